This is an optimization exercise on Yosys and OpenROAD, whose aim is small area and a short achievable clock period, not a production implementation. Where RTL was checked, it was by simulation tests only, not by an equivalence proof against the original. Runs are listed by start time; runs that overlapped did not see each other's results, and the first one shown may already differ from the original design. Some runs may be left out. An edit can pass the tests and still lose a function that they never use. Only the layout flow was run in runs 6 to 11, 14, 16, 17 and 21; the RTL was not checked for function there. Power and IR drop assume default switching activity.

==> config.mk <==
export PLATFORM = sky130hd
export DESIGN_NAME = ex_top
export DESIGN_NICKNAME = ex_top
export VERILOG_FILES = /design/flow/design.v
export SDC_FILE = /design/flow/constraint.sdc
export NUM_CORES = 4
export LEC_CHECK = 0
export CAP_MARGIN = 20
export CORE_MARGIN = 2
export CORE_UTILIZATION = 40
export SETUP_SLACK_MARGIN = 0.2
export SLEW_MARGIN = 20
==> constraint.sdc <==
create_clock -name core_clock -period 6.5 [get_ports {clk}]
set_input_delay 1.3000 -clock core_clock [delete_from_list [all_inputs] [get_ports {clk}]]
set_output_delay 1.3000 -clock core_clock [all_outputs]
set_load 0.01 [all_outputs]
==> design.v <==
package ex_bus_pkg;
    localparam int XLEN = 32;
    localparam int ADDR_W = 32;
    localparam int REG_ADDR_W = 5;
    localparam int BYTES_PER_WORD = XLEN / 8;
    typedef logic [XLEN-1:0] word_t;
    typedef logic [ADDR_W-1:0] addr_t;
    typedef logic [REG_ADDR_W-1:0] reg_addr_t;
    typedef logic [BYTES_PER_WORD-1:0] byte_sel_t;
    localparam int SHAMT_W = 5;
    localparam addr_t INST_STEP = 32'd4;
endpackage
package rv_isa_pkg;
    typedef logic [6:0] opcode_t;
    typedef logic [2:0] funct3_t;
    typedef logic [6:0] funct7_t;
    localparam int OPCODE_LSB = 0;
    localparam int OPCODE_W = 7;
    localparam int FUNCT3_LSB = 12;
    localparam int FUNCT3_W = 3;
    localparam int FUNCT7_LSB = 25;
    localparam int FUNCT7_W = 7;
    localparam int ALT_BIT = 30;
    localparam opcode_t OP_R = 7'b0110011;
    localparam opcode_t OP_I = 7'b0010011;
    localparam opcode_t OP_S = 7'b0100011;
    localparam opcode_t OP_L = 7'b0000011;
    localparam opcode_t OP_B = 7'b1100011;
    localparam opcode_t OP_LUI = 7'b0110111;
    localparam opcode_t OP_AUIPC = 7'b0010111;
    localparam opcode_t OP_JAL = 7'b1101111;
    localparam opcode_t OP_JALR = 7'b1100111;
    localparam funct7_t FUNCT7_ZERO = 7'b0000000;
    localparam funct7_t FUNCT7_ALT = 7'b0100000;
    localparam funct3_t FUNCT3_ADD_SUB = 3'b000;
    localparam funct3_t FUNCT3_SLL = 3'b001;
    localparam funct3_t FUNCT3_SLT = 3'b010;
    localparam funct3_t FUNCT3_SLTU = 3'b011;
    localparam funct3_t FUNCT3_XOR = 3'b100;
    localparam funct3_t FUNCT3_SRL_SRA = 3'b101;
    localparam funct3_t FUNCT3_OR = 3'b110;
    localparam funct3_t FUNCT3_AND = 3'b111;
    localparam funct3_t FUNCT3_BEQ = 3'b000;
    localparam funct3_t FUNCT3_BNE = 3'b001;
    localparam funct3_t FUNCT3_BLT = 3'b100;
    localparam funct3_t FUNCT3_BGE = 3'b101;
    localparam funct3_t FUNCT3_BLTU = 3'b110;
    localparam funct3_t FUNCT3_BGEU = 3'b111;
    localparam funct3_t FUNCT3_SB = 3'b000;
    localparam funct3_t FUNCT3_SH = 3'b001;
    localparam funct3_t FUNCT3_SW = 3'b010;
    localparam funct3_t FUNCT3_LB = 3'b000;
    localparam funct3_t FUNCT3_LH = 3'b001;
    localparam funct3_t FUNCT3_LW = 3'b010;
    localparam funct3_t FUNCT3_LBU = 3'b100;
    localparam funct3_t FUNCT3_LHU = 3'b101;
    typedef enum logic [3:0] {
        ALU,
        LUI,
        AUIPC,
        LOAD,
        STORE,
        BRANCH,
        JAL,
        JALR,
        NONE
    } op_class_t;
endpackage
module ex_decode (
    input ex_bus_pkg::word_t inst,
    output rv_isa_pkg::op_class_t ctrl_op_class,
    output rv_isa_pkg::funct3_t ctrl_funct3,
    output logic ctrl_alt,
    output logic ctrl_use_imm
);
    rv_isa_pkg::opcode_t opcode;
    rv_isa_pkg::funct7_t funct7;
    assign opcode = inst[rv_isa_pkg::OPCODE_LSB +: rv_isa_pkg::OPCODE_W];
    assign funct7 = inst[rv_isa_pkg::FUNCT7_LSB +: rv_isa_pkg::FUNCT7_W];
    assign ctrl_funct3 = inst[rv_isa_pkg::FUNCT3_LSB +: rv_isa_pkg::FUNCT3_W];
    assign ctrl_alt = inst[rv_isa_pkg::ALT_BIT];
    assign ctrl_use_imm = (opcode == rv_isa_pkg::OP_I);
    always_comb begin
        case (opcode)
            rv_isa_pkg::OP_R: begin
                if (funct7 == rv_isa_pkg::FUNCT7_ZERO || funct7 == rv_isa_pkg::FUNCT7_ALT) begin
                    ctrl_op_class = rv_isa_pkg::ALU;
                end else begin
                    ctrl_op_class = rv_isa_pkg::NONE;
                end
            end
            rv_isa_pkg::OP_I: begin
                ctrl_op_class = rv_isa_pkg::ALU;
            end
            rv_isa_pkg::OP_S: begin
                ctrl_op_class = rv_isa_pkg::STORE;
            end
            rv_isa_pkg::OP_L: begin
                ctrl_op_class = rv_isa_pkg::LOAD;
            end
            rv_isa_pkg::OP_B: begin
                ctrl_op_class = rv_isa_pkg::BRANCH;
            end
            rv_isa_pkg::OP_LUI: begin
                ctrl_op_class = rv_isa_pkg::LUI;
            end
            rv_isa_pkg::OP_AUIPC: begin
                ctrl_op_class = rv_isa_pkg::AUIPC;
            end
            rv_isa_pkg::OP_JAL: begin
                ctrl_op_class = rv_isa_pkg::JAL;
            end
            rv_isa_pkg::OP_JALR: begin
                ctrl_op_class = rv_isa_pkg::JALR;
            end
            default: begin
                ctrl_op_class = rv_isa_pkg::NONE;
            end
        endcase
    end
endmodule
module ex_alu (
    input rv_isa_pkg::op_class_t ctrl_op_class,
    input rv_isa_pkg::funct3_t ctrl_funct3,
    input logic ctrl_alt,
    input logic ctrl_use_imm,
    input ex_bus_pkg::word_t reg1,
    input ex_bus_pkg::word_t reg2,
    input ex_bus_pkg::word_t imm,
    output ex_bus_pkg::word_t alu_result
);
    ex_bus_pkg::word_t op_b;
    logic [ex_bus_pkg::SHAMT_W-1:0] shamt;
    logic lt_s;
    logic lt_u;
    logic do_sub;
    assign op_b = ctrl_use_imm ? imm : reg2;
    assign shamt = op_b[ex_bus_pkg::SHAMT_W-1:0];
    assign lt_s = $signed(reg1) < $signed(op_b);
    assign lt_u = reg1 < op_b;
    assign do_sub = ctrl_alt && !ctrl_use_imm;
    always_comb begin
        case (ctrl_funct3)
            rv_isa_pkg::FUNCT3_ADD_SUB: begin
                alu_result = do_sub ? reg1 - op_b : reg1 + op_b;
            end
            rv_isa_pkg::FUNCT3_SLL: begin
                alu_result = reg1 << shamt;
            end
            rv_isa_pkg::FUNCT3_SLT: begin
                alu_result = {{(ex_bus_pkg::XLEN-1){1'b0}}, lt_s};
            end
            rv_isa_pkg::FUNCT3_SLTU: begin
                alu_result = {{(ex_bus_pkg::XLEN-1){1'b0}}, lt_u};
            end
            rv_isa_pkg::FUNCT3_XOR: begin
                alu_result = reg1 ^ op_b;
            end
            rv_isa_pkg::FUNCT3_SRL_SRA: begin
                if (ctrl_alt) begin
                    alu_result = $signed(reg1) >>> shamt;
                end else begin
                    alu_result = reg1 >> shamt;
                end
            end
            rv_isa_pkg::FUNCT3_OR: begin
                alu_result = reg1 | op_b;
            end
            rv_isa_pkg::FUNCT3_AND: begin
                alu_result = reg1 & op_b;
            end
            default: begin
                alu_result = '0;
            end
        endcase
    end
endmodule
module ex_branch (
    input rv_isa_pkg::op_class_t ctrl_op_class,
    input rv_isa_pkg::funct3_t ctrl_funct3,
    input logic ctrl_alt,
    input logic ctrl_use_imm,
    input ex_bus_pkg::addr_t pc,
    input ex_bus_pkg::word_t reg1,
    input ex_bus_pkg::word_t reg2,
    input ex_bus_pkg::word_t imm,
    output logic take,
    output ex_bus_pkg::addr_t target,
    output ex_bus_pkg::word_t link
);
    logic cond;
    always_comb begin
        case (ctrl_funct3)
            rv_isa_pkg::FUNCT3_BEQ: cond = (reg1 == reg2);
            rv_isa_pkg::FUNCT3_BNE: cond = (reg1 != reg2);
            rv_isa_pkg::FUNCT3_BLT: cond = ($signed(reg1) < $signed(reg2));
            rv_isa_pkg::FUNCT3_BGE: cond = ($signed(reg1) >= $signed(reg2));
            rv_isa_pkg::FUNCT3_BLTU: cond = (reg1 < reg2);
            rv_isa_pkg::FUNCT3_BGEU: cond = (reg1 >= reg2);
            default: cond = 1'b0;
        endcase
    end
    always_comb begin
        case (ctrl_op_class)
            rv_isa_pkg::BRANCH: take = cond;
            rv_isa_pkg::JAL, rv_isa_pkg::JALR: take = 1'b1;
            default: take = 1'b0;
        endcase
    end
    always_comb begin
        if (ctrl_op_class == rv_isa_pkg::JALR) begin
            target = (reg1 + imm) & ~ex_bus_pkg::addr_t'(1);
        end else begin
            target = pc + imm;
        end
    end
    assign link = pc + ex_bus_pkg::INST_STEP;
endmodule
module ex_lsu (
    input rv_isa_pkg::op_class_t ctrl_op_class,
    input rv_isa_pkg::funct3_t ctrl_funct3,
    input logic ctrl_alt,
    input logic ctrl_use_imm,
    input ex_bus_pkg::word_t reg1,
    input ex_bus_pkg::word_t reg2,
    input ex_bus_pkg::word_t imm,
    input ex_bus_pkg::word_t ram_rdata,
    output logic ram_req,
    output logic ram_we,
    output ex_bus_pkg::byte_sel_t ram_sel,
    output ex_bus_pkg::addr_t ram_addr,
    output ex_bus_pkg::word_t ram_wdata,
    output ex_bus_pkg::word_t load_result
);
    ex_bus_pkg::addr_t addr;
    logic [7:0] rd_byte;
    logic [15:0] rd_half;
    logic half_ok;
    assign addr = reg1 + imm;
    assign rd_byte = ram_rdata[addr[1:0]*8 +: 8];
    assign rd_half = ram_rdata[addr[1]*16 +: 16];
    assign half_ok = (addr[0] == 1'b0);
    always_comb begin
        ram_req = 1'b0;
        ram_we = 1'b0;
        ram_sel = '0;
        ram_addr = '0;
        ram_wdata = '0;
        if (ctrl_op_class == rv_isa_pkg::STORE) begin
            case (ctrl_funct3)
                rv_isa_pkg::FUNCT3_SB: begin
                    ram_req = 1'b1;
                    ram_we = 1'b1;
                    ram_addr = addr;
                    ram_wdata = {4{reg2[7:0]}};
                    ram_sel = ex_bus_pkg::byte_sel_t'(1) << addr[1:0];
                end
                rv_isa_pkg::FUNCT3_SH: begin
                    ram_req = 1'b1;
                    ram_we = 1'b1;
                    ram_addr = addr;
                    ram_wdata = {2{reg2[15:0]}};
                    if (half_ok) begin
                        ram_sel = addr[1] ? 4'b1100 : 4'b0011;
                    end
                end
                rv_isa_pkg::FUNCT3_SW: begin
                    ram_req = 1'b1;
                    ram_we = 1'b1;
                    ram_addr = addr;
                    ram_wdata = reg2;
                    ram_sel = '1;
                end
                default: begin
                end
            endcase
        end else if (ctrl_op_class == rv_isa_pkg::LOAD) begin
            case (ctrl_funct3)
                rv_isa_pkg::FUNCT3_LB, rv_isa_pkg::FUNCT3_LH, rv_isa_pkg::FUNCT3_LW, rv_isa_pkg::FUNCT3_LBU, rv_isa_pkg::FUNCT3_LHU: begin
                    ram_req = 1'b1;
                    ram_addr = addr;
                end
                default: begin
                end
            endcase
        end
    end
    always_comb begin
        case (ctrl_funct3)
            rv_isa_pkg::FUNCT3_LB: load_result = {{24{rd_byte[7]}}, rd_byte};
            rv_isa_pkg::FUNCT3_LBU: load_result = {24'h0, rd_byte};
            rv_isa_pkg::FUNCT3_LH: load_result = half_ok ? {{16{rd_half[15]}}, rd_half} : '0;
            rv_isa_pkg::FUNCT3_LHU: load_result = half_ok ? {16'h0, rd_half} : '0;
            rv_isa_pkg::FUNCT3_LW: load_result = ram_rdata;
            default: load_result = '0;
        endcase
    end
endmodule
module ex_writeback (
    input logic clk,
    input logic arst_n,
    input rv_isa_pkg::op_class_t ctrl_op_class,
    input rv_isa_pkg::funct3_t ctrl_funct3,
    input logic ctrl_alt,
    input logic ctrl_use_imm,
    input ex_bus_pkg::addr_t pc,
    input ex_bus_pkg::word_t imm,
    input ex_bus_pkg::reg_addr_t id_rd_addr,
    input logic id_rd_we,
    input ex_bus_pkg::word_t alu_result,
    input ex_bus_pkg::word_t load_result,
    input ex_bus_pkg::word_t link,
    input logic take,
    input ex_bus_pkg::addr_t target,
    output ex_bus_pkg::reg_addr_t rd_addr,
    output ex_bus_pkg::word_t rd_wdata,
    output logic rd_we,
    output logic jump_flag,
    output ex_bus_pkg::addr_t jump_addr
);
    ex_bus_pkg::word_t result;
    logic valid_op;
    assign valid_op = (ctrl_op_class != rv_isa_pkg::NONE);
    always_comb begin
        case (ctrl_op_class)
            rv_isa_pkg::ALU: result = alu_result;
            rv_isa_pkg::LUI: result = imm;
            rv_isa_pkg::AUIPC: result = pc + imm;
            rv_isa_pkg::LOAD: result = load_result;
            rv_isa_pkg::JAL, rv_isa_pkg::JALR: result = link;
            default: result = '0;
        endcase
    end
    always_ff @(posedge clk or negedge arst_n) begin
        if (!arst_n) begin
            rd_addr <= '0;
            rd_wdata <= '0;
            rd_we <= 1'b0;
            jump_flag <= 1'b0;
            jump_addr <= '0;
        end else begin
            rd_addr <= valid_op ? id_rd_addr : '0;
            rd_wdata <= result;
            rd_we <= id_rd_we && valid_op;
            jump_flag <= take;
            jump_addr <= take ? target : '0;
        end
    end
endmodule
module ex_top (
    input logic clk,
    input logic arst_n,
    input ex_bus_pkg::addr_t pc,
    input ex_bus_pkg::word_t inst,
    input ex_bus_pkg::word_t reg1,
    input ex_bus_pkg::word_t reg2,
    input ex_bus_pkg::word_t imm,
    input ex_bus_pkg::reg_addr_t id_rd_addr,
    input logic id_rd_we,
    input ex_bus_pkg::word_t ram_rdata,
    output logic ram_req,
    output logic ram_we,
    output ex_bus_pkg::byte_sel_t ram_sel,
    output ex_bus_pkg::addr_t ram_addr,
    output ex_bus_pkg::word_t ram_wdata,
    output ex_bus_pkg::reg_addr_t rd_addr,
    output ex_bus_pkg::word_t rd_wdata,
    output logic rd_we,
    output logic jump_flag,
    output ex_bus_pkg::addr_t jump_addr
);
    ex_bus_pkg::word_t alu_result;
    ex_bus_pkg::word_t load_result;
    ex_bus_pkg::word_t link;
    logic take;
    ex_bus_pkg::addr_t target;
    rv_isa_pkg::op_class_t ctrl_op_class;
    rv_isa_pkg::funct3_t ctrl_funct3;
    logic ctrl_alt;
    logic ctrl_use_imm;
    ex_decode u_decode (
        .inst (inst),
        .ctrl_op_class (ctrl_op_class),
        .ctrl_funct3 (ctrl_funct3),
        .ctrl_alt (ctrl_alt),
        .ctrl_use_imm (ctrl_use_imm)
    );
    ex_alu u_alu (
        .ctrl_op_class (ctrl_op_class),
        .ctrl_funct3 (ctrl_funct3),
        .ctrl_alt (ctrl_alt),
        .ctrl_use_imm (ctrl_use_imm),
        .reg1       (reg1),
        .reg2       (reg2),
        .imm        (imm),
        .alu_result (alu_result)
    );
    ex_branch u_branch (
        .ctrl_op_class (ctrl_op_class),
        .ctrl_funct3 (ctrl_funct3),
        .ctrl_alt (ctrl_alt),
        .ctrl_use_imm (ctrl_use_imm),
        .pc     (pc),
        .reg1   (reg1),
        .reg2   (reg2),
        .imm    (imm),
        .take   (take),
        .target (target),
        .link   (link)
    );
    ex_lsu u_lsu (
        .ctrl_op_class (ctrl_op_class),
        .ctrl_funct3 (ctrl_funct3),
        .ctrl_alt (ctrl_alt),
        .ctrl_use_imm (ctrl_use_imm),
        .reg1        (reg1),
        .reg2        (reg2),
        .imm         (imm),
        .ram_rdata   (ram_rdata),
        .ram_req     (ram_req),
        .ram_we      (ram_we),
        .ram_sel     (ram_sel),
        .ram_addr    (ram_addr),
        .ram_wdata   (ram_wdata),
        .load_result (load_result)
    );
    ex_writeback u_writeback (
        .clk         (clk),
        .arst_n      (arst_n),
        .ctrl_op_class (ctrl_op_class),
        .ctrl_funct3 (ctrl_funct3),
        .ctrl_alt (ctrl_alt),
        .ctrl_use_imm (ctrl_use_imm),
        .pc          (pc),
        .imm         (imm),
        .id_rd_addr  (id_rd_addr),
        .id_rd_we    (id_rd_we),
        .alu_result  (alu_result),
        .load_result (load_result),
        .link        (link),
        .take        (take),
        .target      (target),
        .rd_addr     (rd_addr),
        .rd_wdata    (rd_wdata),
        .rd_we       (rd_we),
        .jump_flag   (jump_flag),
        .jump_addr   (jump_addr)
    );
endmodule
==> run.sh <==
#!/bin/bash
# synth_recipe.tcl (not shown) runs the flow's synth.tcl, then flattens the netlist and writes it again
# the make line also repeats each setting of config.mk as NAME=value (left out here)
make -C /OpenROAD-flow-scripts/flow DESIGN_CONFIG=/design/flow/config.mk WORK_HOME=/design/flow/orfs CLKGATE_MAP_FILE= SYNTH_SCRIPT=/design/flow/synth_recipe.tcl finish
==> results.txt, run 1 <==
Arrival @ worst endpoint 4960 ps; total global-route track usage 44.9%; Worst Tran Pin Value 1080 ps; CTS H-tree lvls 3; Worst Setup Path Type input port to primary output; post-DP HPWL 94800 um; top_reg_cell synth dfrtp_1; Post-synth EDFFs 0; largest net degree at the start of global routing 65; CP Launch Type input port; Post-Place Worst Slack -551 ps; XOR/XNOR Fraction of Synth Area 4.97%; clock-pin transition on the worst setup and hold timing paths 60 ps; Seq/Total Area, Yosys 9.42%; Syn Inst Count 2816; GRT overflow 0; Initial Utilization 40.5%; GP Congestion 1.12; average size of a mapped cell 6.70 um2; vias in the first global route 23460; Sink Count 71; fin nets 3541; number of library cell types mapped by synthesis 92; io pins 341; # DRC 0; Area after DPL 23600 um2; Pins Over Slew Limit 0; endpoint type of the worst setup path primary output; mux cell area share after synthesis 4.80%; Pwr Total 2.96 mW; total CTS buffers 9; CTS Buffer Depth 2; RSZ-0062 raised after global routing true; CTS Root Cell clkbuf_16; Post-CTS Hold Fix Bufs 0; final core utilization 51.6%; Mapped Area 18900 um2; Starting DRT DRC Count 3883; post-synthesis compound-gate area fraction 36.9%; fin worst setup slack 239 ps; via count 25894; final setup vio count 0; largest family of logic cells by synthesized area compound AO/OA/AOI/OAI gates; status finished clean; Vert. Die Dim 221 um; Worst Path Required 5200 ps; Max Freq 160 MHz; drt via density 6.87; pwr dens 123 nW/um2; row count 79; # Max-Cap Violations 0; Placed Cells incl. Taps 3749; PortBufs 325; Tcrit/Tclk final 96.3%; Pre-antenna DRT Iters 7; post-layout min period 6260 ps; Syn. warnings 5; wire per inst 30.7 um; ys async rst share 100%; initial antenna violation count 6; first-pass GRT wire length 164000 um; Hold Path Class input port to async pin; Simple-Gate Fraction of Synth Area 23.9%; post-synthesis adder-cell area fraction 12.6%; Core ar. 46600 um2; fraction of layout cells with a size suffix above 1 9.53%; Chip Width 221 um; Pleak 10.3 nW; wirelength, routed 116000 um; die area 48900 um2; Post-Layout Cell Count 3767; number of synthesized register bits 71; design area 24000 um2; Final ANT Viol Nets 0; Area growth, synth to finish 27.4%; Hold Vio Cnt, Final 0; Peak VDD IR 0.000145 V; Relative slew margins 28.0%; CP Max Fanout 3; CTS tree built
==> registers in the layout, indices dropped and copies added, names as in the netlist <==
name and cells:
u_writeback.rd_addr 5, u_writeback.jump_flag 1, u_writeback.rd_wdata 32, u_writeback.rd_we 1
u_writeback.jump_addr 32
==> per-stage QoR <==
step	setup TNS, ps	hold slack [ps]
2_1_floorplan	0	1000
3_3_place_gp	-1330	1220
3_5_place_dp	-1510	1230
4_1_cts	0	827
5_1_grt	0	837
6_report	0	824
==> power breakdown <==
part	switching, mW	leakage [nW]	internal, mW
sequential	0.00426	0.986	0.451
clock	0.244	0.143	0.301
combinational	1.25	9.12	0.712
==> critical path, stage by stage <==
cell,delay (ps)
clkdlybuf4s50_1,530
ha_1,400
nand3_1,110
nor3b_1,280
a221oi_2,150
buf_4,180
buf_4,140
o21ai_0,250
nand2_1,120
o22ai_1,250
nor2_1,100
xnor2_1,340
and2_1,260
clkdlybuf4s50_1,560
==> area by class of cell <==
type / instances / area [um2]
timing repair buffer: 524 / 4760
tap: 607 / 759
clock buffer: 9 / 225
clock inverter: 7 / 80.1
antenna: 2 / 5.00
inverter: 155 / 582
fill: 4687 / 22500
sequential: 71 / 1780
multi-input combinational: 2392 / 15800
==> logic make-up after synthesis <==
logic type	count (synthesis)
XOR/XNOR	107
buffers and inverters	353
AO/OA/AOI/OAI	1067
flip-flops	71
multiplexers	77
AND/OR/NAND/NOR	953
adder cells (fa/ha/maj)	188
==> routing by layer <==
layer	share of wire, %	track usage [%]	up-vias
li1	-	-	11137
met3	13	10.9	382
met4	6.0	21.9	6
met1	39	58.5	12337
met2	42	69.1	2032
met5	0.029	0	-
==> cells in the mapped netlist, drive strengths merged (34+ instances only) <==
cell type | count | area, um2
nor2 | 295 | 1110
nor3 | 49 | 245
buf | 55 | 280
o21ai | 235 | 1180
nand3 | 118 | 591
xnor2 | 73 | 639
and2 | 42 | 263
xor2 | 34 | 298
a31oi | 40 | 250
clkbuf | 143 | 537
a211oi | 69 | 518
inv | 154 | 578
a21o | 74 | 556
o211ai | 53 | 398
dfrtp | 71 | 1780
ha | 185 | 2310
nand2b | 34 | 213
mux2i | 51 | 510
a221oi | 36 | 315
a21oi | 282 | 1420
nand2 | 255 | 957
==> placed cells by master, fill, tap and decap left out, drive strengths merged, types with 36 or more instances in the layout <==
| cell | Yosys | final |
|---|---|---|
| clkdlybuf4s50 | 0 | 315 |
| nor2 | 295 | 295 |
| nand3 | 118 | 118 |
| o211ai | 53 | 53 |
| xnor2 | 73 | 73 |
| nor3 | 49 | 49 |
| o21ai | 235 | 235 |
| mux2i | 51 | 51 |
| a221oi | 36 | 36 |
| a21o | 74 | 74 |
| and2 | 42 | 42 |
| ha | 185 | 185 |
| dfrtp | 71 | 71 |
| a21oi | 282 | 282 |
| buf | 55 | 201 |
| inv | 154 | 156 |
| nand2 | 255 | 255 |
| a211oi | 69 | 69 |
| a31oi | 40 | 40 |
==> what timing repair did <==
action / CTS / global route
resized for setup: 15 / 22
pin swaps: 3 / 8
setup endpoints to repair: 13 / 13
setup buffers: 0 / 0
==> worst max path at each step <==
stage / startpoint / end / cells after the start
after floorplan: reg1[0] / ram_addr[30] / 12
after global placement: reg1[0] / ram_addr[30] / 16
after detailed placement: reg1[0] / ram_addr[30] / 16
after CTS: reg1[0] / ram_addr[30] / 16
after global routing: reg1[0] / ram_addr[30] / 16
final: imm[7] / ram_addr[16] / 14
==> run 2, diff against run 1 <==
==> design.v (replaced) <==
package ex_bus_pkg;
    localparam int XLEN = 32;
    localparam int ADDR_W = 32;
    localparam int REG_ADDR_W = 5;
    localparam int BYTES_PER_WORD = XLEN / 8;
    typedef logic [XLEN-1:0] word_t;
    typedef logic [ADDR_W-1:0] addr_t;
    typedef logic [REG_ADDR_W-1:0] reg_addr_t;
    typedef logic [BYTES_PER_WORD-1:0] byte_sel_t;
    localparam int SHAMT_W = 5;
    localparam addr_t INST_STEP = 32'd4;
endpackage
package rv_isa_pkg;
    typedef logic [6:0] opcode_t;
    typedef logic [2:0] funct3_t;
    typedef logic [6:0] funct7_t;
    localparam int OPCODE_LSB = 0;
    localparam int OPCODE_W = 7;
    localparam int FUNCT3_LSB = 12;
    localparam int FUNCT3_W = 3;
    localparam int FUNCT7_LSB = 25;
    localparam int FUNCT7_W = 7;
    localparam int ALT_BIT = 30;
    localparam opcode_t OP_R = 7'b0110011;
    localparam opcode_t OP_I = 7'b0010011;
    localparam opcode_t OP_S = 7'b0100011;
    localparam opcode_t OP_L = 7'b0000011;
    localparam opcode_t OP_B = 7'b1100011;
    localparam opcode_t OP_LUI = 7'b0110111;
    localparam opcode_t OP_AUIPC = 7'b0010111;
    localparam opcode_t OP_JAL = 7'b1101111;
    localparam opcode_t OP_JALR = 7'b1100111;
    localparam funct7_t FUNCT7_ZERO = 7'b0000000;
    localparam funct7_t FUNCT7_ALT = 7'b0100000;
    localparam funct3_t FUNCT3_ADD_SUB = 3'b000;
    localparam funct3_t FUNCT3_SLL = 3'b001;
    localparam funct3_t FUNCT3_SLT = 3'b010;
    localparam funct3_t FUNCT3_SLTU = 3'b011;
    localparam funct3_t FUNCT3_XOR = 3'b100;
    localparam funct3_t FUNCT3_SRL_SRA = 3'b101;
    localparam funct3_t FUNCT3_OR = 3'b110;
    localparam funct3_t FUNCT3_AND = 3'b111;
    localparam funct3_t FUNCT3_BEQ = 3'b000;
    localparam funct3_t FUNCT3_BNE = 3'b001;
    localparam funct3_t FUNCT3_BLT = 3'b100;
    localparam funct3_t FUNCT3_BGE = 3'b101;
    localparam funct3_t FUNCT3_BLTU = 3'b110;
    localparam funct3_t FUNCT3_BGEU = 3'b111;
    localparam funct3_t FUNCT3_SB = 3'b000;
    localparam funct3_t FUNCT3_SH = 3'b001;
    localparam funct3_t FUNCT3_SW = 3'b010;
    localparam funct3_t FUNCT3_LB = 3'b000;
    localparam funct3_t FUNCT3_LH = 3'b001;
    localparam funct3_t FUNCT3_LW = 3'b010;
    localparam funct3_t FUNCT3_LBU = 3'b100;
    localparam funct3_t FUNCT3_LHU = 3'b101;
    typedef enum logic [3:0] {
        ALU,
        LUI,
        AUIPC,
        LOAD,
        STORE,
        BRANCH,
        JAL,
        JALR,
        NONE
    } op_class_t;
endpackage
module ex_top (
    input logic clk,
    input logic arst_n,
    input logic [31:0] pc,
    input logic [31:0] inst,
    input logic [31:0] reg1,
    input logic [31:0] reg2,
    input logic [31:0] imm,
    input logic [4:0] id_rd_addr,
    input logic id_rd_we,
    input logic [31:0] ram_rdata,
    output logic ram_req,
    output logic ram_we,
    output logic [3:0] ram_sel,
    output logic [31:0] ram_addr,
    output logic [31:0] ram_wdata,
    output logic [4:0] rd_addr,
    output logic [31:0] rd_wdata,
    output logic rd_we,
    output logic jump_flag,
    output logic [31:0] jump_addr
);
    logic [6:0] opc;
    logic [2:0] f3;
    logic alt;
    assign opc = inst[6:0];
    assign f3 = inst[14:12];
    assign alt = inst[30];
    logic is_r, r_ok, is_i, is_lui, is_auipc, is_ld, is_st, is_br, is_jal, is_jalr;
    logic valid;
    assign is_r = (opc == 7'b0110011);
    assign r_ok = is_r && (inst[29:25] == 5'b00000) && !inst[31];
    assign is_i = (opc == 7'b0010011);
    assign is_lui = (opc == 7'b0110111);
    assign is_auipc = (opc == 7'b0010111);
    assign is_ld = (opc == 7'b0000011);
    assign is_st = (opc == 7'b0100011);
    assign is_br = (opc == 7'b1100011);
    assign is_jal = (opc == 7'b1101111);
    assign is_jalr = (opc == 7'b1100111);
    assign valid = r_ok | is_i | is_lui | is_auipc | is_ld | is_st | is_br | is_jal | is_jalr;
    logic sel_r1, sel_pc;
    logic [31:0] base, xsum;
    assign sel_r1 = !inst[4] && !inst[3] && (!inst[6] || inst[2]);
    assign sel_pc = (inst[4] && !inst[5]) || (inst[6] && !inst[2]) || inst[3];
    assign base = ({32{sel_r1}} & reg1) | ({32{sel_pc}} & pc);
    assign xsum = base + imm;
    logic [31:0] b, bx, ysum;
    logic sub, cout, lt_u, lt_s, eq;
    logic [33:0] yfull;
    assign b = inst[5] ? reg2 : imm;
    assign sub = (|f3) | (inst[5] & (inst[30] | inst[6]));
    assign bx = b ^ {32{sub}};
    assign yfull = {1'b0, reg1, 1'b1} + {1'b0, bx, sub};
    assign ysum = yfull[32:1];
    assign cout = yfull[33];
    assign lt_u = !cout;
    assign lt_s = lt_u ^ reg1[31] ^ b[31];
    assign eq = (ysum == 32'd0);
    logic [31:0] r1_rev, s0, s1, s2, s3, s4, s5, sr, sl;
    logic fill;
    logic [4:0] sh;
    always_comb begin
        for (int i = 0; i < 32; i++) r1_rev[i] = reg1[31-i];
    end
    assign sh = b[4:0];
    assign fill = f3[2] & alt & reg1[31];
    assign s0 = f3[2] ? reg1 : r1_rev;
    assign s1 = sh[0] ? {{1{fill}}, s0[31:1]} : s0;
    assign s2 = sh[1] ? {{2{fill}}, s1[31:2]} : s1;
    assign s3 = sh[2] ? {{4{fill}}, s2[31:4]} : s2;
    assign s4 = sh[3] ? {{8{fill}}, s3[31:8]} : s3;
    assign s5 = sh[4] ? {{16{fill}}, s4[31:16]} : s4;
    assign sr = s5;
    always_comb begin
        for (int i = 0; i < 32; i++) sl[i] = sr[31-i];
    end
    logic [31:0] alu;
    always_comb begin
        case (f3)
            3'b000: alu = ysum;
            3'b001: alu = sl;
            3'b010: alu = {31'd0, lt_s};
            3'b011: alu = {31'd0, lt_u};
            3'b100: alu = reg1 ^ b;
            3'b101: alu = sr;
            3'b110: alu = reg1 | b;
            default: alu = reg1 & b;
        endcase
    end
    logic [1:0] a;
    logic [7:0] rbyte;
    logic [15:0] rhalf;
    logic [31:0] ld;
    assign a = xsum[1:0];
    assign rbyte = ram_rdata[a*8 +: 8];
    assign rhalf = a[1] ? ram_rdata[31:16] : ram_rdata[15:0];
    always_comb begin
        case (f3)
            3'b000: ld = {{24{rbyte[7]}}, rbyte};
            3'b100: ld = {24'd0, rbyte};
            3'b001: ld = a[0] ? 32'd0 : {{16{rhalf[15]}}, rhalf};
            3'b101: ld = a[0] ? 32'd0 : {16'd0, rhalf};
            3'b010: ld = ram_rdata;
            default: ld = 32'd0;
        endcase
    end
    logic cond, take;
    logic [31:0] link;
    assign cond = f3[2] ? ((f3[1] ? lt_u : lt_s) ^ f3[0]) : (!f3[1] & (eq ^ f3[0]));
    assign take = (is_br & cond) | is_jal | is_jalr;
    assign link = {pc[31:2] + 30'd1, pc[1:0]};
    logic use_alu, use_x, use_ld, use_link;
    logic [31:0] result;
    assign use_alu = inst[4] & !inst[2];
    assign use_x = inst[4] & inst[2];
    assign use_ld = !inst[4] & !inst[6] & !inst[5];
    assign use_link = inst[6] & inst[2];
    assign result = ({32{use_alu}} & alu) | ({32{use_x}} & xsum)
                  | ({32{use_ld}} & ld) | ({32{use_link}} & link);
    logic st_ok, ld_ok, sb, sh_, sw;
    assign st_ok = is_st & !f3[2] & !(f3[1] & f3[0]);
    assign ld_ok = is_ld & !(f3[1] & (f3[0] | f3[2]));
    assign ram_req = st_ok | ld_ok;
    assign ram_we = st_ok;
    assign ram_addr = xsum;
    assign sb = !f3[1] & !f3[0];
    assign sh_ = f3[0];
    assign sw = f3[1];
    assign ram_sel[0] = sw | (!a[1] & !a[0]);
    assign ram_sel[1] = sw | (sb & !a[1] & a[0]) | (sh_ & !a[1] & !a[0]);
    assign ram_sel[2] = sw | (a[1] & !a[0]);
    assign ram_sel[3] = sw | (sb & a[1] & a[0]) | (sh_ & a[1] & !a[0]);
    assign ram_wdata[7:0] = reg2[7:0];
    assign ram_wdata[15:8] = sb ? reg2[7:0] : reg2[15:8];
    assign ram_wdata[23:16] = sw ? reg2[23:16] : reg2[7:0];
    assign ram_wdata[31:24] = sw ? reg2[31:24] : (sh_ ? reg2[15:8] : reg2[7:0]);
    always_ff @(posedge clk or negedge arst_n) begin
        if (!arst_n) begin
            rd_we <= 1'b0;
            jump_flag <= 1'b0;
        end else begin
            rd_we <= id_rd_we && valid;
            jump_flag <= take;
        end
    end
    always_ff @(posedge clk) begin
        rd_addr <= id_rd_addr;
        rd_wdata <= result;
        jump_addr <= {xsum[31:1], xsum[0] & !(inst[2] & !inst[3])};
    end
endmodule
==> run 2 against run 1 <==
  * Still clean on timing, DRC and antenna
  * Final area down 24%
  * First-iteration DRC count is 49% lower
  * Synthesized area fell by 32%
  * Critical endpoint is now jump_flag
  * Largest cell class unchanged
  * Largest power group unchanged
==> results.txt, run 2 <==
status finished clean; design area 18300 um2 (-24%); fin nets 2471 (-30%); met2 usage 67.7% (-1.4 points); post-DP HPWL 62000 um (-35%); die area 33700 um2 (-31%); Clk pwr share 15.8% (-2.6 points); Hold Path Class input port to async pin; Relative slew margins 31.2% (+3.2 points); Syn. warnings 1 (-4); CP Depth 18 (+4); Peak VDD IR 0.000120 V (-17%); Placed Cells incl. Taps 2519 (-33%); drt via density 6.46 (-6.1%); Syn Inst Count 1706 (-39%); CTS Buffer Depth 2 (unchanged); average size of a mapped cell 7.55 um2 (+13%); Logic pwr share 67.8% (+1.6 points); gr busiest metal met2; Post-synth EDFFs 0 (unchanged); Sw Ratio 45.1% (-5.4 points); Max Freq 162 MHz (+1.2%); post-layout min period 6190 ps (-74.5 ps); post-synthesis adder-cell area fraction 12.7% (+0.094 points); Worst Tran Pin Value 1020 ps (-59.4 ps); Chip Width 183 um (-17%); Pwr Total 3.40 mW (+15%); Initial Utilization 40.7% (+0.21 points); via count 16463 (-36%); total global-route track usage 43.7% (-1.2 points); total CTS buffers 9 (unchanged); first-pass GRT wire length 106000 um (-35%); Area after DPL 17700 um2 (-25%); final core utilization 58.0% (+6.3 points); Worst Setup SP inst[5]; Worst Path Buf+Inv 4 (unchanged); synth cell count leaders 150 x a21oi_1, 145 x o21ai_0, 137 x nand2_1, 129 x ha_1, 109 x nor2_1; GRT overflow 0 (unchanged); Hold Slack 1090 ps (+265 ps); top_reg_cell synth dfxtp_1; top post-synthesis cells by area ha_1 13%, dfxtp_1 11%, mux2i_1 7.8%; Pre-antenna DRT Iters 8 (+1); fraction of layout cells with a size suffix above 1 16.8% (+7.2 points); CTS H-tree lvls 3 (unchanged); Mapped Area 12900 um2 (-32%); number of library cell types mapped by synthesis 77 (-16%); pwr dens 186 nW/um2 (+51%); post-synthesis compound-gate area fraction 29.4% (-7.4 points); NetSw 1.53 mW (+2.7%); mux cell area share after synthesis 16.5% (+12 points); number of synthesized register bits 71 (unchanged); Post-Place Worst Slack -1310 ps (-757 ps); GP Congestion 1.06 (-4.8%); largest family of logic cells by synthesized area compound AO/OA/AOI/OAI gates; final setup vio count 0 (unchanged); wirelength, routed 75600 um (-35%); max incr delay on CP 750 ps (+190 ps); Core ar. 31600 um2 (-32%); Post-CTS Hold Fix Bufs 0 (unchanged); RSZ-0062 raised after global routing false; CP cell instances buf_2 -> buf_4 -> o21ai_1 -> nand2_2 -> buf_12 -> xnor2_1 -> ha_1 -> nand2_1 -> nor2_1 -> nand3_1 -> a211oi_1 -> nor2_1 -> buf_4 -> xor2_1 -> and4bb_1 -> and4_1 -> a31oi_1 -> or3b_1; Worst Path Required 6740 ps (+1540 ps); ys async rst share 2.82% (-97 points); GR Util met1 53.9% (-4.6 points); most frequent cells in the layout 302 x clkdlybuf4s50_1, 212 x buf_4, 146 x a21oi_1; Int Power 1.87 mW (+28%); fin worst setup slack 313 ps (+74.5 ps); total negative slack 0 ps (unchanged); CP Launch Type input port; Synth top area share 12.5% (+0.26 points); clock-pin transition on the worst setup and hold timing paths 70 ps (about the same); initial antenna violation count 7 (+1); vias in the first global route 15564 (-34%); Synth area leader ha_1; Post-Layout Cell Count 2550 (-32%); Arrival @ worst endpoint 6430 ps (+1470 ps); Worst Setup Path Type input port to flip-flop; Hold Vio Cnt, Final 0 (unchanged); most common cell after layout, fill and taps aside clkdlybuf4s50_1; Vert. Die Dim 183 um (-17%); CTS tree built; Simple-Gate Fraction of Synth Area 15.4% (-8.5 points); XOR/XNOR Fraction of Synth Area 8.09% (+3.1 points); io pins 341 (unchanged); met3 Use GR 10.9% (-0.039 points); Sink Count 71 (unchanged); Pins Over Slew Limit 0 (unchanged); Starting DRT DRC Count 1969 (-49%); cell family with most CP delay simple AND/OR/NAND/NOR gates; wire per inst 29.6 um (-3.5%); count leader, synth a21oi_1; Worst Setup EP jump_flag; CP max-delay cell a211oi_1; register share of total power 16.3% (+0.9 points); Tcrit/Tclk final 95.2% (-1.1 points); CP Max Fanout 37 (+34); largest net degree at the start of global routing 53 (-18%); Area growth, synth to finish 42.3%; # DRC 0 (unchanged); Final ANT Viol Nets 0 (unchanged); PortBufs 325 (unchanged); endpoint type of the worst setup path flip-flop; CTS Root Cell clkbuf_16; row count 65 (-18%); Regs by FF count jump_addr (32), rd_wdata (32), rd_addr (5); Pleak 8.01 nW (-22%); # Max-Cap Violations 0 (unchanged); Seq/Total Area, Yosys 11.1% (+1.7 points)
run 2: cell types whose count changed after synthesis, sizes merged, moves of 56 or more:
cell	change
inv	-62
dfxtp	+69
nand3	-78
dfrtp	-69
a21oi	-132
ha	-56
o21ai	-85
nand2	-118
nor2	-186
clkbuf	-61
run 2: cell type report:
class | count | area, um2
sequential | 71 | 1430
inverter | 93 | 349
clock inverter | 7 | 81.3
fill | 2975 | 13300
multi-input combinational | 1422 | 10800
clock buffer | 9 | 225
tap | 402 | 503
timing repair buffer | 544 | 4900
antenna | 2 | 5.00
run 2: worst min-delay path by stage:
stage,start,endpoint,cells past startpoint
after CTS,arst_n,jump_flag,1
after floorplan,arst_n,jump_flag,0
after global placement,arst_n,rd_we,1
final,arst_n,jump_flag,1
after global routing,arst_n,jump_flag,1
after detailed placement,arst_n,jump_flag,1
run 2: power groups by stage:
stage | combinational, mW | sequential, mW | clock [mW]
after CTS | 2.23 | 0.556 | 0.541
final | 2.31 | 0.555 | 0.539
after detailed placement | 2.21 | 0.566 | 0
after global placement | 2.20 | 0.564 | 0
after global routing | 2.42 | 0.562 | 0.555
after floorplan | 1.04 | 0.610 | 0
run 2: routing by layer:
metal	wire length [um]	vias to the layer above
li1	-	7229
met1	28600	7798
met2	32400	1177
met3	8940	253
met4	5700	6
met5	34	-
run 2: cell families (layout without fill, tap and decap cells):
group | after synthesis | count (layout)
AO/OA/AOI/OAI | 590 | 590
multiplexers | 164 | 164
AND/OR/NAND/NOR | 419 | 419
flip-flops | 71 | 71
XOR/XNOR | 119 | 119
adder cells (fa/ha/maj) | 130 | 130
other | 0 | 2
buffers and inverters | 213 | 653
run 2: timing repair:
item | in CTS | in global routing
setup endpoints to repair | 24 | 15
pin swaps | 14 | 14
gates cloned | 1 | 1
setup buffers | 7 | 4
resized for setup | 70 | 21
==> run 3, diff against run 2 <==
==> flow/run.sh (new file) <==
#!/bin/bash
# Standard layout, with the port buffers made from the smallest plain buffer.
cp standard.sh standard_sh_copy.txt
cp config.mk config_mk_copy.txt
export BUFFER_PORTS_ARGS="-buffer_cell sky130_fd_sc_hd__buf_1"
bash standard.sh > standard.log 2>&1
==> standard.sh (new file) <==
#!/bin/bash
# synth_recipe.tcl (not shown) runs the flow's synth.tcl, then flattens the netlist and writes it again
# the make line also repeats each setting of config.mk as NAME=value (left out here)
make -C /OpenROAD-flow-scripts/flow DESIGN_CONFIG=/design/flow/config.mk WORK_HOME=/design/flow/orfs CLKGATE_MAP_FILE= SYNTH_SCRIPT=/design/flow/synth_recipe.tcl "${@:-finish}"
removed: run.sh
==> run 3 against run 2 <==
  * Still clean
  * Sequential share of layout area increased by 0.99 points
  * Global-route usage shrank 1.9 points
  * Combinational power fell by 11%
  * Fmax decreased by 0.62%
  * Worst setup slack got worse by 38 ps
  * Final area fell by 11%
  * Count of clock-buffer cells in the layout is the same
  * Utilization is 6.5 points lower
  * Via count is 1.7% lower
  * Hold slack got worse by 380 ps
  * Largest cell class unchanged
  * Highest routed layer unchanged
==> results.txt, run 3 <==
largest net degree at the start of global routing 56 (+5.7%); Worst Path Required 5200 ps (-1540 ps); Regs by FF count jump_addr (32), rd_wdata (32), rd_addr (5); Area after DPL 15700 um2 (-12%); fin worst setup slack 275 ps (-38.4 ps); Synth top area share 12.5% (unchanged); GP Congestion 1.08 (+1.3%); via count 16188 (-1.7%); Seq/Total Area, Yosys 11.1% (unchanged); count leader, synth a21oi_1; Placed Cells incl. Taps 2514 (-0.20%); Hold Path Class input port to async pin; Post-synth EDFFs 0 (unchanged); Arrival @ worst endpoint 4930 ps (-1500 ps); wirelength, routed 72400 um (-4.2%); # DRC 0 (unchanged); first-pass GRT wire length 102000 um (-3.7%); Pre-antenna DRT Iters 5 (-3); post-DP HPWL 60000 um (-3.2%); Initial Utilization 40.7% (unchanged); Post-Layout Cell Count 2539 (-0.43%); CTS Buffer Depth 2 (unchanged); vias in the first global route 15049 (-3.3%); Worst Tran Pin Value 1050 ps (+25.8 ps); status finished clean; Pleak 7.12 nW (-11%); PortBufs 325 (unchanged); ys async rst share 2.82% (unchanged); most common cell after layout, fill and taps aside buf_1; Pwr Total 3.23 mW (-5.2%); most frequent cells in the layout 317 x buf_1, 203 x buf_4, 147 x a21oi_1; RSZ-0062 raised after global routing true; CP Launch Type input port; average size of a mapped cell 7.55 um2 (unchanged); clock-pin transition on the worst setup and hold timing paths 70 ps (about the same); fin nets 2461 (-0.40%); Sink Count 71 (unchanged); Synth area leader ha_1; Relative slew margins 30.0% (-1.3 points); # Max-Cap Violations 0 (unchanged); number of synthesized register bits 71 (unchanged); Final ANT Viol Nets 0 (unchanged); Max Freq 161 MHz (-0.62%); Post-CTS Hold Fix Bufs 0 (unchanged); post-layout min period 6230 ps (+38.4 ps); Syn. warnings 1 (unchanged); final setup vio count 0 (unchanged); Syn Inst Count 1706 (unchanged); Tcrit/Tclk final 95.8% (+0.59 points); Chip Width 183 um (unchanged); Worst Setup Path Type input port to primary output; CTS tree built; Hold Vio Cnt, Final 0 (unchanged); total CTS buffers 9 (unchanged); fraction of layout cells with a size suffix above 1 15.8% (-0.95 points); Worst Setup SP inst[2]; Pins Over Slew Limit 0 (unchanged); io pins 341 (unchanged); synth cell count leaders 150 x a21oi_1, 145 x o21ai_0, 137 x nand2_1, 129 x ha_1, 109 x nor2_1; Starting DRT DRC Count 1918 (-2.6%); top post-synthesis cells by area ha_1 13%, dfxtp_1 11%, mux2i_1 7.8%; GRT overflow 0 (unchanged); endpoint type of the worst setup path primary output; number of library cell types mapped by synthesis 77 (unchanged); Vert. Die Dim 183 um (unchanged); top_reg_cell synth dfxtp_1; Mapped Area 12900 um2 (unchanged); Area growth, synth to finish 26.3%; pwr dens 198 nW/um2 (+6.9%); Core ar. 31600 um2 (unchanged); design area 16300 um2 (-11%); total global-route track usage 41.8% (-1.9 points); die area 33700 um2 (unchanged); initial antenna violation count 3 (-4); row count 65 (unchanged); CP Max Fanout 5 (-86%); CTS H-tree lvls 3 (unchanged); CTS Root Cell clkbuf_16; Peak VDD IR 0.000133 V (+11%); wire per inst 28.5 um (-3.8%); drt via density 6.38 (-1.2%); Post-Place Worst Slack -202 ps (+1110 ps)
==> run 3: cell counts after synthesis <==
No cell type changed its count.
==> run 3: power by group <==
part           internal, mW  switching, mW
Combinational         0.795           1.27
Clock                 0.381          0.224
Sequential            0.528         0.0274
Total                  1.70           1.52
==> run 3: path summary, 6_finish.rpt <==
| path | endpoint | slack (ps) | depth (start not counted) |
|---|---|---|---|
| max | ram_addr[30] | 270 | 23 |
| min | rd_we | 710 | 1 |
| max in group asynchronous | jump_flag | 5660 | 1 |
| min in group core_clock | rd_addr[4] | 1030 | 1 |
==> run 3: per-layer routing <==
| layer | vias to the layer above | track usage, % | share of wire (%) |
|---|---|---|---|
| li1 | 7204 | - | - |
| met1 | 7735 | 53.4 | 39 |
| met2 | 1031 | 65.4 | 44 |
| met3 | 214 | 7.21 | 9.5 |
| met4 | 4 | 26.5 | 7.3 |
| met5 | - | 0 | 0.036 |
==> run 3: worst max-delay path, cell delays in order <==
cell and delay, ps:
buf_1 110, inv_2 70, a21oi_4 180, buf_6 140
buf_4 110, o21ai_4 90, buf_4 190, a22o_1 180
ha_1 290, nor2b_2 170, o21ai_2 190, a2111oi_2 90
buf_4 150, o31ai_2 230, buf_4 180, nor3_1 50
a311oi_1 240, buf_4 190, o221ai_4 130, o221a_4 260
nor2_4 100, xnor2_2 130, buf_2 160
==> run 3: repair_timing <==
item | 4_1_cts | 5_1_grt
pin swaps | 5 | 10
setup endpoints to repair | 8 | 7
hold endpoints to repair | 0 | 0
gates cloned | 0 | 1
gates resized for setup | 19 | 23
setup buffers | 1 | 6
==> run 3: per-stage QoR <==
step	setup TNS [ps]	hold WS (ps)	util [%]
floorplan	0	1000	-
global placement	-486	1090	49.5
detailed placement	-493	1090	49.5
CTS	0	705	50.9
global route	0	717	51.4
finish	0	711	51.4
==> run 3: logic make-up after synthesis <==
kind of cell / synth area share (%)
muxes: 16.5
adders and majority gates: 12.7
AOI/OAI and AO/OA: 29.4
DFF: 11.1
buffers and inverters: 6.75
and+or+nand+nor: 15.4
xor gates and xnor gates: 8.09
==> run 3: cell type report <==
class / count / area [um2]
inverter: 93 / 349
clock inverter: 7 / 128
multi-input combinational: 1422 / 10800
antenna: 1 / 2.50
fill: 3245 / 15400
tap: 402 / 503
clock buffer: 9 / 225
sequential: 71 / 1430
timing repair buffer: 534 / 2860
==> run 4, diff against run 3 <==
--- a/config.mk
+++ b/config.mk
@@ -9,4 +9,4 @@
 export CORE_MARGIN = 2
-export CORE_UTILIZATION = 40
-export SETUP_SLACK_MARGIN = 0.2
+export CORE_UTILIZATION = 55
+export SETUP_SLACK_MARGIN = 2.5
 export SLEW_MARGIN = 20
==> run 4 against run 3 <==
  * Final area rose by 16%
  * Highest routed layer is now met4
  * Fmax is 4.3% higher
  * Wire length shrank 0.63%
  * Largest power group unchanged
  * Sequential share of layout area down 1.2 points
  * Critical path type unchanged
  * Combinational power rose by 23%
==> results.txt, run 4 <==
design area 18800 um2 (+16%); drt via density 7.21 (+13%); clock-pin transition on the worst setup and hold timing paths 60 ps (about the same); Starting DRT DRC Count 3105 (+62%); Vert. Die Dim 157 um (-14%); cell family with most CP delay compound AO/OA/AOI/OAI gates; pwr dens 192 nW/um2 (-3.3%); Final ANT Viol Nets 0 (unchanged); CTS Buffer Depth 2 (unchanged); GP Congestion 1.11 (+2.7%); CP Launch Type input port; # DRC 0 (unchanged); Peak VDD IR 0.000151 V (+13%); CP max-delay cell a221o_1; die area 24700 um2 (-27%); Syn. warnings 1 (unchanged); most frequent cells in the layout 284 x buf_1, 166 x buf_4, 127 x nand2_1; fraction of layout cells with a size suffix above 1 29.6% (+14 points); row count 56 (-14%); number of synthesized register bits 71 (unchanged); ys async rst share 2.82% (unchanged); CTS Root Cell clkbuf_16; status finished clean; CP cell instances buf_6 -> a21oi_4 -> buf_6 -> o21ai_4 -> buf_12 -> a22o_4 -> ha_4 -> a21o_1 -> a21o_1 -> a21o_1 -> a31o_2 -> a221o_1 -> a21oi_4 -> o221ai_4 -> o22ai_2 -> o21ai_2 -> nor2_2 -> xnor2_2 -> buf_2; post-layout min period 5970 ps (-256 ps); Post-synth EDFFs 0 (unchanged); Pins Over Slew Limit 0 (unchanged); via count 17839 (+10%); Placed Cells incl. Taps 2306 (-8.3%); Worst Tran Pin Value 1200 ps (+158 ps); first-pass GRT wire length 98900 um (-3.4%); Syn Inst Count 1706 (unchanged); Pre-antenna DRT Iters 19 (+14); final core utilization 80.9% (+29 points); total negative slack 0 ps (unchanged); Initial Utilization 55.4% (+15 points); RSZ-0062 raised after global routing true; count leader, synth a21oi_1; Seq/Total Area, Yosys 11.1% (unchanged); Max Freq 168 MHz (+4.3%); GRT overflow 0 (unchanged); post-DP HPWL 50300 um (-16%); total CTS buffers 9 (unchanged); top_reg_cell synth dfxtp_1; Chip Width 157 um (-14%); Synth top area share 12.5% (unchanged); max incr delay on CP 350 ps (+60 ps); Arrival @ worst endpoint 4670 ps (-260 ps); total global-route track usage 54.0% (+12 points); fin nets 2479 (+0.73%); Regs by FF count jump_addr (32), rd_wdata (32), rd_addr (5); Worst Path Buf+Inv 4 (-5); Worst Setup Path Type input port to primary output; wirelength, routed 72000 um (-0.63%); final setup vio count 0 (unchanged); Area growth, synth to finish 46.1%; CP Depth 19 (-17%); most common cell after layout, fill and taps aside buf_1; Hold Vio Cnt, Final 0 (unchanged); Tcrit/Tclk final 91.8% (-3.9 points); vias in the first global route 16216 (+7.8%); Synth area leader ha_1; Post-Layout Cell Count 2474 (-2.6%); synth cell count leaders 150 x a21oi_1, 145 x o21ai_0, 137 x nand2_1, 129 x ha_1, 109 x nor2_1; Worst Path Required 5200 ps (about the same); Pleak 7.91 nW (+11%); wire per inst 29.1 um (+2.0%); # Max-Cap Violations 0 (unchanged); number of library cell types mapped by synthesis 77 (unchanged); Crit path top cell by count a21o_1; Mapped Area 12900 um2 (unchanged); CP Max Fanout 13 (+8); Hold Path Class input port to async pin; average size of a mapped cell 7.55 um2 (unchanged); io pins 341 (unchanged); largest net degree at the start of global routing 62 (+11%); initial antenna violation count 2 (-1); endpoint type of the worst setup path primary output; CTS H-tree lvls 3 (unchanged); fillcell total 1579 (-51%); Relative slew margins 19.7% (-10 points); top post-synthesis cells by area ha_1 13%, dfxtp_1 11%, mux2i_1 7.8%; Sink Count 71 (unchanged); Core ar. 23300 um2 (-26%); PortBufs 325 (unchanged); Area after DPL 15200 um2 (-3.3%); CTS tree built
## run 4: cell counts after synthesis
Identical to the previous run, type by type.
## run 4: worst paths after layout
path                          startpoint            to  slack, ps
worst min-delay path              arst_n     jump_flag        730
max in group asynchronous         arst_n         rd_we       5640
worst max-delay path             inst[6]  ram_addr[31]        530
min in group core_clock    id_rd_addr[0]    rd_addr[0]       1040
## run 4: final cells by class
cell class / count / area, um2 / area share [%]
multi-input cells: 1423 / 12600 / 67.2
inverters: 93 / 398 / 2.11
diodes: 1 / 2.50 / 0.0133
repair buffers: 547 / 3620 / 19.2
clock inverters: 6 / 67.6 / 0.359
well taps: 319 / 399 / 2.12
clock buffers: 10 / 229 / 1.22
repair inverters: 4 / 32.5 / 0.173
flip-flops and latches: 71 / 1430 / 7.61
## run 4: through the flow
step	hold WS, ps	setup WS [ps]	total power, mW
floorplan	1000	884	1.77
global placement	1090	324	2.36
detailed placement	1090	275	2.38
CTS	734	684	3.28
global route	732	470	3.72
finish	725	530	3.61
## run 4: kinds of logic after synthesis
group / count (synthesis) / share of synthesized area, %
adder cells (fa/ha/maj): 130 / 12.7
buffers and inverters: 213 / 6.75
flip-flops: 71 / 11.1
AND/OR/NAND/NOR: 419 / 15.4
multiplexers: 164 / 16.5
AO/OA/AOI/OAI: 590 / 29.4
XOR/XNOR: 119 / 8.09
## run 4: what timing repair did
action / CTS / global route
resized for setup: 287 / 141
hold buffers: 0 / 0
setup endpoints to repair: 105 / 82
setup buffers: 91 / 44
gates cloned: 10 / 6
pin swaps: 90 / 71
## run 4: report_power, final
group	switching, mW	leakage (nW)	total, mW	internal (mW)
clock	0.226	0.139	0.526	0.300
combinational	1.48	7.16	2.53	1.05
sequential	0.0264	0.608	0.555	0.528
total	1.73	7.91	3.61	1.88
## run 4: per-layer routing
layer  GRT usage [%]  part of all wire, %  up-vias
met5               0                    0        -
met3            18.9                   15      570
met1            63.9                   34     8232
met2            78.6                   40     1775
met4            44.0                   11        0
li1                -                    -     7262
==> run 5, diff against run 4 <==
--- a/config.mk
+++ b/config.mk
@@ -10,3 +10,3 @@
 export CORE_UTILIZATION = 55
-export SETUP_SLACK_MARGIN = 2.5
+export SETUP_SLACK_MARGIN = 1.5
 export SLEW_MARGIN = 20
==> run 5 against run 4 <==
  * Sequential cell count did not move
  * Still clean
  * Global-route usage rose by 0.066 points
  * Sequential power rose by 0.7%
  * Largest power group unchanged
  * Fmax fell by 5.1%
  * Hold slack improved by 0.69 ps
  * Wire length rose by 2.3%
  * Utilization fell by 7.4 points
  * Final cell count fell by 1.3%
  * First-iteration DRC count rose by 7.0%
  * Critical path depth rose by 1
==> results.txt, run 5 <==
Worst Tran Pin Value 1030 ps (-172 ps); PortBufs 325 (unchanged); Pre-antenna DRT Iters 10 (-9); Max Freq 159 MHz (-5.1%); average size of a mapped cell 7.55 um2 (unchanged); clock-pin transition on the worst setup and hold timing paths 70 ps (about the same); Vert. Die Dim 157 um (unchanged); total negative slack 0 ps (unchanged); GP Congestion 1.09 (-1.1%); Starting DRT DRC Count 3322 (+7.0%); most frequent cells in the layout 289 x buf_1, 160 x buf_4, 133 x a21oi_1, 133 x nand2_1, 128 x o21ai_0; status finished clean; fin worst setup slack 210 ps (-320 ps); Core ar. 23300 um2 (unchanged); largest net degree at the start of global routing 81 (+31%); Hold Vio Cnt, Final 0 (unchanged); pwr dens 200 nW/um2 (+4.1%); Seq/Total Area, Yosys 11.1% (unchanged); fillcell total 1778 (+13%); via count 17765 (-0.41%); number of synthesized register bits 71 (unchanged); Relative slew margins 31.1% (+11 points); GRT overflow 0 (unchanged); top post-synthesis cells by area ha_1 13%, dfxtp_1 11%, mux2i_1 7.8%; vias in the first global route 15489 (-4.5%); count leader, synth a21oi_1; Initial Utilization 55.4% (unchanged); Synth top area share 12.5% (unchanged); initial antenna violation count 12 (+10); fin nets 2438 (-1.7%); Syn Inst Count 1706 (unchanged); ys async rst share 2.82% (unchanged); CTS H-tree lvls 3 (unchanged); Tcrit/Tclk final 96.8% (+4.9 points); CTS tree built; most common cell after layout, fill and taps aside buf_1; row count 56 (unchanged); design area 17100 um2 (-9.1%); synth cell count leaders 150 x a21oi_1, 145 x o21ai_0, 137 x nand2_1, 129 x ha_1, 109 x nor2_1; CP Launch Type input port; Post-synth EDFFs 0 (unchanged); Arrival @ worst endpoint 4990 ps (+320 ps); Sink Count 71 (unchanged); CTS Buffer Depth 2 (unchanged); Synth area leader ha_1; fraction of layout cells with a size suffix above 1 21.6% (-8.0 points); CP max-delay cell o31ai_4; total CTS buffers 9 (unchanged); drt via density 7.27 (+0.89%); Register Area 1430 um2 (unchanged); Peak VDD IR 0.000190 V (+26%); io pins 341 (unchanged); Mapped Area 12900 um2 (unchanged); area taken by multi-input logic gates 11600 um2 (-8.0%); post-DP HPWL 51500 um (+2.4%); Hold Path Class input port to async pin; cell family with most CP delay compound AO/OA/AOI/OAI gates; top_reg_cell synth dfxtp_1; Area after DPL 14900 um2 (-1.6%); Worst Path Required 5200 ps (about the same); CTS Root Cell clkbuf_16; # DRC 0 (unchanged); total global-route track usage 54.0% (+0.066 points); wirelength, routed 73600 um (+2.3%); number of library cell types mapped by synthesis 77 (unchanged); Post-Place Worst Slack 136 ps (-139 ps); Syn. warnings 1 (unchanged); Worst Setup Path Type input port to primary output; Worst Path Buf+Inv 8 (+4); first-pass GRT wire length 98000 um (-0.92%); final setup vio count 0 (unchanged); wire per inst 30.1 um (+3.7%); # Max-Cap Violations 0 (unchanged); Pleak 7.32 nW (-7.4%); Pins Over Slew Limit 0 (unchanged); Regs by FF count jump_addr (32), rd_wdata (32), rd_addr (5); die area 24700 um2 (unchanged); Worst Setup SP inst[2]; RSZ-0062 raised after global routing true; post-layout min period 6290 ps (+320 ps); CP cell instances buf_8 -> inv_6 -> a21oi_4 -> and2_4 -> buf_12 -> buf_12 -> a22o_4 -> ha_4 -> nor2b_4 -> o21ai_4 -> a2111oi_4 -> o31ai_4 -> buf_4 -> buf_6 -> nor2_4 -> a221oi_4 -> buf_4 -> o21bai_1 -> xor2_1 -> buf_2; Area growth, synth to finish 32.7%; max incr delay on CP 460 ps (+110 ps); CP Max Fanout 7 (-6); Chip Width 157 um (unchanged); endpoint type of the worst setup path primary output; Final ANT Viol Nets 0 (unchanged)
run 5: power by group:
group          internal [mW]  total [mW]  switching, mW
logic                  0.886        2.27           1.38
clock network          0.340       0.589          0.249
registers              0.528       0.559         0.0304
run 5: cell families (layout without fill, tap and decap cells):
| kind of cell | Yosys count | count (layout) | synth area share [%] |
|---|---|---|---|
| flip-flops | 71 | 71 | 11.1 |
| XOR/XNOR | 119 | 119 | 8.09 |
| multiplexers | 164 | 164 | 16.5 |
| other | 0 | 10 | 0 |
| AO/OA/AOI/OAI | 590 | 590 | 29.4 |
| buffers and inverters | 213 | 620 | 6.75 |
| AND/OR/NAND/NOR | 419 | 419 | 15.4 |
| adder cells (fa/ha/maj) | 130 | 130 | 12.7 |
run 5: final cells by class:
class | instances | share of cell area, %
multi-input cells | 1422 | 68.0
well taps | 319 | 2.33
flip-flops and latches | 71 | 8.37
clock inverters | 6 | 0.541
repair buffers | 511 | 17.2
diodes | 10 | 0.146
clock buffers | 10 | 1.34
inverters | 93 | 2.10
run 5: final timing paths:
| check | to | slack (ps) | cells after the start |
|---|---|---|---|
| worst max-delay path | ram_addr[20] | 210 | 20 |
| worst min-delay path | rd_we | 730 | 1 |
| min in group core_clock | rd_addr[0] | 1040 | 1 |
| max in group asynchronous | jump_flag | 5640 | 1 |
run 5: repair_timing:
item | CTS | global route
resized for setup | 131 | 99
setup buffers | 58 | 39
pin swaps | 67 | 88
hold buffers | 0 | 0
gates cloned | 2 | 1
endpoints found under the setup margin | 40 | 46
run 5: layer usage:
metal | wire (um) | track usage, % | vias up
li1 | - | - | 7185
met1 | 24800 | 66.4 | 8145
met2 | 29000 | 78.0 | 1854
met3 | 12300 | 19.4 | 579
met4 | 7510 | 38.4 | 2
met5 | 13 | 0 | -
run 5: metrics by stage:
step	power (mW)	utilization (%)	hold WS [ps]	instances
2_1_floorplan	1.69	-	1000	1706
5_1_grt	3.50	73.4	737	2434
6_report	3.42	73.5	726	2442
3_5_place_dp	2.35	64.1	1110	2316
4_1_cts	3.09	70.1	746	2392
3_3_place_gp	2.33	64.1	1110	2316
==> run 6, diff against run 5 <==
--- a/design.v
+++ b/design.v
@@ -109,2 +109,4 @@
     assign valid = r_ok | is_i | is_lui | is_auipc | is_ld | is_st | is_br | is_jal | is_jalr;
+    logic [31:0] maddr;
+    assign maddr = reg1 + imm;
     logic sel_r1, sel_pc;
@@ -114,15 +116,22 @@
     assign base = ({32{sel_r1}} & reg1) | ({32{sel_pc}} & pc);
-    assign xsum = base + imm;
+    logic [31:0] xp, xg, xc;
+    assign xp = base ^ imm;
+    assign xg = base & imm;
+    ex_prefix u_xpfx (.p(xp), .g(xg), .c(xc));
+    assign xsum = xp ^ {xc[30:0], 1'b0};
     logic [31:0] b, bx, ysum;
     logic sub, cout, lt_u, lt_s, eq;
-    logic [33:0] yfull;
     assign b = inst[5] ? reg2 : imm;
-    assign sub = (|f3) | (inst[5] & (inst[30] | inst[6]));
+    assign sub = inst[6] | (!f3[2] & f3[1]) | (!f3[2] & !f3[1] & !f3[0] & inst[5] & alt);
     assign bx = b ^ {32{sub}};
-    assign yfull = {1'b0, reg1, 1'b1} + {1'b0, bx, sub};
-    assign ysum = yfull[32:1];
-    assign cout = yfull[33];
+    logic [31:0] yp, yg, yg0, yc;
+    assign yp = reg1 ^ bx;
+    assign yg = reg1 & bx;
+    assign yg0 = {yg[31:1], yg[0] | (yp[0] & sub)};
+    ex_prefix u_ypfx (.p(yp), .g(yg0), .c(yc));
+    assign ysum = yp ^ {yc[30:0], sub};
+    assign cout = yc[31];
     assign lt_u = !cout;
     assign lt_s = lt_u ^ reg1[31] ^ b[31];
-    assign eq = (ysum == 32'd0);
+    assign eq = &yp;
     logic [31:0] r1_rev, s0, s1, s2, s3, s4, s5, sr, sl;
@@ -152,6 +161,6 @@
             3'b011: alu = {31'd0, lt_u};
-            3'b100: alu = reg1 ^ b;
+            3'b100: alu = yp;
             3'b101: alu = sr;
-            3'b110: alu = reg1 | b;
-            default: alu = reg1 & b;
+            3'b110: alu = yp | yg;
+            default: alu = yg;
         endcase
@@ -162,3 +171,3 @@
     logic [31:0] ld;
-    assign a = xsum[1:0];
+    assign a = maddr[1:0];
     assign rbyte = ram_rdata[a*8 +: 8];
@@ -193,3 +202,3 @@
     assign ram_we = st_ok;
-    assign ram_addr = xsum;
+    assign ram_addr = maddr;
     assign sb = !f3[1] & !f3[0];
@@ -220 +229,25 @@
 endmodule
+module ex_prefix (
+    input logic [31:0] p,
+    input logic [31:0] g,
+    output logic [31:0] c
+);
+    logic [31:0] gg, pp, gn, pn;
+    always_comb begin
+        gg = g;
+        pp = p;
+        for (int l = 0; l < 5; l++) begin
+            gn = gg;
+            pn = pp;
+            for (int i = 0; i < 32; i++) begin
+                if (((i >> l) & 1) == 1) begin
+                    gn[i] = gg[i] | (pp[i] & gg[((i >> l) << l) - 1]);
+                    pn[i] = pp[i] & pp[((i >> l) << l) - 1];
+                end
+            end
+            gg = gn;
+            pp = pn;
+        end
+        c = gg;
+    end
+endmodule
--- a/config.mk
+++ b/config.mk
@@ -9,4 +9,4 @@
 export CORE_MARGIN = 2
-export CORE_UTILIZATION = 55
-export SETUP_SLACK_MARGIN = 1.5
+export CORE_UTILIZATION = 40
+export SETUP_SLACK_MARGIN = 0.2
 export SLEW_MARGIN = 20
==> run 6 against run 5 <==
  * Critical path depth is 6 lower
  * Die area is 38% higher
  * Critical path type unchanged
  * First-iteration DRC count is 40% lower
  * Largest cell class unchanged
  * Fmax is 2.1% higher
  * Sequential cell count stayed put
  * Worst setup slack better by 130 ps
  * Sequential power hardly changed
  * Hold slack worse by 30 ps
  * Synthesized cell count is 0.29% higher
  * Via count is 11% lower
  * Final area is 9.9% lower
  * Still clean
  * Final cell count is 1.6% higher
==> results.txt, run 6 <==
status finished clean; met3 Use GR 10.4% (-9.0 points); Core ar. 32300 um2 (+39%); number of synthesized register bits 71 (unchanged); CTS tree built; top post-synthesis cells by area ha_1 12%, dfxtp_1 11%, mux2i_1 7.1%; Hold Path Class input port to async pin; CP Max Fanout 6 (-1); count leader, synth nor2_1; met2 usage 60.6% (-17 points); CTS Root Cell clkbuf_16; Relative slew margins 30.3% (-0.74 points); CTS H-tree lvls 3 (unchanged); GP Congestion 1.06 (-3.6%); Setup Fix Bufs, Post-CTS 0 (-100%); NetSw 1.44 mW (-13%); Int Power 1.50 mW (-15%); via count 15812 (-11%); post_cts resized 0 (-100%); Chip Width 184 um (+17%); Syn. warnings 2 (+1); synth cell count leaders 157 x nor2_1, 142 x a21oi_1, 138 x nand2_1, 126 x ha_1, 120 x o21ai_0; io pins 341 (unchanged); most common cell after layout, fill and taps aside buf_1; total global-route track usage 40.6% (-13 points); # Max-Cap Violations 0 (unchanged); number of library cell types mapped by synthesis 76 (-1.3%); Synth area leader ha_1; average size of a mapped cell 7.61 um2 (+0.82%); first-pass GRT wire length 98700 um (+0.70%); initial antenna violation count 5 (-7); CP Launch Type input port; Clk pwr share 18.4% (+1.2 points); Sink Count 71 (unchanged); Regs by FF count jump_addr (32), rd_wdata (32), rd_addr (5); top_reg_cell synth dfxtp_1; pwr dens 190 nW/um2 (-4.6%); ys async rst share 2.82% (unchanged); Peak VDD IR 0.000199 V (+4.7%); clock-pin transition on the worst setup and hold timing paths 60 ps (about the same); PortBufs 325 (unchanged); largest net degree at the start of global routing 110 (+36%); Worst Path Required 5200 ps (about the same); Arrival @ worst endpoint 4860 ps (-130 ps); Hold Vio Cnt, Final 0 (unchanged); post-DP HPWL 56800 um (+10%); # DRC 0 (unchanged); Final ANT Viol Nets 0 (unchanged); Logic pwr share 62.5% (-3.9 points); gr busiest metal met2; Post-CTS Hold Fix Bufs 0 (unchanged); wirelength, routed 70600 um (-4.1%); Syn Inst Count 1711 (+0.29%); Pleak 6.59 nW (-10%); drt via density 6.37 (-12%); Tcrit/Tclk final 94.8% (-2.0 points); Vert. Die Dim 184 um (+17%); Post-synth EDFFs 0 (unchanged); Pins Over Slew Limit 0 (unchanged); GRT overflow 0 (unchanged); RSZ-0062 raised after global routing false; Worst Setup Path Type input port to primary output; Initial Utilization 40.3% (-15 points); Mapped Area 13000 um2 (+1.1%); GR Util met1 51.3% (-15 points); endpoint type of the worst setup path primary output; die area 34000 um2 (+38%); fraction of layout cells with a size suffix above 1 9.22% (-12 points); Max Freq 162 MHz (+2.1%); total CTS buffers 9 (unchanged); Synth top area share 12.1% (-0.43 points); Hold Slack 696 ps (-30.0 ps); Sw Ratio 49.1% (+0.44 points); row count 66 (+18%); Starting DRT DRC Count 1980 (-40%); Area growth, synth to finish 18.3%; register share of total power 19.0% (+2.6 points); CTS Buffer Depth 2 (unchanged); fin nets 2370 (-2.8%); most frequent cells in the layout 321 x buf_1, 155 x nor2_1, 142 x a21oi_1; vias in the first global route 14613 (-5.7%); Seq/Total Area, Yosys 11.0% (-0.12 points); wire per inst 28.5 um (-5.6%); post-layout min period 6160 ps (-128 ps); total negative slack 0 ps (unchanged); Pre-antenna DRT Iters 9 (-1); final setup vio count 0 (unchanged); Worst Tran Pin Value 1040 ps (+6.06 ps)
==> run 6: changes by cell type in the layout (fill, tap and decap cells not counted), sizes merged, moves of 11 or more <==
cell   before  now
buf       504  415
nor2      109  157
xor2       34   71
o21ai     150  122
xnor2      85   57
a21o       45   34
==> run 6: logic make-up after synthesis <==
kind of cell | count (synthesis) | share of synthesized area (%)
AO/OA/AOI/OAI | 570 | 28.8
AND/OR/NAND/NOR | 451 | 15.8
buffers and inverters | 201 | 6.27
multiplexers | 153 | 15.8
adder cells (fa/ha/maj) | 137 | 13.8
XOR/XNOR | 128 | 8.61
flip-flops | 71 | 11.0
==> run 6: power groups by stage <==
stage | Sequential, mW | Clock (mW) | Combinational, mW
6_report | 0.559 | 0.542 | 1.84
5_1_grt | 0.566 | 0.561 | 1.94
4_1_cts | 0.559 | 0.546 | 1.78
3_5_place_dp | 0.566 | 0 | 1.77
3_3_place_gp | 0.566 | 0 | 1.76
2_1_floorplan | 0.612 | 0 | 1.04
==> run 6: metal layers <==
metal	vias to the layer above	wire (um)
li1	7014	-
met1	7482	27400
met2	1094	29800
met3	218	7970
met4	4	5520
met5	-	26
==> run 6: area by class of cell <==
cell class / count / area [um2]
fillers: 3359 / 16900
multi-input cells: 1439 / 10800
repair buffers: 419 / 1960
flip-flops and latches: 71 / 1430
well taps: 442 / 553
inverters: 93 / 349
clock buffers: 10 / 239
clock inverters: 6 / 67.6
diodes: 2 / 5.00
==> run 6: per-stage QoR <==
stage	cells	worst slack (ps)	area (um2)	total power, mW	util [%]
global route	2480	272	15400	3.07	47.7
floorplan	1711	648	13000	1.65	-
global placement	2464	481	15100	2.33	46.8
CTS	2480	456	15400	2.88	47.7
detailed placement	2464	478	15100	2.33	46.8
finish	2482	338	15400	2.94	47.7
==> run 6: critical path, cell delays in order <==
cell	delay, ps
buf_1	200
ha_1	310
fa_1	400
a21oi_1	250
o22ai_1	190
o211a_1	300
a221oi_1	350
o21ai_0	330
nor3b_1	290
o41ai_1	310
buf_4	190
nor2_1	50
a211oi_1	210
buf_1	180
==> run 6: worst max path at each step <==
stage	from	end	slack, ps
3_5_place_dp	reg1[0]	ram_addr[30]	480
4_1_cts	reg1[0]	ram_addr[30]	460
6_report	reg1[0]	ram_addr[30]	340
2_1_floorplan	inst[14]	rd_wdata[17]	650
3_3_place_gp	reg1[0]	ram_addr[30]	480
5_1_grt	reg1[0]	ram_addr[30]	270
==> run 7, diff against run 6 <==
--- a/config.mk
+++ b/config.mk
@@ -10,3 +10,3 @@
 export CORE_UTILIZATION = 40
-export SETUP_SLACK_MARGIN = 0.2
+export SETUP_SLACK_MARGIN = 1.0
 export SLEW_MARGIN = 20
==> run 7 against run 6 <==
  * Still clean
  * Sequential power barely moved
  * Combinational power barely moved
  * Critical path depth did not move
  * Highest routed layer is now met4
==> results.txt, run 7 <==
die area 34000 um2 (unchanged); Starting DRT DRC Count 2296 (+16%); Pre-antenna DRT Iters 6 (-3); row count 66 (unchanged); Max Freq 183 MHz (+13%); largest net degree at the start of global routing 110 (unchanged); Hold Path Class input port to async pin; Syn Inst Count 1711 (unchanged); CP max-delay cell fa_2; Core ar. 32300 um2 (unchanged); clock-pin transition on the worst setup and hold timing paths 60 ps (about the same); Arrival @ worst endpoint 4150 ps (-710 ps); Synth top area share 12.1% (unchanged); count leader, synth nor2_1; RSZ-0062 raised after global routing false; Tcrit/Tclk final 83.9% (-11 points); Crit path top cell by count buf_2; fillcell total 3311 (-1.4%); drt via density 6.43 (+0.93%); CTS tree built; wirelength, routed 70100 um (-0.79%); top_reg_cell synth dfxtp_1; vias in the first global route 14533 (-0.55%); top post-synthesis cells by area ha_1 12%, dfxtp_1 11%, mux2i_1 7.1%; io pins 341 (unchanged); Sink Count 71 (unchanged); cell family with most CP delay compound AO/OA/AOI/OAI gates; final setup vio count 0 (unchanged); fin nets 2373 (+0.13%); Seq/Total Area, Yosys 11.0% (unchanged); average size of a mapped cell 7.61 um2 (unchanged); CTS Buffer Depth 2 (unchanged); total negative slack 0 ps (unchanged); Worst Path Required 5200 ps (about the same); number of library cell types mapped by synthesis 76 (unchanged); CP Launch Type input port; Pleak 6.63 nW (+0.62%); most frequent cells in the layout 315 x buf_1, 155 x nor2_1, 138 x nand2_1; CP Max Fanout 6 (unchanged); post-DP HPWL 56000 um (-1.5%); area taken by multi-input logic gates 11000 um2 (+1.5%); most common cell after layout, fill and taps aside buf_1; CP cell instances buf_2 -> ha_4 -> fa_2 -> a21oi_4 -> o22ai_2 -> o211a_1 -> a221oi_4 -> o21ai_2 -> nor3b_2 -> o41ai_2 -> buf_4 -> nor2_1 -> a211oi_2 -> buf_2; Post-CTS Hold Fix Bufs 0 (unchanged); CTS Root Cell clkbuf_16; wire per inst 28.2 um (-0.87%); max incr delay on CP 370 ps (-30 ps); # Max-Cap Violations 0 (unchanged); final core utilization 48.3% (+0.52 points); ys async rst share 2.82% (unchanged); Peak VDD IR 0.000137 V (-31%); Pins Over Slew Limit 0 (unchanged); Relative slew margins 21.4% (-8.9 points); first-pass GRT wire length 97900 um (-0.78%); Synth area leader ha_1; Regs by FF count jump_addr (32), rd_wdata (32), rd_addr (5); Final ANT Viol Nets 0 (unchanged); Chip Width 184 um (unchanged); CTS H-tree lvls 3 (unchanged); # DRC 0 (unchanged); Worst Path Buf+Inv 3 (unchanged); Mapped Area 13000 um2 (unchanged); via count 15972 (+1.0%); status finished clean; fraction of layout cells with a size suffix above 1 11.0% (+1.8 points); Initial Utilization 40.3% (unchanged); Register Area 1430 um2 (unchanged); synth cell count leaders 157 x nor2_1, 142 x a21oi_1, 138 x nand2_1, 126 x ha_1, 120 x o21ai_0; Area growth, synth to finish 19.6%; total CTS buffers 9 (unchanged); number of synthesized register bits 71 (unchanged); Vert. Die Dim 184 um (unchanged); Pwr Total 2.94 mW (about the same); post-layout min period 5450 ps (-711 ps); PortBufs 325 (unchanged); Hold Vio Cnt, Final 0 (unchanged); Post-synth EDFFs 0 (unchanged); pwr dens 189 nW/um2 (-0.99%); total global-route track usage 40.0% (-0.62 points); initial antenna violation count 1 (-4); endpoint type of the worst setup path primary output; GP Congestion 1.10 (+3.8%); Worst Setup Path Type input port to primary output; Worst Tran Pin Value 1180 ps (+140 ps); Syn. warnings 2 (unchanged); GRT overflow 0 (unchanged)
[run 7: layer usage]
layer  global-route usage (%)  share of wire (%)  wire length, um  vias up
met3                     6.52                 11             7800      213
met4                     24.5                7.6             5340        0
met1                     53.3                 39            27300     7595
met5                        0                  0                0        -
met2                     60.4                 42            29700     1155
li1                         -                  -                -     7009
[run 7: repair_timing]
item,CTS,global route
pin swaps,5,6
setup endpoints to repair,14,18
gates resized for setup,13,33
setup buffers,6,3
[run 7: cell type report]
| type | count | share of cell area, % |
|---|---|---|
| antenna | 1 | 0.0161 |
| multi-input combinational | 1439 | 70.4 |
| sequential | 71 | 9.19 |
| inverter | 93 | 2.24 |
| tap | 442 | 3.55 |
| clock inverter | 4 | 0.193 |
| timing repair buffer | 422 | 12.8 |
| clock buffer | 12 | 1.58 |
[run 7: stage by stage]
| step | worst slack (ps) | instance area (um2) | instances | hold WS (ps) |
|---|---|---|---|---|
| floorplan | 1000 | 13000 | 1711 | 1000 |
| global placement | 516 | 15000 | 2458 | 1090 |
| detailed placement | 512 | 15000 | 2458 | 1090 |
| CTS | 975 | 15400 | 2480 | 717 |
| global route | 935 | 15600 | 2483 | 727 |
| finish | 1050 | 15600 | 2484 | 711 |
[run 7: power breakdown]
group / total, mW / switching (mW) / internal [mW]
clock network: 0.509 / 0.237 / 0.271
registers: 0.560 / 0.0303 / 0.530
logic: 1.87 / 1.20 / 0.673
[run 7: worst paths after layout]
check | startpoint | endpoint | slack [ps] | cells past startpoint
setup / recovery | reg1[0] | ram_addr[30] | 1050 | 14
hold / removal | arst_n | rd_we | 710 | 1
min in group core_clock | id_rd_addr[0] | rd_addr[0] | 1020 | 1
max in group asynchronous | arst_n | jump_flag | 5660 | 1
[run 7: logic make-up after synthesis]
kind of cell	synth area share, %
compound gates	28.8
buf+inv	6.27
simple gates	15.8
flops	11.0
mux	15.8
fa+ha+maj	13.8
xor+xnor	8.61
==> run 8, diff against run 7 <==
--- a/config.mk
+++ b/config.mk
@@ -10,3 +10,3 @@
 export CORE_UTILIZATION = 40
-export SETUP_SLACK_MARGIN = 1.0
+export SETUP_SLACK_MARGIN = 2.0
 export SLEW_MARGIN = 20
==> run 8 against run 7 <==
  * Sequential power is essentially flat
  * Hold slack improved by 9.4 ps
  * Combinational power up 23%
  * Power up 15%
  * Critical path type unchanged
  * Largest cell class unchanged
==> results.txt, run 8 <==
status finished clean; met2 usage 65.2% (+4.8 points); total global-route track usage 42.3% (+2.3 points); most common cell after layout, fill and taps aside buf_1; Placed Cells incl. Taps 2440 (-0.73%); CTS Buffer Depth 2 (unchanged); Arrival @ worst endpoint 3910 ps (-240 ps); row count 66 (unchanged); Tcrit/Tclk final 80.1% (-3.8 points); endpoint type of the worst setup path primary output; wire per inst 28.9 um (+2.4%); met3 Use GR 9.31% (+2.8 points); gr busiest metal met2; Area after DPL 15400 um2 (+2.5%); Pwr Total 3.39 mW (+15%); Worst Setup Path Type input port to primary output; CP max-delay cell o41ai_4; pwr dens 182 nW/um2 (-3.5%); Vert. Die Dim 184 um (unchanged); CTS tree built; Final ANT Viol Nets 0 (unchanged); Worst Path Required 5200 ps (about the same); via count 16837 (+5.4%); Max Freq 192 MHz (+4.7%); Hold Vio Cnt, Final 0 (unchanged); Sink Count 71 (unchanged); final core utilization 57.7% (+9.5 points); clock-pin transition on the worst setup and hold timing paths 60 ps (about the same); CP Launch Type input port; Pins Over Slew Limit 0 (unchanged); CP cell instances clkbuf_2 -> ha_1 -> a21oi_1 -> o21ai_0 -> a221o_1 -> a21o_1 -> o41ai_4 -> nor2_1 -> a211oi_2 -> buf_2; drt via density 6.48 (+0.79%); synth cell count leaders 157 x nor2_1, 142 x a21oi_1, 138 x nand2_1, 126 x ha_1, 120 x o21ai_0; Synth area leader ha_1; die area 34000 um2 (unchanged); Hold Slack 720 ps (+9.37 ps); Core ar. 32300 um2 (unchanged); design area 18600 um2 (+20%); # DRC 0 (unchanged); vias in the first global route 15508 (+6.7%); Peak VDD IR 0.000145 V (+6.2%); first-pass GRT wire length 104000 um (+5.9%); total negative slack 0 ps (unchanged); Pleak 7.67 nW (+16%); fin nets 2483 (+4.6%); Post-Place Worst Slack 681 ps (+169 ps); average size of a mapped cell 7.61 um2 (unchanged); GRT overflow 0 (unchanged); Chip Width 184 um (unchanged); Worst Tran Pin Value 1300 ps (+126 ps); initial antenna violation count 5 (+4); Synth top area share 12.1% (unchanged); count leader, synth nor2_1; Post-synth EDFFs 0 (unchanged); post-DP HPWL 57200 um (+2.1%); PortBufs 325 (unchanged); GP Congestion 1.04 (-5.0%); ys async rst share 2.82% (unchanged); io pins 341 (unchanged); total CTS buffers 9 (unchanged); number of synthesized register bits 71 (unchanged); CTS H-tree lvls 3 (unchanged); Post-Layout Cell Count 2598 (+4.6%); Relative slew margins 13.0% (-8.4 points); wirelength, routed 75100 um (+7.1%); max incr delay on CP 470 ps (+100 ps); GR Util met1 53.0% (-0.25 points); post-layout min period 5210 ps (-245 ps); final setup vio count 0 (unchanged); Mapped Area 13000 um2 (unchanged); fraction of layout cells with a size suffix above 1 27.3% (+16 points); # Max-Cap Violations 0 (unchanged); number of library cell types mapped by synthesis 76 (unchanged); most frequent cells in the layout 273 x buf_1, 151 x buf_4, 147 x nor2_1; Initial Utilization 40.3% (unchanged); Seq/Total Area, Yosys 11.0% (unchanged); CP Max Fanout 5 (-1); fin worst setup slack 1290 ps (+245 ps); Regs by FF count jump_addr (32), rd_wdata (32), rd_addr (5); top post-synthesis cells by area ha_1 12%, dfxtp_1 11%, mux2i_1 7.1%; Hold Path Class input port to async pin; Pre-antenna DRT Iters 6 (unchanged); Worst Setup SP reg1[19]; CTS Root Cell clkbuf_16; largest net degree at the start of global routing 110 (unchanged); Syn. warnings 2 (unchanged); Syn Inst Count 1711 (unchanged); RSZ-0062 raised after global routing true; Area growth, synth to finish 43.1%; Starting DRT DRC Count 2207 (-3.9%); top_reg_cell synth dfxtp_1
run 8: report_power, final:
| group | switching [mW] | internal [mW] | total [mW] |
|---|---|---|---|
| clock | 0.239 | 0.295 | 0.534 |
| combinational | 1.36 | 0.932 | 2.30 |
| sequential | 0.0310 | 0.530 | 0.561 |
| total | 1.63 | 1.76 | 3.39 |
run 8: cell families after synthesis:
kind of cell    share of synthesized area [%]
flops                                    11.0
simple gates                             15.8
mux                                      15.8
compound gates                           28.8
buf+inv                                  6.27
fa+ha+maj                                13.8
xor+xnor                                 8.61
run 8: repair_timing:
item                                    CTS  global route
setup buffers                            78            55
hold buffers                              0             0
gates resized for setup                 171           218
endpoints found under the setup margin   70            50
pin swaps                                68           104
cloned                                    4             0
run 8: area by class of cell:
cell class | instances | area [um2]
Clock buffer | 9 | 225
Timing Repair Buffer | 530 | 3270
Inverter | 93 | 358
Tap cell | 442 | 553
Multi-Input combinational cell | 1441 | 12700
Clock inverter | 6 | 61.3
Fill cell | 3051 | 13700
Sequential cell | 71 | 1430
Antenna cell | 6 | 15.0
run 8: worst max-delay path by stage:
stage	depth (start not counted)	slack, ps	to
final	10	1290	ram_addr[30]
after global routing	13	1180	ram_addr[30]
after CTS	13	1250	ram_addr[30]
after detailed placement	19	680	rd_wdata[17]
after global placement	19	700	rd_wdata[17]
after floorplan	11	1640	ram_addr[30]
run 8: layer usage:
metal,vias up,routed length (um)
met5,-,12
met4,2,6230
met3,299,9050
met2,1287,32400
met1,8014,27400
li1,7235,-
run 8: worst max-delay path: cells and delay by family:
| kind | cells | cell delay [ps] |
|---|---|---|
| fa+ha+maj | 1 | 410 |
| simple gates | 1 | 90 |
| buf+inv | 2 | 310 |
| compound gates | 6 | 1800 |
==> run 9, diff against run 8 <==
--- a/config.mk
+++ b/config.mk
@@ -10,3 +10,3 @@
 export CORE_UTILIZATION = 40
-export SETUP_SLACK_MARGIN = 2.0
+export SETUP_SLACK_MARGIN = 1.5
 export SLEW_MARGIN = 20
==> run 9 against run 8 <==
  * Fmax is 1.1% higher
  * Worst setup slack improved by 54 ps
  * Sequential share of layout area grew 0.78 points
  * Critical path type unchanged
  * Power is 8.2% lower
  * Combinational power shrank 11%
  * Highest routed layer unchanged
==> results.txt, run 9 <==
Seq/Total Area, Yosys 11.0% (unchanged); Pre-antenna DRT Iters 6 (unchanged); CP Max Fanout 4 (-1); number of synthesized register bits 71 (unchanged); Clk pwr share 16.3% (+0.6 points); Hold Path Class input port to async pin; final core utilization 52.4% (-5.3 points); Starting DRT DRC Count 2268 (+2.8%); status finished clean; most common cell after layout, fill and taps aside buf_1; CTS Buffer Depth 2 (unchanged); Syn. warnings 2 (unchanged); PortBufs 325 (unchanged); design area 16900 um2 (-9.2%); top_reg_cell synth dfxtp_1; Hold Slack 700 ps (-20.1 ps); Initial Utilization 40.3% (unchanged); CP Launch Type input port; Syn Inst Count 1711 (unchanged); Peak VDD IR 0.000154 V (+5.9%); average size of a mapped cell 7.61 um2 (unchanged); fillcell total 3203 (+5.0%); ys async rst share 2.82% (unchanged); # Max-Cap Violations 0 (unchanged); met3 Use GR 11.7% (+2.4 points); Area after DPL 15100 um2 (-2.3%); synth cell count leaders 157 x nor2_1, 142 x a21oi_1, 138 x nand2_1, 126 x ha_1, 120 x o21ai_0; Register Area 1430 um2 (unchanged); wirelength, routed 73300 um (-2.3%); CTS tree built; gr busiest metal met2; via count 16249 (-3.5%); fraction of layout cells with a size suffix above 1 18.4% (-9.0 points); Worst Setup Path Type input port to primary output; Int Power 1.57 mW (-10%); Worst Tran Pin Value 1110 ps (-190 ps); post-layout min period 5150 ps (-54.1 ps); cell family with most CP delay compound AO/OA/AOI/OAI gates; CP max-delay cell a21oi_1; GP Congestion 1.05 (+0.78%); Mapped Area 13000 um2 (unchanged); number of library cell types mapped by synthesis 76 (unchanged); count leader, synth nor2_1; first-pass GRT wire length 102000 um (-1.5%); Core ar. 32300 um2 (unchanged); total CTS buffers 9 (unchanged); Hold Vio Cnt, Final 0 (unchanged); Pwr Total 3.11 mW (-8.2%); GR Util met1 52.8% (-0.21 points); CTS Root Cell clkbuf_16; fin nets 2411 (-2.9%); met2 usage 63.2% (-2.0 points); max incr delay on CP 320 ps (-150 ps); Sw Ratio 49.4% (+1.2 points); NetSw 1.54 mW (-6.0%); Sink Count 71 (unchanged); CP cell instances buf_1 -> ha_4 -> a21oi_1 -> o22ai_4 -> o211a_1 -> a221oi_4 -> o21ai_2 -> nor3b_4 -> o41ai_2 -> buf_4 -> nor2_2 -> a211oi_2 -> buf_2; post-DP HPWL 58100 um (+1.7%); Worst Path Buf+Inv 3 (+1); Tcrit/Tclk final 79.3% (-0.83 points); register share of total power 18.1% (+1.6 points); Synth top area share 12.1% (unchanged); most frequent cells in the layout 281 x buf_1, 150 x nor2_1, 138 x nand2_1; area taken by multi-input logic gates 11700 um2 (-7.7%); die area 34000 um2 (unchanged); initial antenna violation count 6 (+1); endpoint type of the worst setup path primary output; # DRC 0 (unchanged); Logic pwr share 65.6% (-2.1 points); Vert. Die Dim 184 um (unchanged); Pins Over Slew Limit 0 (unchanged); Worst Path Required 5200 ps (about the same); vias in the first global route 15018 (-3.2%); Final ANT Viol Nets 0 (unchanged); clock-pin transition on the worst setup and hold timing paths 70 ps (about the same); Post-synth EDFFs 0 (unchanged); largest net degree at the start of global routing 67 (-39%); Synth area leader ha_1; total negative slack 0 ps (unchanged); GRT overflow 0 (unchanged); wire per inst 29.0 um (+0.53%); drt via density 6.44 (-0.70%); Relative slew margins 25.7% (+13 points); Max Freq 194 MHz (+1.1%); CTS H-tree lvls 3 (unchanged); pwr dens 184 nW/um2 (+1.0%); io pins 341 (unchanged); Area growth, synth to finish 29.9%; Pleak 7.08 nW (-7.6%); top post-synthesis cells by area ha_1 12%, dfxtp_1 11%, mux2i_1 7.1%; row count 66 (unchanged); final setup vio count 0 (unchanged); Regs by FF count jump_addr (32), rd_wdata (32), rd_addr (5); Chip Width 184 um (unchanged); RSZ-0062 raised after global routing true; total global-route track usage 42.1% (-0.25 points); Arrival @ worst endpoint 3850 ps (-60 ps)
[run 9: cell counts after synthesis]
No cell type changed its count.
[run 9: routing by layer]
metal | wire length [um] | vias to the layer above
li1 | - | 7101
met1 | 27700 | 7738
met2 | 31300 | 1181
met3 | 8780 | 225
met4 | 5590 | 4
met5 | 34 | -
[run 9: area by class of cell]
cell class              instances  share of cell area (%)
flip-flops and latches         71                    8.46
diodes                          4                  0.0591
clock inverters                 6                   0.251
well taps                     442                    3.27
inverters                      93                    2.08
repair buffers                460                    15.1
clock buffers                  10                    1.41
multi-input cells            1439                    69.4
[run 9: worst max-delay path by stage]
stage,from,end,cells past startpoint
6_report,reg1[4],ram_addr[30],13
5_1_grt,reg1[4],ram_addr[30],13
4_1_cts,imm[0],ram_addr[30],14
3_5_place_dp,reg1[0],ram_addr[30],13
3_3_place_gp,reg1[0],ram_addr[30],13
2_1_floorplan,inst[4],rd_wdata[17],20
[run 9: metrics by stage]
stage	worst slack, ps	std cells
floorplan	1460	1711
global placement	543	2453
detailed placement	540	2453
CTS	1280	2507
global route	1300	2521
finish	1350	2525
[run 9: cells by family (layout without fill, tap and decap cells)]
group | after synthesis | in the layout | synth area share [%]
buffers and inverters | 201 | 569 | 6.27
AND/OR/NAND/NOR | 451 | 451 | 15.8
flip-flops | 71 | 71 | 11.0
adder cells (fa/ha/maj) | 137 | 137 | 13.8
other | 0 | 4 | 0
AO/OA/AOI/OAI | 570 | 570 | 28.8
XOR/XNOR | 128 | 128 | 8.61
multiplexers | 153 | 153 | 15.8
[run 9: timing repair]
action	CTS	global route
setup endpoints to repair	29	31
setup buffers	38	13
hold buffers	0	0
resized for setup	139	118
pin swaps	37	41
gates cloned	0	1
[run 9: power groups by stage]
stage | clock network (mW) | registers [mW] | logic (mW)
2_1_floorplan | 0 | 0.612 | 1.05
3_3_place_gp | 0 | 0.571 | 1.77
3_5_place_dp | 0 | 0.569 | 1.78
4_1_cts | 0.511 | 0.563 | 1.88
5_1_grt | 0.529 | 0.572 | 2.15
6_report | 0.508 | 0.564 | 2.04
==> run 10, diff against run 9 <==
--- a/design.v
+++ b/design.v
@@ -116,7 +116,3 @@
     assign base = ({32{sel_r1}} & reg1) | ({32{sel_pc}} & pc);
-    logic [31:0] xp, xg, xc;
-    assign xp = base ^ imm;
-    assign xg = base & imm;
-    ex_prefix u_xpfx (.p(xp), .g(xg), .c(xc));
-    assign xsum = xp ^ {xc[30:0], 1'b0};
+    assign xsum = base + imm;
     logic [31:0] b, bx, ysum;
@@ -126,9 +122,9 @@
     assign bx = b ^ {32{sub}};
-    logic [31:0] yp, yg, yg0, yc;
+    logic [31:0] yp, yg;
+    logic [33:0] yfull;
     assign yp = reg1 ^ bx;
     assign yg = reg1 & bx;
-    assign yg0 = {yg[31:1], yg[0] | (yp[0] & sub)};
-    ex_prefix u_ypfx (.p(yp), .g(yg0), .c(yc));
-    assign ysum = yp ^ {yc[30:0], sub};
-    assign cout = yc[31];
+    assign yfull = {1'b0, reg1, 1'b1} + {1'b0, bx, sub};
+    assign ysum = yfull[32:1];
+    assign cout = yfull[33];
     assign lt_u = !cout;
@@ -229,25 +225 @@
 endmodule
-module ex_prefix (
-    input logic [31:0] p,
-    input logic [31:0] g,
-    output logic [31:0] c
-);
-    logic [31:0] gg, pp, gn, pn;
-    always_comb begin
-        gg = g;
-        pp = p;
-        for (int l = 0; l < 5; l++) begin
-            gn = gg;
-            pn = pp;
-            for (int i = 0; i < 32; i++) begin
-                if (((i >> l) & 1) == 1) begin
-                    gn[i] = gg[i] | (pp[i] & gg[((i >> l) << l) - 1]);
-                    pn[i] = pp[i] & pp[((i >> l) << l) - 1];
-                end
-            end
-            gg = gn;
-            pp = pn;
-        end
-        c = gg;
-    end
-endmodule
--- a/config.mk
+++ b/config.mk
@@ -10,3 +10,3 @@
 export CORE_UTILIZATION = 40
-export SETUP_SLACK_MARGIN = 1.5
+export SETUP_SLACK_MARGIN = 1.0
 export SLEW_MARGIN = 20
==> run 10 against run 9 <==
  * Sequential share of layout area increased by 0.28 points
  * Hold slack lost 4.5 ps
  * Wire length is 4.1% higher
  * Combinational power rose by 2%
  * First-iteration DRC count increased by 3.9%
  * Power rose by 2.8%
  * Still clean on timing, DRC and antenna
  * Final cell count grew 7.2%
  * Largest power group unchanged
  * Non-clock buffer count is 54 lower
  * Clock power grew 8.1%
  * Sequential cell count unchanged
  * Die area grew 7.2%
==> results.txt, run 10 <==
CTS tree built; number of synthesized register bits 71 (unchanged); vias in the first global route 16044 (+6.8%); total global-route track usage 40.6% (-1.5 points); # Max-Cap Violations 0 (unchanged); Hold Vio Cnt, Final 0 (unchanged); row count 68 (+3.0%); Syn Inst Count 1955 (+14%); Seq/Total Area, Yosys 10.2% (-0.75 points); first-pass GRT wire length 107000 um (+5.1%); Simple-Gate Fraction of Synth Area 18.1% (+2.3 points); CP Depth 17 (+4); post-synthesis adder-cell area fraction 11.6% (-2.1 points); pwr dens 195 nW/um2 (+6.2%); post-layout min period 5450 ps (+294 ps); fraction of layout cells with a size suffix above 1 9.87% (-8.5 points); number of library cell types mapped by synthesis 75 (-1.3%); CP cell instances buf_4 -> ha_4 -> fa_2 -> a211oi_2 -> o311ai_1 -> a31oi_1 -> buf_4 -> o21ai_2 -> buf_4 -> and2_4 -> o21ai_4 -> a211oi_2 -> buf_4 -> a211oi_4 -> a21oi_2 -> xor2_1 -> buf_2; Worst Tran Pin Value 1140 ps (+26.8 ps); wire per inst 28.2 um (-2.8%); top post-synthesis cells by area ha_1 11%, dfxtp_1 9.9%, mux2i_1 6.9%; # DRC 0 (unchanged); Relative slew margins 23.7% (-2.0 points); Logic pwr share 65.3% (-0.3 points); Max Freq 184 MHz (-5.4%); Synth top area share 11.4% (-0.74 points); XOR/XNOR Fraction of Synth Area 9.02% (+0.41 points); cell family with most CP delay compound AO/OA/AOI/OAI gates; Mapped Area 14000 um2 (+7.4%); synth cell count leaders 200 x nand2_1, 190 x a21oi_1, 181 x nor2_1, 130 x o21ai_0, 127 x ha_1; Post-synth EDFFs 0 (unchanged); Area growth, synth to finish 17.1%; Arrival @ worst endpoint 4150 ps (+300 ps); Initial Utilization 40.6% (+0.24 points); Synth area leader ha_1; RSZ-0062 raised after global routing true; Worst Setup Path Type input port to primary output; max incr delay on CP 390 ps (+70 ps); wirelength, routed 76400 um (+4.1%); Regs by FF count jump_addr (32), rd_wdata (32), rd_addr (5); mux cell area share after synthesis 13.7% (-2.1 points); largest family of logic cells by synthesized area compound AO/OA/AOI/OAI gates; CP max-delay cell fa_2; GP Congestion 1.02 (-2.4%); count leader, synth nand2_1; Pwr Total 3.20 mW (+2.8%); initial antenna violation count 3 (-3); Placed Cells incl. Taps 2682 (+9.3%); Pins Over Slew Limit 0 (unchanged); PortBufs 325 (unchanged); Sink Count 71 (unchanged); CP Launch Type input port; clock-pin transition on the worst setup and hold timing paths 50 ps (-20 ps); register share of total power 17.6% (-0.5 points); CP Max Fanout 3 (-1); NetSw 1.63 mW (+6.3%); final core utilization 47.5% (-4.9 points); Peak VDD IR 0.000154 V (+0.36%); total CTS buffers 9 (unchanged); die area 36500 um2 (+7.2%); post-DP HPWL 61200 um (+5.2%); Worst Path Buf+Inv 5 (+2); Syn. warnings 1 (-1); Hold Path Class input port to async pin; Pre-antenna DRT Iters 6 (unchanged); Post-Layout Cell Count 2706 (+7.2%); endpoint type of the worst setup path primary output; io pins 341 (unchanged); GRT overflow 0 (unchanged); Int Power 1.57 mW (-0.55%); via count 17435 (+7.3%); CTS Root Cell clkbuf_16; Vert. Die Dim 191 um (+3.5%); CTS Buffer Depth 2 (unchanged); ys async rst share 2.82% (unchanged); Clk pwr share 17.1% (+0.8 points); Chip Width 191 um (+3.5%); CTS H-tree lvls 3 (unchanged); most frequent cells in the layout 308 x buf_1, 200 x nand2_1, 185 x a21oi_1; most common cell after layout, fill and taps aside buf_1; top_reg_cell synth dfxtp_1; Worst Path Required 5200 ps (about the same); total negative slack 0 ps (unchanged); Worst Setup SP reg1[0]; fin nets 2573 (+6.7%); final setup vio count 0 (unchanged); Post-CTS Hold Fix Bufs 0 (unchanged); Tcrit/Tclk final 83.8% (+4.5 points); largest net degree at the start of global routing 50 (-25%); Core ar. 34500 um2 (+6.7%); Sw Ratio 51.1% (+1.7 points); Crit path top cell by count buf_4; status finished clean; Starting DRT DRC Count 2356 (+3.9%); average size of a mapped cell 7.15 um2 (-6.0%); Pleak 6.95 nW (-2.0%); post-synthesis compound-gate area fraction 30.8% (+2.0 points); drt via density 6.44 (+0.12%); Worst Setup EP ram_addr[30]; Hold Slack 696 ps (-4.46 ps); Final ANT Viol Nets 0 (unchanged)
run 10: cell type report:
class | instances | area, um2
fillers | 3629 | 18100
multi-input cells | 1659 | 11800
repair buffers | 406 | 1890
flip-flops and latches | 71 | 1430
well taps | 455 | 569
inverters | 97 | 364
clock buffers | 11 | 233
clock inverters | 5 | 57.6
diodes | 2 | 5.00
run 10: power groups by stage:
stage               combinational, mW  sequential (mW)  clock, mW
global route                     2.21            0.569      0.568
finish                           2.09            0.563      0.549
CTS                              2.00            0.563      0.556
global placement                 1.98            0.570          0
floorplan                        1.20            0.614          0
detailed placement               1.97            0.570          0
run 10: per-stage QoR:
step                setup WS, ps  instance area, um2
global placement             386               15900
floorplan                   1110               14000
detailed placement           404               15900
CTS                          950               16200
global route                 895               16400
finish                      1050               16400
run 10: worst min-delay path by stage:
stage,start,endpoint,slack [ps]
after floorplan,arst_n,jump_flag,1000
after CTS,arst_n,jump_flag,690
after detailed placement,arst_n,jump_flag,1090
after global placement,arst_n,jump_flag,1080
final,arst_n,jump_flag,700
after global routing,arst_n,rd_we,700
run 10: cells by family after synthesis:
| family | Yosys count |
|---|---|
| buffers and inverters | 225 |
| flip-flops | 71 |
| AND/OR/NAND/NOR | 568 |
| XOR/XNOR | 144 |
| adder cells (fa/ha/maj) | 129 |
| multiplexers | 151 |
| AO/OA/AOI/OAI | 667 |
run 10: layer usage:
metal / track usage [%] / vias up / wire length, um
met5: 0 / - / 9
met4: 23.0 / 2 / 5000
met2: 60.3 / 1204 / 32000
met1: 53.7 / 8224 / 31000
met3: 9.45 / 246 / 8300
li1: - / 7759 / -
run 10: timing repair:
action / CTS / global route
setup buffers: 1 / 5
setup endpoints to repair: 10 / 16
resized for setup: 21 / 41
pin swaps: 2 / 11
==> run 11, diff against run 10 <==
--- a/design.v
+++ b/design.v
@@ -116,3 +116,7 @@
     assign base = ({32{sel_r1}} & reg1) | ({32{sel_pc}} & pc);
-    assign xsum = base + imm;
+    logic [31:0] xp, xg, xc;
+    assign xp = base ^ imm;
+    assign xg = base & imm;
+    ex_prefix u_xpfx (.p(xp), .g(xg), .c(xc));
+    assign xsum = xp ^ {xc[30:0], 1'b0};
     logic [31:0] b, bx, ysum;
@@ -122,9 +126,9 @@
     assign bx = b ^ {32{sub}};
-    logic [31:0] yp, yg;
-    logic [33:0] yfull;
+    logic [31:0] yp, yg, yg0, yc;
     assign yp = reg1 ^ bx;
     assign yg = reg1 & bx;
-    assign yfull = {1'b0, reg1, 1'b1} + {1'b0, bx, sub};
-    assign ysum = yfull[32:1];
-    assign cout = yfull[33];
+    assign yg0 = {yg[31:1], yg[0] | (yp[0] & sub)};
+    ex_prefix u_ypfx (.p(yp), .g(yg0), .c(yc));
+    assign ysum = yp ^ {yc[30:0], sub};
+    assign cout = yc[31];
     assign lt_u = !cout;
@@ -225 +229,30 @@
 endmodule
+module ex_prefix (
+    input logic [31:0] p,
+    input logic [31:0] g,
+    output logic [31:0] c
+);
+    logic [31:0] gg, pp, gn, pn;
+    always_comb begin
+        gg = g;
+        pp = p;
+        for (int l = 0; l < 5; l++) begin
+            gn = gg;
+            pn = pp;
+            for (int i = 0; i < 32; i++) begin
+                if (((i >> l) & 1) == 1) begin
+                    if (l >= 1 && i == (1 << l)) begin
+                        gn[i] = g[i] | (p[i] & g[i-1]) | (p[i] & p[i-1] & gg[i-2]);
+                        pn[i] = p[i] & p[i-1] & pp[i-2];
+                    end else begin
+                        gn[i] = gg[i] | (pp[i] & gg[((i >> l) << l) - 1]);
+                        pn[i] = pp[i] & pp[((i >> l) << l) - 1];
+                    end
+                end
+            end
+            gg = gn;
+            pp = pn;
+        end
+        c = gg;
+    end
+endmodule
==> run 11 against run 10 <==
  * Die area shrank 4.9%
  * Count of clock-buffer cells in the layout grew 2
  * Sequential power shrank 2%
  * Power shrank 7.8%
  * Clock power shrank 4.6%
  * Worst setup slack lost 24 ps
  * Sequential cell count is the same
  * Largest cell class unchanged
==> results.txt, run 11 <==
status finished clean; fin nets 2422 (-5.9%); total CTS buffers 9 (unchanged); pwr dens 188 nW/um2 (-3.8%); synth cell count leaders 167 x nor2_1, 157 x a21oi_1, 146 x nand2_1, 127 x ha_1, 96 x o21ai_0; drt via density 6.51 (+1.1%); Area growth, synth to finish 18.2%; Regs by FF count jump_addr (32), rd_wdata (32), rd_addr (5); endpoint type of the worst setup path primary output; first-pass GRT wire length 103000 um (-4.5%); Placed Cells incl. Taps 2521 (-6.0%); io pins 341 (unchanged); fillcell total 3439 (-5.2%); most common cell after layout, fill and taps aside buf_1; NetSw 1.43 mW (-13%); GRT overflow 0 (unchanged); Sw Ratio 48.4% (-2.7 points); initial antenna violation count 1 (-2); average size of a mapped cell 7.45 um2 (+4.2%); Starting DRT DRC Count 2184 (-7.3%); CTS Buffer Depth 2 (unchanged); via count 16534 (-5.2%); Hold Slack 717 ps (+21.0 ps); wirelength, routed 73200 um (-4.2%); count leader, synth nor2_1; CTS tree built; total global-route track usage 41.0% (+0.40 points); Worst Tran Pin Value 1120 ps (-21.6 ps); row count 66 (-2.9%); Arrival @ worst endpoint 4170 ps (+20 ps); Final ANT Viol Nets 0 (unchanged); Synth area leader ha_1; CP Max Fanout 5 (+2); number of synthesized register bits 71 (unchanged); Worst Setup SP imm[10]; Hold Path Class input port to async pin; Pwr Total 2.95 mW (-7.8%); ys async rst share 2.82% (unchanged); Antenna Diode Count 0 (-2); Post-Place Worst Slack 732 ps (+329 ps); Tcrit/Tclk final 84.1% (+0.37 points); CP Launch Type input port; Post-Layout Cell Count 2539 (-6.2%); Post-synth EDFFs 0 (unchanged); top post-synthesis cells by area ha_1 12%, dfxtp_1 10%, a21oi_1 5.9%; final setup vio count 0 (unchanged); Relative slew margins 24.7% (+1.0 points); register share of total power 18.7% (+1.1 points); Seq/Total Area, Yosys 10.8% (+0.54 points); fraction of layout cells with a size suffix above 1 9.78% (-0.095 points); Max Freq 183 MHz (-0.44%); Worst Setup Path Type input port to primary output; PortBufs 325 (unchanged); Chip Width 186 um (-2.5%); GP Congestion 1.04 (+2.1%); clock-pin transition on the worst setup and hold timing paths 60 ps (about the same); CTS H-tree lvls 3 (unchanged); number of library cell types mapped by synthesis 81 (+8.0%); CTS Root Cell clkbuf_16; total negative slack 0 ps (unchanged); Pleak 6.57 nW (-5.4%); Peak VDD IR 0.000155 V (+0.59%); top_reg_cell synth dfxtp_1; Sink Count 71 (unchanged); Hold Vio Cnt, Final 0 (unchanged); fin worst setup slack 1030 ps (-23.9 ps); post-DP HPWL 59400 um (-2.8%); # DRC 0 (unchanged); Initial Utilization 40.7% (+0.15 points); Synth top area share 12.0% (+0.60 points); Int Power 1.52 mW (-2.7%); wire per inst 28.8 um (+2.1%); Pins Over Slew Limit 0 (unchanged); Worst Path Required 5200 ps (about the same); vias in the first global route 14895 (-7.2%); Clk pwr share 17.8% (+0.7 points); Core ar. 32600 um2 (-5.3%); Vert. Die Dim 186 um (-2.5%); die area 34700 um2 (-4.9%); RSZ-0062 raised after global routing true; Logic pwr share 63.5% (-1.8 points); Syn Inst Count 1783 (-8.8%); Mapped Area 13300 um2 (-5.0%); most frequent cells in the layout 314 x buf_1, 164 x nor2_1, 155 x a21oi_1; # Max-Cap Violations 0 (unchanged); largest net degree at the start of global routing 48 (-4.0%); post-layout min period 5470 ps (+24.0 ps); Syn. warnings 2 (+1); Pre-antenna DRT Iters 6 (unchanged)
==> run 11: cell count changes after synthesis, sizes merged, moves of 15 or more <==
cell / delta
nand2: -55
a21oi: -33
xnor2: -37
nor2: -15
xor2: +23
mux2i: -24
o22ai: +20
clkbuf: -25
o21ai: -35
==> run 11: power groups by stage <==
stage	Combinational, mW	Clock [mW]	Sequential [mW]
floorplan	1.08	0	0.608
global placement	1.79	0	0.559
detailed placement	1.80	0	0.560
CTS	1.81	0.529	0.553
global route	1.98	0.545	0.561
finish	1.87	0.524	0.553
==> run 11: repair_timing <==
action | 4_1_cts | 5_1_grt
setup endpoints to repair | 6 | 15
pin swaps | 0 | 2
setup buffers | 0 | 2
gates resized for setup | 7 | 20
hold buffers | 0 | 0
gates cloned | 0 | 0
==> run 11: how the worst max path moves through the flow <==
| stage | endpoint | depth (start not counted) |
|---|---|---|
| after floorplan | rd_wdata[18] | 19 |
| after global placement | ram_addr[31] | 11 |
| after detailed placement | ram_addr[31] | 11 |
| after CTS | ram_addr[29] | 11 |
| after global routing | ram_addr[29] | 11 |
| final | ram_addr[29] | 11 |
==> run 11: area by class of cell <==
type                    instances  area, um2  area share, %
inverters                      97        364           2.32
clock inverters                 3       40.0          0.255
clock buffers                  13        270           1.72
well taps                     442        553           3.52
multi-input cells            1508      11200           71.2
repair buffers                405       1860           11.8
flip-flops and latches         71       1430           9.11
==> run 11: critical path: stages <==
cell	delay (ps)
buf_1	260
ha_4	280
and3_2	250
a221o_1	370
a2111o_1	460
a41oi_4	290
nor4_4	100
o2111ai_2	310
nor3b_2	240
xnor2_1	130
buf_1	190
==> run 11: kinds of logic (layout without fill, tap and decap cells) <==
family / count (synthesis) / count (layout) / share of synthesized area (%)
DFF: 71 / 71 / 10.8
AOI/OAI and AO/OA: 616 / 616 / 31.0
muxes: 129 / 129 / 13.4
and+or+nand+nor: 502 / 502 / 17.3
adders and majority gates: 130 / 130 / 12.4
xor gates and xnor gates: 131 / 131 / 8.74
buffers and inverters: 204 / 518 / 6.36
==> run 11: metal layers <==
layer	up-vias	share of wire, %	track usage (%)	wire length, um
li1	7342	-	-	-
met1	7936	40	52.7	29200
met2	1042	44	64.1	32500
met3	212	8.8	7.22	6410
met4	2	6.9	24.9	5060
met5	-	0.014	0	10
==> run 11: stage by stage <==
step | instance area (um2) | util (%)
after floorplan | 13300 | -
after global placement | 15200 | 46.7
after detailed placement | 15200 | 46.7
after CTS | 15600 | 47.8
after global routing | 15700 | 48.2
final | 15700 | 48.2
==> run 12, diff against run 11 <==
--- a/design.v
+++ b/design.v
@@ -154,15 +154,4 @@
     end
-    logic [31:0] alu;
-    always_comb begin
-        case (f3)
-            3'b000: alu = ysum;
-            3'b001: alu = sl;
-            3'b010: alu = {31'd0, lt_s};
-            3'b011: alu = {31'd0, lt_u};
-            3'b100: alu = yp;
-            3'b101: alu = sr;
-            3'b110: alu = yp | yg;
-            default: alu = yg;
-        endcase
-    end
+    logic [31:0] lg;
+    assign lg = (yp & {32{!(f3[1] & f3[0])}}) | (yg & {32{f3[1]}});
     logic [1:0] a;
@@ -195,4 +184,11 @@
     assign use_link = inst[6] & inst[2];
-    assign result = ({32{use_alu}} & alu) | ({32{use_x}} & xsum)
-                  | ({32{use_ld}} & ld) | ({32{use_link}} & link);
+    logic s_sum, s_sl, s_sr, s_lg, s_slt;
+    assign s_sum = use_alu & (f3 == 3'b000);
+    assign s_sl = use_alu & (f3 == 3'b001);
+    assign s_sr = use_alu & (f3 == 3'b101);
+    assign s_lg = use_alu & f3[2] & (f3[1] | !f3[0]);
+    assign s_slt = use_alu & !f3[2] & f3[1];
+    assign result = ({32{s_sum}} & ysum) | ({32{s_sl}} & sl) | ({32{s_sr}} & sr)
+                  | ({32{s_lg}} & lg) | {31'd0, s_slt & (f3[0] ? lt_u : lt_s)}
+                  | ({32{use_x}} & xsum) | ({32{use_ld}} & ld) | ({32{use_link}} & link);
     logic st_ok, ld_ok, sb, sh_, sw;
--- a/config.mk
+++ b/config.mk
@@ -9,4 +9,4 @@
 export CORE_MARGIN = 2
-export CORE_UTILIZATION = 40
-export SETUP_SLACK_MARGIN = 1.0
+export CORE_UTILIZATION = 50
+export SETUP_SLACK_MARGIN = 1.5
 export SLEW_MARGIN = 20
==> run 12 against run 11 <==
  * Still clean on timing, DRC and antenna
  * Utilization grew 14 points
  * Sequential power rose by 1%
  * Sequential cell count did not move
  * Combinational power is 6% lower
  * Clock power up 1%
  * Synthesized cell count down 16%
  * Hold slack worse by 1.2 ps
  * Non-clock buffer count is 2 lower
  * Sequential share of layout area is 0.62 points higher
  * Power shrank 3.9%
  * Final area is 6.3% lower
  * Critical endpoint is now ram_addr[31]
  * Largest cell class unchanged
  * Highest routed layer unchanged
==> results.txt, run 12 <==
GP Congestion 1.05 (+0.37%); drt via density 6.69 (+2.8%); CTS Buffer Depth 2 (unchanged); Hold Vio Cnt, Final 0 (unchanged); CP Max Fanout 5 (unchanged); fin nets 2113 (-13%); final core utilization 62.3% (+14 points); Mapped Area 12100 um2 (-9.0%); Hold Slack 715 ps (-1.23 ps); Sink Count 71 (unchanged); Pleak 6.05 nW (-7.9%); Placed Cells incl. Taps 2093 (-17%); Pwr Total 2.84 mW (-3.9%); Worst Path Required 5200 ps (about the same); Post-CTS Hold Fix Bufs 0 (unchanged); io pins 341 (unchanged); initial antenna violation count 4 (+3); fin worst setup slack 1300 ps (+268 ps); pwr dens 193 nW/um2 (+2.6%); wirelength, routed 56400 um (-23%); CTS tree built; vias in the first global route 13381 (-10%); count leader, synth a21oi_1; Syn. warnings 2 (unchanged); GRT overflow 0 (unchanged); max incr delay on CP 450 ps (about the same); design area 14700 um2 (-6.3%); clock-pin transition on the worst setup and hold timing paths 60 ps (about the same); via count 14332 (-13%); Seq/Total Area, Yosys 11.8% (+1.1 points); CP max-delay cell o41a_1; largest net degree at the start of global routing 66 (+38%); Post-synth EDFFs 0 (unchanged); most common cell after layout, fill and taps aside buf_1; row count 56 (-15%); Regs by FF count jump_addr (32), rd_wdata (32), rd_addr (5); # DRC 0 (unchanged); die area 25400 um2 (-27%); Crit path top cell by count a21o_1; Pre-antenna DRT Iters 5 (-1); Starting DRT DRC Count 1784 (-18%); Synth area leader dfxtp_1; Synth top area share 11.4% (-0.53 points); Worst Setup Path Type input port to primary output; Core ar. 23600 um2 (-28%); number of synthesized register bits 71 (unchanged); final setup vio count 0 (unchanged); total global-route track usage 42.1% (+1.1 points); Worst Tran Pin Value 1170 ps (+48.7 ps); status finished clean; Register Area 1430 um2 (unchanged); Max Freq 192 MHz (+5.2%); Vert. Die Dim 160 um (-14%); Syn Inst Count 1500 (-16%); CTS Root Cell clkbuf_16; # Max-Cap Violations 0 (unchanged); fillcell total 2206 (-36%); top_reg_cell synth dfxtp_1; first-pass GRT wire length 82000 um (-20%); Initial Utilization 51.2% (+10 points); Final ANT Viol Nets 0 (unchanged); total CTS buffers 9 (unchanged); CTS H-tree lvls 3 (unchanged); post-layout min period 5200 ps (-268 ps); Hold Path Class input port to async pin; CP Launch Type input port; Arrival @ worst endpoint 3900 ps (-270 ps); synth cell count leaders 127 x a21oi_1, 114 x mux2i_1, 96 x nand2_1, 95 x ha_1, 93 x nor2_1; Post-Place Worst Slack 555 ps (-178 ps); total negative slack 0 ps (unchanged); Area after DPL 13700 um2 (-10%); area taken by multi-input logic gates 10500 um2 (-6.3%); Pins Over Slew Limit 0 (unchanged); number of library cell types mapped by synthesis 79 (-2.5%); wire per inst 26.4 um (-8.6%); Area growth, synth to finish 21.7%; post-DP HPWL 43600 um (-27%); Post-Layout Cell Count 2141 (-16%); Relative slew margins 21.8% (-2.9 points); Chip Width 160 um (-14%); CP cell instances buf_8 -> ha_4 -> a21o_1 -> a21o_1 -> a21o_1 -> o311a_1 -> o21ai_1 -> buf_4 -> a21o_4 -> a311oi_4 -> o41a_1 -> xnor2_1 -> buf_2; PortBufs 325 (unchanged); RSZ-0062 raised after global routing true; top post-synthesis cells by area dfxtp_1 11%, ha_1 9.8%, mux2i_1 9.4%; average size of a mapped cell 8.06 um2 (+8.2%); endpoint type of the worst setup path primary output; Peak VDD IR 0.000129 V (-17%); ys async rst share 2.82% (unchanged); Tcrit/Tclk final 80.0% (-4.1 points); most frequent cells in the layout 291 x buf_1, 118 x a21oi_1, 112 x mux2i_1; fraction of layout cells with a size suffix above 1 13.7% (+4.0 points)
-- run 12: routing by layer --
layer,global-route usage [%],up-vias,routed length (um)
met5,0,-,9
met4,23.0,2,3500
met3,7.87,167,6670
met2,63.1,1045,23600
met1,57.1,6707,22600
li1,-,6411,-
-- run 12: logic make-up after synthesis --
group	Yosys count	share of synthesized area, %
buffers and inverters	131	4.90
XOR/XNOR	143	10.4
AO/OA/AOI/OAI	533	29.9
flip-flops	71	11.8
AND/OR/NAND/NOR	342	13.7
adder cells (fa/ha/maj)	98	10.3
multiplexers	182	19.0
-- run 12: timing repair --
action,CTS,global route
cloned,0,1
setup endpoints to repair,36,29
gates resized for setup,76,49
pin swaps,23,33
setup buffers,21,8
-- run 12: worst max-delay path by stage --
stage	start	slack, ps	cells after the start	end
floorplan	reg1[0]	1500	11	ram_addr[30]
global placement	reg1[1]	620	13	ram_addr[31]
CTS	imm[0]	1300	13	ram_addr[30]
detailed placement	reg1[1]	550	13	ram_addr[31]
finish	imm[6]	1300	13	ram_addr[31]
global route	reg1[8]	1190	13	ram_addr[31]
-- run 12: critical path, delay by kind of cell --
kind | cells | cell delay (ps)
AOI/OAI and AO/OA | 8 | 1760
xor gates and xnor gates | 1 | 170
adders and majority gates | 1 | 250
buffers and inverters | 3 | 410
-- run 12: power by group --
group          switching [mW]  internal (mW)
Sequential             0.0300          0.530
Combinational            1.07          0.679
Clock                   0.261          0.269
-- run 12: area by class of cell --
cell class / count / share of cell area [%]
Sequential cell: 71 / 9.73
Tap cell: 319 / 2.71
Clock buffer: 9 / 1.53
Multi-Input combinational cell: 1298 / 71.3
Antenna cell: 2 / 0.0340
Inverter: 32 / 0.816
Clock inverter: 7 / 0.425
Timing Repair Buffer: 403 / 13.5
==> run 13, diff against run 12 <==
--- a/config.mk
+++ b/config.mk
@@ -9,4 +9,4 @@
 export CORE_MARGIN = 2
-export CORE_UTILIZATION = 50
-export SETUP_SLACK_MARGIN = 1.5
+export CORE_UTILIZATION = 40
+export SETUP_SLACK_MARGIN = 1.0
 export SLEW_MARGIN = 20
==> run 13 against run 12 <==
  * Largest power group unchanged
  * Highest routed layer unchanged
  * Worst setup slack worse by 250 ps
  * Critical path type unchanged
  * Critical path depth is 1 higher
  * Wire length is 4.7% higher
  * Still clean
  * Utilization is 14 points lower
==> results.txt, run 13 <==
Hold Slack 708 ps (-7.35 ps); Starting DRT DRC Count 1719 (-3.6%); Arrival @ worst endpoint 4160 ps (+260 ps); CP Launch Type input port; number of library cell types mapped by synthesis 79 (unchanged); NetSw 1.35 mW (-0.62%); Worst Setup Path Type input port to primary output; count leader, synth a21oi_1; Max Freq 183 MHz (-4.7%); die area 31600 um2 (+24%); Int Power 1.47 mW (-0.15%); synth cell count leaders 127 x a21oi_1, 114 x mux2i_1, 96 x nand2_1, 95 x ha_1, 93 x nor2_1; # DRC 0 (unchanged); Syn Inst Count 1500 (unchanged); Pleak 5.84 nW (-3.5%); endpoint type of the worst setup path primary output; Post-CTS Hold Fix Bufs 0 (unchanged); vias in the first global route 13203 (-1.3%); top_reg_cell synth dfxtp_1; final setup vio count 0 (unchanged); pwr dens 198 nW/um2 (+2.5%); total negative slack 0 ps (unchanged); first-pass GRT wire length 84700 um (+3.3%); CTS H-tree lvls 3 (unchanged); Vert. Die Dim 178 um (+12%); Seq/Total Area, Yosys 11.8% (unchanged); Logic pwr share 59.8% (-1.8 points); Peak VDD IR 0.000124 V (-3.7%); ys async rst share 2.82% (unchanged); wirelength, routed 59100 um (+4.7%); CTS Root Cell clkbuf_16; GRT overflow 0 (unchanged); wire per inst 26.9 um (+2.1%); Pins Over Slew Limit 0 (unchanged); Pre-antenna DRT Iters 6 (+1); Sink Count 71 (unchanged); Hold Vio Cnt, Final 0 (unchanged); Initial Utilization 40.7% (-11 points); status finished clean; top post-synthesis cells by area dfxtp_1 11%, ha_1 9.8%, mux2i_1 9.4%; total global-route track usage 36.4% (-5.7 points); largest net degree at the start of global routing 49 (-26%); CTS Buffer Depth 2 (unchanged); Area growth, synth to finish 18.3%; total CTS buffers 9 (unchanged); io pins 341 (unchanged); Placed Cells incl. Taps 2177 (+4.0%); Tcrit/Tclk final 83.9% (+3.9 points); Synth top area share 11.4% (unchanged); Mapped Area 12100 um2 (unchanged); Worst Tran Pin Value 787 ps (-382 ps); drt via density 6.44 (-3.7%); Hold Path Class input port to async pin; PortBufs 325 (unchanged); via count 14146 (-1.3%); most common cell after layout, fill and taps aside buf_1; fraction of layout cells with a size suffix above 1 10.4% (-3.3 points); RSZ-0062 raised after global routing true; initial antenna violation count 2 (-2); Post-Layout Cell Count 2195 (+2.5%); Synth area leader dfxtp_1; Worst Setup SP imm[0]; Post-synth EDFFs 0 (unchanged); Sw Ratio 47.8% (-0.12 points); Clk pwr share 20.3% (+1.6 points); average size of a mapped cell 8.06 um2 (unchanged); # Max-Cap Violations 0 (unchanged); post-layout min period 5460 ps (+254 ps); Worst Path Required 5200 ps (about the same); fillcell total 3038 (+38%); Core ar. 29700 um2 (+26%); Final ANT Viol Nets 0 (unchanged); post-DP HPWL 47600 um (+9.2%); number of synthesized register bits 71 (unchanged); fin nets 2098 (-0.71%); register share of total power 20.0% (+0.3 points); Antenna Diode Count 0 (-2); clock-pin transition on the worst setup and hold timing paths 60 ps (about the same); Syn. warnings 2 (unchanged); Relative slew margins 47.6% (+26 points); CP Max Fanout 3 (-2); most frequent cells in the layout 313 x buf_1, 124 x a21oi_1, 112 x mux2i_1; Regs by FF count jump_addr (32), rd_wdata (32), rd_addr (5); GP Congestion 1.04 (-0.84%); CTS tree built; Chip Width 178 um (+12%); row count 63 (+13%)
-- run 13: cell counts after synthesis --
Identical to the previous run, type by type.
-- run 13: repair_timing --
action                     CTS  global route
setup endpoints to repair   10            22
setup buffers                1             1
pin swaps                    6            11
gates resized for setup     15            24
-- run 13: layer usage --
layer	up-vias	wire (um)	track usage, %
met5	-	25	0
met4	4	2630	14.8
met3	145	5460	7.22
met2	833	26400	57.9
met1	6773	24500	47.9
li1	6391	-	-
-- run 13: how the worst max path moves through the flow --
stage | slack, ps | to | depth (start not counted)
6_report | 1040 | ram_addr[30] | 14
5_1_grt | 880 | rd_wdata[27] | 16
4_1_cts | 1010 | ram_addr[30] | 14
3_5_place_dp | 570 | ram_addr[31] | 12
3_3_place_gp | 610 | ram_addr[31] | 12
2_1_floorplan | 1080 | rd_wdata[27] | 17
-- run 13: cell type report --
cell class                 count  area, um2  area share [%]
inverter                      32        120           0.840
multi-input combinational   1298      10200            71.6
sequential                    71       1430            10.0
clock inverter                 6       67.6           0.473
clock buffer                  10        239            1.67
timing repair buffer         388       1720            12.0
tap                          390        488            3.41
-- run 13: power by group through the flow --
stage / Sequential (mW) / Clock [mW] / Combinational (mW)
floorplan: 0.613 / 0 / 1.01
global placement: 0.570 / 0 / 1.62
detailed placement: 0.572 / 0 / 1.63
CTS: 0.563 / 0.580 / 1.64
global route: 0.569 / 0.594 / 1.81
finish: 0.564 / 0.573 / 1.69
-- run 13: per-stage QoR --
| step | utilization (%) | total power [mW] | instance area, um2 | worst slack, ps |
|---|---|---|---|---|
| after floorplan | - | 1.62 | 12100 | 1080 |
| after global placement | 46.6 | 2.19 | 13900 | 606 |
| after CTS | 47.8 | 2.79 | 14200 | 1010 |
| final | 48.1 | 2.83 | 14300 | 1040 |
| after global routing | 48.1 | 2.97 | 14300 | 879 |
| after detailed placement | 46.6 | 2.20 | 13900 | 569 |
-- run 13: worst max-delay path, stage by stage --
cell       delay (ps)
buf_4             140
ha_4              170
fa_2              410
a211oi_2          260
o21bai_1          140
a31o_2            330
nand4bb_1         140
a31oi_2           130
o2111ai_2         210
buf_6             150
a21oi_4            70
a21o_1            200
a311o_1           340
buf_2             140
-- run 13: logic make-up (layout without fill, tap and decap cells) --
family,Yosys count,after routing,synth area share (%)
adder cells (fa/ha/maj),98,98,10.3
flip-flops,71,71,11.8
AND/OR/NAND/NOR,342,342,13.7
buffers and inverters,131,436,4.90
XOR/XNOR,143,143,10.4
multiplexers,182,182,19.0
AO/OA/AOI/OAI,533,533,29.9
==> run 14, diff against run 13 <==
--- a/design.v
+++ b/design.v
@@ -109,4 +109,2 @@
     assign valid = r_ok | is_i | is_lui | is_auipc | is_ld | is_st | is_br | is_jal | is_jalr;
-    logic [31:0] maddr;
-    assign maddr = reg1 + imm;
     logic sel_r1, sel_pc;
@@ -116,7 +114,3 @@
     assign base = ({32{sel_r1}} & reg1) | ({32{sel_pc}} & pc);
-    logic [31:0] xp, xg, xc;
-    assign xp = base ^ imm;
-    assign xg = base & imm;
-    ex_prefix u_xpfx (.p(xp), .g(xg), .c(xc));
-    assign xsum = xp ^ {xc[30:0], 1'b0};
+    assign xsum = base + imm;
     logic [31:0] b, bx, ysum;
@@ -160,3 +154,3 @@
     logic [31:0] ld;
-    assign a = maddr[1:0];
+    assign a = xsum[1:0];
     assign rbyte = ram_rdata[a*8 +: 8];
@@ -198,3 +192,3 @@
     assign ram_we = st_ok;
-    assign ram_addr = maddr;
+    assign ram_addr = xsum;
     assign sb = !f3[1] & !f3[0];
==> run 14 against run 13 <==
  * Via count down 2.8%
  * Sequential cell count unchanged
  * Still clean
  * Largest power group unchanged
  * Final cell count is 4.1% lower
  * Sequential share of layout area about the same
  * Power rose by 4.6%
  * Highest routed layer is now met4
  * Fmax decreased by 6.0%
  * Combinational power rose by about 10%
  * Largest cell class unchanged
  * Non-clock buffer count rose by 40
==> results.txt, run 14 <==
fraction of layout cells with a size suffix above 1 16.5% (+6.0 points); wl on met1 22600 um (-7.9%); Worst Setup Path Type input port to primary output; CTS Root Cell clkbuf_16; Pwr Total 2.96 mW (+4.6%); Mapped Area 11200 um2 (-7.1%); GRT overflow 0 (unchanged); Relative slew margins 25.8% (-22 points); initial antenna violation count 2 (unchanged); io pins 341 (unchanged); RSZ-0062 raised after global routing true; Core ar. 27700 um2 (-6.8%); total global-route track usage 38.0% (+1.6 points); wirelength, routed 57800 um (-2.1%); synth cell count leaders 134 x mux2i_1, 102 x a21oi_1, 90 x nand2_1, 81 x nor2_1; PortBufs 325 (unchanged); Synth area leader dfxtp_1; Sink Count 71 (unchanged); most common cell after layout, fill and taps aside buf_1; Starting DRT DRC Count 1687 (-1.9%); pwr dens 208 nW/um2 (+5.1%); via count 13751 (-2.8%); Tcrit/Tclk final 89.2% (+5.3 points); top post-synthesis cells by area dfxtp_1 12%, mux2i_1 12%, ha_1 7.1%; Area after DPL 13100 um2 (-5.5%); post-layout min period 5800 ps (+346 ps); Worst Tran Pin Value 1110 ps (+323 ps); Worst Setup EP ram_addr[24]; # Max-Cap Violations 0 (unchanged); fin nets 1987 (-5.3%); top_reg_cell synth dfxtp_1; count leader, synth mux2i_1; total negative slack 0 ps (unchanged); highest metal used met4; Chip Width 172 um (-3.6%); Syn Inst Count 1389 (-7.4%); wire per inst 27.5 um (+2.1%); CTS Buffer Depth 2 (unchanged); ys async rst share 2.82% (unchanged); Worst Path Required 5200 ps (about the same); largest net degree at the start of global routing 50 (+2.0%); Initial Utilization 40.5% (-0.16 points); Seq/Total Area, Yosys 12.7% (+0.91 points); drt via density 6.53 (+1.4%); CTS tree built; Syn. warnings 2 (unchanged); CP Max Fanout 15 (+12); GP Congestion 1.08 (+4.0%); average size of a mapped cell 8.08 um2 (+0.29%); Vert. Die Dim 172 um (-3.6%); row count 61 (-3.2%); CP Launch Type input port; Regs by FF count jump_addr (32), rd_wdata (32), rd_addr (5); Pins Over Slew Limit 0 (unchanged); endpoint type of the worst setup path primary output; Final ANT Viol Nets 0 (unchanged); number of library cell types mapped by synthesis 80 (+1.3%); vias in the first global route 12663 (-4.1%); design area 14200 um2 (-0.45%); Hold Vio Cnt, Final 0 (unchanged); Area growth, synth to finish 26.8%; CTS H-tree lvls 3 (unchanged); Register Area 1430 um2 (unchanged); Pre-antenna DRT Iters 6 (unchanged); Max Freq 172 MHz (-6.0%); # DRC 0 (unchanged); Arrival @ worst endpoint 4500 ps (+340 ps); Post-CTS Hold Fix Bufs 0 (unchanged); post-DP HPWL 45400 um (-4.7%); length of routed met2 wiring 25300 um (-4.2%); final setup vio count 0 (unchanged); Peak VDD IR 0.000111 V (-11%); Post-synth EDFFs 0 (unchanged); Hold Path Class input port to async pin; total CTS buffers 9 (unchanged); Synth top area share 12.3% (+0.88 points); clock-pin transition on the worst setup and hold timing paths 70 ps (about the same); number of synthesized register bits 71 (unchanged); fillcell total 2794 (-8.0%); Pleak 5.66 nW (-3.0%); met3 routed WL 6020 um (+10%); most frequent cells in the layout 303 x buf_1, 132 x mux2i_1, 91 x a21oi_1; Worst Setup SP inst[6]; status finished clean; die area 29400 um2 (-7.0%); first-pass GRT wire length 81700 um (-3.6%); area taken by multi-input logic gates 9740 um2 (-4.8%)
==> run 14: cell count changes after synthesis, sizes merged, moves of 8 or more <==
cell / previous run / this run
a211oi: 21 / 11
a21o: 45 / 33
a21oi: 127 / 102
a31oi: 8 / 17
ha: 95 / 64
inv: 31 / 23
mux2: 35 / 26
mux2i: 116 / 137
nand2b: 19 / 11
nor2: 93 / 81
o21ai: 85 / 69
o21bai: 16 / 8
xnor2: 71 / 48
==> run 14: routing by layer <==
| layer | global-route usage (%) | vias to the layer above |
|---|---|---|
| met3 | 8.01 | 182 |
| met5 | 0 | - |
| met4 | 21.5 | 0 |
| met2 | 58.9 | 918 |
| met1 | 48.9 | 6599 |
| li1 | - | 6052 |
==> run 14: worst max-delay path: stages <==
cell and delay, ps:
buf_2 120, a21oi_4 160, o21ai_4 80, buf_12 150, bufbuf_16 300, a22o_1 190
ha_1 250, nor2_1 180, a311oi_2 60, buf_4 180, o211ai_1 520, nand2_2 180
buf_6 160, a31oi_4 160, xor2_1 160, buf_4 150, inv_1 40, buf_2 130
==> run 14: logic make-up after synthesis <==
logic type | after synthesis | share of synthesized area, %
AOI/OAI and AO/OA | 484 | 29.9
and+or+nand+nor | 327 | 14.2
muxes | 193 | 21.2
buffers and inverters | 131 | 5.34
xor gates and xnor gates | 117 | 9.13
DFF | 71 | 12.7
adders and majority gates | 66 | 7.49
==> run 14: power by group <==
part / switching (mW) / leakage, nW / total, mW / internal (mW)
Sequential: 0.0227 / 0.608 / 0.554 / 0.532
Clock: 0.243 / 0.147 / 0.545 / 0.302
Combinational: 1.12 / 4.91 / 1.86 / 0.735
==> run 14: area by class of cell <==
| cell class | instances | area share [%] |
|---|---|---|
| Antenna cell | 1 | 0.0176 |
| Clock buffer | 9 | 1.58 |
| Clock inverter | 7 | 0.545 |
| Inverter | 24 | 0.650 |
| Multi-Input combinational cell | 1187 | 68.4 |
| Sequential cell | 71 | 10.1 |
| Tap cell | 378 | 3.32 |
| Timing Repair Buffer | 428 | 15.4 |
==> run 14: metrics by stage <==
stage                     std cells  utilization [%]  setup slack (ps)  hold slack [ps]
after floorplan                1389                -               997             1000
after global placement         2060             47.3               467             1090
after detailed placement       2060             47.3               376             1090
after CTS                      2092             50.1               724              700
after global routing           2104             51.4               631              720
final                          2105             51.4               699              706
==> run 14: what timing repair did <==
item                       CTS  global route
pin swaps                   22            33
setup endpoints to repair   21            21
hold endpoints to repair     0             0
gates resized for setup     58            53
cloned                       3             0
setup buffers               13            12
==> run 14: how the worst min path moves through the flow <==
stage,startpoint,end,slack [ps],cells after the start
global route,arst_n,rd_we,720,1
finish,arst_n,rd_we,710,1
detailed placement,arst_n,rd_we,1090,1
CTS,arst_n,rd_we,700,1
global placement,arst_n,jump_flag,1090,1
floorplan,arst_n,jump_flag,1000,0
==> run 15, diff against run 14 <==
--- a/design.v
+++ b/design.v
@@ -109,2 +109,4 @@
     assign valid = r_ok | is_i | is_lui | is_auipc | is_ld | is_st | is_br | is_jal | is_jalr;
+    logic [31:0] maddr;
+    assign maddr = reg1 + imm;
     logic sel_r1, sel_pc;
@@ -114,3 +116,7 @@
     assign base = ({32{sel_r1}} & reg1) | ({32{sel_pc}} & pc);
-    assign xsum = base + imm;
+    logic [31:0] xp, xg, xc;
+    assign xp = base ^ imm;
+    assign xg = base & imm;
+    ex_prefix u_xpfx (.p(xp), .g(xg), .c(xc));
+    assign xsum = xp ^ {xc[30:0], 1'b0};
     logic [31:0] b, bx, ysum;
@@ -154,3 +160,3 @@
     logic [31:0] ld;
-    assign a = xsum[1:0];
+    assign a = maddr[1:0];
     assign rbyte = ram_rdata[a*8 +: 8];
@@ -192,3 +198,3 @@
     assign ram_we = st_ok;
-    assign ram_addr = xsum;
+    assign ram_addr = maddr;
     assign sb = !f3[1] & !f3[0];
--- a/config.mk
+++ b/config.mk
@@ -7,2 +7,3 @@
 export LEC_CHECK = 0
+export ABC_AREA = 1
 export CAP_MARGIN = 20
@@ -10,3 +11,3 @@
 export CORE_UTILIZATION = 40
-export SETUP_SLACK_MARGIN = 1.0
+export SETUP_SLACK_MARGIN = 2.0
 export SLEW_MARGIN = 20
==> run 15 against run 14 <==
  * Critical path type unchanged
  * Non-clock buffer count down 74
  * Via count up 36%
  * Fmax up 29%
==> results.txt, run 15 <==
status finished clean; PortBufs 325 (unchanged); post-synthesis adder-cell area fraction 9.24% (+1.8 points); CTS tree built; Relative slew margins 27.1% (+1.3 points); pwr dens 177 nW/um2 (-15%); Worst Tran Pin Value 1090 ps (-22.7 ps); wire per inst 23.3 um (-15%); RSZ-0062 raised after global routing true; largest net degree at the start of global routing 49 (-2.0%); Starting DRT DRC Count 2432 (+44%); Area growth, synth to finish 16.6%; count leader, synth nand2_1; ys async rst share 2.82% (unchanged); # Max-Cap Violations 0 (unchanged); Arrival @ worst endpoint 3190 ps (-1310 ps); fillcell total 3811 (+36%); Peak VDD IR 0.000170 V (+53%); Syn Inst Count 2444 (+76%); wirelength, routed 73700 um (+27%); die area 35300 um2 (+20%); top post-synthesis cells by area nand2_1 20%, nand3_1 16%, dfxtp_1 10%; Mapped Area 13500 um2 (+20%); average size of a mapped cell 5.53 um2 (-32%); via count 18644 (+36%); CP Max Fanout 5 (-10); Final ANT Viol Nets 0 (unchanged); post-synthesis compound-gate area fraction 16.3% (-14 points); synth cell count leaders 735 x nand2_1, 422 x nand3_1, 281 x inv_1, 125 x a21oi_1, 124 x nor2_1; Seq/Total Area, Yosys 10.6% (-2.2 points); XOR/XNOR Fraction of Synth Area 4.80% (-4.3 points); # DRC 0 (unchanged); Regs by FF count jump_addr (32), rd_wdata (32), rd_addr (5); io pins 341 (unchanged); final setup vio count 0 (unchanged); Worst Path Required 5200 ps (about the same); post-layout min period 4490 ps (-1310 ps); Hold Vio Cnt, Final 0 (unchanged); Post-CTS Hold Fix Bufs 0 (unchanged); Antenna Diode Count 0 (-1); largest family of logic cells by synthesized area simple AND/OR/NAND/NOR gates; GRT overflow 0 (unchanged); Synth top area share 20.4% (+8.1 points); post-DP HPWL 61300 um (+35%); drt via density 5.89 (-9.8%); Post-Place Worst Slack 1440 ps (+1070 ps); CTS Buffer Depth 2 (unchanged); CTS H-tree lvls 3 (unchanged); clock-pin transition on the worst setup and hold timing paths 50 ps (-20 ps); Tcrit/Tclk final 69.0% (-20 points); Vert. Die Dim 188 um (+9.5%); initial antenna violation count 1 (-1); Max Freq 223 MHz (+29%); Sink Count 71 (unchanged); area taken by multi-input logic gates 10800 um2 (+11%); total global-route track usage 40.2% (+2.2 points); most common cell after layout, fill and taps aside nand2_1; Core ar. 33400 um2 (+20%); CTS Root Cell clkbuf_16; total negative slack 0 ps (unchanged); endpoint type of the worst setup path primary output; Pre-antenna DRT Iters 9 (+3); Simple-Gate Fraction of Synth Area 46.7% (+33 points); fraction of layout cells with a size suffix above 1 8.07% (-8.4 points); number of synthesized register bits 71 (unchanged); first-pass GRT wire length 106000 um (+30%); Chip Width 188 um (+9.5%); Worst Setup Path Type input port to primary output; Hold Path Class input port to async pin; GP Congestion 1.10 (+2.3%); row count 67 (+9.8%); mux cell area share after synthesis 0% (-21 points); Initial Utilization 40.5% (about the same); Post-synth EDFFs 0 (unchanged); fin nets 3008 (+51%); CP Launch Type input port; Hold Slack 702 ps (-4.59 ps); Synth area leader nand2_1; fin worst setup slack 2010 ps (+1310 ps); vias in the first global route 17096 (+35%); Register Area 1430 um2 (unchanged); total CTS buffers 9 (unchanged); Pleak 7.77 nW (+37%); number of library cell types mapped by synthesis 53 (-34%); Syn. warnings 2 (unchanged); Pins Over Slew Limit 0 (unchanged); top_reg_cell synth dfxtp_1; most frequent cells in the layout 725 x nand2_1, 419 x nand3_1, 281 x inv_1
## run 15: cells by family after synthesis
| kind of cell | after synthesis |
|---|---|
| and+or+nand+nor | 1425 |
| buffers and inverters | 398 |
| AOI/OAI and AO/OA | 378 |
| adders and majority gates | 98 |
| xor gates and xnor gates | 74 |
| DFF | 71 |
## run 15: worst max-delay path, stage by stage
cell     delay (ps)
buf_1           440
ha_1            390
a21oi_1         200
o21ai_0         100
a221o_1         340
nor2_1          120
nand2_1          60
nand2_1          80
buf_1           150
## run 15: metrics by stage
step           area (um2)  utilization, %  power, mW  instances
6_report            15800            47.2       2.78       3163
4_1_cts             15400            46.2       2.70       3159
3_3_place_gp        14900            44.7       2.17       3139
2_1_floorplan       13500               -       1.62       2444
3_5_place_dp        14900            44.7       2.18       3139
5_1_grt             15800            47.2       2.96       3163
## run 15: power breakdown
part / internal [mW] / switching [mW] / total [mW]
logic: 0.544 / 1.20 / 1.75
clock network: 0.260 / 0.230 / 0.491
registers: 0.521 / 0.0235 / 0.545
total: 1.33 / 1.45 / 2.78
## run 15: final cells by class
type                            instances  area share [%]
Clock buffer                           10            1.45
Clock inverter                          6           0.278
Inverter                              298            7.13
Multi-Input combinational cell       1976            68.7
Sequential cell                        71            9.09
Tap cell                              448            3.56
Timing Repair Buffer                  354            9.82
## run 15: worst max path at each step
| stage | from | to | slack, ps | depth (start not counted) |
|---|---|---|---|---|
| 2_1_floorplan | reg1[0] | ram_addr[22] | 2210 | 11 |
| 3_3_place_gp | reg1[0] | ram_addr[22] | 1470 | 13 |
| 3_5_place_dp | reg1[0] | ram_addr[22] | 1440 | 13 |
| 4_1_cts | reg1[0] | ram_addr[30] | 1970 | 12 |
| 5_1_grt | reg1[4] | ram_addr[31] | 1970 | 14 |
| 6_report | reg1[28] | ram_addr[31] | 2010 | 9 |
## run 15: routing by layer
layer  GRT usage [%]  up-vias  routed length [um]
li1                -     8704                   -
met1            51.2     8617               30100
met2            64.0     1103               32300
met3            7.34      218                6710
met4            22.0        2                4540
met5               0        -                  13
## run 15: repair_timing
item / CTS / global route
hold endpoints to repair: 0 / 0
pin swaps: 5 / 12
setup buffers: 4 / 3
resized for setup: 58 / 86
gates cloned: 0 / 1
setup endpoints to repair: 30 / 41
==> run 16, diff against run 15 <==
--- a/design.v
+++ b/design.v
@@ -161,14 +161,24 @@
     assign a = maddr[1:0];
-    assign rbyte = ram_rdata[a*8 +: 8];
-    assign rhalf = a[1] ? ram_rdata[31:16] : ram_rdata[15:0];
-    always_comb begin
-        case (f3)
-            3'b000: ld = {{24{rbyte[7]}}, rbyte};
-            3'b100: ld = {24'd0, rbyte};
-            3'b001: ld = a[0] ? 32'd0 : {{16{rhalf[15]}}, rhalf};
-            3'b101: ld = a[0] ? 32'd0 : {16'd0, rhalf};
-            3'b010: ld = ram_rdata;
-            default: ld = 32'd0;
+    logic ld_b, ld_h, ld_w, lv_ok, ld_sgn, ld_sbit;
+    logic [1:0] lsel;
+    assign ld_b = !f3[1] & !f3[0];
+    assign ld_h = !f3[1] & f3[0];
+    assign ld_w = !f3[2] & f3[1] & !f3[0];
+    assign lv_ok = ld_w | ((ld_b | ld_h) & !(ld_h & a[0]));
+    assign ld_sgn = !f3[2];
+    assign lsel = {a[1] & !f3[1], a[0] & ld_b};
+    always_comb begin
+        case (lsel)
+            2'd0: rbyte = ram_rdata[7:0];
+            2'd1: rbyte = ram_rdata[15:8];
+            2'd2: rbyte = ram_rdata[23:16];
+            default: rbyte = ram_rdata[31:24];
         endcase
     end
+    assign rhalf[7:0] = rbyte;
+    assign rhalf[15:8] = a[1] & ld_h ? ram_rdata[31:24] : ram_rdata[15:8];
+    assign ld_sbit = ld_sgn & (ld_b ? rbyte[7] : rhalf[15]);
+    assign ld[7:0] = {8{lv_ok}} & rbyte;
+    assign ld[15:8] = ld_b ? {8{lv_ok & ld_sbit}} : ({8{lv_ok}} & rhalf[15:8]);
+    assign ld[31:16] = ld_w ? ram_rdata[31:16] : {16{lv_ok & ld_sbit}};
     logic cond, take;
==> run 16 against run 15 <==
  * Largest cell class unchanged
  * Count of clock-buffer cells in the layout down 1
  * Fmax decreased by 0.34%
  * Power up 3.5%
  * Sequential cell count unchanged
  * Sequential share of layout area hardly changed
  * Wire length is 5.3% higher
  * Combinational power is 3% higher
  * Largest power group unchanged
  * First-iteration DRC count is 5.7% lower
==> results.txt, run 16 <==
average size of a mapped cell 5.55 um2 (+0.37%); Post-CTS Hold Fix Bufs 0 (unchanged); Crit path top cell by count nand2_1; CTS tree built; CP Max Fanout 6 (+1); Arrival @ worst endpoint 3200 ps (about the same); Starting DRT DRC Count 2294 (-5.7%); initial antenna violation count 7 (+6); Hold Path Class input port to async pin; Peak VDD IR 0.000149 V (-12%); Core ar. 32600 um2 (-2.2%); final setup vio count 0 (unchanged); Pre-antenna DRT Iters 7 (-2); Worst Setup Path Type input port to primary output; status finished clean; endpoint type of the worst setup path primary output; post-synthesis adder-cell area fraction 9.42% (+0.18 points); Initial Utilization 40.6% (+0.13 points); post-layout min period 4500 ps (+15.4 ps); cell family with most CP delay buffers and inverters; GR Util met1 54.6% (+3.3 points); synth cell count leaders 647 x nand2_1, 458 x nand3_1, 284 x inv_1, 145 x nor2_1, 132 x o21ai_0; RSZ-0062 raised after global routing true; most frequent cells in the layout 637 x nand2_1, 455 x nand3_1, 282 x inv_1; CP cell instances buf_2 -> ha_2 -> nand2_1 -> nor2_1 -> inv_1 -> o21ai_1 -> a21oi_1 -> nand2_1 -> xor2_1 -> buf_1; PortBufs 325 (unchanged); wire per inst 24.8 um (+6.6%); CP max-delay cell ha_2; number of library cell types mapped by synthesis 57 (+7.5%); GRT overflow 0 (unchanged); total negative slack 0 ps (unchanged); Regs by FF count jump_addr (32), rd_wdata (32), rd_addr (5); top post-synthesis cells by area nand2_1 18%, nand3_1 17%, dfxtp_1 10%; io pins 341 (unchanged); CTS Buffer Depth 2 (unchanged); total global-route track usage 43.8% (+3.6 points); Hold Slack 683 ps (-18.2 ps); met2 usage 67.6% (+3.6 points); Vert. Die Dim 186 um (-0.95%); wirelength, routed 77600 um (+5.3%); die area 34600 um2 (-1.9%); fraction of layout cells with a size suffix above 1 8.92% (+0.85 points); drt via density 6.00 (+1.8%); fin nets 2972 (-1.2%); vias in the first global route 16826 (-1.6%); Max Freq 222 MHz (-0.34%); Synth top area share 18.3% (-2.1 points); total CTS buffers 9 (unchanged); Pins Over Slew Limit 0 (unchanged); Worst Path Buf+Inv 3 (+1); pwr dens 182 nW/um2 (+3.3%); clock-pin transition on the worst setup and hold timing paths 70 ps (+20 ps); Worst Tran Pin Value 1020 ps (-71.1 ps); Area after DPL 14700 um2 (-1.3%); Pleak 7.63 nW (-1.8%); Simple-Gate Fraction of Synth Area 45.2% (-1.6 points); ys async rst share 2.82% (unchanged); Final ANT Viol Nets 0 (unchanged); most common cell after layout, fill and taps aside nand2_1; post-DP HPWL 63700 um (+3.9%); CP Depth 10 (+1); XOR/XNOR Fraction of Synth Area 5.09% (+0.29 points); Mapped Area 13300 um2 (-1.9%); design area 15800 um2 (+0.15%); CTS Root Cell clkbuf_16; post-synthesis compound-gate area fraction 17.2% (+0.96 points); number of synthesized register bits 71 (unchanged); first-pass GRT wire length 109000 um (+2.6%); # DRC 0 (unchanged); GP Congestion 1.06 (-4.1%); via count 18739 (+0.51%); Chip Width 186 um (-0.95%); largest family of logic cells by synthesized area simple AND/OR/NAND/NOR gates; Area growth, synth to finish 19.0%; count leader, synth nand2_1; CP Launch Type input port; Sink Count 71 (unchanged); Synth area leader nand2_1; final core utilization 48.4% (+1.2 points); Relative slew margins 32.2% (+5.1 points); Worst Path Required 5200 ps (about the same); largest net degree at the start of global routing 59 (+20%); Post-synth EDFFs 0 (unchanged); CTS H-tree lvls 3 (unchanged); Syn. warnings 2 (unchanged); # Max-Cap Violations 0 (unchanged); mux cell area share after synthesis 0.170% (+0.17 points); max incr delay on CP 430 ps (about the same); Syn Inst Count 2388 (-2.3%); top_reg_cell synth dfxtp_1; Tcrit/Tclk final 69.3% (+0.24 points); Hold Vio Cnt, Final 0 (unchanged); met3 Use GR 12.2% (+4.9 points); row count 66 (-1.5%); gr busiest metal met2; Seq/Total Area, Yosys 10.8% (+0.21 points)
run 16: cell count changes in the layout (fill, tap and decap cells not counted), sizes merged, moves of 8 or more:
cell	previous run	this run
or2	12	4
nand2	748	657
nor2	129	151
nand3	437	461
o21bai	12	4
nor3	37	19
o21ai	129	142
buf	324	344
run 16: layer usage:
metal | up-vias | wire length (um)
met1 | 8584 | 30100
met3 | 288 | 9080
met4 | 10 | 5230
met5 | - | 75
li1 | 8603 | -
met2 | 1254 | 33100
run 16: area by class of cell:
class	instances	area (um2)
Fill cell	3676	16800
Multi-Input combinational cell	1925	10700
Timing Repair Buffer	370	1670
Sequential cell	71	1430
Inverter	297	1120
Tap cell	442	553
Clock buffer	9	225
Clock inverter	7	70.1
Antenna cell	3	7.51
run 16: power breakdown:
part / leakage, nW / internal [mW] / total (mW) / switching (mW)
clock network: 0.146 / 0.297 / 0.525 / 0.228
registers: 0.608 / 0.524 / 0.547 / 0.0225
logic: 6.88 / 0.556 / 1.80 / 1.25
total: 7.63 / 1.38 / 2.88 / 1.50
run 16: worst paths after layout:
| kind | start | to | slack, ps |
|---|---|---|---|
| setup / recovery | reg1[21] | ram_addr[22] | 2000 |
| hold / removal | arst_n | jump_flag | 680 |
| max in group asynchronous | arst_n | rd_we | 5680 |
| min in group core_clock | id_rd_addr[0] | rd_addr[0] | 1010 |
run 16: logic make-up (layout without fill, tap and decap cells):
kind of cell             after synthesis  count (layout)
AO/OA/AOI/OAI                        392             392
XOR/XNOR                              77              77
AND/OR/NAND/NOR                     1355            1356
adder cells (fa/ha/maj)               98              98
flip-flops                            71              71
other                                  0               3
buffers and inverters                393             683
multiplexers                           2               2
run 16: per-stage QoR:
step                std cells  power [mW]  worst slack, ps
finish                   3124        2.88             2000
global route             3121        3.04             1910
CTS                      3104        2.77             1960
detailed placement       3083        2.20             1150
global placement         3083        2.19             1180
floorplan                2388        1.61             2260
run 16: what timing repair did:
| action | 4_1_cts | 5_1_grt |
|---|---|---|
| pin swaps | 9 | 12 |
| gates cloned | 1 | 0 |
| resized for setup | 88 | 81 |
| setup buffers | 4 | 16 |
| endpoints found under the setup margin | 50 | 47 |
==> run 17, diff against run 16 <==
--- a/config.mk
+++ b/config.mk
@@ -11,3 +11,4 @@
 export CORE_UTILIZATION = 40
-export SETUP_SLACK_MARGIN = 2.0
+export SETUP_SLACK_MARGIN = 2.5
 export SLEW_MARGIN = 20
+export TNS_END_PERCENT = 0
==> run 17 against run 16 <==
  * Sequential power about the same
  * Via count up 2.5%
  * Critical endpoint is now ram_addr[21]
  * Final cell count up 0.67%
  * Combinational power up 6%
  * Worst setup slack better by 63 ps
  * Synthesized area unchanged
  * Largest cell class unchanged
  * Final area up 3.5%
==> results.txt, run 17 <==
Mapped Area 13300 um2 (unchanged); Regs by FF count jump_addr (32), rd_wdata (32), rd_addr (5); register share of total power 18.0% (-1.0 points); largest net degree at the start of global routing 59 (unchanged); wire per inst 26.1 um (+5.2%); Crit path top cell by count buf_2; io pins 341 (unchanged); Worst Setup Path Type input port to primary output; Sink Count 71 (unchanged); Seq/Total Area, Yosys 10.8% (unchanged); top post-synthesis cells by area nand2_1 18%, nand3_1 17%, dfxtp_1 10%; GP Congestion 1.02 (-3.7%); total global-route track usage 46.6% (+2.9 points); average size of a mapped cell 5.55 um2 (unchanged); Clk pwr share 19.6% (+1.3 points); count leader, synth nand2_1; wirelength, routed 82200 um (+5.9%); post-layout min period 4440 ps (-63.4 ps); final core utilization 50.0% (+1.7 points); total CTS buffers 9 (unchanged); fin worst setup slack 2060 ps (+63.4 ps); top_reg_cell synth dfxtp_1; CTS Buffer Depth 2 (unchanged); max incr delay on CP 260 ps (-170 ps); via count 19199 (+2.5%); Post-Place Worst Slack 1250 ps (+101 ps); most common cell after layout, fill and taps aside nand2_1; Logic pwr share 62.4% (-0.3 points); CP max-delay cell ha_4; Worst Path Required 5200 ps (about the same); # DRC 0 (unchanged); Worst Tran Pin Value 1150 ps (+134 ps); Syn. warnings 2 (unchanged); CTS H-tree lvls 3 (unchanged); Post-CTS Hold Fix Bufs 0 (unchanged); CTS tree built; Syn Inst Count 2388 (unchanged); initial antenna violation count 7 (unchanged); Area growth, synth to finish 23.2%; fillcell total 3523 (-4.2%); Peak VDD IR 0.000156 V (+4.7%); Tcrit/Tclk final 68.3% (-0.98 points); Pins Over Slew Limit 0 (unchanged); die area 34600 um2 (unchanged); row count 66 (unchanged); Synth area leader nand2_1; drt via density 6.10 (+1.8%); pwr dens 187 nW/um2 (+2.5%); endpoint type of the worst setup path primary output; Chip Width 186 um (unchanged); Arrival @ worst endpoint 3140 ps (-60 ps); total negative slack 0 ps (unchanged); post-DP HPWL 65400 um (+2.6%); PortBufs 325 (unchanged); fraction of layout cells with a size suffix above 1 11.0% (+2.0 points); Sw Ratio 51.9% (-0.24 points); Max Freq 225 MHz (+1.4%); # Max-Cap Violations 0 (unchanged); Core ar. 32600 um2 (unchanged); Final ANT Viol Nets 0 (unchanged); RSZ-0062 raised after global routing true; vias in the first global route 17645 (+4.9%); status finished clean; first-pass GRT wire length 115000 um (+5.8%); Int Power 1.47 mW (+6.6%); CTS Root Cell clkbuf_16; synth cell count leaders 647 x nand2_1, 458 x nand3_1, 284 x inv_1, 145 x nor2_1, 132 x o21ai_0; Pre-antenna DRT Iters 7 (unchanged); final setup vio count 0 (unchanged); Relative slew margins 23.2% (-9.0 points); Hold Path Class input port to async pin; number of synthesized register bits 71 (unchanged); CP Max Fanout 4 (-2); NetSw 1.58 mW (+5.6%); clock-pin transition on the worst setup and hold timing paths 60 ps (about the same); CP Launch Type input port; CP cell instances buf_2 -> ha_4 -> a21oi_1 -> o21ai_1 -> a21oi_2 -> o21ai_4 -> a21boi_2 -> o21ai_2 -> xor2_1 -> buf_2; fin nets 2992 (+0.67%); Starting DRT DRC Count 2399 (+4.6%); cell family with most CP delay compound AO/OA/AOI/OAI gates; ys async rst share 2.82% (unchanged); number of library cell types mapped by synthesis 57 (unchanged); most frequent cells in the layout 630 x nand2_1, 452 x nand3_1, 282 x inv_1; Synth top area share 18.3% (unchanged); Post-synth EDFFs 0 (unchanged); Worst Path Buf+Inv 2 (-1); Vert. Die Dim 186 um (unchanged); Initial Utilization 40.6% (unchanged); Pleak 7.86 nW (+2.9%); Hold Vio Cnt, Final 0 (unchanged); GRT overflow 0 (unchanged)
-- run 17: final timing paths --
path	end	cells past startpoint	startpoint
setup / recovery	ram_addr[21]	10	reg1[12]
hold / removal	rd_we	1	arst_n
max in group asynchronous	jump_flag	1	arst_n
min in group core_clock	rd_addr[4]	1	id_rd_addr[4]
-- run 17: per-layer routing --
layer	wire length [um]	share of wire (%)	GRT usage (%)
met1	31000	38	56.9
met2	34300	42	70.9
met3	10600	13	15.4
met4	6200	7.5	28.2
met5	33	0.040	0
-- run 17: cells by family (layout without fill, tap and decap cells) --
family | count (synthesis) | after routing | synth area share (%)
simple gates | 1355 | 1357 | 45.2
buf+inv | 393 | 702 | 12.2
compound gates | 392 | 392 | 17.2
fa+ha+maj | 98 | 98 | 9.42
xor+xnor | 77 | 77 | 5.09
flops | 71 | 71 | 10.8
mux | 2 | 2 | 0.170
other cells | 0 | 4 | 0
-- run 17: power groups by stage --
stage	logic [mW]	registers, mW	clock network, mW
final	1.91	0.549	0.598
after CTS	1.78	0.548	0.598
after global routing	2.04	0.556	0.617
after global placement	1.67	0.555	0
after detailed placement	1.68	0.557	0
after floorplan	1.01	0.602	0
-- run 17: stage by stage --
step	power [mW]	area, um2	hold slack (ps)	std cells
after floorplan	1.62	13300	1000	2388
after detailed placement	2.24	14900	1100	3089
after CTS	2.92	16000	693	3130
after global placement	2.23	14900	1090	3089
after global routing	3.21	16300	697	3141
final	3.05	16300	693	3145
-- run 17: layout make-up --
class                      instances  area (um2)  share of cell area, %
antenna                            4        10.0                 0.0613
clock buffer                      12         246                   1.51
clock inverter                     4        77.6                  0.475
inverter                         297        1130                   6.91
multi-input combinational       1926       10900                   67.0
sequential                        71        1430                   8.77
tap                              442         553                   3.39
timing repair buffer             389        1940                   11.9
-- run 17: timing repair --
action | 4_1_cts | 5_1_grt
gates cloned | 1 | 1
setup buffers | 24 | 10
pin swaps | 31 | 28
resized for setup | 163 | 80
setup endpoints to repair | 99 | 96
==> run 18, diff against run 17 <==
--- a/design.v
+++ b/design.v
@@ -110,3 +110,8 @@
     logic [31:0] maddr;
-    assign maddr = reg1 + imm;
+    logic [31:0] mp, mg, mgg, mc;
+    assign mp = reg1 ^ imm;
+    assign mg = reg1 & imm;
+    assign mgg = {mg[31:2], mg[1] | ((reg1[1] | imm[1]) & reg1[0] & imm[0]), mg[0]};
+    ex_prefix_ks u_mpfx (.p(mp), .g(mgg), .c(mc));
+    assign maddr = mp ^ {mc[30:0], 1'b0};
     logic sel_r1, sel_pc;
@@ -264 +269,25 @@
 endmodule
+module ex_prefix_ks (
+    input logic [31:0] p,
+    input logic [31:0] g,
+    output logic [31:0] c
+);
+    logic [31:0] gg, pp, gn, pn;
+    always_comb begin
+        gg = g;
+        pp = p;
+        for (int l = 0; l < 5; l++) begin
+            gn = gg;
+            pn = pp;
+            for (int i = 0; i < 32; i++) begin
+                if (i >= (1 << l)) begin
+                    gn[i] = gg[i] | (pp[i] & gg[i - (1 << l)]);
+                    pn[i] = pp[i] & pp[i - (1 << l)];
+                end
+            end
+            gg = gn;
+            pp = pn;
+        end
+        c = gg;
+    end
+endmodule
--- a/config.mk
+++ b/config.mk
@@ -13,2 +13 @@
 export SLEW_MARGIN = 20
-export TNS_END_PERCENT = 0
==> run 18 against run 17 <==
  * Wire length fell by 3.0%
  * Global-route usage decreased by 3.7 points
  * First-iteration DRC count grew 1.1%
  * Via count up 1.3%
  * Clock power down 3%
  * Fmax up 2.6%
  * Largest power group unchanged
==> results.txt, run 18 <==
fin nets 3054 (+2.1%); met3 routed WL 9870 um (-6.9%); Tcrit/Tclk final 66.6% (-1.7 points); Synth area leader nand2_1; Regs by FF count jump_addr (32), rd_wdata (32), rd_addr (5); drt via density 6.07 (-0.54%); fin worst setup slack 2170 ps (+114 ps); first-pass GRT wire length 112000 um (-2.5%); Max Freq 231 MHz (+2.6%); Vert. Die Dim 187 um (+0.39%); CP Max Fanout 4 (unchanged); CTS Buffer Depth 2 (unchanged); wl on met1 30800 um (-0.78%); Worst Path Required 5200 ps (about the same); highest metal used met5; wire per inst 24.9 um (-4.8%); Clk pwr share 18.3% (-1.3 points); Pwr Total 3.17 mW (+3.8%); Int Power 1.55 mW (+5.2%); Initial Utilization 40.8% (+0.22 points); clock-pin transition on the worst setup and hold timing paths 70 ps (about the same); wirelength, routed 79700 um (-3.0%); Logic pwr share 64.5% (+2.1 points); Worst Setup EP ram_addr[30]; Chip Width 187 um (+0.39%); Hold Path Class input port to async pin; area taken by multi-input logic gates 11700 um2 (+6.7%); GRT overflow 0 (unchanged); Hold Slack 726 ps (+33.3 ps); pwr dens 178 nW/um2 (-4.6%); Pre-antenna DRT Iters 6 (-1); Seq/Total Area, Yosys 10.7% (-0.085 points); Placed Cells incl. Taps 3084 (-0.16%); Core ar. 32700 um2 (+0.25%); PortBufs 325 (unchanged); Pleak 8.28 nW (+5.4%); CP Launch Type input port; row count 66 (unchanged); most frequent cells in the layout 585 x nand2_1, 431 x nand3_1, 250 x inv_1; Syn. warnings 3 (+1); register share of total power 17.2% (-0.8 points); Post-CTS Hold Fix Bufs 0 (unchanged); number of library cell types mapped by synthesis 58 (+1.8%); number of synthesized register bits 71 (unchanged); ys async rst share 2.82% (unchanged); post-layout min period 4330 ps (-114 ps); Final ANT Viol Nets 0 (unchanged); Sink Count 71 (unchanged); CP cell instances clkbuf_4 -> ha_4 -> nand2_2 -> o21ai_4 -> nand2_2 -> nand2_4 -> nand2_2 -> nand2_4 -> nand3_2 -> nand2_2 -> xor2_2 -> buf_2; initial antenna violation count 2 (-5); Synth top area share 17.8% (-0.54 points); length of routed met2 wiring 33600 um (-2.1%); Arrival @ worst endpoint 3030 ps (-110 ps); Area growth, synth to finish 32.9%; largest net degree at the start of global routing 70 (+19%); synth cell count leaders 633 x nand2_1, 446 x nand3_1, 267 x inv_1, 140 x nor2_1, 134 x a21oi_1; Starting DRT DRC Count 2426 (+1.1%); Syn Inst Count 2392 (+0.17%); CP max-delay cell ha_4; RSZ-0062 raised after global routing true; Pins Over Slew Limit 0 (unchanged); # DRC 0 (unchanged); endpoint type of the worst setup path primary output; Worst Setup SP reg1[3]; Post-Place Worst Slack 1160 ps (-83.4 ps); CTS H-tree lvls 3 (unchanged); fraction of layout cells with a size suffix above 1 18.8% (+7.8 points); Peak VDD IR 0.000160 V (+2.7%); final setup vio count 0 (unchanged); Register Area 1430 um2 (unchanged); average size of a mapped cell 5.58 um2 (+0.62%); max incr delay on CP 310 ps (+50 ps); CTS tree built; Worst Tran Pin Value 1020 ps (-129 ps); Worst Setup Path Type input port to primary output; top post-synthesis cells by area nand2_1 18%, nand3_1 17%, dfxtp_1 10%; final core utilization 54.3% (+4.3 points); Mapped Area 13400 um2 (+0.79%); # Max-Cap Violations 0 (unchanged); Crit path top cell by count nand2_2; Hold Vio Cnt, Final 0 (unchanged); total negative slack 0 ps (unchanged); post-DP HPWL 62600 um (-4.3%); CTS Root Cell clkbuf_16; most common cell after layout, fill and taps aside nand2_1; fillcell total 3453 (-2.0%); count leader, synth nand2_1; GP Congestion 1.06 (+4.4%); total global-route track usage 43.0% (-3.7 points); Sw Ratio 51.2% (-0.66 points); io pins 341 (unchanged); total CTS buffers 9 (unchanged); Relative slew margins 31.7% (+8.4 points); status finished clean; NetSw 1.62 mW (+2.5%); Post-synth EDFFs 0 (unchanged); via count 19447 (+1.3%); vias in the first global route 17634 (-0.062%); design area 17800 um2 (+8.8%); die area 34900 um2 (+0.78%); Area after DPL 14800 um2 (-0.30%); Post-Layout Cell Count 3203 (+1.8%); top_reg_cell synth dfxtp_1
## run 18: power groups by stage
stage / Clock, mW / Combinational (mW) / Sequential [mW]
3_3_place_gp: 0 / 1.64 / 0.553
6_report: 0.579 / 2.04 / 0.546
2_1_floorplan: 0 / 1.02 / 0.596
5_1_grt: 0.597 / 2.18 / 0.552
3_5_place_dp: 0 / 1.65 / 0.555
4_1_cts: 0.580 / 1.83 / 0.546
## run 18: worst min-delay path by stage
stage               startpoint         to  cells after the start
detailed placement      arst_n      rd_we                      1
finish                  arst_n  jump_flag                      1
global route            arst_n  jump_flag                      1
CTS                     arst_n  jump_flag                      1
global placement        arst_n      rd_we                      1
floorplan               arst_n  jump_flag                      0
## run 18: per-layer routing
metal  vias up  global-route usage [%]
li1       8794                       -
met1      8975                    54.7
met2      1412                    65.9
met3       262                    10.7
met4         4                    24.6
met5         -                       0
## run 18: cells by family (layout without fill, tap and decap cells)
group	count (synthesis)	in the layout	share of synthesized area, %
AND/OR/NAND/NOR	1351	1354	45.1
AO/OA/AOI/OAI	415	415	18.0
buffers and inverters	383	748	11.9
adder cells (fa/ha/maj)	99	99	9.39
flip-flops	71	71	10.7
XOR/XNOR	69	69	4.52
multiplexers	4	4	0.337
other	0	1	0
## run 18: area by class of cell
type                       count  area share [%]
clock buffer                   9            1.27
inverter                     283            6.19
clock inverter                 7           0.479
multi-input combinational   1941            65.7
timing repair buffer         448            15.1
sequential                    71            8.06
tap                          442            3.11
antenna                        1          0.0141
timing repair inverter         1          0.0423
## run 18: worst max-delay path, delay by kind of cell
kind                     cells  cell delay (ps)
AO/OA/AOI/OAI                1              310
XOR/XNOR                     1              130
adder cells (fa/ha/maj)      1              310
buffers and inverters        2              310
AND/OR/NAND/NOR              7              680
## run 18: repair_timing
action / CTS / global route
setup endpoints to repair: 94 / 68
pin swaps: 65 / 95
resized for setup: 302 / 183
setup buffers: 45 / 49
gates cloned: 4 / 4
==> run 19, diff against run 18 <==
--- a/config.mk
+++ b/config.mk
@@ -11,3 +11,3 @@
 export CORE_UTILIZATION = 40
-export SETUP_SLACK_MARGIN = 2.5
+export SETUP_SLACK_MARGIN = 2.0
 export SLEW_MARGIN = 20
==> run 19 against run 18 <==
  * Synthesized area stayed put
  * Sequential cell count stayed put
  * Wire length is 3.8% lower
  * Final area is 11% lower
  * Worst setup slack worse by 120 ps
  * Critical path depth is 1 higher
  * Hold slack better by 2.3 ps
  * Die area stayed put
  * Sequential share of layout area is 1.0 points higher
  * Power is 8.6% lower
  * Highest routed layer unchanged
==> results.txt, run 19 <==
CTS H-tree lvls 3 (unchanged); row count 66 (unchanged); Chip Width 187 um (unchanged); CTS Root Cell clkbuf_16; Pwr Total 2.90 mW (-8.6%); Pleak 7.49 nW (-9.6%); Seq/Total Area, Yosys 10.7% (unchanged); GRT overflow 0 (unchanged); NetSw 1.51 mW (-7.1%); die area 34900 um2 (unchanged); CP Max Fanout 4 (unchanged); CP cell instances buf_8 -> clkinvlp_4 -> ha_4 -> ha_2 -> nor2_2 -> o21ai_4 -> nand2_1 -> nand2_2 -> buf_4 -> nand3_1 -> o211ai_1 -> xor2_1 -> clkbuf_2; ys async rst share 2.82% (unchanged); Post-synth EDFFs 0 (unchanged); Int Power 1.39 mW (-10%); # DRC 0 (unchanged); pwr dens 184 nW/um2 (+2.9%); largest net degree at the start of global routing 70 (unchanged); clock-pin transition on the worst setup and hold timing paths 70 ps (about the same); count leader, synth nand2_1; number of library cell types mapped by synthesis 58 (unchanged); most common cell after layout, fill and taps aside nand2_1; io pins 341 (unchanged); fin nets 2972 (-2.7%); post-DP HPWL 62600 um (about the same); Pins Over Slew Limit 0 (unchanged); average size of a mapped cell 5.58 um2 (unchanged); Hold Vio Cnt, Final 0 (unchanged); Hold Path Class input port to async pin; Relative slew margins 21.9% (-9.8 points); Arrival @ worst endpoint 3150 ps (+120 ps); GP Congestion 1.07 (about the same); status finished clean; Antenna Diode Count 0 (-1); Synth top area share 17.8% (unchanged); CP Launch Type input port; total global-route track usage 42.1% (-0.85 points); Pre-antenna DRT Iters 8 (+2); PortBufs 325 (unchanged); Sw Ratio 52.1% (+0.84 points); wire per inst 24.6 um (-1.3%); Core ar. 32700 um2 (unchanged); post-layout min period 4450 ps (+123 ps); Syn Inst Count 2392 (unchanged); Mapped Area 13400 um2 (unchanged); Initial Utilization 40.8% (unchanged); most frequent cells in the layout 625 x nand2_1, 445 x nand3_1, 275 x buf_1; Worst Setup Path Type input port to primary output; Tcrit/Tclk final 68.4% (+1.9 points); Area growth, synth to finish 18.1%; CP max-delay cell ha_4; total CTS buffers 9 (unchanged); Logic pwr share 61.6% (-2.9 points); Worst Tran Pin Value 1170 ps (+147 ps); first-pass GRT wire length 110000 um (-1.7%); Worst Path Required 5200 ps (about the same); synth cell count leaders 633 x nand2_1, 446 x nand3_1, 267 x inv_1, 140 x nor2_1, 134 x a21oi_1; Hold Slack 728 ps (+2.33 ps); Starting DRT DRC Count 2490 (+2.6%); drt via density 5.98 (-1.5%); Syn. warnings 3 (unchanged); fillcell total 3679 (+6.5%); number of synthesized register bits 71 (unchanged); final setup vio count 0 (unchanged); CTS Buffer Depth 2 (unchanged); wirelength, routed 76700 um (-3.8%); fraction of layout cells with a size suffix above 1 9.19% (-9.6 points); max incr delay on CP 280 ps (-30 ps); register share of total power 18.8% (+1.6 points); Worst Setup EP ram_addr[22]; Final ANT Viol Nets 0 (unchanged); Synth area leader nand2_1; vias in the first global route 17212 (-2.4%); Clk pwr share 19.6% (+1.3 points); RSZ-0062 raised after global routing true; Max Freq 225 MHz (-2.8%); Peak VDD IR 0.000142 V (-11%); # Max-Cap Violations 0 (unchanged); endpoint type of the worst setup path primary output; via count 18657 (-4.1%); top post-synthesis cells by area nand2_1 18%, nand3_1 17%, dfxtp_1 10%; Vert. Die Dim 187 um (unchanged); total negative slack 0 ps (unchanged); top_reg_cell synth dfxtp_1; Worst Setup SP reg1[1]; CTS tree built; initial antenna violation count 2 (unchanged); Sink Count 71 (unchanged); Regs by FF count jump_addr (32), rd_wdata (32), rd_addr (5)
==> run 19: power by group through the flow <==
stage	Clock, mW	Combinational, mW	Sequential (mW)
global placement	0	1.64	0.552
global route	0.585	1.92	0.551
detailed placement	0	1.65	0.553
finish	0.566	1.78	0.546
floorplan	0	1.02	0.596
CTS	0.572	1.68	0.545
==> run 19: worst max-delay path, delay by kind of cell <==
kind	cells	cell delay [ps]
AO/OA/AOI/OAI	2	400
XOR/XNOR	1	180
adder cells (fa/ha/maj)	2	440
buffers and inverters	4	490
AND/OR/NAND/NOR	4	350
==> run 19: metrics by stage <==
| step | instances | worst slack (ps) | utilization, % | area (um2) |
|---|---|---|---|---|
| 2_1_floorplan | 2392 | 2460 | - | 13400 |
| 3_3_place_gp | 3085 | 1330 | 45.3 | 14800 |
| 3_5_place_dp | 3085 | 1360 | 45.3 | 14800 |
| 4_1_cts | 3109 | 1970 | 47.0 | 15400 |
| 5_1_grt | 3120 | 1990 | 48.2 | 15800 |
| 6_report | 3120 | 2050 | 48.2 | 15800 |
==> run 19: logic make-up (layout without fill, tap and decap cells) <==
kind of cell             count (synthesis)  count (layout)  synth area share, %
AND/OR/NAND/NOR                       1351            1354                 45.1
XOR/XNOR                                69              69                 4.52
flip-flops                              71              71                 10.7
buffers and inverters                  383             666                 11.9
adder cells (fa/ha/maj)                 99              99                 9.39
AO/OA/AOI/OAI                          415             415                 18.0
multiplexers                             4               4                0.337
==> run 19: worst min path at each step <==
stage and end:
2_1_floorplan jump_flag, 4_1_cts jump_flag, 6_report rd_we, 3_3_place_gp jump_flag, 3_5_place_dp jump_flag, 5_1_grt jump_flag
==> run 19: metal layers <==
metal  vias to the layer above  wire, um  global-route usage (%)
li1                       8621         -                       -
met1                      8568     30500                    54.5
met2                      1247     32700                    65.3
met3                       217      8800                    8.88
met4                         4      4630                    22.6
met5                         -        24                       0
==> run 19: timing repair <==
item | 4_1_cts | 5_1_grt
gates cloned | 1 | 2
setup buffers | 7 | 9
endpoints found under the setup margin | 54 | 43
pin swaps | 7 | 17
resized for setup | 56 | 83
hold buffers | 0 | 0
==> run 19: final cells by class <==
cell class                 instances  area (um2)  area share [%]
clock buffer                       9         225            1.43
inverter                         283        1070            6.79
sequential                        71        1430            9.08
timing repair buffer             367        1640            10.4
tap                              442         553            3.51
clock inverter                     7        77.6           0.492
multi-input combinational       1941       10800            68.3
==> run 20, diff against run 19 <==
--- a/config.mk
+++ b/config.mk
@@ -11,2 +11,3 @@
 export CORE_UTILIZATION = 40
+export GPL_TIMING_DRIVEN = 0
 export SETUP_SLACK_MARGIN = 2.0
==> run 20 against run 19 <==
  * Worst setup slack got worse by 66 ps
  * Critical endpoint is now ram_wdata[17]
  * Largest power group unchanged
  * Sequential cell count did not move
  * Count of clock-buffer cells in the layout rose by 1
  * Critical path type unchanged
  * Clock power is 3% lower
  * Largest cell class unchanged
==> results.txt, run 20 <==
top_reg_cell synth dfxtp_1; CTS tree built; initial antenna violation count 4 (+2); # DRC 0 (unchanged); CTS Root Cell clkbuf_16; Pwr Total 2.97 mW (+2.4%); number of library cell types mapped by synthesis 58 (unchanged); Initial Utilization 40.8% (unchanged); Peak VDD IR 0.000140 V (-1.8%); Area growth, synth to finish 20.7%; Pleak 7.73 nW (+3.3%); Worst Setup Path Type input port to primary output; Core ar. 32700 um2 (unchanged); PortBufs 319 (-1.8%); most common cell after layout, fill and taps aside nand2_1; via count 19357 (+3.8%); final setup vio count 0 (unchanged); # Max-Cap Violations 0 (unchanged); Sink Count 71 (unchanged); area taken by multi-input logic gates 10800 um2 (about the same); Hold Vio Cnt, Final 0 (unchanged); Register Area 1430 um2 (unchanged); status finished clean; most frequent cells in the layout 625 x nand2_1, 445 x nand3_1, 275 x buf_1; total negative slack 0 ps (unchanged); Worst Path Required 5200 ps (about the same); fin nets 3040 (+2.3%); post-layout min period 4520 ps (+66.1 ps); Area after DPL 15100 um2 (+2.0%); Final ANT Viol Nets 0 (unchanged); Mapped Area 13400 um2 (unchanged); fraction of layout cells with a size suffix above 1 10.6% (+1.4 points); clock-pin transition on the worst setup and hold timing paths 60 ps (about the same); fin worst setup slack 1980 ps (-66.1 ps); first-pass GRT wire length 116000 um (+5.7%); Max Freq 221 MHz (-1.5%); vias in the first global route 17780 (+3.3%); wire per inst 25.7 um (+4.7%); Pre-antenna DRT Iters 6 (-2); total global-route track usage 45.1% (+3.0 points); die area 34900 um2 (unchanged); CP Max Fanout 10 (+6); pwr dens 184 nW/um2 (+0.12%); post-DP HPWL 69000 um (+10%); Syn. warnings 3 (unchanged); Tcrit/Tclk final 69.5% (+1.0 points); ys async rst share 2.82% (unchanged); GP Congestion 1.11 (+3.8%); design area 16100 um2 (+2.3%); CTS H-tree lvls 3 (unchanged); row count 66 (unchanged); drt via density 6.07 (+1.5%); Regs by FF count jump_addr (32), rd_wdata (32), rd_addr (5); largest net degree at the start of global routing 14 (-80%); Synth area leader nand2_1; number of synthesized register bits 71 (unchanged); RSZ-0062 raised after global routing true; count leader, synth nand2_1; CP Launch Type input port; CTS Buffer Depth 2 (unchanged); fillcell total 3663 (-0.43%); Arrival @ worst endpoint 3220 ps (+70 ps); total CTS buffers 9 (unchanged); Synth top area share 17.8% (unchanged); final core utilization 49.3% (+1.1 points); top post-synthesis cells by area nand2_1 18%, nand3_1 17%, dfxtp_1 10%; Seq/Total Area, Yosys 10.7% (unchanged); Chip Width 187 um (unchanged); Hold Path Class input port to async pin; Post-Place Worst Slack 1100 ps (-256 ps); wirelength, routed 82100 um (+7.1%); Post-synth EDFFs 0 (unchanged); Post-CTS Hold Fix Bufs 0 (unchanged); GRT overflow 0 (unchanged); io pins 341 (unchanged); Starting DRT DRC Count 2786 (+12%); Vert. Die Dim 187 um (unchanged); Worst Tran Pin Value 1070 ps (-96.8 ps); Syn Inst Count 2392 (unchanged); Pins Over Slew Limit 0 (unchanged); endpoint type of the worst setup path primary output; average size of a mapped cell 5.58 um2 (unchanged); synth cell count leaders 633 x nand2_1, 446 x nand3_1, 267 x inv_1, 140 x nor2_1, 134 x a21oi_1; Relative slew margins 28.6% (+6.6 points)
[run 20: cell counts after synthesis]
No cell type changed its count.
[run 20: final cells by class]
| cell class | instances | area share [%] |
|---|---|---|
| inverter | 283 | 6.67 |
| sequential | 71 | 8.87 |
| antenna | 1 | 0.0155 |
| timing repair buffer | 338 | 8.84 |
| multi-input combinational | 1938 | 66.8 |
| clock inverter | 6 | 0.434 |
| buffer | 100 | 3.53 |
| clock buffer | 10 | 1.42 |
| tap | 442 | 3.43 |
[run 20: cell families (layout without fill, tap and decap cells)]
group / after synthesis / count (layout) / synth area share (%)
buffers and inverters: 383 / 737 / 11.9
xor gates and xnor gates: 69 / 69 / 4.52
DFF: 71 / 71 / 10.7
adders and majority gates: 99 / 99 / 9.39
and+or+nand+nor: 1351 / 1351 / 45.1
other: 0 / 1 / 0
muxes: 4 / 4 / 0.337
AOI/OAI and AO/OA: 415 / 415 / 18.0
[run 20: timing repair]
action	4_1_cts	5_1_grt
pin swaps	5	17
gates resized for setup	61	117
setup endpoints to repair	76	38
setup buffers	5	14
[run 20: through the flow]
stage,instances,hold WS [ps]
finish,3189,742
global route,3188,750
CTS,3174,730
detailed placement,3153,1130
global placement,3153,1130
floorplan,2392,1000
[run 20: worst paths after layout]
check                         startpoint            end  cells past startpoint
worst max-delay path            inst[13]  ram_wdata[17]                      8
worst min-delay path              arst_n          rd_we                      1
max in group asynchronous         arst_n      jump_flag                      1
min in group core_clock    id_rd_addr[4]     rd_addr[4]                      1
[run 20: worst max-delay path, stage by stage]
cell and delay (ps):
buf_6 150, inv_2 120, clkbuf_2 430, clkbuf_2 460, buf_2 360, nand2_1 90, nand2_1 110, buf_1 180
[run 20: where the power goes]
| part | internal, mW | switching [mW] |
|---|---|---|
| Combinational | 0.587 | 1.28 |
| Clock | 0.300 | 0.251 |
| Sequential | 0.521 | 0.0237 |
[run 20: layer usage]
layer  wire (um)  vias to the layer above  GRT usage, %
li1            -                     8771             -
met1       31600                     8841          57.7
met2       33900                     1432          67.9
met3       10900                      309          12.9
met4        5590                        4          25.5
met5          39                        -             0
==> run 21, diff against run 20 <==
--- a/design.v
+++ b/design.v
@@ -114,3 +114,3 @@
     assign mgg = {mg[31:2], mg[1] | ((reg1[1] | imm[1]) & reg1[0] & imm[0]), mg[0]};
-    ex_prefix_ks u_mpfx (.p(mp), .g(mgg), .c(mc));
+    ex_prefix_ks u_mpfx (.p(reg1 | imm), .g(mgg), .c(mc));
     assign maddr = mp ^ {mc[30:0], 1'b0};
--- a/config.mk
+++ b/config.mk
@@ -11,3 +11,2 @@
 export CORE_UTILIZATION = 40
-export GPL_TIMING_DRIVEN = 0
 export SETUP_SLACK_MARGIN = 2.0
==> run 21 against run 20 <==
  * Combinational power down 3%
  * Critical path depth up 2
  * Via count up 0.84%
  * Final cell count up 3.7%
  * Clock power down 3%
  * Hold slack worse by 57 ps
  * Worst setup slack better by 42 ps
  * Utilization down 0.98 points
  * Sequential power about the same
  * Sequential cell count unchanged
  * Critical path type unchanged
==> results.txt, run 21 <==
number of library cell types mapped by synthesis 51 (-12%); endpoint type of the worst setup path primary output; PortBufs 325 (+1.9%); pwr dens 173 nW/um2 (-6.0%); Pleak 8.24 nW (+6.5%); largest net degree at the start of global routing 55 (+41); CP max-delay cell nor4_2; Pins Over Slew Limit 0 (unchanged); drt via density 5.90 (-2.8%); fin nets 3174 (+4.4%); Seq/Total Area, Yosys 10.1% (-0.63 points); CTS tree built; first-pass GRT wire length 113000 um (-3.2%); Peak VDD IR 0.000156 V (+12%); CTS H-tree lvls 3 (unchanged); GR Util met1 54.1% (-3.6 points); row count 68 (+3.0%); synth cell count leaders 669 x nand2_1, 425 x nand3_1, 345 x inv_1, 183 x nor2_1, 136 x o21ai_0; Final ANT Viol Nets 0 (unchanged); Synth area leader nand2_1; Crit path top cell by count buf_1; top_reg_cell synth dfxtp_1; io pins 341 (unchanged); die area 37000 um2 (+6.1%); Regs by FF count jump_addr (32), rd_wdata (32), rd_addr (5); Core ar. 34700 um2 (+6.2%); fraction of layout cells with a size suffix above 1 11.3% (+0.73 points); count leader, synth nand2_1; Starting DRT DRC Count 2397 (-14%); CTS Buffer Depth 2 (unchanged); total CTS buffers 9 (unchanged); Worst Setup Path Type input port to primary output; Arrival @ worst endpoint 3170 ps (-50 ps); Area growth, synth to finish 18.3%; Hold Path Class input port to async pin; met2 usage 66.0% (-1.9 points); Post-CTS Hold Fix Bufs 0 (unchanged); Pwr Total 2.90 mW (-2.2%); RSZ-0062 raised after global routing true; Synth top area share 17.7% (-0.086 points); Antenna Diode Count 0 (-1); Syn. warnings 3 (unchanged); Mapped Area 14200 um2 (+6.2%); Initial Utilization 40.9% (about the same); max incr delay on CP 390 ps (-70 ps); Post-synth EDFFs 0 (unchanged); Tcrit/Tclk final 68.8% (-0.65 points); clock-pin transition on the worst setup and hold timing paths 70 ps (about the same); wire per inst 24.2 um (-5.8%); top post-synthesis cells by area nand2_1 18%, nand3_1 15%, ha_1 11%; CP cell instances buf_1 -> buf_6 -> clkinvlp_4 -> ha_2 -> nor2_2 -> inv_1 -> nor4_2 -> a21oi_4 -> xnor2_1 -> buf_1; vias in the first global route 17671 (-0.61%); Chip Width 192 um (+3.0%); # DRC 0 (unchanged); via count 19519 (+0.84%); gr busiest metal met2; Area after DPL 15700 um2 (+3.8%); most frequent cells in the layout 664 x nand2_1, 421 x nand3_1, 316 x inv_1; average size of a mapped cell 5.55 um2 (-0.69%); # Max-Cap Violations 0 (unchanged); ys async rst share 2.82% (unchanged); GP Congestion 1.05 (-5.0%); Hold Vio Cnt, Final 0 (unchanged); Worst Tran Pin Value 1230 ps (+154 ps); total negative slack 0 ps (unchanged); Relative slew margins 17.6% (-11 points); GRT overflow 0 (unchanged); total global-route track usage 42.3% (-2.9 points); initial antenna violation count 1 (-3); post-DP HPWL 65400 um (-5.3%); number of synthesized register bits 71 (unchanged); Max Freq 224 MHz (+0.94%); status finished clean; CTS Root Cell clkbuf_16; Sink Count 71 (unchanged); final setup vio count 0 (unchanged); Pre-antenna DRT Iters 9 (+3); CP Launch Type input port; design area 16800 um2 (+4.0%); met3 Use GR 7.24% (-5.7 points); wirelength, routed 80200 um (-2.3%); Worst Path Required 5200 ps (about the same); post-layout min period 4470 ps (-42.1 ps); Syn Inst Count 2558 (+6.9%); most common cell after layout, fill and taps aside nand2_1; Vert. Die Dim 192 um (+3.0%); CP Max Fanout 4 (-6)
-- run 21: what timing repair did --
item,4_1_cts,5_1_grt
resized for setup,92,131
setup buffers,13,11
endpoints found under the setup margin,33,32
pin swaps,7,13
-- run 21: power by group --
part	internal [mW]	switching, mW
Sequential	0.520	0.0221
Combinational	0.568	1.26
Clock	0.266	0.269
-- run 21: logic make-up (layout without fill, tap and decap cells) --
logic type | Yosys count | in the layout | synth area share, %
fa+ha+maj | 127 | 127 | 11.3
buf+inv | 460 | 754 | 13.2
compound gates | 400 | 400 | 16.1
simple gates | 1436 | 1436 | 45.3
flops | 71 | 71 | 10.1
xor+xnor | 64 | 64 | 3.95
-- run 21: routing by layer --
| layer | vias to the layer above | part of all wire, % |
|---|---|---|
| met2 | 1187 | 44 |
| met3 | 241 | 9.9 |
| met5 | - | 0.017 |
| met1 | 9053 | 39 |
| li1 | 9036 | - |
| met4 | 2 | 6.9 |
-- run 21: worst paths after layout --
path,start,to,slack (ps),depth (start not counted)
setup / recovery,reg1[26],ram_addr[28],2030,10
hold / removal,arst_n,jump_flag,690,1
max in group asynchronous,arst_n,rd_we,5690,1
min in group core_clock,id_rd_addr[0],rd_addr[0],1000,1
-- run 21: through the flow --
step	setup WS (ps)	utilization, %	instances	hold WS (ps)
after floorplan	2430	-	2558	1000
after global placement	1380	45.2	3267	1080
after detailed placement	1340	45.2	3267	1090
after CTS	1980	47.0	3296	677
after global routing	1890	48.3	3307	686
final	2030	48.3	3307	686
-- run 21: worst max-delay path, delay by kind of cell --
family	cells	cell delay, ps
AOI/OAI and AO/OA	1	100
buffers and inverters	5	800
adders and majority gates	1	280
and+or+nand+nor	2	540
xor gates and xnor gates	1	140
-- run 21: layout make-up --
type	count	area, um2
fillers	3920	17900
multi-input cells	2027	11400
repair buffers	380	1740
flip-flops and latches	71	1430
inverters	358	1370
well taps	455	569
clock buffers	9	225
clock inverters	7	61.3
==> run 22, diff against run 21 <==
--- a/design.v
+++ b/design.v
@@ -114,3 +114,3 @@
     assign mgg = {mg[31:2], mg[1] | ((reg1[1] | imm[1]) & reg1[0] & imm[0]), mg[0]};
-    ex_prefix_ks u_mpfx (.p(reg1 | imm), .g(mgg), .c(mc));
+    ex_prefix_ks u_mpfx (.p(mp), .g(mgg), .c(mc));
     assign maddr = mp ^ {mc[30:0], 1'b0};
==> flow/run.sh (replaced) <==
#!/bin/bash
# Standard layout, with the port buffers made from the smallest plain buffer,
# and gates off the critical paths sized back down after timing repair.
cp standard.sh standard_sh_copy.txt
cp config.mk config_mk_copy.txt
export BUFFER_PORTS_ARGS="-buffer_cell sky130_fd_sc_hd__buf_1"
export RECOVER_POWER=100
bash standard.sh > standard.log 2>&1
==> run 22 against run 21 <==
  * The layout now fails its checks (capacitance limit, slew limit)
  * Clock power increased by 6.4%
  * Count of clock-buffer cells in the layout unchanged
  * Worst setup slack got worse by 1100 ps
  * Via count decreased by 3.2%
  * Hold slack improved by 41 ps
  * Critical path depth decreased by 5
  * Non-clock buffer count decreased by 13
  * First-iteration DRC count increased by 0.75%
  * Utilization decreased by 0.34 points
==> results.txt, run 22 <==
status finished with violations; violated checks capacitance limit, slew limit; Pre-antenna DRT Iters 7 (-2); vias in the first global route 17212 (-2.6%); wirelength, routed 76800 um (-4.2%); Post-CTS Hold Fix Bufs 0 (unchanged); Core ar. 32700 um2 (-5.8%); first-pass GRT wire length 110000 um (-2.2%); endpoint type of the worst setup path primary output; # DRC 0 (unchanged); Starting DRT DRC Count 2415 (+0.75%); Antenna Diode Count 0 (unchanged); Simple-Gate Fraction of Synth Area 45.1% (-0.16 points); most frequent cells in the layout 630 x nand2_1, 445 x nand3_1, 269 x buf_1; Worst Path Buf+Inv 3 (-2); synth cell count leaders 633 x nand2_1, 446 x nand3_1, 267 x inv_1, 140 x nor2_1, 134 x a21oi_1; Relative slew margins -18.1% (-36 points); post-synthesis compound-gate area fraction 18.0% (+1.9 points); Sink Count 71 (unchanged); ys async rst share 2.82% (unchanged); Pins Over Slew Limit 28 (+28); # Max-Cap Violations 1 (+1); Hold Path Class input port to async pin; RSZ-0062 raised after global routing true; CP cell instances clkbuf_1 -> clkbuf_1 -> nand2_1 -> o21ai_0 -> buf_1; Tcrit/Tclk final 85.2% (+16 points); post-synthesis adder-cell area fraction 9.39% (-1.9 points); pwr dens 184 nW/um2 (+6.4%); XOR/XNOR Fraction of Synth Area 4.52% (+0.57 points); CP Max Fanout 27 (+23); design area 15700 um2 (-6.5%); initial antenna violation count 2 (+1); Register Area 1430 um2 (unchanged); top post-synthesis cells by area nand2_1 18%, nand3_1 17%, dfxtp_1 10%; Seq/Total Area, Yosys 10.7% (+0.63 points); via count 18887 (-3.2%); CTS H-tree lvls 3 (unchanged); die area 34900 um2 (-5.7%); max incr delay on CP 1340 ps (+950 ps); Arrival @ worst endpoint 4240 ps (+1070 ps); largest net degree at the start of global routing 70 (+27%); Area growth, synth to finish 17.5%; Syn Inst Count 2392 (-6.5%); GRT overflow 0 (unchanged); mux cell area share after synthesis 0.337% (+0.34 points); Hold Vio Cnt, Final 0 (unchanged); io pins 341 (unchanged); fin nets 2972 (-6.4%); final setup vio count 0 (unchanged); Synth top area share 17.8% (+0.086 points); CTS tree built; count leader, synth nand2_1; Crit path top cell by count clkbuf_1; GP Congestion 1.07 (+1.4%); Synth area leader nand2_1; cell family with most CP delay buffers and inverters; Post-synth EDFFs 0 (unchanged); CP Launch Type input port; Syn. warnings 3 (unchanged); Post-Place Worst Slack 1360 ps (+20.5 ps); Max Freq 181 MHz (-19%); drt via density 6.05 (+2.6%); number of synthesized register bits 71 (unchanged); post-layout min period 5540 ps (+1060 ps); fillcell total 3689 (-5.9%); Initial Utilization 40.8% (about the same); Area after DPL 14800 um2 (-5.6%); fin worst setup slack 963 ps (-1060 ps); Final ANT Viol Nets 0 (unchanged); Worst Path Required 5200 ps (about the same); Worst Setup Path Type input port to primary output; total negative slack 0 ps (unchanged); most common cell after layout, fill and taps aside nand2_1; area taken by multi-input logic gates 10700 um2 (-5.8%); Vert. Die Dim 187 um (-2.9%); Chip Width 187 um (-2.9%); average size of a mapped cell 5.58 um2 (+0.70%); row count 66 (-2.9%); Mapped Area 13400 um2 (-5.8%); Peak VDD IR 0.000143 V (-8.4%); total global-route track usage 42.1% (-0.16 points); wire per inst 24.6 um (+1.5%); largest family of logic cells by synthesized area simple AND/OR/NAND/NOR gates; PortBufs 325 (unchanged); CP max-delay cell clkbuf_1; post-DP HPWL 62600 um (-4.2%); Regs by FF count jump_addr (32), rd_wdata (32), rd_addr (5); top_reg_cell synth dfxtp_1; clock-pin transition on the worst setup and hold timing paths 70 ps (about the same); Pleak 7.44 nW (-9.7%); CTS Buffer Depth 2 (unchanged); CTS Root Cell clkbuf_16; Worst Tran Pin Value 1770 ps (+546 ps); total CTS buffers 9 (unchanged); number of library cell types mapped by synthesis 58 (+14%); fraction of layout cells with a size suffix above 1 8.14% (-3.2 points)
-- run 22: layout make-up --
class / count / share of cell area, %
inverters: 283 / 6.82
well taps: 442 / 3.52
clock buffers: 9 / 1.43
multi-input cells: 1941 / 68.3
clock inverters: 7 / 0.494
flip-flops and latches: 71 / 9.12
repair buffers: 367 / 10.3
-- run 22: routing by layer --
metal / global-route usage (%) / wire length, um / vias up
li1: - / - / 8614
met2: 65.3 / 32500 / 1354
met4: 22.6 / 4780 / 4
met1: 54.5 / 30400 / 8681
met3: 8.88 / 9050 / 234
met5: 0 / 24 / -
-- run 22: power breakdown --
| part | internal (mW) | switching [mW] |
|---|---|---|
| Sequential | 0.520 | 0.0251 |
| Combinational | 0.557 | 1.22 |
| Clock | 0.303 | 0.266 |
| Total | 1.38 | 1.51 |
-- run 22: cells by family after synthesis --
logic type      Yosys count
compound gates          415
fa+ha+maj                99
simple gates           1351
xor+xnor                 69
buf+inv                 383
mux                       4
flops                    71
-- run 22: final timing paths --
kind / start / cells past startpoint / endpoint
worst max-delay path: inst[13] / 5 / ram_wdata[18]
worst min-delay path: arst_n / 1 / rd_we
max in group asynchronous: arst_n / 1 / jump_flag
min in group core_clock: id_rd_addr[1] / 1 / rd_addr[1]
-- run 22: through the flow --
step | utilization, % | power, mW | hold slack (ps) | cells
5_1_grt | 48.0 | 3.05 | 734 | 3120
3_5_place_dp | 45.3 | 2.20 | 1140 | 3085
6_report | 48.0 | 2.89 | 726 | 3120
2_1_floorplan | - | 1.62 | 1000 | 2392
4_1_cts | 47.0 | 2.80 | 726 | 3109
3_3_place_gp | 45.3 | 2.19 | 1130 | 3085
-- run 22: repair_timing --
item,4_1_cts,5_1_grt
gates cloned,1,2
gates resized for setup,56,83
pin swaps,7,17
setup buffers,7,9
setup endpoints to repair,54,43
==> run 23, diff against run 22 <==
==> flow/run.sh (replaced) <==
#!/bin/bash
# Standard layout with two changes:
#  - the port buffers are made from the smallest plain buffer;
#  - ABC's area script maps without its own buffering and sizing (the resizer in the
#    layout flow sizes and buffers the gates anyway).
set -e
cp standard.sh standard_sh_copy.txt
cp config.mk config_mk_copy.txt
rm -rf scripts_copy
cp -r "$FLOW_HOME/scripts" scripts_copy
cp flow/abc_area.script scripts_copy/abc_area.script
export BUFFER_PORTS_ARGS="-buffer_cell sky130_fd_sc_hd__buf_1"
bash standard.sh SCRIPTS_DIR="$PWD/scripts_copy" finish > standard.log 2>&1
==> flow/abc_area.script (new file) <==
strash
dch
map -B 0.9
topo
stime -c
==> run 23 against run 22 <==
  * The run now finishes clean
  * Combinational power grew 2%
  * Die area shrank 4.6%
  * Global-route usage grew 1.2 points
  * Critical path type unchanged
  * Critical endpoint is now ram_addr[30]
==> results.txt, run 23 <==
Mapped Area 12700 um2 (-4.7%); CTS Buffer Depth 2 (unchanged); Worst Path Required 5200 ps (about the same); PortBufs 325 (unchanged); Final ANT Viol Nets 0 (unchanged); vias in the first global route 17061 (-0.88%); Worst Setup EP ram_addr[30]; design area 16100 um2 (+2.6%); Pleak 6.68 nW (-10%); post-layout min period 4440 ps (-1090 ps); wirelength, routed 75300 um (-2.0%); Post-CTS Hold Fix Bufs 0 (unchanged); RSZ-0062 raised after global routing true; CP Max Fanout 4 (-85%); Chip Width 182 um (-2.4%); Hold Slack 709 ps (-17.0 ps); most frequent cells in the layout 630 x nand2_1, 444 x nand3_1, 274 x buf_1; CP Launch Type input port; Syn Inst Count 2300 (-3.8%); # DRC 0 (unchanged); pwr dens 183 nW/um2 (-0.36%); Sink Count 71 (unchanged); Core ar. 31500 um2 (-3.8%); Worst Tran Pin Value 1090 ps (-685 ps); initial antenna violation count 4 (+2); Post-synth EDFFs 0 (unchanged); largest net degree at the start of global routing 72 (+2.9%); Synth area leader nand2_1; post-DP HPWL 60200 um (-4.0%); Initial Utilization 40.4% (-0.42 points); Seq/Total Area, Yosys 11.2% (+0.53 points); Peak VDD IR 0.000111 V (-22%); Placed Cells incl. Taps 3058 (-0.88%); Arrival @ worst endpoint 3140 ps (-1100 ps); Starting DRT DRC Count 2139 (-11%); ys async rst share 2.82% (unchanged); Syn. warnings 3 (unchanged); fin nets 2992 (+0.67%); Area after DPL 14700 um2 (-0.47%); fraction of layout cells with a size suffix above 1 10.6% (+2.5 points); Worst Setup SP imm[13]; most common cell after layout, fill and taps aside nand2_1; GP Congestion 1.05 (-1.4%); final setup vio count 0 (unchanged); Hold Vio Cnt, Final 0 (unchanged); Max Freq 225 MHz (+25%); total global-route track usage 43.3% (+1.2 points); top_reg_cell synth dfxtp_1; average size of a mapped cell 5.53 um2 (-0.94%); drt via density 6.05 (about the same); total CTS buffers 9 (unchanged); synth cell count leaders 645 x nand2_1, 447 x nand3_1, 283 x clkinv_1, 156 x o21ai_0, 149 x nor2_1; row count 65 (-1.5%); endpoint type of the worst setup path primary output; count leader, synth nand2_1; total negative slack 0 ps (unchanged); number of library cell types mapped by synthesis 38 (-34%); top post-synthesis cells by area nand2_1 19%, nand3_1 18%, dfxtp_1 11%; Area growth, synth to finish 26.6%; io pins 341 (unchanged); Pre-antenna DRT Iters 7 (unchanged); CTS Root Cell clkbuf_16; clock-pin transition on the worst setup and hold timing paths 60 ps (about the same); GRT overflow 0 (unchanged); wire per inst 24.2 um (-1.5%); Vert. Die Dim 182 um (-2.4%); status finished clean; Worst Setup Path Type input port to primary output; CTS H-tree lvls 3 (unchanged); Tcrit/Tclk final 68.4% (-17 points); Hold Path Class input port to async pin; CTS tree built; via count 18773 (-0.60%); number of synthesized register bits 71 (unchanged); Post-Layout Cell Count 3104 (-0.51%); Pins Over Slew Limit 0 (-100%); # Max-Cap Violations 0 (-1); Regs by FF count jump_addr (32), rd_wdata (32), rd_addr (5); Synth top area share 19.0% (+1.2 points); first-pass GRT wire length 107000 um (-2.7%); fillcell total 3513 (-4.8%); die area 33300 um2 (-4.6%); Relative slew margins 27.2% (+45 points)
[run 23: area by class of cell]
cell class                 count  area, um2  share of cell area, %
antenna                        4       10.0                 0.0621
clock inverter                 5       80.1                  0.497
tap                          402        503                   3.12
inverter                     283       1090                   6.74
multi-input combinational   1939      10800                   67.0
clock buffer                  11        253                   1.57
timing repair buffer         389       1950                   12.1
sequential                    71       1430                   8.89
[run 23: kinds of logic (layout without fill, tap and decap cells)]
| logic type | count (synthesis) | in the layout | synth area share [%] |
|---|---|---|---|
| AO/OA/AOI/OAI | 415 | 415 | 18.7 |
| adder cells (fa/ha/maj) | 99 | 99 | 9.85 |
| multiplexers | 4 | 4 | 0.354 |
| XOR/XNOR | 69 | 69 | 4.75 |
| other | 0 | 4 | 0 |
| AND/OR/NAND/NOR | 1351 | 1352 | 46.3 |
| flip-flops | 71 | 71 | 11.2 |
| buffers and inverters | 291 | 688 | 8.82 |
[run 23: how the worst min path moves through the flow]
stage	slack (ps)	cells after the start	end
2_1_floorplan	1000	0	jump_flag
3_3_place_gp	1080	1	jump_flag
3_5_place_dp	1080	1	jump_flag
4_1_cts	710	1	rd_we
5_1_grt	710	1	jump_flag
6_report	710	1	rd_we
[run 23: layer usage]
metal  GRT usage, %  part of all wire [%]
met5              0                 0.035
met1           53.7                    38
met2           68.7                    43
met3           10.0                    12
met4           25.7                   7.0
[run 23: critical path, cell delays in order]
cell and delay, ps:
buf_1 260, ha_4 280, nand2_2 120, clkinv_1 80
a21oi_1 250, a21boi_2 250, nand2_2 120, nand3_1 90
nand2_1 80, xor2_1 170, buf_2 160
[run 23: where the power goes]
group          total (mW)  internal, mW  switching [mW]
Combinational        1.81         0.594            1.22
Clock               0.597         0.357           0.239
Sequential          0.545         0.520          0.0244
Total                2.95          1.47            1.48
[run 23: what timing repair did]
action	in CTS	in global routing
setup buffers	9	12
pin swaps	16	18
setup endpoints to repair	64	60
cloned	1	3
resized for setup	93	110
[run 23: stage by stage]
stage                     worst slack (ps)  utilization [%]  power (mW)
after global placement                 929             46.8        2.18
after detailed placement               951             46.8        2.19
after global routing                  1960             51.1        3.12
after floorplan                       1970                -        1.58
final                                 2060             51.2        2.95
after CTS                             1920             49.3        2.84
==> run 24, diff against run 23 <==
==> flow/run.sh (replaced) <==
#!/bin/bash
# Standard layout, with the port buffers made from the smallest plain buffer.
cp standard.sh standard_sh_copy.txt
cp config.mk config_mk_copy.txt
export BUFFER_PORTS_ARGS="-buffer_cell sky130_fd_sc_hd__buf_1"
bash standard.sh > standard.log 2>&1
--- a/config.mk
+++ b/config.mk
@@ -11,3 +11,3 @@
 export CORE_UTILIZATION = 40
-export SETUP_SLACK_MARGIN = 2.0
+export SETUP_SLACK_MARGIN = 2.2
 export SLEW_MARGIN = 20
removed: flow/abc_area.script
==> run 24 against run 23 <==
  * Hold slack gained 31 ps
  * Clock power shrank 5.0%
  * Critical path depth grew 4
  * Via count grew 0.61%
  * Wire length grew 3.5%
  * Sequential share of layout area shrank 0.13 points
  * First-iteration DRC count grew 16%
  * Highest routed layer unchanged
==> results.txt, run 24 <==
status finished clean; top post-synthesis cells by area nand2_1 18%, nand3_1 17%, dfxtp_1 10%; number of synthesized register bits 71 (unchanged); most frequent cells in the layout 615 x nand2_1, 440 x nand3_1, 260 x inv_1; Antenna Diode Count 0 (-4); Hold Vio Cnt, Final 0 (unchanged); Area growth, synth to finish 22.4%; CTS Buffer Depth 2 (unchanged); PortBufs 325 (unchanged); Relative slew margins 25.8% (-1.4 points); Pins Over Slew Limit 0 (unchanged); total negative slack 0 ps (unchanged); total global-route track usage 42.8% (-0.53 points); io pins 341 (unchanged); RSZ-0062 raised after global routing true; Post-CTS Hold Fix Bufs 0 (unchanged); GRT overflow 0 (unchanged); Seq/Total Area, Yosys 10.7% (-0.53 points); Tcrit/Tclk final 67.8% (-0.56 points); final setup vio count 0 (unchanged); wirelength, routed 77900 um (+3.5%); Synth area leader nand2_1; fin nets 2989 (-0.10%); number of library cell types mapped by synthesis 58 (+53%); CTS H-tree lvls 3 (unchanged); pwr dens 182 nW/um2 (-1.0%); Pre-antenna DRT Iters 9 (+2); Core ar. 32700 um2 (+3.9%); CP max-delay cell ha_4; CP Launch Type input port; count leader, synth nand2_1; Syn. warnings 3 (unchanged); # Max-Cap Violations 0 (unchanged); Worst Tran Pin Value 1110 ps (+24.1 ps); Post-synth EDFFs 0 (unchanged); CTS tree built; CP cell instances buf_12 -> clkinvlp_4 -> ha_4 -> ha_4 -> nor2_4 -> o21ai_4 -> nand2_1 -> nand2_2 -> inv_2 -> o21bai_4 -> nand4_1 -> nand2_1 -> nand2_1 -> nand2_1 -> buf_2; fin worst setup slack 2090 ps (+36.5 ps); CTS Root Cell clkbuf_16; most common cell after layout, fill and taps aside nand2_1; Crit path top cell by count nand2_1; Worst Path Required 5200 ps (about the same); Starting DRT DRC Count 2481 (+16%); Final ANT Viol Nets 0 (unchanged); Worst Setup Path Type input port to primary output; average size of a mapped cell 5.58 um2 (+0.95%); Mapped Area 13400 um2 (+5.0%); endpoint type of the worst setup path primary output; Regs by FF count jump_addr (32), rd_wdata (32), rd_addr (5); Peak VDD IR 0.000143 V (+28%); Vert. Die Dim 187 um (+2.4%); clock-pin transition on the worst setup and hold timing paths 70 ps (about the same); Area after DPL 14800 um2 (+0.47%); vias in the first global route 17422 (+2.1%); ys async rst share 2.82% (unchanged); max incr delay on CP 290 ps (about the same); drt via density 6.02 (-0.45%); # DRC 0 (unchanged); GP Congestion 1.07 (+1.4%); synth cell count leaders 633 x nand2_1, 446 x nand3_1, 267 x inv_1, 140 x nor2_1, 134 x a21oi_1; Initial Utilization 40.8% (+0.42 points); Chip Width 187 um (+2.4%); Pwr Total 2.97 mW (+0.49%); initial antenna violation count 2 (-2); Synth top area share 17.8% (-1.2 points); Syn Inst Count 2392 (+4.0%); Arrival @ worst endpoint 3110 ps (-30 ps); Max Freq 227 MHz (+0.83%); top_reg_cell synth dfxtp_1; wire per inst 24.8 um (+2.4%); via count 18887 (+0.61%); total CTS buffers 9 (unchanged); first-pass GRT wire length 112000 um (+4.4%); post-layout min period 4410 ps (-36.5 ps); CP Max Fanout 4 (unchanged); Hold Path Class input port to async pin; largest net degree at the start of global routing 70 (-2.8%); Pleak 7.72 nW (+16%); post-DP HPWL 62600 um (+4.1%); fraction of layout cells with a size suffix above 1 12.4% (+1.8 points); row count 66 (+1.5%); Sink Count 71 (unchanged); design area 16400 um2 (+1.5%); final core utilization 50.0% (-1.2 points); Post-Place Worst Slack 1360 ps (+408 ps); die area 34900 um2 (+4.9%)
[run 24: changes by cell type after synthesis, moves of 14 or more]
cell | previous run | this run
clkinv_1 | 283 | 1
clkbuf_1 | 0 | 38
inv_2 | 0 | 14
o21ai_0 | 156 | 131
o21ai_1 | 0 | 18
inv_1 | 0 | 267
buf_2 | 0 | 37
[run 24: layer usage]
metal	up-vias	global-route usage (%)	wire, um
li1	8649	-	-
met3	256	9.23	9450
met1	8610	55.3	30500
met5	-	0	13
met2	1370	66.2	32800
met4	2	23.5	5080
[run 24: power by group]
group | total [mW] | switching (mW) | internal [mW] | leakage [nW]
sequential | 0.545 | 0.0251 | 0.520 | 0.608
clock | 0.567 | 0.264 | 0.303 | 0.153
combinational | 1.86 | 1.25 | 0.605 | 6.96
[run 24: stage by stage]
| step | hold WS (ps) | std cells |
|---|---|---|
| 6_report | 740 | 3137 |
| 5_1_grt | 739 | 3137 |
| 4_1_cts | 726 | 3120 |
| 3_5_place_dp | 1140 | 3085 |
| 3_3_place_gp | 1130 | 3085 |
| 2_1_floorplan | 1000 | 2392 |
[run 24: timing repair]
| item | in CTS | in global routing |
|---|---|---|
| endpoints found under the setup margin | 73 | 52 |
| endpoints found under the hold margin | 0 | 0 |
| setup buffers | 15 | 16 |
| resized for setup | 151 | 117 |
| pin swaps | 25 | 38 |
| cloned | 4 | 1 |
[run 24: kinds of logic after synthesis]
logic type	Yosys count	synth area share, %
simple gates	1351	45.1
flops	71	10.7
buf+inv	383	11.9
compound gates	415	18.0
mux	4	0.337
fa+ha+maj	99	9.39
xor+xnor	69	4.52
[run 24: area by class of cell]
type,count,area [um2]
sequential,71,1430
clock buffer,9,225
tap,442,553
timing repair buffer,382,1840
timing repair inverter,1,8.76
clock inverter,7,77.6
fill,3595,16400
multi-input combinational,1942,11100
inverter,283,1080
[run 24: worst paths after layout]
check,startpoint,endpoint,depth (start not counted)
setup / recovery,reg1[1],ram_addr[26],15
min in group core_clock,id_rd_addr[1],rd_addr[1],1
max in group asynchronous,arst_n,jump_flag,1
hold / removal,arst_n,rd_we,1
[run 24: critical path: cells and delay by family]
family | cells | cell delay (ps)
compound gates | 2 | 360
fa+ha+maj | 2 | 420
buf+inv | 4 | 370
simple gates | 7 | 630
==> run 25, diff against run 24 <==
--- a/design.v
+++ b/design.v
@@ -192,3 +192,16 @@
     assign take = (is_br & cond) | is_jal | is_jalr;
-    assign link = {pc[31:2] + 30'd1, pc[1:0]};
+    logic [29:0] inc_all;
+    always_comb begin
+        logic [29:0] t, tn;
+        t = pc[31:2];
+        for (int l = 0; l < 5; l++) begin
+            tn = t;
+            for (int i = 0; i < 30; i++) begin
+                if (((i >> l) & 1) == 1) tn[i] = t[i] & t[((i >> l) << l) - 1];
+            end
+            t = tn;
+        end
+        inc_all = t;
+    end
+    assign link = {pc[31:2] ^ {inc_all[28:0], 1'b1}, pc[1:0]};
     logic use_alu, use_x, use_ld, use_link;
--- a/config.mk
+++ b/config.mk
@@ -11,3 +11,3 @@
 export CORE_UTILIZATION = 40
-export SETUP_SLACK_MARGIN = 2.2
+export SETUP_SLACK_MARGIN = 2.0
 export SLEW_MARGIN = 20
==> run 25 against run 24 <==
  * Still clean on timing, DRC and antenna
  * Critical path depth is 5 lower
  * Power is 3.3% lower
  * Synthesized cell count is 2.6% lower
  * Final area is 4.8% lower
  * Clock power is 3% higher
  * Wire length is 7.5% lower
==> results.txt, run 25 <==
PortBufs 325 (unchanged); Synth area leader nand2_1; mux cell area share after synthesis 0% (-0.34 points); synth cell count leaders 641 x nand2_1, 421 x nand3_1, 273 x inv_1, 129 x o21ai_0, 126 x a21oi_1; Arrival @ worst endpoint 3160 ps (+50 ps); Synth top area share 18.4% (+0.62 points); Syn. warnings 3 (unchanged); CTS H-tree lvls 3 (unchanged); via count 17999 (-4.7%); fin worst setup slack 2040 ps (-50.9 ps); Register Area 1430 um2 (unchanged); Sink Count 71 (unchanged); fillcell total 3685 (+2.5%); Pre-antenna DRT Iters 7 (-2); number of library cell types mapped by synthesis 54 (-6.9%); Vert. Die Dim 185 um (-1.1%); wire per inst 23.5 um (-5.3%); Worst Setup Path Type input port to primary output; most common cell after layout, fill and taps aside nand2_1; pwr dens 184 nW/um2 (+1.6%); XOR/XNOR Fraction of Synth Area 4.76% (+0.23 points); first-pass GRT wire length 103000 um (-8.1%); Worst Path Required 5200 ps (about the same); largest family of logic cells by synthesized area simple AND/OR/NAND/NOR gates; Initial Utilization 40.4% (-0.48 points); endpoint type of the worst setup path primary output; die area 34100 um2 (-2.1%); Hold Path Class input port to async pin; CP Launch Type input port; Peak VDD IR 0.000154 V (+8.0%); Hold Vio Cnt, Final 0 (unchanged); CTS Buffer Depth 2 (unchanged); post-synthesis compound-gate area fraction 18.4% (+0.44 points); Final ANT Viol Nets 0 (unchanged); Core ar. 32400 um2 (-1.0%); RSZ-0062 raised after global routing true; clock-pin transition on the worst setup and hold timing paths 60 ps (about the same); number of synthesized register bits 71 (unchanged); status finished clean; CP Max Fanout 5 (+1); top post-synthesis cells by area nand2_1 18%, nand3_1 16%, dfxtp_1 11%; drt via density 5.87 (-2.5%); post-layout min period 4460 ps (+50.9 ps); largest net degree at the start of global routing 50 (-29%); Post-Place Worst Slack 1200 ps (-157 ps); total CTS buffers 9 (unchanged); io pins 341 (unchanged); post-DP HPWL 59100 um (-5.7%); ys async rst share 2.82% (unchanged); Max Freq 224 MHz (-1.1%); Simple-Gate Fraction of Synth Area 43.5% (-1.7 points); CTS Root Cell clkbuf_16; Starting DRT DRC Count 1980 (-20%); fin nets 2919 (-2.3%); initial antenna violation count 5 (+3); Relative slew margins 27.9% (+2.1 points); wirelength, routed 72100 um (-7.5%); row count 66 (unchanged); Worst Tran Pin Value 1080 ps (-31.7 ps); average size of a mapped cell 5.61 um2 (+0.48%); GP Congestion 1.04 (-2.6%); Post-synth EDFFs 0 (unchanged); area taken by multi-input logic gates 10500 um2 (-6.0%); most frequent cells in the layout 633 x nand2_1, 420 x nand3_1, 282 x buf_1; fraction of layout cells with a size suffix above 1 9.04% (-3.4 points); # Max-Cap Violations 0 (unchanged); GRT overflow 0 (unchanged); Pins Over Slew Limit 0 (unchanged); # DRC 0 (unchanged); final setup vio count 0 (unchanged); Mapped Area 13100 um2 (-2.2%); post-synthesis adder-cell area fraction 9.98% (+0.59 points); Chip Width 185 um (-1.1%); Area growth, synth to finish 19.1%; total global-route track usage 41.2% (-1.6 points); Tcrit/Tclk final 68.6% (+0.78 points); total negative slack 0 ps (unchanged); count leader, synth nand2_1; Pleak 7.49 nW (-2.9%); Syn Inst Count 2329 (-2.6%); CTS tree built; top_reg_cell synth dfxtp_1; vias in the first global route 16161 (-7.2%); Seq/Total Area, Yosys 11.0% (+0.24 points); Regs by FF count jump_addr (32), rd_wdata (32), rd_addr (5)
-- run 25: layout make-up --
class                   count  area share (%)
flip-flops and latches     71            9.19
well taps                 442            3.55
repair buffers            373            10.8
diodes                      2          0.0321
clock buffers              10            1.53
clock inverters             6           0.603
multi-input cells        1869            67.2
inverters                 292            7.06
-- run 25: path summary, 6_finish.rpt --
path	startpoint	endpoint	cells past startpoint
worst max-delay path	imm[22]	ram_addr[28]	10
worst min-delay path	arst_n	jump_flag	1
max in group asynchronous	arst_n	rd_we	1
min in group core_clock	id_rd_addr[3]	rd_addr[3]	1
-- run 25: critical path, cell delays in order --
cell	delay, ps
clkbuf_2	140
ha_2	440
nand2_1	150
o21ai_1	340
nand2_1	90
o211ai_1	160
a21oi_1	70
nand2_1	130
xor2_1	150
buf_1	170
-- run 25: timing repair --
action | CTS | global route
pin swaps | 8 | 14
setup endpoints to repair | 54 | 49
resized for setup | 57 | 88
hold buffers | 0 | 0
setup buffers | 5 | 12
-- run 25: kinds of logic after synthesis --
family | after synthesis
xor+xnor | 71
compound gates | 412
buf+inv | 389
flops | 71
fa+ha+maj | 103
simple gates | 1283
-- run 25: power by group --
part / internal [mW] / switching, mW / leakage (nW) / total, mW
Clock: 0.348 / 0.238 / 0.159 / 0.586
Combinational: 0.555 / 1.18 / 6.73 / 1.74
Sequential: 0.522 / 0.0243 / 0.608 / 0.546
Total: 1.42 / 1.45 / 7.49 / 2.87
-- run 25: metal layers --
layer / up-vias / share of wire, % / global-route usage, %
li1: 8415 / - / -
met1: 8307 / 41 / 54.9
met2: 1107 / 43 / 64.8
met3: 164 / 11 / 8.00
met4: 6 / 4.5 / 17.5
met5: - / 0.055 / 0
-- run 25: through the flow --
step	power [mW]	hold slack, ps	instance area (um2)	util, %	instances
2_1_floorplan	1.60	1000	13100	-	2329
3_5_place_dp	2.16	1110	14600	45.0	3030
4_1_cts	2.79	705	15100	46.8	3051
3_3_place_gp	2.16	1110	14600	45.0	3030
6_report	2.87	703	15600	48.1	3065
5_1_grt	3.04	709	15600	48.1	3065
==> run 26, diff against run 25 <==
--- a/config.mk
+++ b/config.mk
@@ -11,3 +11,3 @@
 export CORE_UTILIZATION = 40
-export SETUP_SLACK_MARGIN = 2.0
+export SETUP_SLACK_MARGIN = 1.8
 export SLEW_MARGIN = 20
==> run 26 against run 25 <==
  * Still clean on timing, DRC and antenna
  * Sequential cell count did not move
  * Utilization fell by 1.5 points
  * Power fell by 2.0%
  * Sequential share of layout area rose by 0.29 points
  * Fmax fell by 3.9%
  * Critical path type unchanged
  * Largest cell class unchanged
  * Highest routed layer unchanged
==> results.txt, run 26 <==
status finished clean; Pleak 7.32 nW (-2.3%); CP max-delay cell ha_2; cell family with most CP delay compound AO/OA/AOI/OAI gates; Synth area leader nand2_1; Pwr Total 2.81 mW (-2.0%); Post-Place Worst Slack 1200 ps (unchanged); Post-synth EDFFs 0 (unchanged); die area 34100 um2 (unchanged); Final ANT Viol Nets 0 (unchanged); Pre-antenna DRT Iters 8 (+1); wire per inst 23.4 um (-0.63%); Peak VDD IR 0.000153 V (-0.35%); Relative slew margins 26.6% (-1.3 points); Worst Tran Pin Value 1100 ps (+19.3 ps); Max Freq 216 MHz (-3.9%); Synth top area share 18.4% (unchanged); average size of a mapped cell 5.61 um2 (unchanged); GP Congestion 1.04 (unchanged); endpoint type of the worst setup path primary output; most frequent cells in the layout 637 x nand2_1, 421 x nand3_1, 307 x buf_1; Arrival @ worst endpoint 3340 ps (+180 ps); first-pass GRT wire length 102000 um (-0.28%); Syn Inst Count 2329 (unchanged); CTS tree built; Area growth, synth to finish 15.5%; Core ar. 32400 um2 (unchanged); pwr dens 186 nW/um2 (+1.1%); largest net degree at the start of global routing 50 (unchanged); count leader, synth nand2_1; Post-CTS Hold Fix Bufs 0 (unchanged); Chip Width 185 um (unchanged); PortBufs 325 (unchanged); # DRC 0 (unchanged); fin worst setup slack 1860 ps (-181 ps); post-layout min period 4640 ps (+181 ps); io pins 341 (unchanged); Syn. warnings 3 (unchanged); Worst Path Required 5200 ps (about the same); total CTS buffers 9 (unchanged); CP cell instances buf_1 -> ha_2 -> a21o_1 -> o21bai_1 -> a21oi_1 -> o211ai_1 -> a21oi_2 -> xnor2_1 -> buf_1; CP Max Fanout 5 (unchanged); max incr delay on CP 390 ps (-50 ps); fillcell total 3738 (+1.4%); Tcrit/Tclk final 71.4% (+2.8 points); CTS H-tree lvls 3 (unchanged); post-DP HPWL 59100 um (unchanged); wirelength, routed 71300 um (-1.1%); Seq/Total Area, Yosys 11.0% (unchanged); drt via density 5.88 (about the same); Regs by FF count jump_addr (32), rd_wdata (32), rd_addr (5); number of library cell types mapped by synthesis 54 (unchanged); Hold Vio Cnt, Final 0 (unchanged); Pins Over Slew Limit 0 (unchanged); top post-synthesis cells by area nand2_1 18%, nand3_1 16%, dfxtp_1 11%; Crit path top cell by count buf_1; RSZ-0062 raised after global routing true; Mapped Area 13100 um2 (unchanged); Initial Utilization 40.4% (unchanged); Starting DRT DRC Count 1980 (unchanged); top_reg_cell synth dfxtp_1; Sink Count 71 (unchanged); vias in the first global route 16079 (-0.51%); # Max-Cap Violations 0 (unchanged); clock-pin transition on the worst setup and hold timing paths 60 ps (about the same); Worst Setup Path Type input port to primary output; fraction of layout cells with a size suffix above 1 6.25% (-2.8 points); CTS Root Cell clkbuf_16; number of synthesized register bits 71 (unchanged); fin nets 2904 (-0.51%); ys async rst share 2.82% (unchanged); Worst Path Buf+Inv 2 (unchanged); Hold Path Class input port to async pin; total global-route track usage 41.1% (-0.14 points); Vert. Die Dim 185 um (unchanged); CP Launch Type input port; synth cell count leaders 641 x nand2_1, 421 x nand3_1, 273 x inv_1, 129 x o21ai_0, 126 x a21oi_1; CTS Buffer Depth 2 (unchanged); initial antenna violation count 5 (unchanged); GRT overflow 0 (unchanged); row count 66 (unchanged); total negative slack 0 ps (unchanged); final setup vio count 0 (unchanged); most common cell after layout, fill and taps aside nand2_1; via count 17924 (-0.42%)
## run 26: power by group
part,leakage (nW),internal [mW],switching (mW),total (mW)
clock,0.159,0.348,0.234,0.582
combinational,6.55,0.519,1.17,1.69
sequential,0.608,0.522,0.0244,0.546
total,7.32,1.39,1.42,2.81
## run 26: cell families after synthesis
family | after synthesis | share of synthesized area, %
xor gates and xnor gates | 71 | 4.76
adders and majority gates | 103 | 9.98
DFF | 71 | 11.0
and+or+nand+nor | 1283 | 43.5
AOI/OAI and AO/OA | 412 | 18.4
buffers and inverters | 389 | 12.4
## run 26: final timing paths
check | start | endpoint | slack (ps) | cells past startpoint
worst min-delay path | arst_n | jump_flag | 700 | 1
min in group core_clock | id_rd_addr[4] | rd_addr[4] | 1010 | 1
worst max-delay path | reg1[14] | ram_addr[27] | 1860 | 9
max in group asynchronous | arst_n | rd_we | 5650 | 1
## run 26: what timing repair did
action | CTS | global route
setup endpoints to repair | 24 | 34
setup buffers | 0 | 2
gates resized for setup | 13 | 49
pin swaps | 1 | 5
## run 26: final cells by class
type / instances / area [um2] / area share [%]
clock buffer: 10 / 239 / 1.58
clock inverter: 6 / 93.8 / 0.622
timing repair buffer: 358 / 1500 / 9.92
antenna: 2 / 5.00 / 0.0332
inverter: 292 / 1100 / 7.26
sequential: 71 / 1430 / 9.48
multi-input combinational: 1869 / 10200 / 67.4
tap: 442 / 553 / 3.66
## run 26: metal layers
layer | part of all wire, % | global-route usage [%] | vias to the layer above
li1 | - | - | 8373
met1 | 41 | 55.2 | 8270
met2 | 43 | 64.6 | 1122
met3 | 11 | 7.39 | 153
met4 | 4.4 | 16.7 | 6
met5 | 0.053 | 0 | -
## run 26: per-stage QoR
| stage | hold WS (ps) | cells | cell area (um2) | utilization (%) |
|---|---|---|---|---|
| after floorplan | 1000 | 2329 | 13100 | - |
| after global placement | 1110 | 3030 | 14600 | 45.0 |
| after detailed placement | 1110 | 3030 | 14600 | 45.0 |
| after CTS | 705 | 3046 | 14900 | 46.1 |
| after global routing | 709 | 3050 | 15100 | 46.6 |
| final | 705 | 3050 | 15100 | 46.6 |
==> run 27, diff against run 26 <==
--- a/config.mk
+++ b/config.mk
@@ -11,3 +11,4 @@
 export CORE_UTILIZATION = 40
-export SETUP_SLACK_MARGIN = 1.8
+export SETUP_SLACK_MARGIN = 2.0
 export SLEW_MARGIN = 20
+export TNS_END_PERCENT = 0
==> run 27 against run 26 <==
  * Still clean
  * Global-route usage did not move
  * Power rose by 1.1%
  * Via count hardly changed
  * Die area did not move
  * Count of clock-buffer cells in the layout unchanged
  * Critical path type unchanged
  * Highest routed layer unchanged
==> results.txt, run 27 <==
status finished clean; total negative slack 0 ps (unchanged); GRT overflow 0 (unchanged); CP Max Fanout 5 (unchanged); clock-pin transition on the worst setup and hold timing paths 60 ps (about the same); GP Congestion 1.04 (unchanged); NetSw 1.44 mW (+0.72%); # DRC 0 (unchanged); CP max-delay cell buf_1; GR Util met1 55.2% (unchanged); Post-Place Worst Slack 1200 ps (unchanged); Relative slew margins 27.4% (+0.86 points); PortBufs 325 (unchanged); CTS H-tree lvls 3 (unchanged); max incr delay on CP 370 ps (-20 ps); number of synthesized register bits 71 (unchanged); Int Power 1.41 mW (+1.5%); fraction of layout cells with a size suffix above 1 7.88% (+1.6 points); wirelength, routed 71500 um (+0.26%); Arrival @ worst endpoint 3270 ps (-70 ps); Tcrit/Tclk final 70.4% (-1.0 points); Starting DRT DRC Count 2136 (+7.9%); register share of total power 19.2% (-0.2 points); Post-Layout Cell Count 3059 (+0.30%); Worst Tran Pin Value 1090 ps (-12.9 ps); Crit path top cell by count buf_1; CTS Buffer Depth 2 (unchanged); Pleak 7.41 nW (+1.3%); Final ANT Viol Nets 0 (unchanged); # Max-Cap Violations 0 (unchanged); Clk pwr share 20.5% (-0.2 points); Logic pwr share 60.3% (+0.4 points); Synth top area share 18.4% (unchanged); total global-route track usage 41.1% (unchanged); met3 Use GR 7.39% (unchanged); count leader, synth nand2_1; most frequent cells in the layout 634 x nand2_1, 421 x nand3_1, 296 x buf_1; CP cell instances buf_1 -> ha_4 -> a21o_1 -> o21bai_1 -> a21oi_1 -> o211ai_1 -> a21oi_2 -> xnor2_1 -> buf_1; Regs by FF count jump_addr (32), rd_wdata (32), rd_addr (5); Pre-antenna DRT Iters 6 (-2); synth cell count leaders 641 x nand2_1, 421 x nand3_1, 273 x inv_1, 129 x o21ai_0, 126 x a21oi_1; row count 66 (unchanged); Syn Inst Count 2329 (unchanged); final setup vio count 0 (unchanged); Chip Width 185 um (unchanged); via count 17938 (+0.078%); post-DP HPWL 59100 um (unchanged); Area growth, synth to finish 17.5%; number of library cell types mapped by synthesis 54 (unchanged); post-layout min period 4570 ps (-65.8 ps); total CTS buffers 9 (unchanged); Initial Utilization 40.4% (unchanged); Syn. warnings 3 (unchanged); Sink Count 71 (unchanged); Worst Setup Path Type input port to primary output; pwr dens 185 nW/um2 (-0.60%); Mapped Area 13100 um2 (unchanged); drt via density 5.86 (-0.22%); Worst Path Required 5200 ps (about the same); most common cell after layout, fill and taps aside nand2_1; vias in the first global route 16083 (+0.025%); endpoint type of the worst setup path primary output; met2 usage 64.6% (unchanged); CP Launch Type input port; Vert. Die Dim 185 um (unchanged); RSZ-0062 raised after global routing true; Post-synth EDFFs 0 (unchanged); Seq/Total Area, Yosys 11.0% (unchanged); gr busiest metal met2; CTS Root Cell clkbuf_16; CTS tree built; fin worst setup slack 1930 ps (+65.8 ps); Hold Path Class input port to async pin; Core ar. 32400 um2 (unchanged); top post-synthesis cells by area nand2_1 18%, nand3_1 16%, dfxtp_1 11%; largest net degree at the start of global routing 50 (unchanged); top_reg_cell synth dfxtp_1; Pins Over Slew Limit 0 (unchanged); Hold Vio Cnt, Final 0 (unchanged); Synth area leader nand2_1; Sw Ratio 50.5% (-0.19 points); first-pass GRT wire length 102000 um (unchanged); final core utilization 47.4% (+0.79 points); ys async rst share 2.82% (unchanged); average size of a mapped cell 5.61 um2 (unchanged); wire per inst 23.4 um (about the same); io pins 341 (unchanged); Max Freq 219 MHz (+1.4%); die area 34100 um2 (unchanged); initial antenna violation count 5 (unchanged); Hold Slack 705 ps (-0.406 ps); fin nets 2913 (+0.31%); Placed Cells incl. Taps 3030 (unchanged); fillcell total 3704 (-0.91%); Peak VDD IR 0.000154 V (about the same)
[run 27: cell types whose count changed in the layout (fill, tap and decap cells not counted), moves of 3 or more]
| cell | delta |
|---|---|
| a21oi_2 | +5 |
| clkbuf_2 | +8 |
| ha_4 | +6 |
| nor2_1 | -4 |
| nor2_2 | +4 |
| a21oi_1 | -5 |
| buf_4 | +6 |
| ha_1 | -7 |
| nand2_1 | -3 |
| buf_1 | -11 |
| nand2_2 | +3 |
[run 27: routing by layer]
layer,vias up,wire length (um),part of all wire [%]
met3,154,7650,11
met4,6,3120,4.4
met2,1115,30900,43
met1,8279,29700,42
li1,8384,-,-
met5,-,38,0.053
[run 27: power by group through the flow]
stage | Combinational [mW] | Sequential [mW] | Clock (mW)
floorplan | 0.998 | 0.598 | 0
global placement | 1.60 | 0.554 | 0
detailed placement | 1.61 | 0.554 | 0
CTS | 1.62 | 0.546 | 0.594
global route | 1.86 | 0.554 | 0.608
finish | 1.72 | 0.546 | 0.582
[run 27: cells by family after synthesis]
group           after synthesis  share of synthesized area [%]
compound gates              412                           18.4
xor+xnor                     71                           4.76
fa+ha+maj                   103                           9.98
buf+inv                     389                           12.4
flops                        71                           11.0
simple gates               1283                           43.5
[run 27: repair_timing]
| action | CTS | global route |
|---|---|---|
| setup buffers | 0 | 11 |
| setup endpoints to repair | 54 | 63 |
| gates resized for setup | 17 | 91 |
| pin swaps | 0 | 11 |
| hold buffers | 0 | 0 |
[run 27: how the worst max path moves through the flow]
stage | from | endpoint | cells past startpoint
after floorplan | reg1[1] | ram_addr[30] | 10
after global placement | inst[6] | rd_wdata[16] | 18
after detailed placement | inst[6] | rd_wdata[16] | 18
after CTS | imm[10] | ram_addr[31] | 14
after global routing | reg1[1] | ram_addr[30] | 12
final | reg1[14] | ram_addr[27] | 9
[run 27: through the flow]
| stage | area [um2] | power [mW] |
|---|---|---|
| 6_report | 15400 | 2.84 |
| 5_1_grt | 15400 | 3.02 |
| 4_1_cts | 14900 | 2.76 |
| 3_5_place_dp | 14600 | 2.16 |
| 3_3_place_gp | 14600 | 2.16 |
| 2_1_floorplan | 13100 | 1.60 |
[run 27: cell type report]
type | instances | area [um2] | share of cell area (%)
Inverter | 292 | 1100 | 7.14
Timing Repair Buffer | 367 | 1600 | 10.4
Sequential cell | 71 | 1430 | 9.32
Clock inverter | 6 | 93.8 | 0.611
Antenna cell | 2 | 5.00 | 0.0326
Clock buffer | 10 | 239 | 1.56
Multi-Input combinational cell | 1869 | 10300 | 67.3
Tap cell | 442 | 553 | 3.60
[run 27: worst max-delay path, delay by kind of cell]
kind	cells	cell delay (ps)
compound gates	5	960
xor+xnor	1	170
fa+ha+maj	1	300
buf+inv	2	540
==> run 28, diff against run 27 <==
--- a/config.mk
+++ b/config.mk
@@ -11,4 +11,4 @@
 export CORE_UTILIZATION = 40
+export CTS_CLUSTER_SIZE = 36
 export SETUP_SLACK_MARGIN = 2.0
 export SLEW_MARGIN = 20
-export TNS_END_PERCENT = 0
==> run 28 against run 27 <==
  * Wire length rose by 0.87%
  * Final cell count rose by 0.20%
  * Combinational power barely moved
  * Synthesized cell count did not move
  * Sequential cell count did not move
  * Die area did not move
  * Sequential share of layout area fell by 0.13 points
  * Sequential power barely moved
  * Largest cell class unchanged
==> results.txt, run 28 <==
endpoint type of the worst setup path primary output; design area 15600 um2 (+1.4%); Syn Inst Count 2329 (unchanged); total negative slack 0 ps (unchanged); Seq/Total Area, Yosys 11.0% (unchanged); number of library cell types mapped by synthesis 54 (unchanged); total CTS buffers 9 (unchanged); most frequent cells in the layout 633 x nand2_1, 420 x nand3_1, 282 x buf_1; Max Freq 224 MHz (+2.6%); Worst Tran Pin Value 1080 ps (-6.42 ps); RSZ-0062 raised after global routing true; Sink Count 71 (unchanged); wire per inst 23.5 um (+0.67%); die area 34100 um2 (unchanged); total global-route track usage 41.2% (+0.14 points); Worst Setup Path Type input port to primary output; wirelength, routed 72100 um (+0.87%); Area growth, synth to finish 19.1%; first-pass GRT wire length 103000 um (+0.28%); Synth top area share 18.4% (unchanged); synth cell count leaders 641 x nand2_1, 421 x nand3_1, 273 x inv_1, 129 x o21ai_0, 126 x a21oi_1; Chip Width 185 um (unchanged); Hold Path Class input port to async pin; Regs by FF count jump_addr (32), rd_wdata (32), rd_addr (5); Mapped Area 13100 um2 (unchanged); CTS Root Cell clkbuf_16; Pre-antenna DRT Iters 7 (+1); number of synthesized register bits 71 (unchanged); most common cell after layout, fill and taps aside nand2_1; clock-pin transition on the worst setup and hold timing paths 60 ps (about the same); fin worst setup slack 2040 ps (+115 ps); status finished clean; CP Max Fanout 5 (unchanged); io pins 341 (unchanged); Final ANT Viol Nets 0 (unchanged); Vert. Die Dim 185 um (unchanged); ys async rst share 2.82% (unchanged); via count 17999 (+0.34%); Starting DRT DRC Count 1980 (-7.3%); Syn. warnings 3 (unchanged); Relative slew margins 27.9% (+0.43 points); Hold Vio Cnt, Final 0 (unchanged); vias in the first global route 16161 (+0.48%); Tcrit/Tclk final 68.6% (-1.8 points); Pins Over Slew Limit 0 (unchanged); count leader, synth nand2_1; GRT overflow 0 (unchanged); pwr dens 184 nW/um2 (-0.47%); initial antenna violation count 5 (unchanged); fin nets 2919 (+0.21%); Post-synth EDFFs 0 (unchanged); Worst Path Required 5200 ps (about the same); Hold Slack 703 ps (-1.83 ps); Core ar. 32400 um2 (unchanged); GP Congestion 1.04 (unchanged); Synth area leader nand2_1; Placed Cells incl. Taps 3030 (unchanged); CTS tree built; Post-Place Worst Slack 1200 ps (unchanged); Area after DPL 14600 um2 (unchanged); largest net degree at the start of global routing 50 (unchanged); post-DP HPWL 59100 um (unchanged); final setup vio count 0 (unchanged); PortBufs 325 (unchanged); top post-synthesis cells by area nand2_1 18%, nand3_1 16%, dfxtp_1 11%; post-layout min period 4460 ps (-115 ps); top_reg_cell synth dfxtp_1; average size of a mapped cell 5.61 um2 (unchanged); row count 66 (unchanged); # Max-Cap Violations 0 (unchanged); fraction of layout cells with a size suffix above 1 9.04% (+1.2 points); Post-Layout Cell Count 3065 (+0.20%); Peak VDD IR 0.000154 V (+0.27%); Pleak 7.49 nW (+1.1%); drt via density 5.87 (+0.14%); # DRC 0 (unchanged); CTS H-tree lvls 3 (unchanged); CTS Buffer Depth 2 (unchanged); Arrival @ worst endpoint 3160 ps (-110 ps); Initial Utilization 40.4% (unchanged); CP Launch Type input port
==> run 28: where the power goes <==
part           leakage (nW)  switching (mW)  total [mW]  internal (mW)
Combinational          6.73            1.18        1.74          0.555
Sequential            0.608          0.0243       0.546          0.522
Clock                 0.159           0.238       0.586          0.348
Total                  7.49            1.45        2.87           1.42
==> run 28: how the worst max path moves through the flow <==
stage                              end  cells after the start  slack [ps]  startpoint
after global placement    rd_wdata[16]                     18        1220     inst[6]
after detailed placement  rd_wdata[16]                     18        1200     inst[6]
after CTS                 ram_addr[30]                     12        1900     imm[20]
final                     ram_addr[28]                     10        2040     imm[22]
after global routing      ram_addr[31]                     15        1960      imm[9]
after floorplan           ram_addr[30]                     10        2320     reg1[1]
==> run 28: cell type report <==
cell class | instances | area [um2]
diodes | 2 | 5.00
clock buffers | 10 | 239
clock inverters | 6 | 93.8
fillers | 3685 | 16800
inverters | 292 | 1100
multi-input cells | 1869 | 10500
flip-flops and latches | 71 | 1430
well taps | 442 | 553
repair buffers | 373 | 1680
==> run 28: cell families (layout without fill, tap and decap cells) <==
group	count (synthesis)	in the layout	synth area share, %
XOR/XNOR	71	71	4.76
buffers and inverters	389	681	12.4
AND/OR/NAND/NOR	1283	1283	43.5
adder cells (fa/ha/maj)	103	103	9.98
other	0	2	0
AO/OA/AOI/OAI	412	412	18.4
flip-flops	71	71	11.0
==> run 28: per-stage QoR <==
step | util, % | power, mW
floorplan | - | 1.60
global placement | 45.0 | 2.16
detailed placement | 45.0 | 2.16
CTS | 46.8 | 2.79
global route | 48.1 | 3.04
finish | 48.1 | 2.87
==> run 28: metal layers <==
metal | GRT usage, % | share of wire, % | vias up
met1 | 54.9 | 41 | 8307
met3 | 8.00 | 11 | 164
li1 | - | - | 8415
met2 | 64.8 | 43 | 1107
met5 | 0 | 0.055 | -
met4 | 17.5 | 4.5 | 6
==> run 28: repair_timing <==
| item | CTS | global route |
|---|---|---|
| pin swaps | 8 | 14 |
| cloned | 0 | 0 |
| setup buffers | 5 | 12 |
| hold buffers | 0 | 0 |
| resized for setup | 57 | 88 |
| endpoints found under the setup margin | 54 | 49 |
==> run 28: worst max-delay path, stage by stage <==
cell and delay (ps):
clkbuf_2 140, ha_2 440, nand2_1 150, o21ai_1 340, nand2_1 90, o211ai_1 160
a21oi_1 70, nand2_1 130, xor2_1 150, buf_1 170
==> run 29, diff against run 28 <==
--- a/config.mk
+++ b/config.mk
@@ -8,7 +8,6 @@
 export ABC_AREA = 1
-export CAP_MARGIN = 20
+export CAP_MARGIN = 5
 export CORE_MARGIN = 2
 export CORE_UTILIZATION = 40
-export CTS_CLUSTER_SIZE = 36
 export SETUP_SLACK_MARGIN = 2.0
-export SLEW_MARGIN = 20
+export SLEW_MARGIN = 5
==> run 29 against run 28 <==
  * Non-clock buffer count did not move
  * Final cell count did not move
  * Still clean on timing, DRC and antenna
  * Wire length did not move
  * Clock power barely moved
  * Critical path type unchanged
  * Synthesized cell count did not move
  * First-iteration DRC count did not move
  * Die area did not move
  * Synthesized area did not move
  * Combinational power barely moved
==> results.txt, run 29 <==
status finished clean; top_reg_cell synth dfxtp_1; met3 Use GR 8.00% (unchanged); wirelength, routed 72100 um (unchanged); total negative slack 0 ps (unchanged); ys async rst share 2.82% (unchanged); row count 66 (unchanged); Synth area leader nand2_1; Area after DPL 14600 um2 (unchanged); post-DP HPWL 59100 um (unchanged); CP cell instances clkbuf_2 -> ha_2 -> nand2_1 -> o21ai_1 -> nand2_1 -> o211ai_1 -> a21oi_1 -> nand2_1 -> xor2_1 -> buf_1; vias in the first global route 16161 (unchanged); CTS Buffer Depth 2 (unchanged); count leader, synth nand2_1; most frequent cells in the layout 633 x nand2_1, 420 x nand3_1, 282 x buf_1; wire per inst 23.5 um (unchanged); design area 15600 um2 (unchanged); Pwr Total 2.87 mW (unchanged); post-synthesis adder-cell area fraction 9.98% (unchanged); Syn Inst Count 2329 (unchanged); Synth top area share 18.4% (unchanged); Core ar. 32400 um2 (unchanged); CTS H-tree lvls 3 (unchanged); Worst Path Required 5200 ps (about the same); number of synthesized register bits 71 (unchanged); Arrival @ worst endpoint 3160 ps (about the same); largest net degree at the start of global routing 50 (unchanged); fillcell total 3685 (unchanged); synth cell count leaders 641 x nand2_1, 421 x nand3_1, 273 x inv_1, 129 x o21ai_0, 126 x a21oi_1; Worst Path Buf+Inv 2 (unchanged); drt via density 5.87 (unchanged); Pre-antenna DRT Iters 7 (unchanged); post-layout min period 4460 ps (unchanged); via count 17999 (unchanged); Post-Layout Cell Count 3065 (unchanged); average size of a mapped cell 5.61 um2 (unchanged); total CTS buffers 9 (unchanged); Final ANT Viol Nets 0 (unchanged); pwr dens 184 nW/um2 (unchanged); fraction of layout cells with a size suffix above 1 9.04% (unchanged); endpoint type of the worst setup path primary output; cell family with most CP delay compound AO/OA/AOI/OAI gates; max incr delay on CP 440 ps (about the same); GP Congestion 1.04 (unchanged); # Max-Cap Violations 0 (unchanged); Peak VDD IR 0.000154 V (unchanged); mux cell area share after synthesis 0% (unchanged); Register Area 1430 um2 (unchanged); GR Util met1 54.9% (unchanged); CP max-delay cell ha_2; most common cell after layout, fill and taps aside nand2_1; clock-pin transition on the worst setup and hold timing paths 60 ps (about the same); Vert. Die Dim 185 um (unchanged); die area 34100 um2 (unchanged); GRT overflow 0 (unchanged); Relative slew margins 27.9% (unchanged); Chip Width 185 um (unchanged); Syn. warnings 3 (unchanged); CP Launch Type input port; Seq/Total Area, Yosys 11.0% (unchanged); Tcrit/Tclk final 68.6% (unchanged); Hold Slack 703 ps (unchanged); area taken by multi-input logic gates 10500 um2 (unchanged); first-pass GRT wire length 103000 um (unchanged); Worst Tran Pin Value 1080 ps (unchanged); post-synthesis compound-gate area fraction 18.4% (unchanged); io pins 341 (unchanged); initial antenna violation count 5 (unchanged); Crit path top cell by count nand2_1; top post-synthesis cells by area nand2_1 18%, nand3_1 16%, dfxtp_1 11%; Mapped Area 13100 um2 (unchanged); RSZ-0062 raised after global routing true; Pins Over Slew Limit 0 (unchanged); Post-synth EDFFs 0 (unchanged); # DRC 0 (unchanged); final setup vio count 0 (unchanged); largest family of logic cells by synthesized area simple AND/OR/NAND/NOR gates; PortBufs 325 (unchanged); Simple-Gate Fraction of Synth Area 43.5% (unchanged); met2 usage 64.8% (unchanged); CTS tree built; Starting DRT DRC Count 1980 (unchanged); CP Depth 10 (unchanged); Placed Cells incl. Taps 3030 (unchanged); Hold Vio Cnt, Final 0 (unchanged); CTS Root Cell clkbuf_16; fin nets 2919 (unchanged); Max Freq 224 MHz (unchanged); Worst Setup Path Type input port to primary output; Hold Path Class input port to async pin; Initial Utilization 40.4% (unchanged); Sink Count 71 (unchanged); CP Max Fanout 5 (unchanged); number of library cell types mapped by synthesis 54 (unchanged); Area growth, synth to finish 19.1% (unchanged); Pleak 7.49 nW (unchanged); total global-route track usage 41.2% (unchanged); XOR/XNOR Fraction of Synth Area 4.76% (unchanged); gr busiest metal met2; Regs by FF count jump_addr (32), rd_wdata (32), rd_addr (5)
-- run 29: cell counts after synthesis --
Identical to the previous run, type by type.
-- run 29: cell families (layout without fill, tap and decap cells) --
kind of cell	Yosys count	in the layout
simple gates	1283	1283
compound gates	412	412
buf+inv	389	681
fa+ha+maj	103	103
xor+xnor	71	71
flops	71	71
other cells	0	2
-- run 29: final cells by class --
type                            instances  share of cell area (%)
Timing Repair Buffer                  373                    10.8
Sequential cell                        71                    9.19
Antenna cell                            2                  0.0321
Tap cell                              442                    3.55
Clock inverter                          6                   0.603
Clock buffer                           10                    1.53
Inverter                              292                    7.06
Multi-Input combinational cell       1869                    67.2
-- run 29: routing by layer --
| metal | share of wire [%] | wire length [um] |
|---|---|---|
| met1 | 41 | 29900 |
| met2 | 43 | 31200 |
| met3 | 11 | 7710 |
| met4 | 4.5 | 3270 |
| met5 | 0.055 | 40 |
-- run 29: power breakdown --
part / total [mW] / leakage, nW / internal [mW] / switching, mW
registers: 0.546 / 0.608 / 0.522 / 0.0243
logic: 1.74 / 6.73 / 0.555 / 1.18
clock network: 0.586 / 0.159 / 0.348 / 0.238
-- run 29: what timing repair did --
action	in CTS	in global routing
setup buffers	5	12
resized for setup	57	88
gates cloned	0	0
hold endpoints to repair	0	0
endpoints found under the setup margin	54	49
hold buffers	0	0
pin swaps	8	14
-- run 29: worst paths after layout --
kind,end,from,slack (ps)
setup / recovery,ram_addr[28],imm[22],2040
hold / removal,jump_flag,arst_n,700
max in group asynchronous,rd_we,arst_n,5650
min in group core_clock,rd_addr[3],id_rd_addr[3],1010
-- run 29: through the flow --
step / utilization, % / setup WS, ps
after floorplan: - / 2320
after global placement: 45.0 / 1220
after detailed placement: 45.0 / 1200
after CTS: 46.8 / 1900
after global routing: 48.1 / 1960
final: 48.1 / 2040
==> run 30, diff against run 29 <==
--- a/config.mk
+++ b/config.mk
@@ -8,6 +8,7 @@
 export ABC_AREA = 1
-export CAP_MARGIN = 5
+export CAP_MARGIN = 20
 export CORE_MARGIN = 2
 export CORE_UTILIZATION = 40
+export CTS_BUF_LIST = sky130_fd_sc_hd__clkbuf_8
 export SETUP_SLACK_MARGIN = 2.0
-export SLEW_MARGIN = 5
+export SLEW_MARGIN = 20
==> run 30 against run 29 <==
  * Still clean on timing, DRC and antenna
  * Non-clock buffer count down 2
  * Wire length down 0.50%
  * Final area down 0.92%
  * Clock power down 24%
  * Final cell count about the same
  * Worst setup slack worse by 27 ps
  * Sequential power about the same
  * Synthesized area unchanged
  * Die area unchanged
  * Critical path depth up 2
  * Fmax down 0.60%
  * Critical path type unchanged
  * Highest routed layer unchanged
==> results.txt, run 30 <==
status finished clean; Post-synth EDFFs 0 (unchanged); Seq/Total Area, Yosys 11.0% (unchanged); final setup vio count 0 (unchanged); Synth area leader nand2_1; via count 18029 (+0.17%); most frequent cells in the layout 633 x nand2_1, 421 x nand3_1, 287 x buf_1; endpoint type of the worst setup path primary output; Hold Path Class input port to async pin; Final ANT Viol Nets 0 (unchanged); design area 15400 um2 (-0.92%); Pins Over Slew Limit 0 (unchanged); wirelength, routed 71700 um (-0.50%); Pleak 7.42 nW (-0.92%); CTS Buffer Depth 2 (unchanged); Post-CTS Hold Fix Bufs 0 (unchanged); # DRC 0 (unchanged); CTS H-tree lvls 3 (unchanged); CP Max Fanout 5 (unchanged); Worst Tran Pin Value 1090 ps (+15.0 ps); Regs by FF count jump_addr (32), rd_wdata (32), rd_addr (5); initial antenna violation count 2 (-3); Pwr Total 2.72 mW (-5.2%); Syn. warnings 3 (unchanged); Synth top area share 18.4% (unchanged); io pins 341 (unchanged); Max Freq 223 MHz (-0.60%); Starting DRT DRC Count 2029 (+2.5%); Area after DPL 14600 um2 (unchanged); Syn Inst Count 2329 (unchanged); CTS Root Cell clkbuf_8; clock-pin transition on the worst setup and hold timing paths 80 ps (+20 ps); Sink Count 71 (unchanged); Worst Setup Path Type input port to primary output; top_reg_cell synth dfxtp_1; Post-Layout Cell Count 3064 (-0.033%); Worst Setup SP imm[1]; die area 34100 um2 (unchanged); Placed Cells incl. Taps 3030 (unchanged); number of synthesized register bits 71 (unchanged); GRT overflow 0 (unchanged); row count 66 (unchanged); Peak VDD IR 0.000119 V (-23%); RSZ-0062 raised after global routing true; Worst Setup EP ram_addr[30]; ys async rst share 2.82% (unchanged); count leader, synth nand2_1; post-DP HPWL 59100 um (unchanged); wire per inst 23.4 um (-0.46%); Worst Path Required 5200 ps (about the same); fin worst setup slack 2020 ps (-26.7 ps); Initial Utilization 40.4% (unchanged); fraction of layout cells with a size suffix above 1 8.74% (-0.30 points); Pre-antenna DRT Iters 8 (+1); post-layout min period 4480 ps (+26.7 ps); GP Congestion 1.04 (unchanged); total global-route track usage 41.2% (-0.077 points); Hold Vio Cnt, Final 0 (unchanged); pwr dens 176 nW/um2 (-4.3%); average size of a mapped cell 5.61 um2 (unchanged); # Max-Cap Violations 0 (unchanged); CP Launch Type input port; first-pass GRT wire length 103000 um (about the same); Mapped Area 13100 um2 (unchanged); Arrival @ worst endpoint 3180 ps (+20 ps); Post-Place Worst Slack 1200 ps (unchanged); top post-synthesis cells by area nand2_1 18%, nand3_1 16%, dfxtp_1 11%; total negative slack 0 ps (unchanged); fillcell total 3697 (+0.33%); Relative slew margins 26.9% (-1.0 points); PortBufs 325 (unchanged); CTS tree built; Core ar. 32400 um2 (unchanged); fin nets 2917 (-0.069%); most common cell after layout, fill and taps aside nand2_1; vias in the first global route 16197 (+0.22%); Chip Width 185 um (unchanged); synth cell count leaders 641 x nand2_1, 421 x nand3_1, 273 x inv_1, 129 x o21ai_0, 126 x a21oi_1; Tcrit/Tclk final 69.0% (+0.41 points); drt via density 5.88 (+0.20%); Vert. Die Dim 185 um (unchanged); number of library cell types mapped by synthesis 54 (unchanged); Area growth, synth to finish 18.0%; largest net degree at the start of global routing 50 (unchanged); total CTS buffers 9 (unchanged)
==> run 30: logic make-up (layout without fill, tap and decap cells) <==
logic type	count (synthesis)	in the layout	synth area share (%)
AO/OA/AOI/OAI	412	412	18.4
flip-flops	71	71	11.0
adder cells (fa/ha/maj)	103	103	9.98
AND/OR/NAND/NOR	1283	1283	43.5
buffers and inverters	389	679	12.4
other	0	3	0
XOR/XNOR	71	71	4.76
==> run 30: critical path: stages <==
cell	delay, ps
buf_4	130
inv_1	100
ha_4	280
ha_2	200
nor2_4	50
o21ai_4	270
a21boi_4	130
o21ai_4	250
nand2_1	80
nand3_1	80
xor2_1	150
buf_2	150
==> run 30: worst min-delay path by stage <==
stage | startpoint | to | slack [ps]
6_report | arst_n | jump_flag | 660
3_5_place_dp | arst_n | rd_we | 1110
2_1_floorplan | arst_n | jump_flag | 1000
4_1_cts | arst_n | jump_flag | 650
5_1_grt | arst_n | jump_flag | 660
3_3_place_gp | arst_n | rd_we | 1110
==> run 30: report_power, final <==
group	switching (mW)	leakage [nW]	total, mW	internal [mW]
Sequential	0.0244	0.608	0.546	0.521
Combinational	1.18	6.70	1.73	0.551
Clock	0.216	0.113	0.444	0.228
==> run 30: layer usage <==
layer	track usage [%]	share of wire (%)
met5	0	0.018
met2	64.4	43
met4	17.7	4.6
met1	54.5	41
met3	8.63	11
==> run 30: area by class of cell <==
class | count | area (um2) | area share, %
Antenna cell | 3 | 7.51 | 0.0487
Clock inverter | 6 | 93.8 | 0.608
Sequential cell | 71 | 1430 | 9.28
Tap cell | 442 | 553 | 3.59
Inverter | 292 | 1100 | 7.12
Multi-Input combinational cell | 1869 | 10500 | 67.7
Timing Repair Buffer | 371 | 1650 | 10.7
Clock buffer | 10 | 138 | 0.892
==> run 30: per-stage QoR <==
step                      hold WS [ps]  utilization (%)
final                              662             47.7
after global routing               658             47.6
after CTS                          646             46.5
after detailed placement          1110             45.0
after global placement            1110             45.0
after floorplan                   1000                -
==> run 30: what timing repair did <==
item | CTS | global route
pin swaps | 7 | 10
gates resized for setup | 60 | 76
cloned | 0 | 0
setup endpoints to repair | 49 | 42
setup buffers | 5 | 10
==> run 31, diff against run 30 <==
--- a/flow/run.sh
+++ b/flow/run.sh
@@ -5,2 +5,3 @@
 export BUFFER_PORTS_ARGS="-buffer_cell sky130_fd_sc_hd__buf_1"
+export REMOVE_ABC_BUFFERS=1
 bash standard.sh > standard.log 2>&1
==> run 31 against run 30 <==
  * Worst setup slack better by 39 ps
  * Fmax up 0.87%
  * Utilization about the same
  * Largest power group unchanged
  * First-iteration DRC count up 3.9%
  * Clock power decreased by 11%
  * Synthesized cell count unchanged
  * Sequential power about the same
  * Critical path type unchanged
  * Final area about the same
  * Critical path depth fell by 3
==> results.txt, run 31 <==
status finished clean; Worst Tran Pin Value 1040 ps (-52.8 ps); CTS Buffer Depth 2 (unchanged); initial antenna violation count 2 (unchanged); via count 17803 (-1.3%); # Max-Cap Violations 0 (unchanged); number of library cell types mapped by synthesis 54 (unchanged); GRT overflow 0 (unchanged); Hold Path Class input port to async pin; Post-Layout Cell Count 3054 (-0.33%); drt via density 5.83 (-0.93%); GP Congestion 1.01 (-3.0%); CTS Root Cell clkbuf_8; top post-synthesis cells by area nand2_1 18%, nand3_1 16%, dfxtp_1 11%; Placed Cells incl. Taps 3020 (-0.33%); total negative slack 0 ps (unchanged); Worst Path Required 5200 ps (about the same); count leader, synth nand2_1; post-layout min period 4450 ps (-38.6 ps); Mapped Area 13100 um2 (unchanged); largest net degree at the start of global routing 50 (unchanged); average size of a mapped cell 5.61 um2 (unchanged); fraction of layout cells with a size suffix above 1 8.92% (+0.18 points); fin nets 2910 (-0.24%); fillcell total 3649 (-1.3%); area taken by multi-input logic gates 10500 um2 (+0.63%); Register Area 1430 um2 (unchanged); Starting DRT DRC Count 2108 (+3.9%); Antenna Diode Count 0 (-3); most frequent cells in the layout 629 x nand2_1, 420 x nand3_1, 282 x buf_1; post-DP HPWL 55900 um (-5.3%); Sink Count 71 (unchanged); CP Max Fanout 5 (unchanged); Max Freq 225 MHz (+0.87%); Regs by FF count jump_addr (32), rd_wdata (32), rd_addr (5); total CTS buffers 9 (unchanged); Hold Slack 677 ps (+15.0 ps); Syn. warnings 3 (unchanged); RSZ-0062 raised after global routing true; Arrival @ worst endpoint 3150 ps (-30 ps); Peak VDD IR 0.000112 V (-5.8%); Vert. Die Dim 185 um (unchanged); wirelength, routed 69600 um (-3.0%); CTS tree built; Chip Width 185 um (unchanged); design area 15400 um2 (about the same); Post-CTS Hold Fix Bufs 0 (unchanged); vias in the first global route 15912 (-1.8%); top_reg_cell synth dfxtp_1; Post-synth EDFFs 0 (unchanged); wire per inst 22.8 um (-2.7%); CP Launch Type input port; endpoint type of the worst setup path primary output; row count 66 (unchanged); first-pass GRT wire length 99100 um (-3.5%); clock-pin transition on the worst setup and hold timing paths 80 ps (about the same); Relative slew margins 30.5% (+3.6 points); Tcrit/Tclk final 68.4% (-0.59 points); Area after DPL 14500 um2 (-0.52%); CTS H-tree lvls 3 (unchanged); Syn Inst Count 2329 (unchanged); Pins Over Slew Limit 0 (unchanged); Pleak 7.41 nW (-0.24%); Worst Setup Path Type input port to primary output; io pins 341 (unchanged); number of synthesized register bits 71 (unchanged); Initial Utilization 40.4% (unchanged); Core ar. 32400 um2 (unchanged); pwr dens 173 nW/um2 (-1.8%); # DRC 0 (unchanged); die area 34100 um2 (unchanged); ys async rst share 2.82% (unchanged); Synth top area share 18.4% (unchanged); synth cell count leaders 641 x nand2_1, 421 x nand3_1, 273 x inv_1, 129 x o21ai_0, 126 x a21oi_1; Pre-antenna DRT Iters 8 (unchanged); Final ANT Viol Nets 0 (unchanged); Hold Vio Cnt, Final 0 (unchanged); Synth area leader nand2_1; Area growth, synth to finish 18.1% (about the same); final setup vio count 0 (unchanged); total global-route track usage 39.4% (-1.8 points); PortBufs 325 (unchanged); Seq/Total Area, Yosys 11.0% (unchanged); most common cell after layout, fill and taps aside nand2_1
==> run 31: cell counts after synthesis <==
No cell type changed its count.
==> run 31: layout make-up <==
type                    count  area share (%)
clock buffers               9           0.802
clock inverters             7           0.470
inverters                 292            7.12
multi-input cells        1870            68.1
flip-flops and latches     71            9.27
well taps                 442            3.58
repair buffers            363            10.6
==> run 31: worst max-delay path, cell delays in order <==
cell	delay [ps]
buf_1	150
ha_4	350
nand2_1	110
o21ai_0	280
a21oi_2	80
o211ai_1	310
buf_4	180
xor2_1	200
clkbuf_2	170
==> run 31: power by group <==
| group | switching (mW) | leakage, nW | total [mW] | internal (mW) |
|---|---|---|---|---|
| combinational | 1.18 | 6.70 | 1.73 | 0.559 |
| sequential | 0.0245 | 0.608 | 0.546 | 0.521 |
| clock | 0.219 | 0.0956 | 0.396 | 0.177 |
==> run 31: timing repair <==
item	4_1_cts	5_1_grt
gates cloned	0	1
endpoints found under the setup margin	61	52
resized for setup	64	98
pin swaps	8	18
setup buffers	5	12
==> run 31: logic make-up after synthesis <==
group | after synthesis | synth area share (%)
fa+ha+maj | 103 | 9.98
flops | 71 | 11.0
buf+inv | 389 | 12.4
xor+xnor | 71 | 4.76
compound gates | 412 | 18.4
simple gates | 1283 | 43.5
==> run 31: worst max path at each step <==
stage | start | end | slack (ps)
after floorplan | inst[5] | rd_wdata[21] | 1580
after global placement | reg1[1] | ram_addr[24] | 1250
after detailed placement | inst[6] | rd_wdata[21] | 1220
after CTS | reg1[1] | ram_addr[20] | 2000
after global routing | reg1[1] | ram_addr[17] | 1990
final | imm[10] | ram_addr[19] | 2050
==> run 31: metrics by stage <==
step           util (%)  power (mW)  setup WS [ps]
2_1_floorplan         -        1.55           1580
6_report           47.7        2.68           2050
5_1_grt            47.7        2.85           1990
3_5_place_dp       44.7        2.14           1220
4_1_cts            46.1        2.58           2000
3_3_place_gp       44.7        2.14           1250
==> run 31: layer usage <==
metal / global-route usage, % / vias to the layer above / routed length [um]
met3: 7.43 / 178 / 7500
met1: 51.9 / 8101 / 28400
met4: 21.0 / 4 / 4030
met5: 0 / - / 27
li1: - / 8379 / -
met2: 60.8 / 1141 / 29600

==> port drivers added, routing unchanged <==
In the flow no input, the clock included, has a driving cell. The finished layouts below were timed again as built, in two steps. Step 1 (the two cells are an assumption about what drives the block):
set clk [get_ports {clk}]
set_driving_cell -lib_cell sky130_fd_sc_hd__clkbuf_16 $clk
set_driving_cell -lib_cell sky130_fd_sc_hd__buf_2 [delete_from_list [all_inputs] $clk]
Step 2 times the ports against the registers' clock, not the clock port: input delays grow and output delays shrink by t, the midpoint of the rising clock arrivals with the driver on. Slacks: ideal / step 1 / step 2; pairs: ideal / step 1.
| run | t, ns | slack for setup (ns) | hold WS [ns] | latest minus earliest clock arrival (ns) | worst register clock-pin slew, ns |
|---|---|---|---|---|---|
| run 1 | 0.424 | 0.239 / 0.211 / 0.001 | 0.824 / 0.799 / 1.223 | 0.015 / 0.016 | 0.07 / 0.07 |
| run 2 | 0.415 | 0.313 / 0.330 / -0.085 | 1.090 / 1.071 / 1.486 | 0.007 / 0.006 | 0.07 / 0.07 |
| run 3 | 0.405 | 0.275 / 0.250 / 0.250 | 0.711 / 0.690 / 1.095 | 0.012 / 0.012 | 0.07 / 0.07 |
| run 4 | 0.402 | 0.530 / 0.477 / 0.477 | 0.725 / 0.697 / 1.100 | 0.011 / 0.011 | 0.07 / 0.07 |
| run 5 | 0.406 | 0.210 / 0.163 / 0.163 | 0.726 / 0.703 / 1.110 | 0.016 / 0.015 | 0.08 / 0.08 |
| run 6 | 0.430 | 0.338 / 0.318 / 0.318 | 0.696 / 0.667 / 1.097 | 0.017 / 0.017 | 0.07 / 0.07 |
| run 7 | 0.413 | 1.049 / 1.028 / 0.794 | 0.711 / 0.682 / 1.095 | 0.016 / 0.016 | 0.07 / 0.07 |
| run 8 | 0.416 | 1.294 / 1.259 / 1.213 | 0.720 / 0.691 / 1.107 | 0.016 / 0.017 | 0.07 / 0.07 |
| run 9 | 0.426 | 1.349 / 1.320 / 1.055 | 0.700 / 0.672 / 1.098 | 0.014 / 0.014 | 0.07 / 0.07 |
| run 10 | 0.436 | 1.055 / 1.027 / 0.673 | 0.696 / 0.664 / 1.100 | 0.018 / 0.018 | 0.08 / 0.08 |
| run 11 | 0.401 | 1.031 / 1.006 / 0.811 | 0.717 / 0.689 / 1.090 | 0.010 / 0.010 | 0.06 / 0.06 |
| run 12 | 0.409 | 1.299 / 1.261 / 1.222 | 0.715 / 0.688 / 1.097 | 0.016 / 0.016 | 0.08 / 0.08 |
| run 13 | 0.417 | 1.045 / 1.019 / 0.741 | 0.708 / 0.680 / 1.097 | 0.013 / 0.013 | 0.08 / 0.08 |
| run 14 | 0.410 | 0.699 / 0.645 / 0.645 | 0.706 / 0.675 / 1.085 | 0.014 / 0.014 | 0.07 / 0.07 |
| run 15 | 0.437 | 2.012 / 1.986 / 1.829 | 0.702 / 0.681 / 1.118 | 0.026 / 0.026 | 0.08 / 0.08 |
| run 16 | 0.432 | 1.997 / 1.973 / 1.653 | 0.683 / 0.653 / 1.085 | 0.012 / 0.012 | 0.07 / 0.07 |
| run 17 | 0.447 | 2.060 / 2.034 / 1.694 | 0.693 / 0.671 / 1.118 | 0.010 / 0.010 | 0.07 / 0.07 |
| run 18 | 0.442 | 2.174 / 2.111 / 2.095 | 0.726 / 0.705 / 1.147 | 0.034 / 0.034 | 0.10 / 0.10 |
| run 19 | 0.436 | 2.051 / 1.992 / 1.687 | 0.728 / 0.705 / 1.141 | 0.023 / 0.024 | 0.09 / 0.09 |
| run 20 | 0.444 | 1.985 / 1.949 / 1.575 | 0.742 / 0.711 / 1.155 | 0.022 / 0.023 | 0.08 / 0.08 |
| run 21 | 0.445 | 2.027 / 1.996 / 1.690 | 0.686 / 0.656 / 1.101 | 0.021 / 0.021 | 0.08 / 0.08 |
| run 22 | 0.439 | 0.963 / 0.928 / 0.712 | 0.726 / 0.703 / 1.142 | 0.025 / 0.024 | 0.09 / 0.09 |
| run 23 | 0.418 | 2.056 / 1.981 / 1.704 | 0.709 / 0.691 / 1.109 | 0.015 / 0.016 | 0.08 / 0.08 |
| run 24 | 0.435 | 2.093 / 2.026 / 1.879 | 0.740 / 0.717 / 1.153 | 0.024 / 0.023 | 0.09 / 0.09 |
| run 25 | 0.442 | 2.042 / 2.021 / 1.681 | 0.703 / 0.681 / 1.123 | 0.022 / 0.022 | 0.08 / 0.08 |
| run 26 | 0.444 | 1.861 / 1.810 / 1.554 | 0.705 / 0.681 / 1.125 | 0.022 / 0.022 | 0.08 / 0.08 |
| run 27 | 0.443 | 1.927 / 1.900 / 1.605 | 0.705 / 0.681 / 1.124 | 0.020 / 0.020 | 0.08 / 0.08 |
| run 28 | 0.442 | 2.042 / 2.021 / 1.681 | 0.703 / 0.681 / 1.123 | 0.022 / 0.022 | 0.08 / 0.08 |
| run 29 | 0.442 | 2.042 / 2.021 / 1.681 | 0.703 / 0.681 / 1.123 | 0.022 / 0.022 | 0.08 / 0.08 |
| run 30 | 0.482 | 2.015 / 1.990 / 1.610 | 0.662 / 0.642 / 1.124 | 0.029 / 0.029 | 0.11 / 0.11 |
| run 31 | 0.475 | 2.054 / 2.031 / 1.737 | 0.677 / 0.650 / 1.125 | 0.019 / 0.020 | 0.10 / 0.10 |
With both steps, setup timing fails in run 2, where it was met with ideal ports. For run 20, which loses most, drivers alone change the setup slack by -0.036 ns; drivers and shift together by -0.410 ns.
